Source: an optimization exercise on an open RTL-to-GDS flow (aim: small area). Production flows keep margins and buffers that such runs may drop. Where RTL was checked, it was by simulation tests only, not by an equivalence proof against the original. The runs stand in the order in which they began. Some may have run side by side, so a run need not build on the results above it, and the first need not be the original design. Not every run is shown, and edits may drop behaviour that the tests do not exercise. No functional check of the RTL was part of runs 2, 3, 5, 6, 14 and 18. Power figures rest on the tool's default switching activity, not on a simulated workload.

==> flow/design.v <==
module memory_system #(
  parameter int         ROM_DEPTH   = 128,
  parameter logic [7:0] RAM_BASE    = 8'h80,
  parameter int         RAM_DEPTH   = 96,
  parameter logic [7:0] OUT_BASE    = 8'hE0,
  parameter logic [7:0] IN_BASE     = 8'hF0,
  parameter int         SYNC_STAGES = 2
) (
  input  logic         Clk,
  input  logic         Reset,
  input  logic [7:0]   address,
  input  logic [7:0]   data_in,
  input  logic         write,
  output logic [7:0]   from_memory,
  input  logic [127:0] port_in,
  output logic [127:0] port_out,
  input  logic         ld_start,
  input  logic         ld_valid,
  input  logic [7:0]   ld_data,
  input  logic         ld_last,
  output logic         ld_ready,
  output logic         ld_done,
  output logic         cpu_hold
);
  localparam int PTR_W  = $clog2(ROM_DEPTH);
  localparam int RAM_AW = $clog2(RAM_DEPTH);
  typedef enum logic [1:0] {
    LD_IDLE,
    LD_LOAD,
    LD_DONE
  } ld_state_t;
  ld_state_t          ld_state, ld_state_next;
  logic [PTR_W-1:0]   ld_ptr;
  logic               rom_wr;
  logic [7:0]         rom [ROM_DEPTH];
  logic [7:0]         ram [RAM_DEPTH];
  logic [127:0]       port_out_q;
  logic [127:0]       sync_q [SYNC_STAGES];
  logic [8:0]         addr_ext;
  logic               is_rom, is_ram, is_out, is_in;
  logic [PTR_W-1:0]   rom_idx;
  logic [RAM_AW-1:0]  ram_idx;
  logic [3:0]         out_idx, in_idx;
  logic [7:0]         rd_data;
  assign port_out = port_out_q;
  always_comb begin
    addr_ext = {1'b0, address};
    is_rom   = addr_ext < 9'(ROM_DEPTH);
    is_ram   = (addr_ext >= {1'b0, RAM_BASE}) &&
               (addr_ext < ({1'b0, RAM_BASE} + 9'(RAM_DEPTH)));
    is_out   = (addr_ext >= {1'b0, OUT_BASE}) &&
               (addr_ext < ({1'b0, OUT_BASE} + 9'd16));
    is_in    = (addr_ext >= {1'b0, IN_BASE}) &&
               (addr_ext < ({1'b0, IN_BASE} + 9'd16));
    rom_idx  = PTR_W'(address);
    ram_idx  = RAM_AW'(address - RAM_BASE);
    out_idx  = 4'(address - OUT_BASE);
    in_idx   = 4'(address - IN_BASE);
  end
  always_comb begin
    rd_data = 8'h00;
    if (is_rom) begin
      rd_data = rom[rom_idx];
    end else if (is_ram) begin
      rd_data = ram[ram_idx];
    end else if (is_out) begin
      rd_data = port_out_q[{out_idx, 3'b000} +: 8];
    end else if (is_in) begin
      rd_data = sync_q[SYNC_STAGES-1][{in_idx, 3'b000} +: 8];
    end
  end
  always_ff @(posedge Clk or negedge Reset) begin
    if (!Reset) begin
      from_memory <= 8'h00;
      port_out_q  <= '0;
      for (int i = 0; i < SYNC_STAGES; i++) begin
        sync_q[i] <= '0;
      end
    end else begin
      from_memory <= rd_data;
      if (write && is_out) begin
        port_out_q[{out_idx, 3'b000} +: 8] <= data_in;
      end
      sync_q[0] <= port_in;
      for (int i = 1; i < SYNC_STAGES; i++) begin
        sync_q[i] <= sync_q[i-1];
      end
    end
  end
  always_ff @(posedge Clk) begin
    if (rom_wr) begin
      rom[ld_ptr] <= ld_data;
    end
    if (write && is_ram) begin
      ram[ram_idx] <= data_in;
    end
  end
  always_ff @(posedge Clk or negedge Reset) begin
    if (!Reset) begin
      ld_state <= LD_IDLE;
      ld_ptr   <= '0;
    end else begin
      ld_state <= ld_state_next;
      if (ld_state == LD_IDLE && ld_start) begin
        ld_ptr <= '0;
      end else if (rom_wr) begin
        ld_ptr <= ld_ptr + 1'b1;
      end
    end
  end
  always_comb begin
    ld_state_next = ld_state;
    ld_ready      = 1'b0;
    ld_done       = 1'b0;
    cpu_hold      = 1'b0;
    rom_wr        = 1'b0;
    case (ld_state)
      LD_IDLE: begin
        if (ld_start) begin
          ld_state_next = LD_LOAD;
        end
      end
      LD_LOAD: begin
        ld_ready = 1'b1;
        cpu_hold = 1'b1;
        if (ld_valid) begin
          rom_wr = 1'b1;
          if (ld_last || ld_ptr == PTR_W'(ROM_DEPTH - 1)) begin
            ld_state_next = LD_DONE;
          end
        end
      end
      LD_DONE: begin
        ld_done       = 1'b1;
        cpu_hold      = 1'b1;
        ld_state_next = LD_IDLE;
      end
      default: begin
        ld_state_next = LD_IDLE;
      end
    endcase
  end
endmodule
==> flow/run.sh <==
#!/bin/bash
# synth_recipe.tcl (not shown) runs the flow's synth.tcl, then flattens the netlist and writes it again
# the make line also repeats each setting of config.mk as NAME=value (left out here)
make -C /OpenROAD-flow-scripts/flow DESIGN_CONFIG=/design/flow/config.mk WORK_HOME=/design/flow/orfs CLKGATE_MAP_FILE= SYNTH_SCRIPT=/design/flow/synth_recipe.tcl finish
==> flow/config.mk <==
export PLATFORM = sky130hd
export DESIGN_NAME = memory_system
export DESIGN_NICKNAME = memory_system
export VERILOG_FILES = /design/flow/design.v
export SDC_FILE = /design/flow/constraint.sdc
export NUM_CORES = 4
export LEC_CHECK = 0
export CAP_MARGIN = 20
export CORE_MARGIN = 2
export CORE_UTILIZATION = 40
export SLEW_MARGIN = 20
==> flow/constraint.sdc <==
create_clock -name core_clock -period 5.0 [get_ports {Clk}]
set_input_delay 1.0000 -clock core_clock [delete_from_list [all_inputs] [get_ports {Clk}]]
set_output_delay 1.0000 -clock core_clock [all_outputs]
set_load 0.01 [all_outputs]
==> results.txt, run 1 <==
- Run status: complete, no violations
- Layout net count: 5666
- Die Ht: 459 um
- Seq/Total Area, Yosys: 77.0%
- GR Overflow Total: 0
- Dpl ws: 0.263 ns
- Setup Skew: 0.0704 ns
- Hold buffers post-CTS: 0
- Clock Sinks: 2193
- Slowest cell on the critical path: a221oi_1
- Ports: 297
- Main combinational cell family by area after synthesis: compound AO/OA/AOI/OAI gates
- Core area: 0.207 mm2
- Compound-cell area share of the yosys netlist: 11.0%
- Reg-to-reg slack, setup: 1.46 ns
- Cell taking the most area after synthesis: edfxtp_1
- Primary FF master, synth: edfxtp_1
- CP max FO: 28
- Headroom to the max-slew limit: 18.6%
- Final WL: 288000 um
- Syn_area_per_cell: 16.7 um2
- Vias in the first global route: 49.8k
- Max Buffers Root-to-Sink: 3
- IO buf count: 296
- Initial antenna violation count: 17
- Peak supply drop: 319 uV
- CP required: 5.76 ns
- Register bit total from synthesis: 2193
- Most used cell, CP: buf_4
- Post-Syn Instances: 4977
- Synth cell types: 80
- Htree depth: 4
- RR Startpoint: ld_state[1]$_DFFE_PN0P_
- Routed WL per cell: 34.3 um
- Adder-cell area share of the yosys netlist: 0.151%
- Die footprint: 0.211 mm2
- Final core utilization: 47.6%
- Design Area, Final: 0.0983 mm2
- Synth warn: 2
- First-pass GRT wire length: 399000 um
- HP Class: input port to async pin
- Pwr Density: 400 mW/mm2
- Initial DRC count: 7918
- TritonCTS Buffers: 217
- Post-synth top area share: 64.9%
- Slew Limit Fails: 0
- Worst hold slack: 0.120 ns
- Post-synth EDFFs: 1792
- RSZ-0062 raised after global routing: false
- Mapped Area: 0.0829 mm2
- Finished Layout Cells: 8402
- Final Setup Violations: 0
- Layout area overhead: 18.5%
- Setup TNS: 0 ns
- ANT nets after route: 0
- Simple-gate share of the synthesized area: 4.15%
- Starting Density: 40.1%
- Vias/cell: 6.20
- Crit path DAT: 4.72 ns
- Overall via count from detail_route: 52.1k
- Crit path largest cell delay: 0.76 ns
- Die X: 459 um
- Gp weighted congestion: 0.936
- Ys async rst share: 18.3%
- Total Power: 39.3 mW
- Final Hold Fails: 0
- TritonCTS clock tree: done
- First-pass iteration count of the detailed router: 8
- Rows: 167
- Most common cell in the netlist: edfxtp_1
- Residual DRC: 0
- Critical R2R Capture: rom[122][4]$_DFFE_PP_
- Worst reg-to-reg path cell count: 6
- Pin count of the biggest net entering global routing: 125
- Ranking of synthesized cells by area: edfxtp_1 65%, dfrtp_1 12%, mux2i_1 2.7%
- Xor/xnor share of the synthesized area: 0.0845%
- Placed Area: 0.0910 mm2
- Final min period: 3.96 ns
- Post-synth top cells: 1792 x edfxtp_1, 401 x dfrtp_1, 360 x nor2_1
- Setup CP Type: input port to flip-flop
- Setup WS post-layout: 1.04 ns
- Post-DP HPWL: 184000 um
- GRT Util Overall: 26.8%
- CTS root buf: clkbuf_16
- Layout cell share with drive strength beyond 1: 16.5%
- Number of gates resized after CTS: 0
- Max Freq: 253 MHz
- Tcrit/Tclk final: 79.2%
- Leak Pwr: 33.3 nW
- Clock slew at reported path FFs: 0.06 ns
- Max_cap viols: 0
- DP Cell Count: 7982
- Mux cell area share after synthesis: 5.82%
- Type of origin of the critical path: input port
- Least-Margin Pin Slew: 1.21 ns
- Setup Fix Bufs, Post-CTS: 0
- Crit. End Element: flip-flop
- Crit-path cells: buf_8 > and3b_4 > buf_4 > a22o_1 > a221oi_1 > buf_4 > nand4_1 > a32oi_1 > o41ai_1 > or4_1
- Clock Latency Late Sink: 0.90 ns
## sequential cells by signal, indices dropped and copies added, names as in the netlist
signal and cells:
rom 1024, ld_ptr 7, sync_q 256, ram 768, from_memory 8, ld_state 2
port_out_q 128
## critical path: cells and delay by family
kind                   cells  cell delay (ns)
AO/OA/AOI/OAI              4             1.63
buffers and inverters      3             0.86
AND/OR/NAND/NOR            3             1.15
## cells by family after synthesis
family,after synthesis
AO/OA/AOI/OAI,1226
XOR/XNOR,8
adder cells (fa/ha/maj),10
buffers and inverters,361
flip-flops,2193
multiplexers,420
AND/OR/NAND/NOR,759
## report_power, final
part	total, mW	internal (mW)	switching [mW]
Sequential	20.2	20.0	0.177
Clock	16.5	9.33	7.16
Combinational	2.68	0.875	1.81
## cell type report
cell class,instances,area [um2]
fillers,17401,108000
flip-flops and latches,2193,63800
clock buffers,280,5820
clock inverters,126,1390
well taps,2704,3380
inverters,12,51.3
diodes,13,32.5
multi-input cells,2423,17700
repair buffers,651,6090
## worst max-delay path by stage
stage                    start                     endpoint  slack [ns]  cells after the start
floorplan           address[0]  port_out_q[100]$_DFFE_PN0P_        0.25                     14
global placement    address[1]     from_memory[0]$_DFF_PN0_        0.27                     10
detailed placement  address[1]     from_memory[0]$_DFF_PN0_        0.26                     10
CTS                 address[1]     from_memory[0]$_DFF_PN0_        1.22                     10
global route        address[1]     from_memory[0]$_DFF_PN0_        1.07                     10
finish              address[1]     from_memory[0]$_DFF_PN0_        1.04                     10
## cell usage in the layout (no fill, tap or decap), types with 45 or more instances in the layout
cell and n:
o21ai_0 118, clkbuf_16 217, a21oi_1 204, a22o_1 98, edfxtp_1 1792, a221oi_1 167
nor2_1 357, clkinv_1 46, a22oi_1 249, a221o_1 50, buf_4 331, mux2i_1 222
dfrtp_1 401, o211ai_1 45, nand2_1 179, a31oi_1 56, mux2_2 164, clkdlybuf4s50_1 274
o2bb2ai_1 54, clkbuf_1 48
## layer usage
metal  vias up  global-route usage, %  wire [um]
li1      20991                      -          -
met1     26936                   36.2     111000
met2      3508                   41.6     132000
met3       639                   5.97      31200
met4        10                   11.9      13900
met5         -                      0         65
==> run 2, diff against run 1 <==
==> flow/design.v (replaced) <==
module memory_system (
  input  logic         Clk,
  input  logic         Reset,
  input  logic [7:0]   address,
  input  logic [7:0]   data_in,
  input  logic         write,
  output logic [7:0]   from_memory,
  input  logic [127:0] port_in,
  output logic [127:0] port_out,
  input  logic         ld_start,
  input  logic         ld_valid,
  input  logic [7:0]   ld_data,
  input  logic         ld_last,
  output logic         ld_ready,
  output logic         ld_done,
  output logic         cpu_hold
);
  logic [7:0]   rom [128];
  logic [7:0]   ram [96];
  logic [127:0] port_out_q;
  logic [127:0] sync0, sync1;
  logic [1:0]   sync_ok;
  logic         s_load, s_done;
  logic [6:0]   ld_ptr;
  logic         rom_wr;
  assign port_out = port_out_q;
  assign ld_ready = s_load;
  assign ld_done  = s_done;
  assign cpu_hold = s_load | s_done;
  assign rom_wr   = s_load & ld_valid;
  logic [7:0] bytes [256];
  always_comb begin
    for (int i = 0; i < 128; i++) bytes[i]       = rom[i];
    for (int i = 0; i < 96; i++)  bytes[128 + i] = ram[i];
    for (int i = 0; i < 16; i++)  bytes[224 + i] = port_out_q[8*i +: 8];
    for (int i = 0; i < 16; i++)  bytes[240 + i] = sync1[8*i +: 8] & {8{sync_ok[1]}};
  end
  logic [7:0] rd_data;
  logic [15:0] lo_sel, hi_sel;
  logic [7:0] grp [16];
  always_comb begin
    for (int i = 0; i < 16; i++) begin
      lo_sel[i] = address[3:0] == 4'(i);
      hi_sel[i] = address[7:4] == 4'(i);
    end
    rd_data = 8'h00;
    for (int g = 0; g < 16; g++) begin
      grp[g] = 8'h00;
      for (int i = 0; i < 16; i++) grp[g] = grp[g] | (bytes[16*g + i] & {8{lo_sel[i]}});
      rd_data = rd_data | (grp[g] & {8{hi_sel[g]}});
    end
  end
  always_ff @(posedge Clk or negedge Reset) begin
    if (!Reset) begin
      from_memory <= 8'h00;
      port_out_q  <= '0;
      sync_ok     <= 2'b00;
      s_load      <= 1'b0;
      s_done      <= 1'b0;
    end else begin
      from_memory <= rd_data;
      for (int i = 0; i < 16; i++) begin
        if (write && address == 8'(224 + i)) port_out_q[8*i +: 8] <= data_in;
      end
      sync_ok <= {sync_ok[0], 1'b1};
      s_load  <= s_load ? !(ld_valid && (ld_last || ld_ptr == 7'd127)) : (!s_done && ld_start);
      s_done  <= s_load && ld_valid && (ld_last || ld_ptr == 7'd127);
    end
  end
  always_ff @(posedge Clk) begin
    sync0 <= port_in;
    sync1 <= sync0;
    ld_ptr <= s_load ? ld_ptr + 7'(ld_valid) : 7'd0;
    for (int i = 0; i < 128; i++) begin
      if (rom_wr && ld_ptr == 7'(i)) rom[i] <= ld_data;
    end
    for (int i = 0; i < 96; i++) begin
      if (write && address == 8'(128 + i)) ram[i] <= data_in;
    end
  end
endmodule
--- a/flow/config.mk
+++ b/flow/config.mk
@@ -8,4 +8,5 @@
 export CAP_MARGIN = 20
 export CORE_MARGIN = 2
 export CORE_UTILIZATION = 40
+export CTS_BUF_LIST = sky130_fd_sc_hd__clkbuf_4
 export SLEW_MARGIN = 20
==> results.txt, run 2 <==
- First-pass GRT wire length: 429000 um
- Cell taking the most area after synthesis: edfxtp_1
- Crit path from: address[2]
- Tcrit/Tclk final: 77.3%
- Post-synth top area share: 67.8%
- Ranking of synthesized cells by area: edfxtp_1 68%, dfxtp_1 6.6%, a22oi_1 5.4%
- Reg with most FFs: rom
- Initial DRC count: 10.2k
- TritonCTS Buffers: 580
- Layout net count: 5961
- Residual DRC: 0
- Clock Sinks: 2195
- Placed Area: 0.0885 mm2
- Vias in the first global route: 52.8k
- Reg-to-reg slack, setup: 1.67 ns
- CP required: 6.19 ns
- Clock slew at reported path FFs: 0.07 ns
- Primary FF master, synth: edfxtp_1
- Crit path DAT: 5.06 ns
- Setup TNS: 0 ns
- Least-Margin Pin Slew: 1.24 ns
- Post-DP HPWL: 204000 um
- Register bit total from synthesis: 2195
- HP Class: input port to flip-flop
- Syn_area_per_cell: 17.1 um2
- Peak supply drop: 273 uV
- Layout area overhead: 21.6%
- Most common cell in the netlist: edfxtp_1
- GR Overflow Total: 0
- Post-synth EDFFs: 1792
- RSZ-0062 raised after global routing: false
- Starting Density: 40.3%
- Ys async rst share: 6.38%
- Max FFs per register: 1024
- Filler cell count: 17.0k
- GRT Util Overall: 30.6%
- Seq/Total Area, Yosys: 78.8%
- Synth cell types: 83
- Headroom to the max-slew limit: 17.1%
- CP max FO: 34
- Final min period: 3.86 ns
- ANT nets after route: 0
- Crit. End Element: flip-flop
- Rows: 163
- Final Setup Violations: 0
- Type of origin of the critical path: input port
- Vias/cell: 6.29
- Worst hold stages: 1
- Synth warn: 5
- Leak Pwr: 33.2 nW
- Run status: complete, no violations
- Max Freq: 259 MHz
- Design Area, Final: 0.0965 mm2
- Initial antenna violation count: 31
- Htree depth: 6
- Die X: 449 um
- Die footprint: 0.202 mm2
- Mapped Area: 0.0794 mm2
- Overall via count from detail_route: 55.6k
- Routed WL per cell: 35.9 um
- TritonCTS clock tree: done
- Post-Syn Instances: 4640
- Critical R2R Capture: from_memory[6]$_DFF_PN0_
- Layout cell share with drive strength beyond 1: 26.8%
- CTS root buf: clkbuf_4
- IO buf count: 296
- Die Ht: 449 um
- Termination of the worst setup path: from_memory[5]$_DFF_PN0_
- Pin count of the biggest net entering global routing: 90
- First-pass iteration count of the detailed router: 6
- Final Hold Fails: 0
- Max Buffers Root-to-Sink: 4
- Final WL: 318000 um
- Pwr Density: 393 mW/mm2
- Multi-input logic area: 0.0157 mm2
- Slew Limit Fails: 0
- Gp weighted congestion: 0.974
- Max_cap viols: 0
- Biggest regs: rom (1024), ram (768)
- Post-synth top cells: 1792 x edfxtp_1, 571 x a22oi_1, 269 x nor2_1
- Worst reg-to-reg path cell count: 7
- Ports: 297
- Clock Latency Late Sink: 1.42 ns
- RR Startpoint: port_out_q[102]$_DFFE_PN0P_
- Setup CP Type: input port to flip-flop
- Core area: 0.197 mm2
- Setup Fix Bufs, Post-CTS: 0
- Reg area: 0.0626 mm2
- Commonest non-fill, non-tap cell in the layout: edfxtp_1
- Setup Skew: 0.132 ns
- Commonest non-fill, non-tap cells in the layout: 1792 x edfxtp_1, 848 x clkbuf_4, 571 x a22oi_1, 470 x buf_4, 275 x clkdlybuf4s50_1
run 2: changes by cell type after synthesis, sizes merged, moves of 73 or more:
cell and change:
a21oi -174, a221oi -78, a222oi +73, nor2 -90, a22oi +323, mux2i -196, dfxtp +263, dfrtp -261
run 2: area by class of cell:
cell class / count / share of cell area [%]
clock inverter: 111 / 0.599
tap: 2640 / 3.42
antenna: 20 / 0.0519
multi-input combinational: 2143 / 16.3
inverter: 5 / 0.0194
sequential: 2195 / 64.8
clock buffer: 848 / 6.60
timing repair buffer: 876 / 8.20
run 2: per-layer routing:
layer | vias up | global-route usage (%) | share of wire, %
met1 | 27802 | 40.5 | 36
met3 | 870 | 10.3 | 15
met2 | 5214 | 44.2 | 43
li1 | 21646 | - | -
met4 | 24 | 16.9 | 5.9
met5 | - | 0.331 | 0.074
run 2: worst max-delay path: stages:
cell	delay, ns
buf_6	0.39
buf_4	0.41
nor2_2	0.26
buf_4	0.37
a22o_1	0.22
a222oi_1	0.72
and3_1	0.51
a31oi_1	0.27
a221oi_1	0.59
nand4_1	0.20
run 2: power breakdown:
group	total (mW)	switching [mW]	internal [mW]	leakage (nW)
clock	15.4	7.38	7.97	4.20
sequential	20.2	0.204	20.0	20.2
combinational	2.39	1.63	0.756	8.74
total	37.9	9.22	28.7	33.2
run 2: how the worst min path moves through the flow:
stage	from	endpoint
5_1_grt	port_in[11]	sync0[11]$_DFF_P_
4_1_cts	port_in[123]	sync0[123]$_DFF_P_
2_1_floorplan	sync0[0]$_DFF_P_	sync1[0]$_DFF_P_
3_3_place_gp	sync0[84]$_DFF_P_	sync1[84]$_DFF_P_
6_report	port_in[119]	sync0[119]$_DFF_P_
3_5_place_dp	sync0[19]$_DFF_P_	sync1[19]$_DFF_P_
run 2: repair_timing:
item / CTS / global route
gates resized for setup: 0 / 0
endpoints found under the hold margin: 181 / 0
hold buffers: 95 / 0
run 2: logic make-up (layout without fill, tap and decap cells):
group | count (synthesis) | after routing | synth area share (%)
DFF | 2195 | 2195 | 78.8
AOI/OAI and AO/OA | 1200 | 1200 | 11.8
buffers and inverters | 302 | 1840 | 1.74
xor gates and xnor gates | 5 | 5 | 0.0552
other | 1 | 21 | 0.00472
muxes | 237 | 237 | 3.34
and+or+nand+nor | 698 | 698 | 4.17
adders and majority gates | 2 | 2 | 0.0315
run 2: per-stage QoR:
| stage | worst slack [ns] | instances | util [%] | power, mW | hold slack (ns) |
|---|---|---|---|---|---|
| after floorplan | 1.59 | 4640 | - | 21.2 | 0.310 |
| after global placement | 0.0597 | 7763 | 44.9 | 22.8 | 0.313 |
| after CTS | 1.21 | 8817 | 48.9 | 37.9 | 0.0000464 |
| final | 1.14 | 8838 | 48.9 | 37.9 | 0.126 |
| after detailed placement | 0.0618 | 7763 | 44.9 | 22.8 | 0.312 |
| after global routing | 1.17 | 8826 | 48.9 | 39.0 | 0.0168 |
==> run 3, diff against run 2 <==
--- a/flow/config.mk
+++ b/flow/config.mk
@@ -8,5 +8,5 @@
 export CAP_MARGIN = 20
 export CORE_MARGIN = 2
 export CORE_UTILIZATION = 40
-export CTS_BUF_LIST = sky130_fd_sc_hd__clkbuf_4
+export CTS_BUF_LIST = sky130_fd_sc_hd__clkbuf_8
 export SLEW_MARGIN = 20
==> results.txt, run 3 <==
- Critical path buffer and inverter count: 3
- Design Area, Final: 0.0954 mm2
- Setup TNS: 0 ns
- Primary FF master, synth: edfxtp_1
- CP max FO: 35
- Main combinational cell family by area after synthesis: compound AO/OA/AOI/OAI gates
- Compound-cell area share of the yosys netlist: 11.8%
- Least-Margin Pin Slew: 1.29 ns
- Die X: 449 um
- Rows: 163
- Number of gates resized after CTS: 0
- Final Hold Fails: 0
- Layout cell share with drive strength beyond 1: 21.2%
- CP delay by family, top: compound AO/OA/AOI/OAI gates
- Post-synth top cells: 1792 x edfxtp_1, 571 x a22oi_1, 269 x nor2_1
- Starting Density: 40.3%
- Post-synth EDFFs: 1792
- Headroom to the max-slew limit: 13.6%
- Most used cell, CP: buf_4
- Htree depth: 5
- Layout net count: 5648
- Overall via count from detail_route: 53.6k
- Critical R2R Capture: from_memory[6]$_DFF_PN0_
- Commonest non-fill, non-tap cell in the layout: edfxtp_1
- Total Power: 37.6 mW
- Final WL: 314000 um
- Finished Layout Cells: 8417
- Die footprint: 0.202 mm2
- Clock Sinks: 2195
- IO buf count: 296
- Most common cell in the netlist: edfxtp_1
- Seq pwr share: 53.8%
- Pin count of the biggest net entering global routing: 90
- Final min period: 4.07 ns
- Simple-gate share of the synthesized area: 4.17%
- Crit path DAT: 4.94 ns
- Post-DP HPWL: 204000 um
- Crit. End Element: flip-flop
- Pwr Density: 394 mW/mm2
- Mapped Area: 0.0794 mm2
- Logic gate share of total power: 6.2%
- Sw Pwr: 8.96 mW
- First-pass iteration count of the detailed router: 10
- Die Ht: 449 um
- Biggest regs: rom (1024), ram (768)
- Slowest cell on the critical path: a222oi_1
- Gp weighted congestion: 0.974
- Worst hold slack: 0.0155 ns
- Setup Skew: 0.0817 ns
- Register bit total from synthesis: 2195
- Syn_area_per_cell: 17.1 um2
- Residual DRC: 0
- Vias in the first global route: 50.4k
- Crit path largest cell delay: 0.72 ns
- Setup Fix Bufs, Post-CTS: 0
- Reg with most FFs: rom
- Max Buffers Root-to-Sink: 4
- Layout area overhead: 20.1%
- Vias/cell: 6.37
- Reg-to-reg slack, setup: 1.62 ns
- ANT nets after route: 0
- RR Startpoint: port_out_q[110]$_DFFE_PN0P_
- Worst reg-to-reg path cell count: 7
- CTS root buf: clkbuf_8
- Hold buffers post-CTS: 0
- Clock Latency Late Sink: 1.09 ns
- Tcrit/Tclk final: 81.5%
- Final Setup Violations: 0
- Placed Area: 0.0885 mm2
- TritonCTS clock tree: done
- Type of origin of the critical path: input port
- Dpl ws: 0.0618 ns
- Max_cap viols: 0
- Post-Syn Instances: 4640
- TritonCTS Buffers: 362
- Setup WS post-layout: 0.927 ns
- Clock group share of total power: 40.0%
- Seq/Total Area, Yosys: 78.8%
- Leak Pwr: 32.5 nW
- Setup CP Type: input port to flip-flop
- CP required: 5.87 ns
- Slew Limit Fails: 0
- Ranking of synthesized cells by area: edfxtp_1 68%, dfxtp_1 6.6%, a22oi_1 5.4%
- Post-synth top area share: 67.8%
- Adder-cell area share of the yosys netlist: 0.0315%
- Final core utilization: 48.4%
- Routed WL per cell: 37.3 um
- Crit-path cells: buf_6 > buf_4 > nor2_2 > buf_4 > a22o_1 > a222oi_1 > and3_1 > a31oi_1 > a221oi_1 > nand4_1
- First-pass GRT wire length: 423000 um
- Peak supply drop: 291 uV
- Clock slew at reported path FFs: 0.06 ns
- GRT Util Overall: 30.2%
- Synth warn: 5
- HP Class: input port to async pin
- Run status: complete, no violations
- Synth cell types: 83
- Core area: 0.197 mm2
- Ports: 297
- Xor/xnor share of the synthesized area: 0.0552%
- Internal power: 28.6 mW
- Max Freq: 246 MHz
- Switching Share: 23.9%
- Max FFs per register: 1024
- Cell taking the most area after synthesis: edfxtp_1
- RSZ-0062 raised after global routing: false
- DP Cell Count: 7763
- Commonest non-fill, non-tap cells in the layout: 1792 x edfxtp_1, 571 x a22oi_1, 470 x buf_4, 403 x clkbuf_8, 275 x clkdlybuf4s50_1
- Mux cell area share after synthesis: 3.34%
- Initial DRC count: 9936
- GR Overflow Total: 0
- Ys async rst share: 6.38%
- Initial antenna violation count: 30
-- run 3: cell counts after synthesis --
Identical to the previous run, type by type.
-- run 3: layout make-up --
cell class | count | area, um2
multi-input cells | 2143 | 15700
well taps | 2640 | 3300
inverters | 5 | 18.8
diodes | 22 | 55.1
fillers | 16836 | 102000
repair buffers | 781 | 6970
clock buffers | 403 | 5550
clock inverters | 228 | 1200
flip-flops and latches | 2195 | 62600
-- run 3: power by group through the flow --
| stage | Clock (mW) | Combinational [mW] | Sequential (mW) |
|---|---|---|---|
| after global routing | 15.9 | 2.34 | 20.2 |
| final | 15.0 | 2.32 | 20.2 |
| after global placement | 0 | 2.20 | 20.6 |
| after CTS | 15.1 | 2.23 | 20.2 |
| after detailed placement | 0 | 2.22 | 20.6 |
| after floorplan | 0 | 0.767 | 20.5 |
-- run 3: logic make-up (layout without fill, tap and decap cells) --
| kind of cell | Yosys count | count (layout) |
|---|---|---|
| AND/OR/NAND/NOR | 698 | 698 |
| XOR/XNOR | 5 | 5 |
| other | 1 | 23 |
| adder cells (fa/ha/maj) | 2 | 2 |
| multiplexers | 237 | 237 |
| flip-flops | 2195 | 2195 |
| buffers and inverters | 302 | 1417 |
| AO/OA/AOI/OAI | 1200 | 1200 |
-- run 3: worst reg2reg max path, cell delays in order (launching register included) --
cell and delay [ns]:
dfrtp_1 0.40, mux4_2 0.53, nand2_1 0.09, nand3_1 0.10, o31ai_1 0.53, o2111ai_1 0.51
or4_1 0.53, or4_1 0.54
-- run 3: how the worst max path moves through the flow --
stage | startpoint | to | slack, ns | cells past startpoint
6_report | address[2] | from_memory[5]$_DFF_PN0_ | 0.93 | 10
5_1_grt | address[2] | from_memory[5]$_DFF_PN0_ | 1.15 | 10
4_1_cts | address[2] | from_memory[5]$_DFF_PN0_ | 1.13 | 10
3_5_place_dp | address[2] | from_memory[5]$_DFF_PN0_ | 0.06 | 10
3_3_place_gp | address[2] | from_memory[5]$_DFF_PN0_ | 0.06 | 10
2_1_floorplan | address[1] | ram[24][0]$_DFFE_PP_ | 1.59 | 9
-- run 3: per-layer routing --
metal	up-vias	wire [um]	track usage [%]
met5	-	176	0.331
met4	16	18400	15.9
met3	866	46300	9.51
met2	4901	135000	43.9
met1	27087	114000	40.5
li1	20730	-	-
==> run 4, diff against run 3 <==
--- a/flow/design.v
+++ b/flow/design.v
@@ -33,16 +33,17 @@
     for (int i = 0; i < 128; i++) bytes[i]       = rom[i];
     for (int i = 0; i < 96; i++)  bytes[128 + i] = ram[i];
     for (int i = 0; i < 16; i++)  bytes[224 + i] = port_out_q[8*i +: 8];
-    for (int i = 0; i < 16; i++)  bytes[240 + i] = sync1[8*i +: 8] & {8{sync_ok[1]}};
+    for (int i = 0; i < 16; i++)  bytes[240 + i] = sync1[8*i +: 8];
   end
-  logic [7:0] rd_data;
+  logic [7:0]  rd_data;
   logic [15:0] lo_sel, hi_sel;
-  logic [7:0] grp [16];
+  logic [7:0]  grp [16];
   always_comb begin
     for (int i = 0; i < 16; i++) begin
       lo_sel[i] = address[3:0] == 4'(i);
       hi_sel[i] = address[7:4] == 4'(i);
     end
+    hi_sel[15] = hi_sel[15] & sync_ok[1];
     rd_data = 8'h00;
     for (int g = 0; g < 16; g++) begin
       grp[g] = 8'h00;
@@ -60,7 +61,7 @@
     end else begin
       from_memory <= rd_data;
       for (int i = 0; i < 16; i++) begin
-        if (write && address == 8'(224 + i)) port_out_q[8*i +: 8] <= data_in;
+        if (write && hi_sel[14] && lo_sel[i]) port_out_q[8*i +: 8] <= data_in;
       end
       sync_ok <= {sync_ok[0], 1'b1};
       s_load  <= s_load ? !(ld_valid && (ld_last || ld_ptr == 7'd127)) : (!s_done && ld_start);
@@ -75,7 +76,7 @@
       if (rom_wr && ld_ptr == 7'(i)) rom[i] <= ld_data;
     end
     for (int i = 0; i < 96; i++) begin
-      if (write && address == 8'(128 + i)) ram[i] <= data_in;
+      if (write && hi_sel[8 + i/16] && lo_sel[i%16]) ram[i] <= data_in;
     end
   end
 endmodule
==> flow/flow/run.sh (new file) <==
#!/bin/bash
# Own layout flow: the standard ORFS flow with smaller port buffers and a
# leaner clock tree (larger sink clusters, no dummy loads). Synthesis is the
# standard one, unchanged.
set -euo pipefail
CTS="-sink_clustering_enable -repair_clock_nets -dont_use_dummy_load"
CTS="$CTS -sink_clustering_size 16 -sink_clustering_max_diameter 60"
CTS="$CTS -buf_list sky130_fd_sc_hd__clkbuf_8"
bash standard.sh \
  "BUFFER_PORTS_ARGS=-buffer_cell sky130_fd_sc_hd__buf_1" \
  "CTS_ARGS=$CTS" \
  finish > standard_flow.log 2>&1
==> flow/standard.sh (new file) <==
#!/bin/bash
# synth_recipe.tcl (not shown) runs the flow's synth.tcl, then flattens the netlist and writes it again
# the make line also repeats each setting of config.mk as NAME=value (left out here)
make -C /OpenROAD-flow-scripts/flow DESIGN_CONFIG=/design/flow/config.mk WORK_HOME=/design/flow/orfs CLKGATE_MAP_FILE= SYNTH_SCRIPT=/design/flow/synth_recipe.tcl "${@:-finish}"
--- a/flow/config.mk
+++ b/flow/config.mk
@@ -8,5 +8,4 @@
 export CAP_MARGIN = 20
 export CORE_MARGIN = 2
 export CORE_UTILIZATION = 40
-export CTS_BUF_LIST = sky130_fd_sc_hd__clkbuf_8
 export SLEW_MARGIN = 20
removed: flow/run.sh
==> results.txt, run 4 <==
- Run status: complete, no violations
- Setup CP Type: input port to flip-flop
- Pwr Density: 349 mW/mm2
- Layout net count: 5134
- Clock Latency Late Sink: 0.98 ns
- Tcrit/Tclk final: 80.3%
- Post-DP HPWL: 153000 um
- GR Overflow Total: 0
- Crit path DAT: 4.77 ns
- Die Ht: 447 um
- IO buf count: 296
- Least-Margin Pin Slew: 1.19 ns
- Leak Pwr: 27.5 nW
- Total Power: 30.2 mW
- Slowest cell on the critical path: a2111oi_1
- Seq/Total Area, Yosys: 79.9%
- Final WL: 234000 um
- CP required: 5.75 ns
- Type of origin of the critical path: input port
- Max Buffers Root-to-Sink: 3
- TritonCTS clock tree: done
- Post-Syn Instances: 4526
- Residual DRC: 0
- HP Class: input port to flip-flop
- Die X: 447 um
- First-pass GRT wire length: 328000 um
- Rows: 162
- Initial DRC count: 6454
- Peak supply drop: 264 uV
- Htree depth: 4
- Reg with most FFs: rom
- Vias/cell: 6.02
- Core area: 0.195 mm2
- Ranking of synthesized cells by area: edfxtp_1 69%, a22oi_1 6.9%, dfxtp_1 6.7%
- Max_cap viols: 0
- Crit. End Element: flip-flop
- M1 WL: 93200 um
- Synth warn: 5
- Headroom to the max-slew limit: 20.0%
- Post-synth EDFFs: 1792
- Syn_area_per_cell: 17.3 um2
- Gp weighted congestion: 0.882
- Final min period: 4.01 ns
- Ports: 297
- CP max FO: 35
- ANT nets after route: 0
- Crit path from: address[1]
- Synth cell types: 62
- Starting Density: 40.2%
- Post-synth top area share: 68.7%
- Top routing layer in use: met5
- Final Setup Violations: 0
- Layout cell share with drive strength beyond 1: 13.9%
- RR Startpoint: s_load$_DFF_PN0_
- TritonCTS Buffers: 166
- Pin count of the biggest net entering global routing: 125
- First-pass iteration count of the detailed router: 8
- Initial antenna violation count: 9
- Dpl ws: 0.171 ns
- Setup Skew: 0.129 ns
- Filler cell count: 16.9k
- GRT Util Overall: 23.0%
- Max Freq: 249 MHz
- Mapped Area: 0.0784 mm2
- Primary FF master, synth: edfxtp_1
- Commonest non-fill, non-tap cell in the layout: edfxtp_1
- Multi-input logic area: 0.0147 mm2
- Biggest regs: rom (1024), ram (768)
- Max FFs per register: 1024
- Routed WL per cell: 30.8 um
- Setup WS post-layout: 0.985 ns
- Cell taking the most area after synthesis: edfxtp_1
- DR WL met2: 111000 um
- Commonest non-fill, non-tap cells in the layout: 1792 x edfxtp_1, 718 x a22oi_1, 275 x nor2_1, 275 x buf_1, 263 x dfxtp_1
- Vias in the first global route: 43.7k
- Reg area: 0.0626 mm2
- Overall via count from detail_route: 45.8k
- Most common cell in the netlist: edfxtp_1
- Hold Startpoint: port_in[71]
- Routed wl met3: 22200 um
- Die footprint: 0.199 mm2
- Worst reg-to-reg path cell count: 4
- Layout area overhead: 10.3%
- Final Hold Fails: 0
- Crit-path cells: clkbuf_4 > and3b_2 > buf_4 > a22oi_1 > nand4_1 > o21ai_0 > o311ai_0 > buf_4 > a2111oi_1 > nand4_1
- Clock slew at reported path FFs: 0.10 ns
- Worst hold stages: 1
- Register bit total from synthesis: 2195
- Crit path largest cell delay: 0.84 ns
- Ys async rst share: 6.38%
- Slew Limit Fails: 0
- RSZ-0062 raised after global routing: false
- Placed Area: 0.0842 mm2
- CTS root buf: clkbuf_8
- Design Area, Final: 0.0865 mm2
- Clock Sinks: 2195
- Post-synth top cells: 1792 x edfxtp_1, 718 x a22oi_1, 276 x nor2_1
- Final core utilization: 44.4%
## run 4: cell types whose count changed in the layout (fill, tap and decap cells not counted), moves of 69 or more
cell and delta:
buf_1 +275, clkdlybuf4s50_1 -275, clkbuf_8 -237, buf_4 -221, a22oi_1 +147, inv_1 -137
a22o_1 -75, nand4_1 +69
## run 4: metal layers
metal / GRT usage (%) / vias to the layer above
met5: 0 / -
met4: 7.08 / 2
met3: 4.05 / 349
met2: 36.8 / 2539
met1: 31.9 / 23706
li1: - / 19158
## run 4: cell families (layout without fill, tap and decap cells)
family | Yosys count | count (layout) | synth area share, %
fa+ha+maj | 2 | 2 | 0.0319
simple gates | 684 | 684 | 4.17
other cells | 1 | 7 | 0.00479
compound gates | 1138 | 1138 | 11.1
flops | 2195 | 2195 | 79.9
xor+xnor | 4 | 4 | 0.0447
buf+inv | 295 | 741 | 1.62
mux | 207 | 207 | 3.16
## run 4: layout make-up
class                           count  share of cell area [%]
Tap cell                         2624                    3.80
Antenna cell                        6                  0.0174
Inverter                            3                  0.0130
Multi-Input combinational cell   2036                    17.0
Sequential cell                  2195                    72.4
Timing Repair Buffer              572                    4.14
Clock buffer                      166                    2.64
## run 4: where the power goes
| part | internal, mW | total (mW) | switching [mW] |
|---|---|---|---|
| Clock | 2.97 | 8.38 | 5.41 |
| Sequential | 20.0 | 20.1 | 0.146 |
| Combinational | 0.450 | 1.68 | 1.23 |
## run 4: path summary, 6_finish.rpt
path,to,slack [ns]
worst max-delay path,from_memory[2]$_DFF_PN0_,0.99
worst min register to register,sync1[38]$_DFF_P_,0.26
max in group asynchronous,port_out_q[16]$_DFFE_PN0P_,3.26
worst min-delay path,sync0[71]$_DFF_P_,0.12
min in group asynchronous,from_memory[7]$_DFF_PN0_,0.60
worst max register to register,rom[113][0]$_DFFE_PP_,1.78
## run 4: per-stage QoR
step | TNS (ns) | std cells | hold slack, ns
finish | 0 | 7602 | 0.117
global route | 0 | 7601 | 0.0389
CTS | 0 | 7596 | 0.0164
detailed placement | 0 | 7429 | 0.312
global placement | -0.864 | 7427 | 0.311
floorplan | 0 | 4526 | 0.310
## run 4: worst max-delay path, delay by kind of cell
family | cells | cell delay [ns]
AO/OA/AOI/OAI | 4 | 1.62
AND/OR/NAND/NOR | 3 | 1.07
buffers and inverters | 3 | 0.96
## run 4: timing repair
item / in CTS / in global routing
hold endpoints to repair: 4 / 0
hold buffers: 1 / 0
setup buffers: 0 / 0
gates resized for setup: 0 / 0
==> run 5, diff against run 4 <==
--- a/flow/design.v
+++ b/flow/design.v
@@ -51,18 +51,41 @@
       rd_data = rd_data | (grp[g] & {8{hi_sel[g]}});
     end
   end
+  logic [127:0] rom_en, rom_en_n;
+  logic [95:0]  ram_en, ram_en_n;
+  logic [15:0]  out_en, out_en_n;
+  always_comb begin
+    for (int i = 0; i < 128; i++) begin
+      rom_en[i]   = rom_wr && ld_ptr == 7'(i);
+      rom_en_n[i] = !rom_en[i];
+    end
+    for (int i = 0; i < 96; i++) begin
+      ram_en[i]   = write && hi_sel[8 + i/16] && lo_sel[i%16];
+      ram_en_n[i] = !ram_en[i];
+    end
+    for (int i = 0; i < 16; i++) begin
+      out_en[i]   = write && hi_sel[14] && lo_sel[i];
+      out_en_n[i] = !out_en[i];
+    end
+  end
+  for (genvar i = 0; i < 128; i++) begin : g_rom
+    memsys_byte u_b (.Clk(Clk), .d(ld_data), .en(rom_en[i]), .en_n(rom_en_n[i]), .q(rom[i]));
+  end
+  for (genvar i = 0; i < 96; i++) begin : g_ram
+    memsys_byte u_b (.Clk(Clk), .d(data_in), .en(ram_en[i]), .en_n(ram_en_n[i]), .q(ram[i]));
+  end
+  for (genvar i = 0; i < 16; i++) begin : g_out
+    memsys_byte_r u_b (.Clk(Clk), .Reset(Reset), .d(data_in), .en(out_en[i]), .en_n(out_en_n[i]),
+                       .q(port_out_q[8*i +: 8]));
+  end
   always_ff @(posedge Clk or negedge Reset) begin
     if (!Reset) begin
       from_memory <= 8'h00;
-      port_out_q  <= '0;
       sync_ok     <= 2'b00;
       s_load      <= 1'b0;
       s_done      <= 1'b0;
     end else begin
       from_memory <= rd_data;
-      for (int i = 0; i < 16; i++) begin
-        if (write && hi_sel[14] && lo_sel[i]) port_out_q[8*i +: 8] <= data_in;
-      end
       sync_ok <= {sync_ok[0], 1'b1};
       s_load  <= s_load ? !(ld_valid && (ld_last || ld_ptr == 7'd127)) : (!s_done && ld_start);
       s_done  <= s_load && ld_valid && (ld_last || ld_ptr == 7'd127);
@@ -72,11 +95,29 @@
     sync0 <= port_in;
     sync1 <= sync0;
     ld_ptr <= s_load ? ld_ptr + 7'(ld_valid) : 7'd0;
-    for (int i = 0; i < 128; i++) begin
-      if (rom_wr && ld_ptr == 7'(i)) rom[i] <= ld_data;
-    end
-    for (int i = 0; i < 96; i++) begin
-      if (write && hi_sel[8 + i/16] && lo_sel[i%16]) ram[i] <= data_in;
-    end
   end
 endmodule
+module memsys_byte (
+  input  logic       Clk,
+  input  logic [7:0] d,
+  input  logic       en,
+  input  logic       en_n,
+  output logic [7:0] q
+);
+  always_ff @(posedge Clk) begin
+    q <= (q & {8{en_n}}) | (d & {8{en}});
+  end
+endmodule
+module memsys_byte_r (
+  input  logic       Clk,
+  input  logic       Reset,
+  input  logic [7:0] d,
+  input  logic       en,
+  input  logic       en_n,
+  output logic [7:0] q
+);
+  always_ff @(posedge Clk or negedge Reset) begin
+    if (!Reset) q <= 8'h00;
+    else        q <= (q & {8{en_n}}) | (d & {8{en}});
+  end
+endmodule
--- a/flow/config.mk
+++ b/flow/config.mk
@@ -9,3 +9,4 @@
 export CORE_MARGIN = 2
 export CORE_UTILIZATION = 40
 export SLEW_MARGIN = 20
+export SYNTH_HIERARCHICAL = 1
==> results.txt, run 5 <==
- Die Ht: 453 um
- Biggest regs: g_rom.u_b.q (1024), g_ram.u_b.q (768)
- Layout cell share with drive strength beyond 1: 6.99%
- Hold buffers post-CTS: 0
- Cell taking the most area after synthesis: dfxtp_1
- Simple-gate share of the synthesized area: 4.01%
- Starting Density: 40.3%
- Hold Startpoint: port_in[25]
- Crit. End Element: flip-flop
- Least-Margin Pin Slew: 1.19 ns
- Synth warn: 15
- Gp weighted congestion: 0.919
- Peak supply drop: 324 uV
- Initial DRC count: 7380
- Max Freq: 229 MHz
- CP required: 5.84 ns
- Reg-to-reg slack, setup: 1.78 ns
- Final WL: 279000 um
- Ports: 297
- ANT nets after route: 0
- Worst hold slack: 0.104 ns
- Post-Syn Instances: 7032
- Setup Fix Bufs, Post-CTS: 0
- GR Overflow Total: 0
- Worst reg-to-reg path cell count: 8
- Rows: 164
- Post-synth top area share: 51.0%
- Primary FF master, synth: dfxtp_1
- Core area: 0.200 mm2
- Post-DP HPWL: 185000 um
- Htree depth: 4
- Max_cap viols: 0
- Vias in the first global route: 59.1k
- Leak Pwr: 33.4 nW
- Layout net count: 7062
- TritonCTS clock tree: done
- Clock group share of total power: 29.2%
- Die X: 453 um
- Commonest non-fill, non-tap cells in the layout: 2055 x dfxtp_1, 1975 x a22o_1, 718 x a22oi_1, 308 x nand2_1, 275 x buf_1
- Layout area overhead: 4.47%
- Critical path buffer and inverter count: 3
- Clock Latency Late Sink: 1.00 ns
- Adder-cell area share of the yosys netlist: 0.0310%
- RSZ-0062 raised after global routing: false
- Seq pwr share: 63.7%
- CP delay by family, top: compound AO/OA/AOI/OAI gates
- End of the worst hold path: sync0[25]$_DFF_P_
- Internal power: 22.0 mW
- Main combinational cell family by area after synthesis: compound AO/OA/AOI/OAI gates
- Ranking of synthesized cells by area: dfxtp_1 51%, a22o_1 21%, a22oi_1 6.7%
- Clock slew at reported path FFs: 0.10 ns
- HP Class: input port to flip-flop
- Routed WL per cell: 29.2 um
- Setup CP Type: input port to flip-flop
- Crit-path cells: clkbuf_2 > and3b_2 > buf_4 > a22oi_1 > nand4_1 > o21ai_1 > nand2_1 > a2111oi_0 > buf_4 > nand4_1
- CP max FO: 23
- Final Setup Violations: 0
- Crit path DAT: 5.21 ns
- Residual DRC: 0
- Worst hold stages: 1
- First-pass iteration count of the detailed router: 7
- Most common cell in the netlist: dfxtp_1
- Tcrit/Tclk final: 87.5%
- Max Buffers Root-to-Sink: 3
- Critical R2R Capture: from_memory[2]$_DFF_PN0_
- Seq/Total Area, Yosys: 55.3%
- Sw Pwr: 7.34 mW
- Pin count of the biggest net entering global routing: 129
- Slew Limit Fails: 0
- Final min period: 4.37 ns
- Dpl ws: -0.297 ns
- Crit path largest cell delay: 0.92 ns
- Clock Sinks: 2195
- Die footprint: 0.205 mm2
- First-pass GRT wire length: 407000 um
- Vias/cell: 6.46
- RR Startpoint: g_rom[54].u_b.q[2]$_DFF_P_
- GRT Util Overall: 26.1%
- Initial antenna violation count: 19
- Xor/xnor share of the synthesized area: 0.0543%
- Compound-cell area share of the yosys netlist: 31.6%
- Type of origin of the critical path: input port
- Max FFs per register: 1024
- Run status: complete, no violations
- IO buf count: 296
- Mapped Area: 0.0807 mm2
- Pwr Density: 348 mW/mm2
- CTS root buf: clkbuf_8
- Filler cell count: 18.9k
- Setup Skew: 0.144 ns
- Slowest cell on the critical path: a2111oi_0
- Register bit total from synthesis: 2195
- Synth cell types: 64
- Overall via count from detail_route: 61.8k
- Number of gates resized after CTS: 0
- Syn_area_per_cell: 11.5 um2
- TritonCTS Buffers: 166
- Ys async rst share: 6.38%
- Post-synth top cells: 2055 x dfxtp_1, 1975 x a22o_1, 718 x a22oi_1
- Logic gate share of total power: 7.0%
- Commonest non-fill, non-tap cell in the layout: dfxtp_1
- Mux cell area share after synthesis: 1.28%
- Setup TNS: 0 ns
- Switching Share: 25.0%
- Final Hold Fails: 0
- Headroom to the max-slew limit: 21.0%
- Multi-input logic area: 0.0301 mm2
- Setup WS post-layout: 0.626 ns
- Post-synth EDFFs: 0
- Reg with most FFs: g_rom.u_b.q
- Reg area: 0.0446 mm2
## run 5: routing by layer
layer / share of wire [%] / vias to the layer above / wire, um / global-route usage (%)
met3: 8.9 / 557 / 24900 / 4.89
met5: 0.036 / - / 100 / 0
met4: 4.4 / 14 / 12300 / 11.1
met2: 43 / 3303 / 121000 / 39.1
li1: - / 26819 / - / -
met1: 43 / 31098 / 120000 / 36.7
## run 5: metrics by stage
stage	total power [mW]	instances	instance area [um2]	util (%)
CTS	29.4	9556	84300	42.1
finish	29.3	9562	84300	42.1
detailed placement	21.1	9390	82000	41.0
global route	30.2	9559	84300	42.1
global placement	21.1	9389	82000	41.0
floorplan	20.0	7032	80700	-
## run 5: kinds of logic after synthesis
logic type | after synthesis
muxes | 79
and+or+nand+nor | 668
buffers and inverters | 1027
adders and majority gates | 2
xor gates and xnor gates | 5
AOI/OAI and AO/OA | 3055
DFF | 2195
other | 1
## run 5: worst max path at each step
stage | slack, ns | to | from | depth (start not counted)
after floorplan | 2.05 | g_out[2].u_b.q[5]$_DFF_PN0_ | address[5] | 9
after global placement | -0.56 | from_memory[3]$_DFF_PN0_ | address[0] | 10
after detailed placement | -0.30 | from_memory[2]$_DFF_PN0_ | address[0] | 10
after CTS | 0.79 | from_memory[2]$_DFF_PN0_ | address[0] | 10
after global routing | 0.83 | from_memory[2]$_DFF_PN0_ | address[0] | 10
final | 0.63 | from_memory[2]$_DFF_PN0_ | address[0] | 10
## run 5: per-module statistics from Yosys (local to each module, per instance)
module         cells inside  flops+latches  area [um2]
memsys_byte_r            18              8         287
memsys_byte              18              8         246
memory_system          2712            275       20900
## run 5: power by group through the flow
stage	Clock (mW)	Sequential [mW]	Combinational, mW
2_1_floorplan	0	18.9	1.05
3_3_place_gp	0	19.1	1.99
3_5_place_dp	0	19.1	2.03
4_1_cts	8.68	18.7	2.03
5_1_grt	9.27	18.8	2.15
6_report	8.58	18.7	2.06
## run 5: area by class of cell
class / count / area share, %
inverter: 243 / 1.08
tap: 2656 / 3.94
sequential: 2195 / 52.9
multi-input combinational: 3810 / 35.7
timing repair buffer: 486 / 3.65
antenna: 6 / 0.0178
clock buffer: 166 / 2.71
==> run 6, diff against run 5 <==
==> flow/flow/run.sh (replaced) <==
#!/bin/bash
# Own layout flow: the standard ORFS flow (standard synthesis unchanged) with
# smaller port buffers, a leaner clock tree (larger sink clusters, no dummy
# loads), Yosys/ABC buffers removed at floorplan, and wirelength-driven global
# placement, leaving buffering to repair_design.
set -euo pipefail
CTS="-sink_clustering_enable -repair_clock_nets -dont_use_dummy_load"
CTS="$CTS -sink_clustering_size 16 -sink_clustering_max_diameter 60"
CTS="$CTS -buf_list sky130_fd_sc_hd__clkbuf_8"
bash standard.sh \
  "BUFFER_PORTS_ARGS=-buffer_cell sky130_fd_sc_hd__buf_1" \
  "CTS_ARGS=$CTS" \
  REMOVE_ABC_BUFFERS=1 GPL_TIMING_DRIVEN=0 MATCH_CELL_FOOTPRINT=0 \
  finish > standard_flow.log 2>&1
==> results.txt, run 6 <==
- Worst hold slack: 0.103 ns
- Post-DP HPWL: 185000 um
- Max Freq: 222 MHz
- Final Hold Fails: 0
- RSZ-0062 raised after global routing: false
- Layout area overhead: 6.72%
- Initial DRC count: 7274
- Max FFs per register: 1024
- Seq/Total Area, Yosys: 55.3%
- Primary FF master, synth: dfxtp_1
- Vias in the first global route: 58.0k
- Overall via count from detail_route: 61.2k
- HP Class: input port to flip-flop
- Die Ht: 453 um
- Setup CP Type: input port to flip-flop
- Clock slew at reported path FFs: 0.10 ns
- Layout net count: 7125
- Dpl ws: -0.457 ns
- Synth cell types: 64
- Max_cap viols: 0
- Ports: 297
- TritonCTS clock tree: done
- Setup TNS: 0 ns
- Number of gates resized after CTS: 0
- Leak Pwr: 34.1 nW
- Critical path buffer and inverter count: 9
- Ys async rst share: 6.38%
- ANT nets after route: 0
- Tcrit/Tclk final: 90.3%
- Crit-path cells: clkbuf_4 > buf_16 > nor4bb_4 > buf_6 > buf_6 > buf_6 > buf_6 > buf_6 > clkbuf_8 > buf_8 > a22oi_1 > nand4_1 > nor3_1 > o311ai_1 > a2111oi_1 > nand4_1
- Setup Skew: 0.121 ns
- Crit. End Element: flip-flop
- Commonest non-fill, non-tap cells in the layout: 2055 x dfxtp_1, 1975 x a22o_1, 718 x a22oi_1, 307 x nand2_1, 275 x buf_1
- Final Setup Violations: 0
- Placed Area: 0.0838 mm2
- First-pass GRT wire length: 394000 um
- Type of origin of the critical path: input port
- CP required: 5.82 ns
- GRT Util Overall: 25.1%
- Ranking of synthesized cells by area: dfxtp_1 51%, a22o_1 21%, a22oi_1 6.7%
- Core area: 0.200 mm2
- Logic gate share of total power: 7.4%
- Register bit total from synthesis: 2195
- CTS root buf: clkbuf_8
- Routed WL per cell: 27.9 um
- Seq pwr share: 63.4%
- Most used cell, CP: buf_6
- Post-Syn Instances: 7032
- Slew Limit Fails: 0
- Final WL: 269000 um
- Gp weighted congestion: 0.847
- Run status: complete, no violations
- Max Buffers Root-to-Sink: 3
- Cell taking the most area after synthesis: dfxtp_1
- Initial antenna violation count: 12
- CP max FO: 45
- Residual DRC: 0
- Mapped Area: 0.0807 mm2
- Most common cell in the netlist: dfxtp_1
- Die X: 453 um
- Pwr Density: 341 mW/mm2
- Clock group share of total power: 29.2%
- TritonCTS Buffers: 167
- Crit path DAT: 5.34 ns
- Slowest cell on the critical path: a2111oi_1
- Final min period: 4.51 ns
- Hold buffers post-CTS: 6
- Setup Fix Bufs, Post-CTS: 0
- Peak supply drop: 319 uV
- CP delay by family, top: buffers and inverters
- Synth warn: 15
- Reg with most FFs: g_rom.u_b.q
- Commonest non-fill, non-tap cell in the layout: dfxtp_1
- GR Overflow Total: 0
- Internal power: 22.1 mW
- Clock Latency Late Sink: 0.98 ns
- Design Area, Final: 0.0861 mm2
- Total Power: 29.4 mW
- Post-synth top area share: 51.0%
- Switching Share: 24.8%
- IO buf count: 296
- Least-Margin Pin Slew: 1.23 ns
- Vias/cell: 6.35
- Rows: 164
- Die footprint: 0.205 mm2
- Pin count of the biggest net entering global routing: 54
- Syn_area_per_cell: 11.5 um2
- Crit path largest cell delay: 0.90 ns
- Post-synth top cells: 2055 x dfxtp_1, 1975 x a22o_1, 718 x a22oi_1
- Sw Pwr: 7.28 mW
- Layout cell share with drive strength beyond 1: 8.01%
- Htree depth: 4
- First-pass iteration count of the detailed router: 9
- Starting Density: 40.3%
- Setup WS post-layout: 0.486 ns
- Post-synth EDFFs: 0
- Biggest regs: g_rom.u_b.q (1024), g_ram.u_b.q (768)
- Clock Sinks: 2195
- Headroom to the max-slew limit: 18.2%
[run 6: power by group through the flow]
stage / combinational, mW / sequential (mW) / clock (mW)
6_report: 2.18 / 18.6 / 8.57
5_1_grt: 2.28 / 18.7 / 9.32
4_1_cts: 2.15 / 18.6 / 8.71
3_5_place_dp: 2.14 / 19.0 / 0
3_3_place_gp: 1.89 / 19.0 / 0
2_1_floorplan: 0.933 / 18.9 / 0
[run 6: final cells by class]
cell class / instances / area (um2)
fill: 18695 / 114000
sequential: 2195 / 44600
multi-input combinational: 3810 / 30200
timing repair buffer: 548 / 4770
tap: 2656 / 3320
clock buffer: 167 / 2300
inverter: 243 / 912
antenna: 6 / 15.0
[run 6: per-layer routing]
| layer | GRT usage (%) | share of wire [%] | wire, um | up-vias |
|---|---|---|---|---|
| li1 | - | - | - | 26920 |
| met5 | 0 | 0.012 | 31 | - |
| met4 | 10.4 | 4.3 | 11600 | 4 |
| met1 | 35.0 | 43 | 116000 | 30893 |
| met2 | 38.4 | 45 | 120000 | 2807 |
| met3 | 4.20 | 8.0 | 21500 | 532 |
[run 6: final timing paths]
| kind | start | to | slack, ns | cells past startpoint |
|---|---|---|---|---|
| max | address[3] | from_memory[3]$_DFF_PN0_ | 0.49 | 16 |
| min | port_in[99] | sync0[99]$_DFF_P_ | 0.10 | 1 |
| max reg2reg | s_load$_DFF_PN0_ | g_rom[112].u_b.q[1]$_DFF_P_ | 1.56 | 6 |
| min reg2reg | sync0[83]$_DFF_P_ | sync1[83]$_DFF_P_ | 0.27 | 0 |
| max in group asynchronous | Reset | g_out[14].u_b.q[3]$_DFF_PN0_ | 3.75 | 4 |
| min in group asynchronous | Reset | g_out[5].u_b.q[5]$_DFF_PN0_ | 0.39 | 2 |
[run 6: modules after synthesis, one instance, submodules excluded]
module / times used / cells / flops+latches / cell area [um2]
memsys_byte: 224 / 18 / 8 / 246
memsys_byte_r: 16 / 18 / 8 / 287
memory_system: 1 / 2712 / 275 / 20900
[run 6: cell families (layout without fill, tap and decap cells)]
family / after synthesis / after routing / synth area share, %
mux: 79 / 79 / 1.28
buf+inv: 1027 / 958 / 7.72
flops: 2195 / 2195 / 55.3
simple gates: 668 / 668 / 4.01
fa+ha+maj: 2 / 2 / 0.0310
xor+xnor: 5 / 5 / 0.0543
compound gates: 3055 / 3055 / 31.6
other cells: 1 / 7 / 0.00465
[run 6: metrics by stage]
stage | std cells | util, %
global route | 9623 | 43.1
CTS | 9619 | 43.0
finish | 9625 | 43.1
detailed placement | 9446 | 41.9
floorplan | 6248 | -
global placement | 9200 | 39.9
==> run 7, diff against run 6 <==
--- a/flow/design.v
+++ b/flow/design.v
@@ -36,20 +36,25 @@
     for (int i = 0; i < 16; i++)  bytes[240 + i] = sync1[8*i +: 8];
   end
   logic [7:0]  rd_data;
-  logic [15:0] lo_sel, hi_sel;
-  logic [7:0]  grp [16];
+  logic [15:0] lo_sel, hi_sel, hi_sel_n;
   always_comb begin
     for (int i = 0; i < 16; i++) begin
       lo_sel[i] = address[3:0] == 4'(i);
       hi_sel[i] = address[7:4] == 4'(i);
     end
     hi_sel[15] = hi_sel[15] & sync_ok[1];
-    rd_data = 8'h00;
-    for (int g = 0; g < 16; g++) begin
-      grp[g] = 8'h00;
-      for (int i = 0; i < 16; i++) grp[g] = grp[g] | (bytes[16*g + i] & {8{lo_sel[i]}});
-      rd_data = rd_data | (grp[g] & {8{hi_sel[g]}});
+    hi_sel_n   = ~hi_sel;
+  end
+  logic [15:0] grp_n [8];
+  for (genvar b = 0; b < 8; b++) begin : g_rdbit
+    for (genvar g = 0; g < 16; g++) begin : g_rdgrp
+      logic [15:0] d;
+      for (genvar i = 0; i < 16; i++) begin : g_d
+        assign d[i] = bytes[16*g + i][b];
+      end
+      memsys_rdgroup u_g (.sel(lo_sel), .d(d), .hsel_n(hi_sel_n[g]), .y_n(grp_n[b][g]));
     end
+    assign rd_data[b] = ~&grp_n[b];
   end
   logic [127:0] rom_en, rom_en_n;
   logic [95:0]  ram_en, ram_en_n;
@@ -121,3 +126,23 @@
     else        q <= (q & {8{en_n}}) | (d & {8{en}});
   end
 endmodule
+module memsys_rdgroup (
+  input  logic [15:0] sel,
+  input  logic [15:0] d,
+  input  logic        hsel_n,
+  output logic        y_n
+);
+  logic [5:0] t_n;
+  for (genvar k = 0; k < 5; k++) begin : g_aoi
+    memsys_aoi222 u_a (.a(sel[3*k +: 3]), .b(d[3*k +: 3]), .y(t_n[k]));
+  end
+  assign t_n[5] = ~(sel[15] & d[15]);
+  assign y_n    = ~(~&t_n & ~hsel_n);
+endmodule
+module memsys_aoi222 (
+  input  logic [2:0] a,
+  input  logic [2:0] b,
+  output logic       y
+);
+  assign y = ~((a[0] & b[0]) | (a[1] & b[1]) | (a[2] & b[2]));
+endmodule
==> flow/flow/run.sh (replaced) <==
#!/bin/bash
# Own layout flow: the standard ORFS flow with smaller port buffers and a
# leaner clock tree (larger sink clusters, no dummy loads). Synthesis is the
# standard one, unchanged.
set -euo pipefail
CTS="-sink_clustering_enable -repair_clock_nets -dont_use_dummy_load"
CTS="$CTS -sink_clustering_size 16 -sink_clustering_max_diameter 60"
CTS="$CTS -buf_list sky130_fd_sc_hd__clkbuf_8"
bash standard.sh \
  "BUFFER_PORTS_ARGS=-buffer_cell sky130_fd_sc_hd__buf_1" \
  "CTS_ARGS=$CTS" \
  finish > standard_flow.log 2>&1
==> results.txt, run 7 <==
- Placed Area: 0.0796 mm2
- Post-synth top area share: 53.0%
- Max Buffers Root-to-Sink: 3
- Layout area overhead: 5.55%
- RR Startpoint: ld_ptr[1]$_SDFF_PN0_
- Max Freq: 266 MHz
- Xor/xnor share of the synthesized area: 0.0338%
- Reg with most FFs: g_rom.u_b.q
- Leak Pwr: 29.2 nW
- Mapped Area: 0.0776 mm2
- Commonest non-fill, non-tap cells in the layout: 2055 x dfxtp_1, 1920 x a22o_1, 640 x a222oi_1, 412 x nand2_1, 279 x buf_1
- Main combinational cell family by area after synthesis: compound AO/OA/AOI/OAI gates
- Headroom to the max-slew limit: 22.0%
- Post-synth top cells: 2055 x dfxtp_1, 1920 x a22o_1, 640 x a222oi_1
- TritonCTS clock tree: done
- Peak supply drop: 206 uV
- RSZ-0062 raised after global routing: false
- Post-Syn Instances: 6363
- GR Overflow Total: 0
- Die footprint: 0.198 mm2
- Post-DP HPWL: 187000 um
- Pin count of the biggest net entering global routing: 129
- Mux cell area share after synthesis: 0%
- Crit. End Element: flip-flop
- CP required: 5.84 ns
- Starting Density: 40.3%
- Seq pwr share: 64.1%
- Ranking of synthesized cells by area: dfxtp_1 53%, a22o_1 22%, a222oi_1 8.3%
- Core area: 0.193 mm2
- Reg-to-reg slack, setup: 1.94 ns
- Max FFs per register: 1024
- Commonest non-fill, non-tap cell in the layout: dfxtp_1
- Setup Skew: 0.106 ns
- TritonCTS Buffers: 166
- Simple-gate share of the synthesized area: 5.33%
- Die X: 445 um
- Adder-cell area share of the yosys netlist: 0.0322%
- Clock slew at reported path FFs: 0.10 ns
- Hold buffers post-CTS: 0
- Synth cell types: 50
- Design Area, Final: 0.0819 mm2
- Max_cap viols: 0
- Sw Pwr: 7.25 mW
- Clock Latency Late Sink: 0.99 ns
- Ys async rst share: 6.38%
- Final WL: 283000 um
- Most common cell in the netlist: dfxtp_1
- Ports: 297
- Primary FF master, synth: dfxtp_1
- IO buf count: 296
- Register bit total from synthesis: 2195
- Internal power: 21.9 mW
- Slew Limit Fails: 0
- Layout net count: 6625
- Routed WL per cell: 31.5 um
- Clock group share of total power: 29.3%
- Final Setup Violations: 0
- Setup CP Type: input port to flip-flop
- Vias in the first global route: 57.5k
- Die Ht: 445 um
- Switching Share: 24.8%
- Residual DRC: 0
- Htree depth: 4
- HP Class: input port to async pin
- First-pass GRT wire length: 409000 um
- Critical R2R Capture: g_rom[122].u_b.q[5]$_DFF_P_
- Setup Fix Bufs, Post-CTS: 0
- Syn_area_per_cell: 12.2 um2
- Initial antenna violation count: 21
- Pwr Density: 356 mW/mm2
- Crit path DAT: 4.59 ns
- Logic gate share of total power: 6.6%
- Clock Sinks: 2195
- Final min period: 3.75 ns
- Setup TNS: 0 ns
- Biggest regs: g_rom.u_b.q (1024), g_ram.u_b.q (768)
- Overall via count from detail_route: 61.1k
- First-pass iteration count of the detailed router: 9
- Filler cell count: 17.9k
- Total Power: 29.2 mW
- Worst reg-to-reg path cell count: 5
- CP max FO: 64
- Run status: complete, no violations
- CTS root buf: clkbuf_8
- Vias/cell: 6.78
- Type of origin of the critical path: input port
- Compound-cell area share of the yosys netlist: 31.6%
- Tcrit/Tclk final: 75.1%
- Post-synth EDFFs: 0
- Synth warn: 14
- Number of gates resized after CTS: 0
- Cell taking the most area after synthesis: dfxtp_1
- Final Hold Fails: 0
- ANT nets after route: 0
- GRT Util Overall: 27.4%
- Initial DRC count: 10.8k
- Seq/Total Area, Yosys: 57.5%
- Layout cell share with drive strength beyond 1: 6.14%
- Rows: 161
- Gp weighted congestion: 0.899
- Least-Margin Pin Slew: 1.17 ns
==> run 7: changes by cell type in the layout (fill, tap and decap cells not counted), moves of 58 or more <==
cell,delta
nand2_1,+105
a41o_1,+128
inv_1,-241
nand4_1,-66
a22oi_1,-718
o21ai_0,-74
and3_1,+110
buf_6,-58
buf_4,+102
nand3_1,-60
a222oi_1,+552
nor2_1,+205
==> run 7: modules after synthesis (local to each module, per instance) <==
module	times used	cell area, um2	cells
memory_system	1	8870	1019
memsys_rdgroup	128	20.0	3
memsys_aoi222	640	10.0	1
memsys_byte	224	246	18
memsys_byte_r	16	287	18
==> run 7: routing by layer <==
metal  vias up  wire length [um]  GRT usage (%)
met5         -                39              0
met4         6             15300           12.9
met3       625             27700           5.59
met2      3626            127000           42.6
met1     30774            113000           36.5
li1      26031                 -              -
==> run 7: worst max path at each step <==
stage                           from                        to  slack [ns]  cells after the start
final                     address[1]  from_memory[6]$_DFF_PN0_        1.25                     10
after global routing      address[1]  from_memory[6]$_DFF_PN0_        1.29                     10
after CTS                 address[2]  from_memory[3]$_DFF_PN0_        1.47                     10
after detailed placement  address[2]  from_memory[3]$_DFF_PN0_        0.39                     10
after global placement    address[2]  from_memory[3]$_DFF_PN0_        0.38                     10
after floorplan           address[2]  from_memory[0]$_DFF_PN0_        0.06                      8
==> run 7: kinds of logic (layout without fill, tap and decap cells) <==
group | count (synthesis) | after routing
compound gates | 2695 | 2695
simple gates | 917 | 917
flops | 2195 | 2195
buf+inv | 550 | 650
fa+ha+maj | 2 | 2
other cells | 1 | 13
xor+xnor | 3 | 3
==> run 7: stage by stage <==
| step | hold slack, ns | util (%) | instances | setup WS [ns] |
|---|---|---|---|---|
| 3_3_place_gp | 0.311 | 41.3 | 8822 | 0.384 |
| 2_1_floorplan | 0.310 | - | 6363 | 0.0580 |
| 3_5_place_dp | 0.312 | 41.3 | 8822 | 0.395 |
| 5_1_grt | 0.0329 | 42.5 | 8998 | 1.29 |
| 4_1_cts | 0.00101 | 42.5 | 8988 | 1.47 |
| 6_report | 0.0592 | 42.5 | 9001 | 1.25 |
==> run 7: worst max-delay path: stages <==
cell and delay (ns):
buf_1 0.25, nor2b_1 0.17, nand3_2 0.31, inv_6 0.29, buf_4 0.37, a222oi_1 0.47
and3_1 0.37, a41o_1 0.26, nand4_1 0.43, or4_1 0.55
==> run 7: power by group through the flow <==
| stage | Clock, mW | Sequential (mW) | Combinational [mW] |
|---|---|---|---|
| after global placement | 0 | 19.1 | 1.83 |
| after global routing | 9.28 | 18.8 | 2.00 |
| final | 8.56 | 18.7 | 1.92 |
| after detailed placement | 0 | 19.1 | 1.88 |
| after CTS | 8.65 | 18.7 | 1.88 |
| after floorplan | 0 | 18.9 | 0.950 |
==> run 7: final cells by class <==
cell class              count  area [um2]  area share [%]
inverters                  18         130           0.159
multi-input cells        3618       28800            35.1
repair buffers            466        2900            3.53
diodes                     12        30.0          0.0366
flip-flops and latches   2195       44600            54.5
well taps                2526        3160            3.86
clock buffers             166        2280            2.79
==> run 8, diff against run 7 <==
--- a/flow/flow/run.sh
+++ b/flow/flow/run.sh
@@ -9,4 +9,5 @@
 bash standard.sh \
   "BUFFER_PORTS_ARGS=-buffer_cell sky130_fd_sc_hd__buf_1" \
   "CTS_ARGS=$CTS" \
+  MATCH_CELL_FOOTPRINT=0 \
   finish > standard_flow.log 2>&1
==> results.txt, run 8 <==
- Run status: complete, no violations
- Max Freq: 255 MHz
- Crit path from: address[1]
- Critical path buffer and inverter count: 4
- Layout net count: 6614
- Sw Pwr: 7.24 mW
- Cell depth of the worst setup path: 11
- Register bit total from synthesis: 2195
- Final core utilization: 42.4%
- Routed WL per cell: 31.5 um
- Setup TNS: 0 ns
- Design Area, Final: 0.0818 mm2
- Clock Latency Late Sink: 1.03 ns
- Clock slew at reported path FFs: 0.10 ns
- Clock Sinks: 2195
- Starting Density: 40.3%
- Seq/Total Area, Yosys: 57.5%
- Post-Syn Instances: 6363
- HP Class: input port to flip-flop
- Pwr Density: 357 mW/mm2
- Peak supply drop: 268 uV
- Initial DRC count: 9810
- Post-synth top cells: 2055 x dfxtp_1, 1920 x a22o_1, 640 x a222oi_1
- Reg with most FFs: g_rom.u_b.q
- Number of gates resized after CTS: 0
- Rows: 161
- ANT nets after route: 0
- Slowest cell on the critical path: or4_1
- CP max FO: 72
- Logic gate share of total power: 6.5%
- Layout cell share with drive strength beyond 1: 5.94%
- Final min period: 3.92 ns
- Synth warn: 14
- Post-synth EDFFs: 0
- Crit path largest cell delay: 0.53 ns
- Commonest non-fill, non-tap cells in the layout: 2055 x dfxtp_1, 1920 x a22o_1, 640 x a222oi_1, 413 x nand2_1, 279 x buf_1
- Layout area overhead: 5.31%
- Placed Area: 0.0794 mm2
- Internal power: 22.0 mW
- Vias/cell: 6.76
- Seq pwr share: 63.9%
- Die X: 445 um
- Crit. End Element: flip-flop
- Crit-path cells: buf_1 > nor2b_1 > nand2_1 > clkinvlp_4 > buf_4 > buf_4 > a222oi_1 > and3_1 > a41o_1 > nand4_1 > or4_1
- Biggest regs: g_rom.u_b.q (1024), g_ram.u_b.q (768)
- Most used cell, CP: buf_4
- IO buf count: 296
- Pin count of the biggest net entering global routing: 129
- Setup Skew: 0.152 ns
- TritonCTS clock tree: done
- Primary FF master, synth: dfxtp_1
- First-pass GRT wire length: 406000 um
- Setup WS post-layout: 1.08 ns
- Ranking of synthesized cells by area: dfxtp_1 53%, a22o_1 22%, a222oi_1 8.3%
- Core area: 0.193 mm2
- Max FFs per register: 1024
- Die Ht: 445 um
- GR Overflow Total: 0
- Final WL: 283000 um
- CP required: 5.83 ns
- Commonest non-fill, non-tap cell in the layout: dfxtp_1
- Final Hold Fails: 0
- Crit path DAT: 4.75 ns
- CP delay by family, top: simple AND/OR/NAND/NOR gates
- Dpl ws: 0.238 ns
- First-pass iteration count of the detailed router: 13
- Setup Fix Bufs, Post-CTS: 0
- Hold Startpoint: port_in[102]
- Final Setup Violations: 0
- Worst hold stages: 1
- Termination of the worst setup path: from_memory[0]$_DFF_PN0_
- Htree depth: 4
- RSZ-0062 raised after global routing: false
- Overall via count from detail_route: 60.8k
- Hold buffers post-CTS: 0
- Residual DRC: 0
- Gp weighted congestion: 0.911
- Syn_area_per_cell: 12.2 um2
- Tcrit/Tclk final: 78.5%
- GRT Util Overall: 27.3%
- Post-synth top area share: 53.0%
- Cell taking the most area after synthesis: dfxtp_1
- Type of origin of the critical path: input port
- Reg-to-reg slack, setup: 1.59 ns
- TritonCTS Buffers: 170
- Headroom to the max-slew limit: 19.0%
- Clock group share of total power: 29.6%
- Least-Margin Pin Slew: 1.22 ns
- Slew Limit Fails: 0
- Post-DP HPWL: 186000 um
- Switching Share: 24.8%
- Total Power: 29.2 mW
- CTS root buf: clkbuf_8
- Setup CP Type: input port to flip-flop
- Vias in the first global route: 57.0k
- Worst reg-to-reg path cell count: 4
- Die footprint: 0.198 mm2
- Synth cell types: 50
- Max_cap viols: 0
- Initial antenna violation count: 19
- Mapped Area: 0.0776 mm2
- Max Buffers Root-to-Sink: 3
- Ys async rst share: 6.38%
- Critical R2R Capture: g_rom[127].u_b.q[0]$_DFF_P_
- Leak Pwr: 29.0 nW
- Ports: 297
- RR Startpoint: ld_ptr[5]$_SDFF_PN0_
- Most common cell in the netlist: dfxtp_1
run 8: cell counts after synthesis:
No cell type changed its count.
run 8: worst min path at each step:
stage                                     to  slack, ns
after floorplan             sync1[0]$_DFF_P_       0.31
after global placement      sync1[0]$_DFF_P_       0.31
after detailed placement   sync1[11]$_DFF_P_       0.31
after CTS                  sync0[98]$_DFF_P_       0.03
after global routing       sync0[22]$_DFF_P_       0.05
final                     sync0[102]$_DFF_P_       0.11
run 8: worst reg2reg max path, delay by kind of cell, from the launching register on:
kind            cells  cell delay [ns]
simple gates        2             1.69
buf+inv             1             0.36
compound gates      1             0.29
flops               1             0.83
run 8: cell families (layout without fill, tap and decap cells):
| logic type | after synthesis | count (layout) | synth area share [%] |
|---|---|---|---|
| xor gates and xnor gates | 3 | 3 | 0.0339 |
| adders and majority gates | 2 | 2 | 0.0322 |
| buffers and inverters | 550 | 639 | 5.46 |
| and+or+nand+nor | 917 | 917 | 5.33 |
| DFF | 2195 | 2195 | 57.5 |
| other | 1 | 14 | 0.00483 |
| AOI/OAI and AO/OA | 2695 | 2695 | 31.6 |
run 8: Yosys stat by module (local to each module, per instance):
module | cell area, um2 | copies in the design | cells inside
memory_system | 8870 | 1 | 1019
memsys_aoi222 | 10.0 | 640 | 1
memsys_byte | 246 | 224 | 18
memsys_byte_r | 287 | 16 | 18
memsys_rdgroup | 20.0 | 128 | 3
run 8: layout make-up:
class | instances | area [um2]
fillers | 17902 | 111000
flip-flops and latches | 2195 | 44600
multi-input cells | 3618 | 28800
well taps | 2526 | 3160
repair buffers | 451 | 2680
clock buffers | 170 | 2340
inverters | 18 | 125
diodes | 13 | 32.5
run 8: power groups by stage:
stage	sequential [mW]	combinational [mW]	clock [mW]
2_1_floorplan	18.9	0.951	0
3_3_place_gp	19.0	1.83	0
3_5_place_dp	19.1	1.86	0
4_1_cts	18.7	1.86	8.78
5_1_grt	18.8	1.97	9.38
6_report	18.7	1.89	8.66
run 8: layer usage:
layer / vias to the layer above / global-route usage (%) / share of wire [%]
li1: 26010 / - / -
met1: 30712 / 36.4 / 41
met2: 3482 / 42.8 / 45
met3: 601 / 5.02 / 8.9
met4: 8 / 12.5 / 5.2
met5: - / 0 / 0.018
run 8: per-stage QoR:
stage	cells	hold slack, ns
after floorplan	6363	0.310
after global placement	8805	0.310
after detailed placement	8808	0.312
after CTS	8978	0.0343
after global routing	8988	0.0520
final	8991	0.114
==> run 9, diff against run 8 <==
==> flow/flow/run.sh (replaced) <==
#!/bin/bash
# Own layout flow: the standard ORFS flow with smaller port buffers and a
# leaner clock tree (larger sink clusters, no dummy loads). Synthesis is the
# standard one, unchanged.
set -euo pipefail
CTS="-sink_clustering_enable -repair_clock_nets -dont_use_dummy_load"
CTS="$CTS -sink_clustering_size 10 -sink_clustering_max_diameter 45"
CTS="$CTS -buf_list sky130_fd_sc_hd__clkbuf_4"
bash standard.sh \
  "BUFFER_PORTS_ARGS=-buffer_cell sky130_fd_sc_hd__buf_1" \
  "CTS_ARGS=$CTS" \
  finish > standard_flow.log 2>&1
==> results.txt, run 9 <==
- Max Buffers Root-to-Sink: 4
- Worst hold slack: 0.0896 ns
- Layout cell share with drive strength beyond 1: 7.80%
- Post-synth EDFFs: 0
- Max_cap viols: 0
- Initial DRC count: 10.7k
- Hold buffers post-CTS: 129
- Seq/Total Area, Yosys: 57.5%
- Layout area overhead: 7.12%
- Post-synth top area share: 53.0%
- Pin count of the biggest net entering global routing: 129
- Critical path buffer and inverter count: 2
- RSZ-0062 raised after global routing: false
- Finished Layout Cells: 9263
- Overall via count from detail_route: 62.3k
- Clock slew at reported path FFs: 0.11 ns
- Most common cell in the netlist: dfxtp_1
- Final min period: 3.73 ns
- Setup Skew: 0.109 ns
- Post-synth top cells: 2055 x dfxtp_1, 1920 x a22o_1, 640 x a222oi_1
- First-pass GRT wire length: 416000 um
- CP required: 4.00 ns
- Residual DRC: 0
- Vias/cell: 6.73
- Crit-path cells: buf_4 > or2_2 > buf_1
- CP max FO: 17
- Final WL: 288000 um
- Slowest cell on the critical path: dfrtp_1
- Max Freq: 268 MHz
- Number of gates resized after CTS: 0
- Final Hold Fails: 0
- GRT Util Overall: 27.8%
- ANT nets after route: 0
- Leak Pwr: 29.8 nW
- Clock Latency Late Sink: 1.36 ns
- DP Cell Count: 8822
- Crit. End Element: output port
- Run status: complete, no violations
- Htree depth: 5
- Gp weighted congestion: 0.899
- Clock Sinks: 2195
- Post-Syn Instances: 6363
- Crit path largest cell delay: 0.63 ns
- Starting Density: 40.3%
- Layout net count: 6881
- Initial antenna violation count: 25
- Setup TNS: 0 ns
- Core area: 0.193 mm2
- Mapped Area: 0.0776 mm2
- Ys async rst share: 6.38%
- Die footprint: 0.198 mm2
- Crit path DAT: 2.73 ns
- Die Ht: 445 um
- TritonCTS Buffers: 293
- Headroom to the max-slew limit: 21.0%
- Routed WL per cell: 31.1 um
- Max FFs per register: 1024
- HP Class: input port to flip-flop
- Ranking of synthesized cells by area: dfxtp_1 53%, a22o_1 22%, a222oi_1 8.3%
- Vias in the first global route: 59.4k
- Post-DP HPWL: 187000 um
- First-pass iteration count of the detailed router: 8
- Cell taking the most area after synthesis: dfxtp_1
- Die X: 445 um
- Synth cell types: 50
- Synth warn: 14
- Tcrit/Tclk final: 74.6%
- Peak supply drop: 185 uV
- Final Setup Violations: 0
- TritonCTS clock tree: done
- IO buf count: 296
- Setup Fix Bufs, Post-CTS: 0
- Least-Margin Pin Slew: 1.18 ns
- Rows: 161
- Biggest regs: g_rom.u_b.q (1024), g_ram.u_b.q (768)
- Commonest non-fill, non-tap cells in the layout: 2055 x dfxtp_1, 1920 x a22o_1, 640 x a222oi_1, 412 x nand2_1, 310 x clkbuf_4
- Pwr Density: 352 mW/mm2
- Primary FF master, synth: dfxtp_1
- Setup CP Type: flip-flop to output port
- Commonest non-fill, non-tap cell in the layout: dfxtp_1
- Slew Limit Fails: 0
- CTS root buf: clkbuf_4
- Ports: 297
- Type of origin of the critical path: flip-flop
- Syn_area_per_cell: 12.2 um2
- Register bit total from synthesis: 2195
- GR Overflow Total: 0
- Reg with most FFs: g_rom.u_b.q
- CP delay by family, top: flip-flops
[run 9: per-layer routing]
layer  vias up  global-route usage [%]  wire length (um)
met5         -                       0                92
met4        16                    13.9             16000
met3       772                    6.03             28300
met2      3778                    43.1            129000
met1     31105                    36.5            114000
li1      26638                       -                 -
[run 9: path summary, 6_finish.rpt]
kind / start / to / slack (ns) / depth (start not counted)
setup / recovery: s_load$_DFF_PN0_ / cpu_hold / 1.27 / 3
hold / removal: ld_start / s_load$_DFF_PN0_ / 0.09 / 3
setup reg to reg: s_load$_DFF_PN0_ / g_rom[121].u_b.q[7]$_DFF_P_ / 1.95 / 5
hold reg to reg: sync0[112]$_DFF_P_ / sync1[112]$_DFF_P_ / 0.26 / 0
max in group asynchronous: Reset / sync_ok[1]$_DFF_PN0_ / 3.76 / 3
min in group asynchronous: Reset / g_out[8].u_b.q[5]$_DFF_PN0_ / 0.21 / 2
[run 9: final cells by class]
type / instances / area, um2
sequential: 2195 / 44600
antenna: 18 / 45.0
tap: 2526 / 3160
multi-input combinational: 3618 / 28800
timing repair buffer: 595 / 4190
inverter: 18 / 130
fill: 17768 / 110000
clock buffer: 293 / 2200
[run 9: logic make-up (layout without fill, tap and decap cells)]
family                     Yosys count  in the layout  share of synthesized area [%]
xor gates and xnor gates             3              3                         0.0339
buffers and inverters              550            906                           5.46
DFF                               2195           2195                           57.5
adders and majority gates            2              2                         0.0322
other                                1             19                        0.00483
and+or+nand+nor                    917            917                           5.33
AOI/OAI and AO/OA                 2695           2695                           31.6
[run 9: Yosys stat by module (local to each module, per instance)]
module          cells  flops+latches  times used
memsys_aoi222       1              0         640
memory_system    1019            275           1
memsys_byte        18              8         224
memsys_rdgroup      3              0         128
memsys_byte_r      18              8          16
[run 9: worst register-to-register path, cell delays in order (launching register included)]
cell and delay [ns]:
dfrtp_1 0.77, and4_1 0.38, nand2_1 0.60, buf_4 0.41, nor2_1 0.57, a22o_1 0.24
[run 9: stage by stage]
stage	instance area, um2	power [mW]	util [%]	worst slack, ns
final	83200	29.3	43.1	1.27
after global routing	83100	30.2	43.1	1.16
after CTS	83100	29.3	43.1	1.20
after detailed placement	79600	21.0	41.3	0.395
after global placement	79600	20.9	41.3	0.384
after floorplan	77600	19.9	-	0.0580
[run 9: where the power goes]
part           switching, mW  internal [mW]
Combinational           1.20          0.811
Clock                   5.84           2.71
Sequential             0.493           18.2
==> run 10, diff against run 9 <==
==> flow/flow/run.sh (replaced) <==
#!/bin/bash
# Own layout flow: the standard ORFS flow with smaller port buffers and a
# leaner clock tree (larger sink clusters, no dummy loads). Synthesis is the
# standard one, unchanged.
set -euo pipefail
CTS="-sink_clustering_enable -repair_clock_nets -dont_use_dummy_load"
CTS="$CTS -sink_clustering_size 28 -sink_clustering_max_diameter 80"
CTS="$CTS -buf_list sky130_fd_sc_hd__clkbuf_16"
bash standard.sh \
  "BUFFER_PORTS_ARGS=-buffer_cell sky130_fd_sc_hd__buf_1" \
  "CTS_ARGS=$CTS" \
  MATCH_CELL_FOOTPRINT=0 \
  finish > standard_flow.log 2>&1
==> results.txt, run 10 <==
- Placed Area: 0.0794 mm2
- Peak supply drop: 256 uV
- Final core utilization: 42.6%
- Most common cell in the netlist: dfxtp_1
- Final WL: 282000 um
- Crit path from: address[0]
- CTS root buf: clkbuf_16
- Finished Layout Cells: 8924
- Mapped Area: 0.0776 mm2
- Synth cell types: 50
- CP max FO: 72
- Cell taking the most area after synthesis: dfxtp_1
- Design Area, Final: 0.0821 mm2
- Ys async rst share: 6.38%
- Pwr Density: 365 mW/mm2
- Layout net count: 6553
- Primary FF master, synth: dfxtp_1
- Crit path largest cell delay: 0.60 ns
- Post-DP HPWL: 186000 um
- Commonest non-fill, non-tap cells in the layout: 2055 x dfxtp_1, 1920 x a22o_1, 640 x a222oi_1, 413 x nand2_1, 279 x buf_1
- Layout area overhead: 5.79%
- Post-synth top cells: 2055 x dfxtp_1, 1920 x a22o_1, 640 x a222oi_1
- Clock slew at reported path FFs: 0.10 ns
- Max_cap viols: 0
- Initial DRC count: 10.3k
- Pin count of the biggest net entering global routing: 129
- CP required: 5.63 ns
- Post-synth EDFFs: 0
- Rows: 161
- Max Freq: 244 MHz
- Setup Skew: 0.101 ns
- Syn_area_per_cell: 12.2 um2
- Register bit total from synthesis: 2195
- Multi-input logic area: 0.0288 mm2
- Initial antenna violation count: 23
- Final Setup Violations: 0
- Htree depth: 3
- Core area: 0.193 mm2
- Run status: complete, no violations
- Post-synth top area share: 53.0%
- Gp weighted congestion: 0.911
- Headroom to the max-slew limit: 21.4%
- Biggest regs: g_rom.u_b.q (1024), g_ram.u_b.q (768)
- First-pass iteration count of the detailed router: 10
- Reg area: 0.0446 mm2
- Ports: 297
- Slew Limit Fails: 0
- GR Overflow Total: 0
- IO buf count: 296
- Hold buffers post-CTS: 0
- Reg with most FFs: g_rom.u_b.q
- Hold Startpoint: port_in[98]
- Ranking of synthesized cells by area: dfxtp_1 53%, a22o_1 22%, a222oi_1 8.3%
- Seq/Total Area, Yosys: 57.5%
- Layout cell share with drive strength beyond 1: 5.04%
- Post-Syn Instances: 6363
- Simple-gate share of the synthesized area: 5.33%
- HP Class: input port to flip-flop
- RSZ-0062 raised after global routing: false
- RR Startpoint: ld_ptr[4]$_SDFF_PN0_
- Tcrit/Tclk final: 82.1%
- Final Hold Fails: 0
- Number of gates resized after CTS: 0
- Crit path DAT: 4.73 ns
- Max FFs per register: 1024
- DP Cell Count: 8808
- Adder-cell area share of the yosys netlist: 0.0322%
- Slowest cell on the critical path: a222oi_1
- TritonCTS Buffers: 109
- Routed WL per cell: 31.5 um
- Clock Sinks: 2195
- TritonCTS clock tree: done
- Main combinational cell family by area after synthesis: compound AO/OA/AOI/OAI gates
- Least-Margin Pin Slew: 1.18 ns
- First-pass GRT wire length: 404000 um
- Residual DRC: 0
- Max Buffers Root-to-Sink: 3
- Leak Pwr: 29.1 nW
- Crit. End Element: flip-flop
- Starting Density: 40.3%
- Final min period: 4.11 ns
- Worst hold slack: 0.277 ns
- GRT Util Overall: 27.1%
- Die Ht: 445 um
- Overall via count from detail_route: 60.5k
- Synth warn: 14
- Filler cell count: 17.8k
- ANT nets after route: 0
- Setup CP Type: input port to flip-flop
- Setup Fix Bufs, Post-CTS: 0
- Xor/xnor share of the synthesized area: 0.0338%
- Mux cell area share after synthesis: 0%
- Die footprint: 0.198 mm2
- Die X: 445 um
- Vias in the first global route: 56.4k
- Vias/cell: 6.78
- Compound-cell area share of the yosys netlist: 31.6%
- Crit-path cells: buf_1 > and2b_1 > nand2_1 > clkinvlp_4 > buf_12 > buf_4 > a222oi_1 > and3_1 > a41o_1 > nand4_1 > or4_1
- Commonest non-fill, non-tap cell in the layout: dfxtp_1
- Total Power: 30.0 mW
- Type of origin of the critical path: input port
- Clock Latency Late Sink: 0.81 ns
## run 10: cell counts after synthesis
No cell type changed its count.
## run 10: cells by family after synthesis
family,Yosys count
buf+inv,550
fa+ha+maj,2
compound gates,2695
xor+xnor,3
flops,2195
other cells,1
simple gates,917
## run 10: stage by stage
stage | setup WS (ns) | TNS [ns]
after global placement | -0.175 | -0.330
final | 0.894 | 0
after CTS | 1.05 | 0
after detailed placement | 0.238 | 0
after global routing | 0.809 | 0
after floorplan | 0.0574 | 0
## run 10: cell type report
class,instances,share of cell area [%]
Sequential cell,2195,54.4
Multi-Input combinational cell,3618,35.0
Tap cell,2526,3.85
Clock buffer,109,3.32
Timing Repair Buffer,451,3.26
Inverter,18,0.152
Antenna cell,7,0.0213
## run 10: where the power goes
group / leakage, nW / switching [mW] / internal (mW)
sequential: 18.6 / 0.464 / 18.2
combinational: 9.15 / 1.15 / 0.736
clock: 1.34 / 5.56 / 3.88
total: 29.1 / 7.17 / 22.8
## run 10: layer usage
metal	vias up	track usage [%]	routed length [um]
li1	25901	-	-
met5	-	0	115
met1	30653	36.5	114000
met4	16	12.3	14800
met3	548	4.54	24800
met2	3370	42.5	128000
## run 10: worst paths after layout
path,slack [ns],to,depth (start not counted)
max in group asynchronous,3.50,g_out[10].u_b.q[0]$_DFF_PN0_,2
min,0.28,sync0[98]$_DFF_P_,1
min reg2reg,0.28,sync1[95]$_DFF_P_,0
max,0.89,from_memory[0]$_DFF_PN0_,11
min in group asynchronous,0.36,s_done$_DFF_PN0_,1
max reg2reg,1.73,g_rom[127].u_b.q[6]$_DFF_P_,4
## run 10: worst max-delay path: cells and delay by family
family / cells / cell delay (ns)
simple gates: 5 / 1.59
buf+inv: 4 / 1.14
compound gates: 2 / 0.87
## run 10: per-module statistics from Yosys (local to each module, per instance)
module          area [um2]  flops+latches
memory_system         8870            275
memsys_byte_r          287              8
memsys_byte            246              8
memsys_rdgroup        20.0              0
memsys_aoi222         10.0              0
==> run 11, diff against run 10 <==
--- a/flow/flow/run.sh
+++ b/flow/flow/run.sh
@@ -4,8 +4,8 @@
 # standard one, unchanged.
 set -euo pipefail
 CTS="-sink_clustering_enable -repair_clock_nets -dont_use_dummy_load"
-CTS="$CTS -sink_clustering_size 28 -sink_clustering_max_diameter 80"
-CTS="$CTS -buf_list sky130_fd_sc_hd__clkbuf_16"
+CTS="$CTS -sink_clustering_size 16 -sink_clustering_max_diameter 60"
+CTS="$CTS -buf_list sky130_fd_sc_hd__clkbuf_8"
 bash standard.sh \
   "BUFFER_PORTS_ARGS=-buffer_cell sky130_fd_sc_hd__buf_1" \
   "CTS_ARGS=$CTS" \
--- a/flow/config.mk
+++ b/flow/config.mk
@@ -7,6 +7,7 @@
 export LEC_CHECK = 0
 export CAP_MARGIN = 20
 export CORE_MARGIN = 2
-export CORE_UTILIZATION = 40
+export CORE_UTILIZATION = 60
+export PLACE_DENSITY = 0.72
 export SLEW_MARGIN = 20
 export SYNTH_HIERARCHICAL = 1
==> results.txt, run 11 <==
- TritonCTS Buffers: 161
- Layout area overhead: 3.64%
- Setup Fix Bufs, Post-CTS: 0
- Clock slew at reported path FFs: 0.10 ns
- CTS root buf: clkbuf_8
- Run status: complete, no violations
- GR Overflow Total: 0
- Tcrit/Tclk final: 74.9%
- Least-Margin Pin Slew: 1.21 ns
- Synth cell types: 50
- Peak supply drop: 283 uV
- Headroom to the max-slew limit: 18.9%
- Core area: 0.128 mm2
- Setup WS post-layout: 1.26 ns
- Post-synth top cells: 2055 x dfxtp_1, 1920 x a22o_1, 640 x a222oi_1
- Dpl ws: 0.453 ns
- GRT Util Overall: 36.8%
- Max Buffers Root-to-Sink: 3
- Layout net count: 6570
- First-pass GRT wire length: 375000 um
- Cell taking the most area after synthesis: dfxtp_1
- Leak Pwr: 28.8 nW
- Clock Latency Late Sink: 0.93 ns
- Seq/Total Area, Yosys: 57.5%
- RSZ-0062 raised after global routing: false
- Layout cell share with drive strength beyond 1: 5.27%
- Reg with most FFs: g_rom.u_b.q
- DP Cell Count: 7976
- Residual DRC: 0
- Rows: 131
- Initial DRC count: 10.9k
- Post-Syn Instances: 6363
- Filler cell count: 10.0k
- Finished Layout Cells: 8148
- Commonest non-fill, non-tap cells in the layout: 2055 x dfxtp_1, 1920 x a22o_1, 640 x a222oi_1, 413 x nand2_1, 279 x buf_1
- Worst hold stages: 1
- Critical path buffer and inverter count: 3
- HP Class: input port to flip-flop
- Ranking of synthesized cells by area: dfxtp_1 53%, a22o_1 22%, a222oi_1 8.3%
- Ports: 297
- Ys async rst share: 6.38%
- Routed WL per cell: 31.1 um
- Final min period: 3.74 ns
- CP delay by family, top: simple AND/OR/NAND/NOR gates
- Post-DP HPWL: 162000 um
- Synth warn: 14
- Setup CP Type: input port to flip-flop
- Final WL: 253000 um
- Post-synth EDFFs: 0
- Commonest non-fill, non-tap cell in the layout: dfxtp_1
- CP required: 5.81 ns
- Vias in the first global route: 57.2k
- Crit. End Element: flip-flop
- Register bit total from synthesis: 2195
- Htree depth: 4
- Slew Limit Fails: 0
- Overall via count from detail_route: 60.9k
- Starting Density: 60.6%
- Clock Sinks: 2195
- Final Hold Fails: 0
- Die Ht: 364 um
- Worst reg-to-reg path cell count: 5
- Most common cell in the netlist: dfxtp_1
- First-pass iteration count of the detailed router: 10
- Crit-path cells: buf_1 > nor2b_1 > nand3_1 > clkinvlp_4 > buf_12 > a222oi_1 > and3_1 > a41o_1 > nand4_1 > or4_1
- Syn_area_per_cell: 12.2 um2
- Pwr Density: 359 mW/mm2
- Die footprint: 0.132 mm2
- Gp weighted congestion: 0.976
- Number of gates resized after CTS: 0
- Crit path DAT: 4.56 ns
- CP max FO: 57
- Final Setup Violations: 0
- Initial antenna violation count: 16
- Slowest cell on the critical path: a222oi_1
- Vias/cell: 7.48
- Setup Skew: 0.0978 ns
- Hold buffers post-CTS: 0
- Crit path largest cell delay: 0.57 ns
- Max Freq: 267 MHz
- Max FFs per register: 1024
- Primary FF master, synth: dfxtp_1
- Die X: 364 um
- Post-synth top area share: 53.0%
- IO buf count: 296
- Pin count of the biggest net entering global routing: 113
- Max_cap viols: 0
- Biggest regs: g_rom.u_b.q (1024), g_ram.u_b.q (768)
- Setup TNS: 0 ns
- TritonCTS clock tree: done
- ANT nets after route: 0
- Mapped Area: 0.0776 mm2
- Type of origin of the critical path: input port
- Cell depth of the worst setup path: 10
==> run 11: cell counts after synthesis <==
No cell type changed its count.
==> run 11: logic make-up after synthesis <==
| family | after synthesis | share of synthesized area [%] |
|---|---|---|
| AOI/OAI and AO/OA | 2695 | 31.6 |
| DFF | 2195 | 57.5 |
| and+or+nand+nor | 917 | 5.33 |
| buffers and inverters | 550 | 5.46 |
| xor gates and xnor gates | 3 | 0.0339 |
| adders and majority gates | 2 | 0.0322 |
| other | 1 | 0.00483 |
==> run 11: area by class of cell <==
| class | instances | area (um2) | area share, % |
|---|---|---|---|
| sequential | 2195 | 44600 | 55.5 |
| multi-input combinational | 3618 | 28800 | 35.8 |
| timing repair buffer | 416 | 2500 | 3.11 |
| clock buffer | 161 | 2220 | 2.75 |
| tap | 1729 | 2160 | 2.69 |
| inverter | 18 | 125 | 0.156 |
| antenna | 11 | 27.5 | 0.0342 |
==> run 11: modules after synthesis (local to each module, per instance) <==
module,copies in the design,flip-flops and latches
memsys_byte,224,8
memory_system,1,275
memsys_rdgroup,128,0
memsys_byte_r,16,8
memsys_aoi222,640,0
==> run 11: metal layers <==
layer / GRT usage [%] / up-vias / wire length (um)
met5: 0 / - / 112
met4: 19.7 / 18 / 14700
met3: 7.45 / 729 / 28900
met2: 54.2 / 4092 / 109000
met1: 51.0 / 30162 / 101000
li1: - / 25918 / -
==> run 11: stage by stage <==
| stage | utilization, % | hold slack (ns) | total power, mW | area (um2) |
|---|---|---|---|---|
| CTS | 62.8 | 0.0761 | 28.9 | 80400 |
| floorplan | - | 0.310 | 19.9 | 77700 |
| global route | 62.8 | 0.101 | 29.7 | 80500 |
| detailed placement | 61.1 | 0.312 | 20.9 | 78200 |
| finish | 62.9 | 0.141 | 28.9 | 80500 |
| global placement | 61.1 | 0.310 | 20.8 | 78200 |
==> run 11: path summary, 6_finish.rpt <==
kind                       slack [ns]               from                           to
min                              0.14        port_in[97]            sync0[97]$_DFF_P_
max reg2reg                      1.80   s_load$_DFF_PN0_   g_rom[91].u_b.q[5]$_DFF_P_
min in group asynchronous        0.29              Reset     from_memory[6]$_DFF_PN0_
min reg2reg                      0.30  sync0[33]$_DFF_P_            sync1[33]$_DFF_P_
max in group asynchronous        3.71              Reset  g_out[1].u_b.q[7]$_DFF_PN0_
max                              1.26         address[2]     from_memory[7]$_DFF_PN0_
==> run 11: worst register-to-register path, delay by kind of cell (launching register included) <==
| kind | cells | cell delay, ns |
|---|---|---|
| AO/OA/AOI/OAI | 1 | 0.34 |
| buffers and inverters | 1 | 0.37 |
| flip-flops | 1 | 0.82 |
| AND/OR/NAND/NOR | 3 | 1.57 |
==> run 11: power breakdown <==
part           total, mW  leakage [nW]  internal, mW  switching, mW
clock               8.32          1.16          2.89           5.43
sequential          18.7          18.6          18.2          0.463
combinational       1.86          9.00         0.740           1.12
==> run 12, diff against run 11 <==
--- a/flow/flow/run.sh
+++ b/flow/flow/run.sh
@@ -4,7 +4,7 @@
 # standard one, unchanged.
 set -euo pipefail
 CTS="-sink_clustering_enable -repair_clock_nets -dont_use_dummy_load"
-CTS="$CTS -sink_clustering_size 16 -sink_clustering_max_diameter 60"
+CTS="$CTS -sink_clustering_size 20 -sink_clustering_max_diameter 50"
 CTS="$CTS -buf_list sky130_fd_sc_hd__clkbuf_8"
 bash standard.sh \
   "BUFFER_PORTS_ARGS=-buffer_cell sky130_fd_sc_hd__buf_1" \
==> results.txt, run 12 <==
- Ranking of synthesized cells by area: dfxtp_1 53%, a22o_1 22%, a222oi_1 8.3%
- Register bit total from synthesis: 2195
- Sw Pwr: 6.99 mW
- Leak Pwr: 28.8 nW
- Residual DRC: 0
- Worst hold slack: 0.133 ns
- Htree depth: 4
- Rows: 131
- RSZ-0062 raised after global routing: false
- Setup Fix Bufs, Post-CTS: 0
- Slowest cell on the critical path: a222oi_1
- Crit path largest cell delay: 0.73 ns
- Synth warn: 14
- Post-synth EDFFs: 0
- Hold buffers post-CTS: 0
- Final WL: 253000 um
- HP Class: input port to flip-flop
- Overall via count from detail_route: 60.9k
- Seq pwr share: 64.6%
- Synth cell types: 50
- Syn_area_per_cell: 12.2 um2
- Hold Startpoint: port_in[103]
- Routed WL per cell: 31.1 um
- Clock slew at reported path FFs: 0.10 ns
- Most common cell in the netlist: dfxtp_1
- Final min period: 3.80 ns
- Switching Share: 24.2%
- GRT Util Overall: 36.8%
- Initial DRC count: 10.6k
- RR Startpoint: s_load$_DFF_PN0_
- Logic gate share of total power: 6.4%
- Max Buffers Root-to-Sink: 3
- Cell taking the most area after synthesis: dfxtp_1
- Type of origin of the critical path: input port
- Vias/cell: 7.47
- Crit. End Element: flip-flop
- Tcrit/Tclk final: 76.1%
- Least-Margin Pin Slew: 1.25 ns
- Crit-path cells: buf_1 > nor2_1 > nand2_1 > clkinvlp_4 > buf_12 > buf_4 > a222oi_1 > and3_1 > a41o_1 > nand4_1 > or4_1
- Die X: 364 um
- IO buf count: 296
- Headroom to the max-slew limit: 16.7%
- Critical R2R Capture: g_rom[91].u_b.q[5]$_DFF_P_
- End of the worst hold path: sync0[103]$_DFF_P_
- Max Freq: 263 MHz
- Internal power: 21.9 mW
- Number of gates resized after CTS: 0
- First-pass GRT wire length: 374000 um
- Post-synth top cells: 2055 x dfxtp_1, 1920 x a22o_1, 640 x a222oi_1
- Reg-to-reg slack, setup: 1.79 ns
- Post-synth top area share: 53.0%
- Slew Limit Fails: 0
- TritonCTS clock tree: done
- Max_cap viols: 0
- ANT nets after route: 0
- Setup CP Type: input port to flip-flop
- Clock group share of total power: 29.0%
- Post-Syn Instances: 6363
- Initial antenna violation count: 18
- Crit path from: address[2]
- Vias in the first global route: 57.2k
- Post-DP HPWL: 162000 um
- Clock Sinks: 2195
- Primary FF master, synth: dfxtp_1
- Biggest regs: g_rom.u_b.q (1024), g_ram.u_b.q (768)
- Run status: complete, no violations
- Reg with most FFs: g_rom.u_b.q
- Starting Density: 60.6%
- Commonest non-fill, non-tap cells in the layout: 2055 x dfxtp_1, 1920 x a22o_1, 640 x a222oi_1, 413 x nand2_1, 279 x buf_1
- CP required: 5.78 ns
- Worst reg-to-reg path cell count: 5
- Core area: 0.128 mm2
- TritonCTS Buffers: 165
- Pin count of the biggest net entering global routing: 113
- GR Overflow Total: 0
- Peak supply drop: 280 uV
- Setup Skew: 0.0760 ns
- Max FFs per register: 1024
- Seq/Total Area, Yosys: 57.5%
- Layout cell share with drive strength beyond 1: 5.33%
- Worst hold stages: 1
- Layout net count: 6574
- Ys async rst share: 6.38%
- Pwr Density: 359 mW/mm2
- Mapped Area: 0.0776 mm2
- Crit path DAT: 4.58 ns
- Die Ht: 364 um
- Setup TNS: 0 ns
- Final Hold Fails: 0
- CP max FO: 32
- Die footprint: 0.132 mm2
- First-pass iteration count of the detailed router: 10
- Layout area overhead: 3.71%
- Final Setup Violations: 0
- Ports: 297
- CTS root buf: clkbuf_8
- Clock Latency Late Sink: 0.97 ns
- Commonest non-fill, non-tap cell in the layout: dfxtp_1
- Gp weighted congestion: 0.976
## run 12: worst max-delay path: cells and delay by family
family                 cells  cell delay, ns
AND/OR/NAND/NOR            5            1.64
AO/OA/AOI/OAI              2            0.95
buffers and inverters      4            0.89
## run 12: worst max path at each step
stage                          endpoint  slack [ns]  cells after the start
6_report       from_memory[6]$_DFF_PN0_        1.20                     11
5_1_grt        from_memory[2]$_DFF_PN0_        1.20                     11
4_1_cts        from_memory[2]$_DFF_PN0_        1.41                     11
3_5_place_dp   from_memory[2]$_DFF_PN0_        0.45                     11
3_3_place_gp   from_memory[7]$_DFF_PN0_        0.52                     11
2_1_floorplan  from_memory[0]$_DFF_PN0_        0.06                      8
## run 12: metrics by stage
step | worst slack (ns) | instance area, um2 | power [mW] | std cells | utilization (%)
after floorplan | 0.0574 | 77700 | 19.9 | 6363 | -
after global placement | 0.522 | 78200 | 20.8 | 7975 | 61.1
after detailed placement | 0.453 | 78200 | 20.9 | 7976 | 61.1
after CTS | 1.41 | 80500 | 28.9 | 8141 | 62.9
after global routing | 1.20 | 80500 | 29.8 | 8147 | 62.9
final | 1.20 | 80500 | 28.9 | 8150 | 62.9
## run 12: logic make-up (layout without fill, tap and decap cells)
family	count (synthesis)	in the layout	synth area share, %
simple gates	917	917	5.33
buf+inv	550	599	5.46
other cells	1	10	0.00483
flops	2195	2195	57.5
xor+xnor	3	3	0.0339
fa+ha+maj	2	2	0.0322
compound gates	2695	2695	31.6
## run 12: power groups by stage
stage	logic [mW]	clock network (mW)	registers [mW]
finish	1.85	8.37	18.7
global route	1.94	9.08	18.8
CTS	1.81	8.44	18.7
detailed placement	1.81	0	19.1
global placement	1.76	0	19.0
floorplan	0.951	0	18.9
## run 12: per-module statistics from Yosys (local to each module, per instance)
module          times used  cells  flops+latches
memory_system            1   1019            275
memsys_byte_r           16     18              8
memsys_byte            224     18              8
memsys_rdgroup         128      3              0
memsys_aoi222          640      1              0
## run 12: area by class of cell
class / count / area, um2
inverter: 18 / 125
sequential: 2195 / 44600
clock buffer: 165 / 2270
multi-input combinational: 3618 / 28800
fill: 10064 / 47500
antenna: 9 / 22.5
tap: 1729 / 2160
timing repair buffer: 416 / 2500
## run 12: layer usage
layer  GRT usage (%)  wire (um)  part of all wire [%]
met2            54.4     109000                    43
met1            51.3     101000                    40
met5               0        136                 0.054
met4            19.0      13900                   5.5
met3            7.17      29300                    12
==> run 13, diff against run 12 <==
--- a/flow/flow/run.sh
+++ b/flow/flow/run.sh
@@ -4,7 +4,7 @@
 # standard one, unchanged.
 set -euo pipefail
 CTS="-sink_clustering_enable -repair_clock_nets -dont_use_dummy_load"
-CTS="$CTS -sink_clustering_size 20 -sink_clustering_max_diameter 50"
+CTS="$CTS -sink_clustering_size 16 -sink_clustering_max_diameter 60"
 CTS="$CTS -buf_list sky130_fd_sc_hd__clkbuf_8"
 bash standard.sh \
   "BUFFER_PORTS_ARGS=-buffer_cell sky130_fd_sc_hd__buf_1" \
--- a/flow/config.mk
+++ b/flow/config.mk
@@ -7,7 +7,7 @@
 export LEC_CHECK = 0
 export CAP_MARGIN = 20
 export CORE_MARGIN = 2
-export CORE_UTILIZATION = 60
-export PLACE_DENSITY = 0.72
+export CORE_UTILIZATION = 70
+export PLACE_DENSITY = 0.82
 export SLEW_MARGIN = 20
 export SYNTH_HIERARCHICAL = 1
==> results.txt, run 13 <==
- Type of origin of the critical path: input port
- TritonCTS Buffers: 158
- Critical path buffer and inverter count: 4
- Final min period: 4.01 ns
- Least-Margin Pin Slew: 1.32 ns
- Post-synth EDFFs: 0
- Number of gates resized after CTS: 0
- ANT nets after route: 0
- Gp weighted congestion: 0.953
- Layout net count: 6597
- Final WL: 248000 um
- Rows: 122
- Starting Density: 70.3%
- Core area: 0.110 mm2
- Post-DP HPWL: 162000 um
- Setup Skew: 0.0585 ns
- Clock Latency Late Sink: 0.91 ns
- Reg with most FFs: g_rom.u_b.q
- Residual DRC: 0
- Crit path DAT: 4.79 ns
- Layout cell share with drive strength beyond 1: 5.78%
- HP Class: input port to flip-flop
- CTS root buf: clkbuf_8
- IO buf count: 296
- Vias in the first global route: 57.8k
- Setup CP Type: input port to flip-flop
- Pin count of the biggest net entering global routing: 129
- Crit path from: address[0]
- Overall via count from detail_route: 61.8k
- Die footprint: 0.114 mm2
- Register bit total from synthesis: 2195
- Vias/cell: 7.79
- CP max FO: 43
- Placed Area: 0.0782 mm2
- Total Power: 28.7 mW
- Commonest non-fill, non-tap cell in the layout: dfxtp_1
- Syn_area_per_cell: 12.2 um2
- Final Setup Violations: 0
- Setup Fix Bufs, Post-CTS: 0
- Dpl ws: 0.264 ns
- TritonCTS clock tree: done
- Clock slew at reported path FFs: 0.10 ns
- Worst reg-to-reg path cell count: 4
- Design Area, Final: 0.0804 mm2
- GR Overflow Total: 0
- Biggest regs: g_rom.u_b.q (1024), g_ram.u_b.q (768)
- Ys async rst share: 6.38%
- RR Startpoint: s_load$_DFF_PN0_
- GRT Util Overall: 42.2%
- Hold buffers post-CTS: 0
- Synth cell types: 50
- DP Cell Count: 7764
- Ports: 297
- Most used cell, CP: buf_4
- Run status: complete, no violations
- Die X: 337 um
- Primary FF master, synth: dfxtp_1
- RSZ-0062 raised after global routing: false
- Initial antenna violation count: 13
- Commonest non-fill, non-tap cells in the layout: 2055 x dfxtp_1, 1920 x a22o_1, 640 x a222oi_1, 413 x nand2_1, 279 x buf_1
- Worst hold stages: 1
- Most common cell in the netlist: dfxtp_1
- Mapped Area: 0.0776 mm2
- Finished Layout Cells: 7928
- Cell depth of the worst setup path: 11
- Routed WL per cell: 31.3 um
- Setup WS post-layout: 0.994 ns
- Pwr Density: 357 mW/mm2
- Seq/Total Area, Yosys: 57.5%
- Max Freq: 250 MHz
- Post-synth top area share: 53.0%
- Ranking of synthesized cells by area: dfxtp_1 53%, a22o_1 22%, a222oi_1 8.3%
- Tcrit/Tclk final: 80.1%
- Setup TNS: 0 ns
- Clock Sinks: 2195
- First-pass iteration count of the detailed router: 13
- Crit path largest cell delay: 0.63 ns
- CP required: 5.79 ns
- Synth warn: 14
- Cell taking the most area after synthesis: dfxtp_1
- CP delay by family, top: simple AND/OR/NAND/NOR gates
- Crit-path cells: buf_1 > and2b_1 > nand2_1 > clkinvlp_4 > buf_4 > buf_4 > a222oi_1 > and3_1 > a41o_1 > nand4_1 > or4_1
- First-pass GRT wire length: 367000 um
- Max FFs per register: 1024
- Max_cap viols: 0
- Leak Pwr: 28.9 nW
- Crit. End Element: flip-flop
- Post-Syn Instances: 6363
- Peak supply drop: 285 uV
- Initial DRC count: 11.8k
- Slew Limit Fails: 0
- Post-synth top cells: 2055 x dfxtp_1, 1920 x a22o_1, 640 x a222oi_1
- Layout area overhead: 3.52%
- Hold Startpoint: port_in[22]
- Headroom to the max-slew limit: 11.7%
- Htree depth: 4
- Die Ht: 337 um
- Max Buffers Root-to-Sink: 3
- Slowest cell on the critical path: or4_1
- Final Hold Fails: 0
[run 13: cell counts after synthesis]
No cell type changed its count.
[run 13: area by class of cell]
type / count / area, um2
Antenna cell: 5 / 12.5
Timing Repair Buffer: 446 / 2740
Sequential cell: 2195 / 44600
Tap cell: 1488 / 1860
Multi-Input combinational cell: 3618 / 28800
Inverter: 18 / 123
Fill cell: 7773 / 30000
Clock buffer: 158 / 2170
[run 13: path summary, 6_finish.rpt]
path | endpoint | slack (ns)
setup / recovery | from_memory[4]$_DFF_PN0_ | 0.99
hold / removal | sync0[22]$_DFF_P_ | 0.17
setup reg to reg | g_rom[75].u_b.q[5]$_DFF_P_ | 1.56
hold reg to reg | sync1[39]$_DFF_P_ | 0.31
max in group asynchronous | g_out[2].u_b.q[1]$_DFF_PN0_ | 3.73
min in group asynchronous | from_memory[4]$_DFF_PN0_ | 0.30
[run 13: kinds of logic (layout without fill, tap and decap cells)]
logic type	Yosys count	count (layout)	share of synthesized area [%]
AO/OA/AOI/OAI	2695	2695	31.6
flip-flops	2195	2195	57.5
AND/OR/NAND/NOR	917	917	5.33
buffers and inverters	550	622	5.46
XOR/XNOR	3	3	0.0339
adder cells (fa/ha/maj)	2	2	0.0322
other	1	6	0.00483
[run 13: routing by layer]
layer  wire length, um  share of wire, %  track usage [%]
met1             92800                37             57.3
met2            105000                42             60.7
met3             33500                13             10.7
met4             16900               6.8             25.0
met5               126             0.051                0
[run 13: where the power goes]
| part | internal, mW | switching [mW] | leakage (nW) |
|---|---|---|---|
| clock | 2.84 | 5.30 | 1.14 |
| combinational | 0.741 | 1.12 | 9.14 |
| sequential | 18.2 | 0.479 | 18.6 |
[run 13: per-module statistics from Yosys (local to each module, per instance)]
module,times used,cells inside,flops+latches
memsys_rdgroup,128,3,0
memsys_byte,224,18,8
memory_system,1,1019,275
memsys_byte_r,16,18,8
memsys_aoi222,640,1,0
[run 13: stage by stage]
step	hold WS, ns	util, %
after CTS	0.133	72.8
after floorplan	0.310	-
final	0.174	72.8
after detailed placement	0.312	70.8
after global placement	0.310	70.8
after global routing	0.169	72.8
==> run 14, diff against run 13 <==
--- a/flow/design.v
+++ b/flow/design.v
@@ -35,26 +35,21 @@
     for (int i = 0; i < 16; i++)  bytes[224 + i] = port_out_q[8*i +: 8];
     for (int i = 0; i < 16; i++)  bytes[240 + i] = sync1[8*i +: 8];
   end
-  logic [7:0]  rd_data;
-  logic [15:0] lo_sel, hi_sel, hi_sel_n;
+  logic [7:0]   rd_data;
+  logic [255:0] sel;
   always_comb begin
-    for (int i = 0; i < 16; i++) begin
-      lo_sel[i] = address[3:0] == 4'(i);
-      hi_sel[i] = address[7:4] == 4'(i);
+    for (int i = 0; i < 256; i++) sel[i] = address == 8'(i);
+    sel[255:240] = sel[255:240] & {16{sync_ok[1]}};
+  end
+  logic [85:0] t_n [8];
+  for (genvar b = 0; b < 8; b++) begin : g_rdbit
+    for (genvar k = 0; k < 85; k++) begin : g_aoi
+      memsys_aoi222 u_a (.a(sel[3*k +: 3]),
+                         .b({bytes[3*k + 2][b], bytes[3*k + 1][b], bytes[3*k][b]}),
+                         .y(t_n[b][k]));
     end
-    hi_sel[15] = hi_sel[15] & sync_ok[1];
-    hi_sel_n   = ~hi_sel;
-  end
-  logic [15:0] grp_n [8];
-  for (genvar b = 0; b < 8; b++) begin : g_rdbit
-    for (genvar g = 0; g < 16; g++) begin : g_rdgrp
-      logic [15:0] d;
-      for (genvar i = 0; i < 16; i++) begin : g_d
-        assign d[i] = bytes[16*g + i][b];
-      end
-      memsys_rdgroup u_g (.sel(lo_sel), .d(d), .hsel_n(hi_sel_n[g]), .y_n(grp_n[b][g]));
-    end
-    assign rd_data[b] = ~&grp_n[b];
+    assign t_n[b][85] = ~(sel[255] & bytes[255][b]);
+    assign rd_data[b] = ~&t_n[b];
   end
   logic [127:0] rom_en, rom_en_n;
   logic [95:0]  ram_en, ram_en_n;
@@ -65,11 +60,11 @@
       rom_en_n[i] = !rom_en[i];
     end
     for (int i = 0; i < 96; i++) begin
-      ram_en[i]   = write && hi_sel[8 + i/16] && lo_sel[i%16];
+      ram_en[i]   = write && address == 8'(128 + i);
       ram_en_n[i] = !ram_en[i];
     end
     for (int i = 0; i < 16; i++) begin
-      out_en[i]   = write && hi_sel[14] && lo_sel[i];
+      out_en[i]   = write && address == 8'(224 + i);
       out_en_n[i] = !out_en[i];
     end
   end
@@ -126,19 +121,6 @@
     else        q <= (q & {8{en_n}}) | (d & {8{en}});
   end
 endmodule
-module memsys_rdgroup (
-  input  logic [15:0] sel,
-  input  logic [15:0] d,
-  input  logic        hsel_n,
-  output logic        y_n
-);
-  logic [5:0] t_n;
-  for (genvar k = 0; k < 5; k++) begin : g_aoi
-    memsys_aoi222 u_a (.a(sel[3*k +: 3]), .b(d[3*k +: 3]), .y(t_n[k]));
-  end
-  assign t_n[5] = ~(sel[15] & d[15]);
-  assign y_n    = ~(~&t_n & ~hsel_n);
-endmodule
 module memsys_aoi222 (
   input  logic [2:0] a,
   input  logic [2:0] b,
--- a/flow/config.mk
+++ b/flow/config.mk
@@ -7,7 +7,7 @@
 export LEC_CHECK = 0
 export CAP_MARGIN = 20
 export CORE_MARGIN = 2
-export CORE_UTILIZATION = 70
-export PLACE_DENSITY = 0.82
+export CORE_UTILIZATION = 60
+export PLACE_DENSITY = 0.72
 export SLEW_MARGIN = 20
 export SYNTH_HIERARCHICAL = 1
==> results.txt, run 14 <==
- GR Overflow Total: 0
- CP max FO: 22
- Crit path DAT: 5.23 ns
- Total Power: 28.7 mW
- Residual DRC: 0
- Crit path from: address[0]
- Primary FF master, synth: dfxtp_1
- Final Setup Violations: 0
- Final min period: 4.45 ns
- Die Ht: 364 um
- ANT nets after route: 0
- Htree depth: 4
- Number of gates resized after CTS: 0
- Crit. End Element: flip-flop
- Routed WL per cell: 31.5 um
- RR Startpoint: sync_ok[1]$_DFF_PN0_
- Setup Skew: 0.0538 ns
- Ys async rst share: 6.38%
- Pwr Density: 356 mW/mm2
- TritonCTS Buffers: 162
- Final WL: 262000 um
- Max Buffers Root-to-Sink: 3
- Setup CP Type: input port to flip-flop
- Most common cell in the netlist: dfxtp_1
- Vias in the first global route: 56.5k
- Max Freq: 224 MHz
- Biggest regs: g_rom.u_b.q (1024), g_ram.u_b.q (768)
- Filler cell count: 10.2k
- Slowest cell on the critical path: nor4_2
- TritonCTS clock tree: done
- Gp weighted congestion: 1.02
- Headroom to the max-slew limit: 20.3%
- Post-synth top area share: 52.9%
- Type of origin of the critical path: input port
- Layout cell share with drive strength beyond 1: 5.67%
- Die X: 364 um
- Most used cell, CP: buf_4
- Register bit total from synthesis: 2195
- Clock slew at reported path FFs: 0.11 ns
- Post-synth top cells: 2055 x dfxtp_1, 1920 x a22o_1, 680 x a222oi_1
- Post-synth EDFFs: 0
- Initial antenna violation count: 9
- Design Area, Final: 0.0806 mm2
- Clock Latency Late Sink: 0.94 ns
- Peak supply drop: 284 uV
- Commonest non-fill, non-tap cells in the layout: 2055 x dfxtp_1, 1920 x a22o_1, 680 x a222oi_1, 478 x nor2_1, 279 x buf_1
- CP required: 5.78 ns
- Crit path largest cell delay: 0.69 ns
- Reg-to-reg slack, setup: 1.10 ns
- GRT Util Overall: 38.0%
- First-pass iteration count of the detailed router: 12
- Core area: 0.129 mm2
- Seq/Total Area, Yosys: 57.4%
- Max FFs per register: 1024
- Setup Fix Bufs, Post-CTS: 0
- Commonest non-fill, non-tap cell in the layout: dfxtp_1
- Pin count of the biggest net entering global routing: 129
- Max_cap viols: 0
- Die footprint: 0.132 mm2
- Post-DP HPWL: 178000 um
- Layout area overhead: 3.64%
- Cell taking the most area after synthesis: dfxtp_1
- Clock Sinks: 2195
- Hold Startpoint: port_in[78]
- RSZ-0062 raised after global routing: false
- Vias/cell: 7.39
- Initial DRC count: 11.6k
- Slew Limit Fails: 0
- Least-Margin Pin Slew: 1.19 ns
- Reg with most FFs: g_rom.u_b.q
- Crit-path cells: buf_1 > nor2b_1 > nand3_2 > buf_4 > nor2_1 > a222oi_1 > nand3_1 > nor4_2 > buf_4 > o2111ai_1 > or4_1
- Starting Density: 60.3%
- Run status: complete, no violations
- Ports: 297
- Hold buffers post-CTS: 0
- CTS root buf: clkbuf_8
- HP Class: input port to flip-flop
- Overall via count from detail_route: 61.4k
- IO buf count: 296
- Synth cell types: 41
- First-pass GRT wire length: 380000 um
- Leak Pwr: 30.0 nW
- Syn_area_per_cell: 11.9 um2
- Final Hold Fails: 0
- Rows: 132
- Layout net count: 6720
- Synth warn: 15
- Tcrit/Tclk final: 89.1%
- Ranking of synthesized cells by area: dfxtp_1 53%, a22o_1 22%, a222oi_1 8.8%
- Placed Area: 0.0783 mm2
- Post-Syn Instances: 6519
- Mapped Area: 0.0777 mm2
## run 14: cell types whose count changed after synthesis, moves of 40 or more
| cell | delta |
|---|---|
| a222oi_1 | +40 |
| a41o_1 | -128 |
| and3_1 | -126 |
| clkbuf_1 | +52 |
| inv_1 | +153 |
| nand2_1 | -222 |
| nand4_1 | +131 |
| nor2_1 | +227 |
| nor4_1 | +41 |
## run 14: Yosys stat by module (local to each module, per instance)
module | times used | area [um2]
memsys_byte | 224 | 246
memsys_aoi222 | 680 | 10.0
memsys_byte_r | 16 | 287
memory_system | 1 | 11100
## run 14: worst max-delay path, delay by kind of cell
kind	cells	cell delay, ns
simple gates	6	2.31
buf+inv	3	1.25
compound gates	2	0.62
## run 14: worst paths after layout
check                                                    end  depth (start not counted)
min in group asynchronous       g_out[13].u_b.q[0]$_DFF_PN0_                          1
worst min-delay path                       sync0[78]$_DFF_P_                          1
worst max register to register      from_memory[3]$_DFF_PN0_                          9
worst min register to register             sync1[98]$_DFF_P_                          0
worst max-delay path                from_memory[6]$_DFF_PN0_                         11
max in group asynchronous       g_out[12].u_b.q[6]$_DFF_PN0_                          2
## run 14: cell families after synthesis
family                     synth area share [%]
adders and majority gates                0.0322
buffers and inverters                      6.28
AOI/OAI and AO/OA                          30.5
xor gates and xnor gates                 0.0451
DFF                                        57.4
other                                   0.00482
and+or+nand+nor                            5.71
## run 14: area by class of cell
| type | count | area (um2) | share of cell area, % |
|---|---|---|---|
| Inverter | 155 | 582 | 0.722 |
| Sequential cell | 2195 | 44600 | 55.4 |
| Clock buffer | 162 | 2230 | 2.77 |
| Timing Repair Buffer | 451 | 2600 | 3.23 |
| Multi-Input combinational cell | 3595 | 28300 | 35.2 |
| Antenna cell | 7 | 17.5 | 0.0217 |
| Tap cell | 1742 | 2180 | 2.70 |
## run 14: power by group
part | switching [mW] | internal [mW]
sequential | 0.520 | 18.2
combinational | 0.976 | 0.680
clock | 5.39 | 2.91
## run 14: metal layers
layer | vias to the layer above | wire [um] | GRT usage (%)
met1 | 30045 | 104000 | 52.5
met3 | 766 | 31200 | 8.23
met2 | 4318 | 110000 | 55.6
li1 | 26219 | - | -
met5 | - | 65 | 0
met4 | 10 | 15800 | 20.3
## run 14: metrics by stage
step	cells	hold WS [ns]	utilization (%)	TNS (ns)	setup WS [ns]
global placement	8137	0.309	60.7	-1.50	-0.681
floorplan	6519	0.310	-	0	1.47
detailed placement	8138	0.312	60.7	-0.717	-0.377
global route	8302	0.122	62.5	0	0.556
CTS	8300	0.102	62.5	0	0.596
finish	8307	0.167	62.5	0	0.545
==> run 15, diff against run 14 <==
--- a/flow/design.v
+++ b/flow/design.v
@@ -35,21 +35,26 @@
     for (int i = 0; i < 16; i++)  bytes[224 + i] = port_out_q[8*i +: 8];
     for (int i = 0; i < 16; i++)  bytes[240 + i] = sync1[8*i +: 8];
   end
-  logic [7:0]   rd_data;
-  logic [255:0] sel;
+  logic [7:0]  rd_data;
+  logic [15:0] lo_sel, hi_sel, hi_sel_n;
   always_comb begin
-    for (int i = 0; i < 256; i++) sel[i] = address == 8'(i);
-    sel[255:240] = sel[255:240] & {16{sync_ok[1]}};
+    for (int i = 0; i < 16; i++) begin
+      lo_sel[i] = address[3:0] == 4'(i);
+      hi_sel[i] = address[7:4] == 4'(i);
+    end
+    hi_sel[15] = hi_sel[15] & sync_ok[1];
+    hi_sel_n   = ~hi_sel;
   end
-  logic [85:0] t_n [8];
+  logic [15:0] grp_n [8];
   for (genvar b = 0; b < 8; b++) begin : g_rdbit
-    for (genvar k = 0; k < 85; k++) begin : g_aoi
-      memsys_aoi222 u_a (.a(sel[3*k +: 3]),
-                         .b({bytes[3*k + 2][b], bytes[3*k + 1][b], bytes[3*k][b]}),
-                         .y(t_n[b][k]));
+    for (genvar g = 0; g < 16; g++) begin : g_rdgrp
+      logic [15:0] d;
+      for (genvar i = 0; i < 16; i++) begin : g_d
+        assign d[i] = bytes[16*g + i][b];
+      end
+      memsys_rdgroup u_g (.sel(lo_sel), .d(d), .hsel_n(hi_sel_n[g]), .y_n(grp_n[b][g]));
     end
-    assign t_n[b][85] = ~(sel[255] & bytes[255][b]);
-    assign rd_data[b] = ~&t_n[b];
+    assign rd_data[b] = ~&grp_n[b];
   end
   logic [127:0] rom_en, rom_en_n;
   logic [95:0]  ram_en, ram_en_n;
@@ -60,11 +65,11 @@
       rom_en_n[i] = !rom_en[i];
     end
     for (int i = 0; i < 96; i++) begin
-      ram_en[i]   = write && address == 8'(128 + i);
+      ram_en[i]   = write && hi_sel[8 + i/16] && lo_sel[i%16];
       ram_en_n[i] = !ram_en[i];
     end
     for (int i = 0; i < 16; i++) begin
-      out_en[i]   = write && address == 8'(224 + i);
+      out_en[i]   = write && hi_sel[14] && lo_sel[i];
       out_en_n[i] = !out_en[i];
     end
   end
@@ -121,6 +126,19 @@
     else        q <= (q & {8{en_n}}) | (d & {8{en}});
   end
 endmodule
+module memsys_rdgroup (
+  input  logic [15:0] sel,
+  input  logic [15:0] d,
+  input  logic        hsel_n,
+  output logic        y_n
+);
+  logic [5:0] t_n;
+  for (genvar k = 0; k < 5; k++) begin : g_aoi
+    memsys_aoi222 u_a (.a(sel[3*k +: 3]), .b(d[3*k +: 3]), .y(t_n[k]));
+  end
+  assign t_n[5] = ~(sel[15] & d[15]);
+  assign y_n    = ~(~&t_n & ~hsel_n);
+endmodule
 module memsys_aoi222 (
   input  logic [2:0] a,
   input  logic [2:0] b,
--- a/flow/flow/run.sh
+++ b/flow/flow/run.sh
@@ -9,5 +9,5 @@
 bash standard.sh \
   "BUFFER_PORTS_ARGS=-buffer_cell sky130_fd_sc_hd__buf_1" \
   "CTS_ARGS=$CTS" \
-  MATCH_CELL_FOOTPRINT=0 \
+  REMOVE_ABC_BUFFERS=1 GPL_TIMING_DRIVEN=0 \
   finish > standard_flow.log 2>&1
==> results.txt, run 15 <==
- Vias/cell: 7.47
- Clock group share of total power: 28.7%
- Internal power: 21.9 mW
- CP max FO: 69
- Setup WS post-layout: -0.124 ns
- Type of origin of the critical path: input port
- Max FFs per register: 1024
- First-pass iteration count of the detailed router: 10
- Sw Pwr: 7.04 mW
- Least-Margin Pin Slew: 1.20 ns
- Ports: 297
- Peak supply drop: 318 uV
- Seq pwr share: 64.5%
- Layout cell share with drive strength beyond 1: 5.05%
- CTS root buf: clkbuf_8
- First-pass GRT wire length: 366000 um
- Synth warn: 14
- Pwr Density: 356 mW/mm2
- Filler cell count: 10.0k
- Switching Share: 24.3%
- Tcrit/Tclk final: 102%
- Core area: 0.128 mm2
- Ys async rst share: 6.38%
- Commonest non-fill, non-tap cell in the layout: dfxtp_1
- Rows: 131
- Pin count of the biggest net entering global routing: 95
- Post-DP HPWL: 158000 um
- TritonCTS clock tree: done
- Gp weighted congestion: 0.856
- Initial antenna violation count: 14
- Slew Limit Fails: 0
- Ranking of synthesized cells by area: dfxtp_1 53%, a22o_1 22%, a222oi_1 8.3%
- Max Buffers Root-to-Sink: 3
- Clock slew at reported path FFs: 0.09 ns
- Crit. End Element: flip-flop
- Layout area overhead: 4.55%
- Die footprint: 0.132 mm2
- Setup TNS: -0.239 ns
- Max_cap viols: 0
- Final Hold Fails: 0
- Die X: 364 um
- Most common cell in the netlist: dfxtp_1
- Setup CP Type: input port to flip-flop
- Logic gate share of total power: 6.8%
- Final WL: 247000 um
- Layout net count: 6543
- Syn_area_per_cell: 12.2 um2
- Setup Fix Bufs, Post-CTS: 0
- Primary FF master, synth: dfxtp_1
- Setup Skew: 0.0842 ns
- Clock Sinks: 2195
- Leak Pwr: 29.0 nW
- Post-synth EDFFs: 0
- Commonest non-fill, non-tap cells in the layout: 2055 x dfxtp_1, 1920 x a22o_1, 640 x a222oi_1, 413 x nand2_1, 279 x buf_1
- Routed WL per cell: 30.5 um
- IO buf count: 296
- GR Overflow Total: 0
- Mapped Area: 0.0776 mm2
- Die Ht: 364 um
- Initial DRC count: 10.5k
- Post-synth top cells: 2055 x dfxtp_1, 1920 x a22o_1, 640 x a222oi_1
- Biggest regs: g_rom.u_b.q (1024), g_ram.u_b.q (768)
- GRT Util Overall: 35.9%
- Reg area: 0.0446 mm2
- Post-Syn Instances: 6363
- Max Freq: 195 MHz
- Cell taking the most area after synthesis: dfxtp_1
- Reg with most FFs: g_rom.u_b.q
- Finished Layout Cells: 8116
- Crit path DAT: 5.90 ns
- Overall via count from detail_route: 60.6k
- Blocking Checks: setup timing
- Vias in the first global route: 57.4k
- ANT nets after route: 0
- Final min period: 5.12 ns
- TritonCTS Buffers: 160
- Residual DRC: 0
- Register bit total from synthesis: 2195
- Synth cell types: 50
- HP Class: input port to flip-flop
- DP Cell Count: 7948
- Final core utilization: 63.4%
- Headroom to the max-slew limit: 19.5%
- CP required: 5.77 ns
- Starting Density: 60.6%
- Clock Latency Late Sink: 0.94 ns
- Seq/Total Area, Yosys: 57.5%
- Worst hold slack: 0.126 ns
- Run status: failed layout checks
- RSZ-0062 raised after global routing: false
- Post-synth top area share: 53.0%
- Final Setup Violations: 5
- Multi-input logic area: 0.0288 mm2
- Htree depth: 4
[run 15: changes by cell type after synthesis, moves of 52 or more]
cell / change
inv_1: -153
clkbuf_1: -52
a41o_1: +128
nand2_1: +222
nand4_1: -131
nor2_1: -227
and3_1: +126
[run 15: cell families after synthesis]
family | synth area share, %
simple gates | 5.33
buf+inv | 5.46
fa+ha+maj | 0.0322
flops | 57.5
xor+xnor | 0.0339
compound gates | 31.6
other cells | 0.00483
[run 15: per-module statistics from Yosys (local to each module, per instance)]
module	cells	times used
memsys_aoi222	1	640
memsys_byte	18	224
memsys_byte_r	18	16
memsys_rdgroup	3	128
memory_system	1019	1
[run 15: metal layers]
layer	routed length (um)	GRT usage [%]	up-vias
met4	10700	15.2	16
li1	-	-	25821
met1	100000	51.2	30113
met3	30500	8.50	639
met2	106000	52.1	4051
met5	119	0	-
[run 15: power by group through the flow]
stage / clock network [mW] / registers, mW / logic (mW)
CTS: 8.36 / 18.6 / 1.90
detailed placement: 0 / 19.0 / 1.90
global placement: 0 / 19.0 / 1.68
global route: 8.99 / 18.7 / 2.04
finish: 8.32 / 18.7 / 1.96
floorplan: 0 / 18.9 / 0.890
[run 15: worst paths after layout]
check                                  start                      endpoint  slack, ns  cells after the start
max                               address[3]      from_memory[4]$_DFF_PN0_      -0.12                     10
min                               port_in[6]              sync0[6]$_DFF_P_       0.13                      1
max reg2reg                 s_load$_DFF_PN0_    g_rom[30].u_b.q[3]$_DFF_P_       1.46                      4
min reg2reg                sync0[13]$_DFF_P_             sync1[13]$_DFF_P_       0.33                      0
max in group asynchronous              Reset              s_done$_DFF_PN0_       3.42                      5
min in group asynchronous              Reset  g_out[12].u_b.q[4]$_DFF_PN0_       0.59                      2
[run 15: metrics by stage]
stage	worst slack (ns)	power (mW)	area, um2
detailed placement	-0.796	20.9	78900
global route	0.0405	29.8	81200
global placement	-5.71	20.7	76700
CTS	0.216	28.9	81100
floorplan	-0.0500	19.8	73500
finish	-0.124	28.9	81200
[run 15: cell type report]
type,instances,area share (%)
clock buffers,160,2.71
multi-input cells,3618,35.5
inverters,18,0.199
flip-flops and latches,2195,55.0
well taps,1729,2.67
repair buffers,390,3.87
diodes,6,0.0185
[run 15: what timing repair did]
action,in CTS,in global routing
hold endpoints to repair,12,0
hold buffers,1,0
gates resized for setup,0,1
setup endpoints to repair,0,1
[run 15: worst max-delay path, stage by stage]
cell and delay, ns:
buf_1 0.29, nor2_1 0.17, nand2_1 0.76, clkinv_4 0.84
buf_16 0.50, a222oi_1 0.45, and3_1 0.27, a41o_1 0.28
nand4_1 0.48, or4_1 0.80
==> run 16, diff against run 15 <==
--- a/flow/flow/run.sh
+++ b/flow/flow/run.sh
@@ -9,5 +9,5 @@
 bash standard.sh \
   "BUFFER_PORTS_ARGS=-buffer_cell sky130_fd_sc_hd__buf_1" \
   "CTS_ARGS=$CTS" \
-  REMOVE_ABC_BUFFERS=1 GPL_TIMING_DRIVEN=0 \
+  MATCH_CELL_FOOTPRINT=0 \
   finish > standard_flow.log 2>&1
--- a/flow/config.mk
+++ b/flow/config.mk
@@ -5,9 +5,9 @@
 export SDC_FILE = /design/flow/constraint.sdc
 export NUM_CORES = 4
 export LEC_CHECK = 0
-export CAP_MARGIN = 20
+export CAP_MARGIN = 0
 export CORE_MARGIN = 2
 export CORE_UTILIZATION = 60
 export PLACE_DENSITY = 0.72
-export SLEW_MARGIN = 20
+export SLEW_MARGIN = 0
 export SYNTH_HIERARCHICAL = 1
==> results.txt, run 16 <==
- Run status: complete, no violations
- Synth cell types: 50
- Setup Fix Bufs, Post-CTS: 0
- Headroom to the max-slew limit: 6.79%
- Reg with most FFs: g_rom.u_b.q
- Routed WL per cell: 31.1 um
- Least-Margin Pin Slew: 1.39 ns
- Ports: 297
- Max Buffers Root-to-Sink: 3
- Crit path largest cell delay: 0.63 ns
- Crit. End Element: flip-flop
- CTS root buf: clkbuf_8
- Commonest non-fill, non-tap cells in the layout: 2055 x dfxtp_1, 1920 x a22o_1, 640 x a222oi_1, 413 x nand2_1, 279 x buf_1
- Tcrit/Tclk final: 76.3%
- IO buf count: 296
- Residual DRC: 0
- Final WL: 254000 um
- Post-synth top cells: 2055 x dfxtp_1, 1920 x a22o_1, 640 x a222oi_1
- Commonest non-fill, non-tap cell in the layout: dfxtp_1
- Clock Latency Late Sink: 0.93 ns
- Leak Pwr: 28.8 nW
- Number of gates resized after CTS: 0
- HP Class: input port to flip-flop
- Htree depth: 4
- Die X: 364 um
- Crit-path cells: buf_1 > nor2_1 > nand2_1 > clkinvlp_4 > buf_12 > buf_4 > a222oi_1 > and3_1 > a41o_1 > nand4_1 > or4_1
- Post-synth EDFFs: 0
- Filler cell count: 10.1k
- First-pass iteration count of the detailed router: 13
- Most common cell in the netlist: dfxtp_1
- Post-synth top area share: 53.0%
- ANT nets after route: 0
- Seq/Total Area, Yosys: 57.5%
- GRT Util Overall: 36.9%
- Max FFs per register: 1024
- Max Freq: 262 MHz
- Vias in the first global route: 57.1k
- GR Overflow Total: 0
- CP required: 5.81 ns
- Post-Syn Instances: 6363
- Layout cell share with drive strength beyond 1: 5.26%
- Hold buffers post-CTS: 0
- Layout net count: 6570
- CP delay by family, top: simple AND/OR/NAND/NOR gates
- Dpl ws: 0.505 ns
- Mapped Area: 0.0776 mm2
- Setup Skew: 0.102 ns
- Final Hold Fails: 0
- Initial antenna violation count: 17
- Pwr Density: 359 mW/mm2
- Cell taking the most area after synthesis: dfxtp_1
- Setup WS post-layout: 1.18 ns
- Synth warn: 14
- RSZ-0062 raised after global routing: false
- TritonCTS Buffers: 162
- Slowest cell on the critical path: or4_1
- Layout area overhead: 3.63%
- Die Ht: 364 um
- Overall via count from detail_route: 60.8k
- Clock slew at reported path FFs: 0.10 ns
- Post-DP HPWL: 162000 um
- Syn_area_per_cell: 12.2 um2
- Ranking of synthesized cells by area: dfxtp_1 53%, a22o_1 22%, a222oi_1 8.3%
- Biggest regs: g_rom.u_b.q (1024), g_ram.u_b.q (768)
- Starting Density: 60.6%
- Clock Sinks: 2195
- CP max FO: 32
- Initial DRC count: 11.0k
- Peak supply drop: 316 uV
- Setup TNS: 0 ns
- Core area: 0.128 mm2
- Gp weighted congestion: 0.976
- Pin count of the biggest net entering global routing: 113
- Type of origin of the critical path: input port
- Total Power: 28.9 mW
- TritonCTS clock tree: done
- Final min period: 3.82 ns
- Register bit total from synthesis: 2195
- Setup CP Type: input port to flip-flop
- Max_cap viols: 0
- Ys async rst share: 6.38%
- First-pass GRT wire length: 374000 um
- Rows: 131
- Primary FF master, synth: dfxtp_1
- Die footprint: 0.132 mm2
- Final Setup Violations: 0
- Crit path DAT: 4.63 ns
- Vias/cell: 7.47
- Worst hold slack: 0.134 ns
- Critical path buffer and inverter count: 4
- Slew Limit Fails: 0
==> run 16: cell counts after synthesis <==
No cell type changed its count.
==> run 16: path summary, 6_finish.rpt <==
| path | startpoint | end | slack (ns) | depth (start not counted) |
|---|---|---|---|---|
| max | address[2] | from_memory[2]$_DFF_PN0_ | 1.18 | 11 |
| min | port_in[103] | sync0[103]$_DFF_P_ | 0.13 | 1 |
| max reg2reg | ld_ptr[4]$_SDFF_PN0_ | g_rom[80].u_b.q[5]$_DFF_P_ | 1.74 | 4 |
| min reg2reg | sync0[33]$_DFF_P_ | sync1[33]$_DFF_P_ | 0.31 | 0 |
| max in group asynchronous | Reset | g_out[12].u_b.q[2]$_DFF_PN0_ | 3.72 | 2 |
| min in group asynchronous | Reset | g_out[11].u_b.q[0]$_DFF_PN0_ | 0.27 | 1 |
==> run 16: stage by stage <==
stage	cells	util (%)	instance area [um2]
3_3_place_gp	7975	61.1	78200
2_1_floorplan	6363	-	77700
4_1_cts	8137	62.8	80400
3_5_place_dp	7975	61.1	78200
5_1_grt	8143	62.8	80400
6_report	8148	62.8	80500
==> run 16: modules after synthesis, one instance, submodules excluded <==
module | copies in the design | cells inside | flops+latches
memsys_byte | 224 | 18 | 8
memory_system | 1 | 1019 | 275
memsys_byte_r | 16 | 18 | 8
memsys_aoi222 | 640 | 1 | 0
memsys_rdgroup | 128 | 3 | 0
==> run 16: cell type report <==
class,instances,area [um2],share of cell area [%]
flip-flops and latches,2195,44600,55.5
multi-input cells,3618,28800,35.8
repair buffers,415,2490,3.10
clock buffers,162,2230,2.77
well taps,1729,2160,2.69
inverters,18,125,0.156
diodes,11,27.5,0.0342
==> run 16: power by group <==
part | leakage [nW] | internal (mW) | switching [mW]
Sequential | 18.6 | 18.2 | 0.462
Clock | 1.16 | 2.91 | 5.42
Combinational | 8.99 | 0.735 | 1.11
Total | 28.8 | 21.9 | 7.00
==> run 16: per-layer routing <==
layer	wire [um]	GRT usage, %	vias to the layer above
li1	-	-	25909
met4	14100	19.5	20
met2	110000	54.6	4136
met3	29300	7.91	698
met5	157	0	-
met1	101000	50.7	30084
==> run 16: logic make-up after synthesis <==
group,after synthesis,synth area share [%]
adders and majority gates,2,0.0322
DFF,2195,57.5
other,1,0.00483
xor gates and xnor gates,3,0.0339
and+or+nand+nor,917,5.33
AOI/OAI and AO/OA,2695,31.6
buffers and inverters,550,5.46
==> run 17, diff against run 16 <==
--- a/flow/design.v
+++ b/flow/design.v
@@ -36,14 +36,13 @@
     for (int i = 0; i < 16; i++)  bytes[240 + i] = sync1[8*i +: 8];
   end
   logic [7:0]  rd_data;
-  logic [15:0] lo_sel, hi_sel, hi_sel_n;
+  logic [15:0] lo_sel, hi_sel;
   always_comb begin
     for (int i = 0; i < 16; i++) begin
       lo_sel[i] = address[3:0] == 4'(i);
       hi_sel[i] = address[7:4] == 4'(i);
     end
     hi_sel[15] = hi_sel[15] & sync_ok[1];
-    hi_sel_n   = ~hi_sel;
   end
   logic [15:0] grp_n [8];
   for (genvar b = 0; b < 8; b++) begin : g_rdbit
@@ -52,7 +51,7 @@
       for (genvar i = 0; i < 16; i++) begin : g_d
         assign d[i] = bytes[16*g + i][b];
       end
-      memsys_rdgroup u_g (.sel(lo_sel), .d(d), .hsel_n(hi_sel_n[g]), .y_n(grp_n[b][g]));
+      memsys_rdgroup u_g (.sel(lo_sel), .d(d), .hsel(hi_sel[g]), .y_n(grp_n[b][g]));
     end
     assign rd_data[b] = ~&grp_n[b];
   end
@@ -129,15 +128,18 @@
 module memsys_rdgroup (
   input  logic [15:0] sel,
   input  logic [15:0] d,
-  input  logic        hsel_n,
+  input  logic        hsel,
   output logic        y_n
 );
   logic [5:0] t_n;
+  logic       u, v;
   for (genvar k = 0; k < 5; k++) begin : g_aoi
     memsys_aoi222 u_a (.a(sel[3*k +: 3]), .b(d[3*k +: 3]), .y(t_n[k]));
   end
   assign t_n[5] = ~(sel[15] & d[15]);
-  assign y_n    = ~(~&t_n & ~hsel_n);
+  memsys_nand3 u_u (.a(t_n[2:0]), .y(u));
+  memsys_nand3 u_v (.a(t_n[5:3]), .y(v));
+  assign y_n    = ~((u | v) & hsel);
 endmodule
 module memsys_aoi222 (
   input  logic [2:0] a,
@@ -146,3 +148,9 @@
 );
   assign y = ~((a[0] & b[0]) | (a[1] & b[1]) | (a[2] & b[2]));
 endmodule
+module memsys_nand3 (
+  input  logic [2:0] a,
+  output logic       y
+);
+  assign y = ~&a;
+endmodule
--- a/flow/config.mk
+++ b/flow/config.mk
@@ -5,9 +5,9 @@
 export SDC_FILE = /design/flow/constraint.sdc
 export NUM_CORES = 4
 export LEC_CHECK = 0
-export CAP_MARGIN = 0
+export CAP_MARGIN = 20
 export CORE_MARGIN = 2
 export CORE_UTILIZATION = 60
 export PLACE_DENSITY = 0.72
-export SLEW_MARGIN = 0
+export SLEW_MARGIN = 20
 export SYNTH_HIERARCHICAL = 1
==> results.txt, run 17 <==
- Slowest cell on the critical path: or4_1
- Primary FF master, synth: dfxtp_1
- Post-DP HPWL: 169000 um
- CP delay by family, top: simple AND/OR/NAND/NOR gates
- Layout area overhead: 3.81%
- Least-Margin Pin Slew: 1.16 ns
- Pin count of the biggest net entering global routing: 129
- Slew Limit Fails: 0
- Run status: complete, no violations
- Final WL: 257000 um
- Reg with most FFs: g_rom.u_b.q
- Clock Sinks: 2195
- Gp weighted congestion: 0.978
- Routed WL per cell: 31.2 um
- Starting Density: 60.6%
- CP required: 5.79 ns
- Critical path buffer and inverter count: 4
- Reg-to-reg slack, setup: 2.06 ns
- Crit. End Element: flip-flop
- Worst hold stages: 1
- Setup Skew: 0.0732 ns
- CP max FO: 34
- ANT nets after route: 0
- Ranking of synthesized cells by area: dfxtp_1 53%, a22o_1 22%, a222oi_1 8.3%
- Final Setup Violations: 0
- Switching Share: 24.4%
- Overall via count from detail_route: 61.7k
- Leak Pwr: 30.4 nW
- Final Hold Fails: 0
- Post-synth EDFFs: 0
- Seq pwr share: 64.8%
- Syn_area_per_cell: 11.9 um2
- RSZ-0062 raised after global routing: false
- Number of gates resized after CTS: 0
- Dpl ws: 0.398 ns
- Final min period: 3.84 ns
- Rows: 131
- Finished Layout Cells: 8234
- Setup WS post-layout: 1.16 ns
- TritonCTS Buffers: 161
- Biggest regs: g_rom.u_b.q (1024), g_ram.u_b.q (768)
- Headroom to the max-slew limit: 22.3%
- Vias in the first global route: 58.2k
- Worst reg-to-reg path cell count: 5
- Commonest non-fill, non-tap cells in the layout: 2055 x dfxtp_1, 1920 x a22o_1, 640 x a222oi_1, 400 x nand2_1, 279 x buf_1
- Htree depth: 4
- Die X: 363 um
- Initial antenna violation count: 9
- Sw Pwr: 7.03 mW
- Synth warn: 14
- Filler cell count: 10.3k
- Gr busiest metal: met2
- GR Overflow Total: 0
- TritonCTS clock tree: done
- Crit path DAT: 4.63 ns
- Clock Latency Late Sink: 0.94 ns
- Max_cap viols: 0
- Most common cell in the netlist: dfxtp_1
- First-pass iteration count of the detailed router: 13
- Ys async rst share: 6.38%
- Post-synth top area share: 53.1%
- Initial DRC count: 10.4k
- Register bit total from synthesis: 2195
- End of the worst hold path: sync0[62]$_DFF_P_
- CTS root buf: clkbuf_8
- RR Startpoint: s_load$_DFF_PN0_
- Mapped Area: 0.0775 mm2
- Core area: 0.128 mm2
- Cell taking the most area after synthesis: dfxtp_1
- Placed Area: 0.0782 mm2
- Max Buffers Root-to-Sink: 3
- Crit path largest cell delay: 0.61 ns
- Post-synth top cells: 2055 x dfxtp_1, 1920 x a22o_1, 640 x a222oi_1
- Synth cell types: 51
- Seq/Total Area, Yosys: 57.6%
- Logic gate share of total power: 6.4%
- Grt met2 use: 56.0%
- Setup TNS: 0 ns
- Max Freq: 260 MHz
- Post-Syn Instances: 6491
- Layout cell share with drive strength beyond 1: 5.57%
- Type of origin of the critical path: input port
- Met1 Track Usage GR: 50.8%
- Layout net count: 6728
- Final core utilization: 62.9%
- Die footprint: 0.132 mm2
- Max FFs per register: 1024
- IO buf count: 296
- DP Cell Count: 8066
- Commonest non-fill, non-tap cell in the layout: dfxtp_1
- First-pass GRT wire length: 380000 um
- Peak supply drop: 319 uV
- HP Class: input port to flip-flop
- Critical R2R Capture: g_rom[7].u_b.q[6]$_DFF_P_
- Residual DRC: 0
- Pwr Density: 359 mW/mm2
- Clock group share of total power: 28.8%
- Tcrit/Tclk final: 76.8%
- Die Ht: 363 um
- Internal power: 21.8 mW
- Setup CP Type: input port to flip-flop
- Ports: 297
- Clock slew at reported path FFs: 0.10 ns
- Design Area, Final: 0.0804 mm2
- GRT Util Overall: 37.6%
- Crit-path cells: buf_1 > and2b_1 > nand2_1 > inv_4 > buf_12 > buf_4 > a222oi_1 > nand3_1 > o21ai_1 > nand4_1 > or4_1
- Hold Startpoint: port_in[62]
- GRT met3 Usage: 7.21%
- Vias/cell: 7.49
-- run 17: layer usage --
metal  share of wire (%)  up-vias
li1                    -    26228
met1                  39    30288
met2                  43     4331
met3                  11      826
met4                 6.8       10
met5               0.025        -
-- run 17: worst max-delay path by stage --
stage,start,endpoint,cells past startpoint
2_1_floorplan,address[1],from_memory[0]$_DFF_PN0_,8
3_3_place_gp,address[0],from_memory[0]$_DFF_PN0_,11
3_5_place_dp,address[0],from_memory[7]$_DFF_PN0_,11
4_1_cts,address[0],from_memory[7]$_DFF_PN0_,11
5_1_grt,address[0],from_memory[1]$_DFF_PN0_,10
6_report,address[0],from_memory[7]$_DFF_PN0_,11
-- run 17: cells by family after synthesis --
| kind of cell | Yosys count | share of synthesized area [%] |
|---|---|---|
| AO/OA/AOI/OAI | 2695 | 30.9 |
| XOR/XNOR | 3 | 0.0339 |
| buffers and inverters | 550 | 5.46 |
| other | 1 | 0.00484 |
| flip-flops | 2195 | 57.6 |
| adder cells (fa/ha/maj) | 2 | 0.0323 |
| AND/OR/NAND/NOR | 1045 | 5.98 |
-- run 17: power groups by stage --
| stage | sequential, mW | clock (mW) | combinational [mW] |
|---|---|---|---|
| 2_1_floorplan | 18.9 | 0 | 0.955 |
| 6_report | 18.7 | 8.31 | 1.86 |
| 5_1_grt | 18.8 | 8.99 | 1.94 |
| 3_5_place_dp | 19.1 | 0 | 1.81 |
| 4_1_cts | 18.7 | 8.35 | 1.81 |
| 3_3_place_gp | 19.1 | 0 | 1.77 |
-- run 17: stage by stage --
stage | hold slack (ns) | total power [mW]
finish | 0.114 | 28.9
global route | 0.0805 | 29.7
CTS | 0.0632 | 28.8
detailed placement | 0.312 | 20.9
global placement | 0.310 | 20.8
floorplan | 0.310 | 19.9
-- run 17: repair_timing --
action	4_1_cts	5_1_grt
hold buffers	1	0
hold endpoints to repair	21	0
setup buffers	0	0
-- run 17: area by class of cell --
class	instances	area [um2]	share of cell area [%]
sequential	2195	44600	55.5
multi-input combinational	3746	28600	35.6
timing repair buffer	446	2720	3.38
clock buffer	161	2220	2.76
tap	1662	2080	2.59
inverter	18	134	0.166
antenna	6	15.0	0.0187
-- run 17: Yosys stat by module (local to each module, per instance) --
module          flops+latches  cells  cell area, um2
memory_system             275   1019            8870
memsys_rdgroup              0      2            8.76
memsys_byte_r               8     18             287
memsys_nand3                0      1            5.00
memsys_aoi222               0      1            10.0
memsys_byte                 8     18             246
==> run 18, diff against run 17 <==
--- a/flow/design.v
+++ b/flow/design.v
@@ -36,13 +36,18 @@
     for (int i = 0; i < 16; i++)  bytes[240 + i] = sync1[8*i +: 8];
   end
   logic [7:0]  rd_data;
-  logic [15:0] lo_sel, hi_sel;
+  logic [15:0] lo_sel, hi_sel, hi_sel_n;
+  logic [15:0] lo_sel_q [4];
+  for (genvar q = 0; q < 4; q++) begin : g_lodec
+    memsys_dec4 u_d (.a(address[3:0]), .y(lo_sel_q[q]));
+  end
   always_comb begin
     for (int i = 0; i < 16; i++) begin
       lo_sel[i] = address[3:0] == 4'(i);
       hi_sel[i] = address[7:4] == 4'(i);
     end
     hi_sel[15] = hi_sel[15] & sync_ok[1];
+    hi_sel_n   = ~hi_sel;
   end
   logic [15:0] grp_n [8];
   for (genvar b = 0; b < 8; b++) begin : g_rdbit
@@ -51,7 +56,7 @@
       for (genvar i = 0; i < 16; i++) begin : g_d
         assign d[i] = bytes[16*g + i][b];
       end
-      memsys_rdgroup u_g (.sel(lo_sel), .d(d), .hsel(hi_sel[g]), .y_n(grp_n[b][g]));
+      memsys_rdgroup u_g (.sel(lo_sel_q[g/4]), .d(d), .hsel_n(hi_sel_n[g]), .y_n(grp_n[b][g]));
     end
     assign rd_data[b] = ~&grp_n[b];
   end
@@ -128,18 +133,15 @@
 module memsys_rdgroup (
   input  logic [15:0] sel,
   input  logic [15:0] d,
-  input  logic        hsel,
+  input  logic        hsel_n,
   output logic        y_n
 );
   logic [5:0] t_n;
-  logic       u, v;
   for (genvar k = 0; k < 5; k++) begin : g_aoi
     memsys_aoi222 u_a (.a(sel[3*k +: 3]), .b(d[3*k +: 3]), .y(t_n[k]));
   end
   assign t_n[5] = ~(sel[15] & d[15]);
-  memsys_nand3 u_u (.a(t_n[2:0]), .y(u));
-  memsys_nand3 u_v (.a(t_n[5:3]), .y(v));
-  assign y_n    = ~((u | v) & hsel);
+  assign y_n    = ~(~&t_n & ~hsel_n);
 endmodule
 module memsys_aoi222 (
   input  logic [2:0] a,
@@ -148,9 +150,11 @@
 );
   assign y = ~((a[0] & b[0]) | (a[1] & b[1]) | (a[2] & b[2]));
 endmodule
-module memsys_nand3 (
-  input  logic [2:0] a,
-  output logic       y
+module memsys_dec4 (
+  input  logic [3:0]  a,
+  output logic [15:0] y
 );
-  assign y = ~&a;
+  always_comb begin
+    for (int i = 0; i < 16; i++) y[i] = a == 4'(i);
+  end
 endmodule
==> results.txt, run 18 <==
- Simple-gate share of the synthesized area: 6.67%
- Headroom to the max-slew limit: 17.6%
- Critical path buffer and inverter count: 2
- Seq/Total Area, Yosys: 56.6%
- Register bit total from synthesis: 2195
- Commonest non-fill, non-tap cell in the layout: dfxtp_1
- End of the worst hold path: sync0[71]$_DFF_P_
- Ranking of synthesized cells by area: dfxtp_1 52%, a22o_1 21%, a222oi_1 8.1%
- Least-Margin Pin Slew: 1.24 ns
- Synth warn: 16
- Post-Syn Instances: 6464
- Layout cell share with drive strength beyond 1: 6.33%
- CP required: 5.79 ns
- RR Startpoint: ld_ptr[3]$_SDFF_PN0_
- Slowest cell on the critical path: a222oi_1
- Worst hold stages: 1
- TritonCTS clock tree: done
- Initial DRC count: 11.2k
- Main combinational cell family by area after synthesis: compound AO/OA/AOI/OAI gates
- Final Setup Violations: 0
- Final core utilization: 62.3%
- Adder-cell area share of the yosys netlist: 0.0317%
- Die footprint: 0.134 mm2
- Die Ht: 367 um
- ANT nets after route: 0
- Worst hold slack: 0.124 ns
- Slew Limit Fails: 0
- Htree depth: 4
- Routed WL per cell: 30.3 um
- Type of origin of the critical path: input port
- Vias/cell: 7.48
- Run status: complete, no violations
- CTS root buf: clkbuf_8
- Die X: 367 um
- Clock Latency Late Sink: 0.93 ns
- Post-DP HPWL: 168000 um
- Post-synth top cells: 2055 x dfxtp_1, 1920 x a22o_1, 640 x a222oi_1
- Biggest regs: g_rom.u_b.q (1024), g_ram.u_b.q (768)
- Worst reg-to-reg path cell count: 4
- Rows: 133
- Crit path DAT: 4.63 ns
- RSZ-0062 raised after global routing: false
- Layout area overhead: 3.48%
- Final WL: 252000 um
- First-pass GRT wire length: 375000 um
- Design Area, Final: 0.0816 mm2
- Compound-cell area share of the yosys netlist: 31.1%
- GRT Util Overall: 35.9%
- Gp weighted congestion: 1.00
- First-pass iteration count of the detailed router: 10
- Pwr Density: 355 mW/mm2
- Peak supply drop: 309 uV
- Total Power: 29.0 mW
- Hold Startpoint: port_in[71]
- Most common cell in the netlist: dfxtp_1
- Crit path largest cell delay: 0.62 ns
- Synth cell types: 50
- Placed Area: 0.0794 mm2
- Crit. End Element: flip-flop
- Ys async rst share: 6.38%
- Setup CP Type: input port to flip-flop
- Leak Pwr: 29.3 nW
- Post-synth EDFFs: 0
- Max Buffers Root-to-Sink: 3
- Final Hold Fails: 0
- Overall via count from detail_route: 62.1k
- Crit-path cells: clkbuf_4 > buf_4 > and4b_1 > a222oi_1 > and3_1 > a41o_1 > nand4_1 > or4_1
- Post-synth top area share: 52.2%
- HP Class: input port to flip-flop
- Cell taking the most area after synthesis: dfxtp_1
- Filler cell count: 10.4k
- Vias in the first global route: 58.1k
- Layout net count: 6704
- Setup Fix Bufs, Post-CTS: 0
- Pin count of the biggest net entering global routing: 141
- Starting Density: 60.2%
- Syn_area_per_cell: 12.2 um2
- Xor/xnor share of the synthesized area: 0.0333%
- TritonCTS Buffers: 161
- IO buf count: 296
- Setup TNS: 0 ns
- Max FFs per register: 1024
- Critical R2R Capture: g_rom[79].u_b.q[5]$_DFF_P_
- Hold buffers post-CTS: 0
- Max_cap viols: 0
- Final min period: 3.85 ns
- Mapped Area: 0.0789 mm2
- Max Freq: 260 MHz
- Clock Sinks: 2195
- Core area: 0.131 mm2
- Primary FF master, synth: dfxtp_1
- CP delay by family, top: simple AND/OR/NAND/NOR gates
- Commonest non-fill, non-tap cells in the layout: 2055 x dfxtp_1, 1920 x a22o_1, 640 x a222oi_1, 414 x nand2_1, 275 x buf_1
- CP max FO: 40
- Clock slew at reported path FFs: 0.10 ns
- Reg with most FFs: g_rom.u_b.q
- Number of gates resized after CTS: 0
- Tcrit/Tclk final: 76.9%
- Initial antenna violation count: 16
- Residual DRC: 0
- Setup Skew: 0.0791 ns
- Mux cell area share after synthesis: 0%
- GR Overflow Total: 0
- Ports: 297
- Reg-to-reg slack, setup: 1.53 ns
run 18: cell count changes in the layout (fill, tap and decap cells not counted), moves of 24 or more:
cell and change:
a41o_1 +128, and3_1 +128, buf_12 -24, buf_4 +46, nand3_1 -256, o21ai_1 -128
run 18: kinds of logic after synthesis:
group	Yosys count
xor+xnor	3
buf+inv	553
simple gates	1015
fa+ha+maj	2
other cells	1
flops	2195
compound gates	2695
run 18: worst max path at each step:
stage / start / to / slack [ns] / depth (start not counted)
after floorplan: address[1] / from_memory[0]$_DFF_PN0_ / 1.52 / 7
after global placement: address[0] / from_memory[3]$_DFF_PN0_ / 0.46 / 8
after detailed placement: address[0] / from_memory[3]$_DFF_PN0_ / 0.41 / 8
after CTS: address[0] / from_memory[2]$_DFF_PN0_ / 1.39 / 9
after global routing: address[0] / from_memory[2]$_DFF_PN0_ / 1.14 / 8
final: address[2] / from_memory[7]$_DFF_PN0_ / 1.15 / 8
run 18: modules after synthesis (local to each module, per instance):
| module | flip-flops and latches | times used | area (um2) | cells inside |
|---|---|---|---|---|
| memsys_dec4 | 0 | 4 | 277 | 20 |
| memsys_aoi222 | 0 | 640 | 10.0 | 1 |
| memsys_byte | 8 | 224 | 246 | 18 |
| memsys_rdgroup | 0 | 128 | 20.0 | 3 |
| memsys_byte_r | 8 | 16 | 287 | 18 |
| memory_system | 275 | 1 | 8980 | 1040 |
run 18: layer usage:
| metal | GRT usage, % | vias to the layer above | routed length, um |
|---|---|---|---|
| met1 | 51.7 | 30591 | 102000 |
| met4 | 16.0 | 16 | 12400 |
| li1 | - | 26414 | - |
| met5 | 0 | - | 196 |
| met3 | 8.72 | 734 | 32200 |
| met2 | 50.8 | 4360 | 105000 |
run 18: worst reg2reg max path: cells and delay by family, from the launching register on:
kind,cells,cell delay [ns]
compound gates,1,0.36
simple gates,3,2.00
flops,1,1.02
run 18: layout make-up:
| class | instances | area (um2) | share of cell area, % |
|---|---|---|---|
| diodes | 8 | 20.0 | 0.0245 |
| well taps | 1755 | 2200 | 2.69 |
| repair buffers | 468 | 2590 | 3.18 |
| clock buffers | 161 | 2220 | 2.72 |
| inverters | 2 | 7.51 | 0.00920 |
| flip-flops and latches | 2195 | 44600 | 54.7 |
| multi-input cells | 3716 | 29900 | 36.7 |
run 18: per-stage QoR:
stage                     instances  setup WS [ns]
final                          8305           1.15
after detailed placement       8135          0.413
after global placement         8135          0.457
after CTS                      8296           1.39
after global routing           8300           1.14
after floorplan                6464           1.52
run 18: report_power, final:
group          switching (mW)  total [mW]  internal, mW
sequential              0.473        18.7          18.2
clock                    5.43        8.32          2.89
combinational            1.19        1.97         0.776
total                    7.10        29.0          21.9

what the ideal ports hide:
No port has a modelled driver above. Below, the same layouts with a new extraction and two added sets of constraints.
Step 1 (the two cells are an assumption about what drives the block):
set clk [get_ports {Clk}]
set_driving_cell -lib_cell sky130_fd_sc_hd__clkbuf_16 $clk
set_driving_cell -lib_cell sky130_fd_sc_hd__buf_2 [delete_from_list [all_inputs] $clk]
Step 2 moves the port delays by t, midway between the first and last clock arrival at a register: inputs arrive t later, outputs are due t later. That takes back most of the time a late clock gives input paths.
a / b / c = ideal ports / drivers / drivers and shift; a / b = the first two.
run	t (ns)	setup slack, ns	worst hold slack (ns)	worst setup path after step 2	worst data-port slew with drivers (ns)
run 1	0.960	1.042 / 1.085 / 0.125	0.120 / 0.077 / 0.340	input to register	0.13
run 2	1.443	1.137 / 1.183 / -0.260	0.126 / 0.062 / 0.281	input to register	0.17
run 3	1.132	0.927 / 0.966 / -0.166	0.015 / -0.024 / 0.300	input to register	0.18
run 4	0.992	0.985 / 1.059 / 0.067	0.117 / 0.051 / 0.258	input to register	0.22
run 5	1.020	0.626 / 0.692 / -0.328	0.104 / 0.042 / 0.288	input to register	0.20
run 6	1.014	0.486 / 0.530 / -0.484	0.103 / 0.047 / 0.274	input to register	0.14
run 7	1.026	1.246 / 1.298 / 0.273	0.059 / 0.010 / 0.288	input to register	0.15
run 8	1.028	1.077 / 1.123 / 0.096	0.114 / 0.057 / 0.247	input to register	0.15
run 9	1.399	1.272 / 1.194 / 0.350	0.090 / 0.070 / 0.261	input to register	0.17
run 10	0.849	0.894 / 0.946 / 0.098	0.277 / 0.217 / 0.281	input to register	0.15
run 11	0.976	1.257 / 1.308 / 0.332	0.141 / 0.085 / 0.300	input to register	0.14
run 12	0.994	1.197 / 1.247 / 0.253	0.133 / 0.078 / 0.307	input to register	0.13
run 13	0.956	0.994 / 1.038 / 0.083	0.174 / 0.124 / 0.310	input to register	0.09
run 14	0.974	0.545 / 0.597 / -0.376	0.167 / 0.116 / 0.266	input to register	0.08
run 15	0.985	-0.124 / -0.113 / -1.098	0.126 / 0.074 / 0.326	input to register	0.08
run 16	0.971	1.184 / 1.228 / 0.257	0.134 / 0.082 / 0.313	input to register	0.15
run 17	0.993	1.160 / 1.178 / 0.185	0.114 / 0.069 / 0.289	input to register	0.11
run 18	0.992	1.153 / 1.187 / 0.195	0.124 / 0.063 / 0.325	input to register	0.10
With both steps, setup timing fails in 5 of these runs, where it was met with ideal ports. The setup slack of run 2, which loses most, moves by +0.046 ns with the drivers and by -1.397 ns with both steps.
